Source: an optimization exercise on an open RTL-to-GDS flow (aim: small area). Production flows keep margins and buffers that such runs may drop.
RTL that was checked went through simulation tests only; none was proved equivalent to the original.
Order is by start time. A run may have started before the one above it ended, and the first run may already hold edits.
Some runs may be left out. An edit can pass the tests and still lose a function that they never use.
Only the layout flow was run in runs 3 to 5; the RTL was not checked for function there.
Power figures rest on the tool's default switching activity, not on a simulated workload.

`config.mk`:
```
export PLATFORM = sky130hd
export DESIGN_NAME = objetoNotas
export DESIGN_NICKNAME = objetoNotas
export VERILOG_FILES = /design/flow/design.v
export SDC_FILE = /design/flow/constraint.sdc
export NUM_CORES = 4
export LEC_CHECK = 0
export CAP_MARGIN = 20
export CORE_MARGIN = 2
export CORE_UTILIZATION = 40
export SLEW_MARGIN = 20
```
`design.v`:
```
`timescale 1ns/1ps
`default_nettype none
package notePkg;
	typedef logic [9:0] noteCoord;
	typedef logic [7:0] pixelXCoord;
	typedef logic [6:0] pixelYCoord;
	typedef logic [5:0] noteNumber;
	typedef logic [2:0] pixelColor;
	localparam int noteSpacing = 10;
	localparam int noteWidth = 2;
	localparam int noteHeight = 2;
	localparam pixelColor noteColor = 3'b011;
	localparam pixelColor backgroundColor = 3'b000;
endpackage
`default_nettype wire
`timescale 1ns/1ps
`default_nettype none
module objetoNotas
(
	input wire logic clk,
	input wire logic reset,
	input wire logic [5:0] numeroNota,
	input wire logic [9:0] posicionYNotaCancion1,
	input wire logic cuente,
	input wire logic movimientoIzquierda,
	input wire logic movimientoDerecha,
	input wire logic [7:0] x,
	input wire logic [6:0] y,
	output logic [2:0] color,
	output logic notaActiva
);
	localparam int noteCount = 23;
	logic [8:0] scrollPhase;
	logic [noteCount-1:0][7:0] yStore;
	logic [noteCount-1:0][8:0] xStore;
	logic hit;
	logic [6:0] loadY;
	logic [noteCount-1:0] loadMask;
	logic [8:0] loadHalfX;
	logic [8:0] loadXCode;
	logic [7:0] yCode;
	logic [7:0] loadYCode;
	assign loadY = posicionYNotaCancion1[6:0];
	for (genvar i = 0; i < noteCount; i++)
	begin : decode
		assign loadMask[i] = cuente && (numeroNota == 6'(i + 1));
	end
	assign loadHalfX = scrollPhase + 9'(numeroNota) * 9'd5;
	assign loadXCode = loadHalfX ^ (loadHalfX >> 1);
	always_comb
	begin
		case (loadY)
			7'd0: yCode = 8'h00;
			7'd1: yCode = 8'h01;
			7'd2: yCode = 8'h03;
			7'd3: yCode = 8'h07;
			7'd4: yCode = 8'h06;
			7'd5: yCode = 8'h0e;
			7'd6: yCode = 8'h0c;
			7'd7: yCode = 8'h08;
			7'd8: yCode = 8'h09;
			7'd9: yCode = 8'h0b;
			7'd10: yCode = 8'h1b;
			7'd11: yCode = 8'h1f;
			7'd12: yCode = 8'h1e;
			7'd13: yCode = 8'h1c;
			7'd14: yCode = 8'h18;
			7'd15: yCode = 8'h10;
			7'd16: yCode = 8'h11;
			7'd17: yCode = 8'h13;
			7'd18: yCode = 8'h17;
			7'd19: yCode = 8'h16;
			7'd20: yCode = 8'h36;
			7'd21: yCode = 8'h34;
			7'd22: yCode = 8'h30;
			7'd23: yCode = 8'h31;
			7'd24: yCode = 8'h33;
			7'd25: yCode = 8'h3b;
			7'd26: yCode = 8'h3f;
			7'd27: yCode = 8'h3e;
			7'd28: yCode = 8'h3c;
			7'd29: yCode = 8'h38;
			7'd30: yCode = 8'h28;
			7'd31: yCode = 8'h29;
			7'd32: yCode = 8'h2b;
			7'd33: yCode = 8'h2f;
			7'd34: yCode = 8'h2e;
			7'd35: yCode = 8'h26;
			7'd36: yCode = 8'h24;
			7'd37: yCode = 8'h20;
			7'd38: yCode = 8'h21;
			7'd39: yCode = 8'h23;
			7'd40: yCode = 8'h63;
			7'd41: yCode = 8'h67;
			7'd42: yCode = 8'h66;
			7'd43: yCode = 8'h64;
			7'd44: yCode = 8'h60;
			7'd45: yCode = 8'h68;
			7'd46: yCode = 8'h69;
			7'd47: yCode = 8'h6b;
			7'd48: yCode = 8'h6f;
			7'd49: yCode = 8'h6e;
			7'd50: yCode = 8'h7e;
			7'd51: yCode = 8'h7c;
			7'd52: yCode = 8'h78;
			7'd53: yCode = 8'h79;
			7'd54: yCode = 8'h7b;
			7'd55: yCode = 8'h73;
			7'd56: yCode = 8'h77;
			7'd57: yCode = 8'h76;
			7'd58: yCode = 8'h74;
			7'd59: yCode = 8'h70;
			7'd60: yCode = 8'h50;
			7'd61: yCode = 8'h51;
			7'd62: yCode = 8'h53;
			7'd63: yCode = 8'h57;
			7'd64: yCode = 8'h56;
			7'd65: yCode = 8'h5e;
			7'd66: yCode = 8'h5c;
			7'd67: yCode = 8'h58;
			7'd68: yCode = 8'h59;
			7'd69: yCode = 8'h5b;
			7'd70: yCode = 8'h4b;
			7'd71: yCode = 8'h4f;
			7'd72: yCode = 8'h4e;
			7'd73: yCode = 8'h4c;
			7'd74: yCode = 8'h48;
			7'd75: yCode = 8'h40;
			7'd76: yCode = 8'h41;
			7'd77: yCode = 8'h43;
			7'd78: yCode = 8'h47;
			7'd79: yCode = 8'h46;
			7'd80: yCode = 8'hc6;
			7'd81: yCode = 8'hc4;
			7'd82: yCode = 8'hc0;
			7'd83: yCode = 8'hc1;
			7'd84: yCode = 8'hc3;
			7'd85: yCode = 8'hcb;
			7'd86: yCode = 8'hcf;
			7'd87: yCode = 8'hce;
			7'd88: yCode = 8'hcc;
			7'd89: yCode = 8'hc8;
			7'd90: yCode = 8'hd8;
			7'd91: yCode = 8'hd9;
			7'd92: yCode = 8'hdb;
			7'd93: yCode = 8'hdf;
			7'd94: yCode = 8'hde;
			7'd95: yCode = 8'hd6;
			7'd96: yCode = 8'hd4;
			7'd97: yCode = 8'hd0;
			7'd98: yCode = 8'hd1;
			7'd99: yCode = 8'hd3;
			7'd100: yCode = 8'h93;
			7'd101: yCode = 8'h97;
			7'd102: yCode = 8'h96;
			7'd103: yCode = 8'h94;
			7'd104: yCode = 8'h90;
			7'd105: yCode = 8'h98;
			7'd106: yCode = 8'h99;
			7'd107: yCode = 8'h9b;
			7'd108: yCode = 8'h9f;
			7'd109: yCode = 8'h9e;
			7'd110: yCode = 8'h8e;
			7'd111: yCode = 8'h8c;
			7'd112: yCode = 8'h88;
			7'd113: yCode = 8'h89;
			7'd114: yCode = 8'h8b;
			7'd115: yCode = 8'h83;
			7'd116: yCode = 8'h87;
			7'd117: yCode = 8'h86;
			7'd118: yCode = 8'h84;
			7'd119: yCode = 8'h80;
			7'd120: yCode = 8'ha0;
			7'd121: yCode = 8'ha1;
			7'd122: yCode = 8'ha3;
			7'd123: yCode = 8'ha7;
			7'd124: yCode = 8'ha6;
			7'd125: yCode = 8'hae;
			7'd126: yCode = 8'hac;
			7'd127: yCode = 8'ha8;
			default: yCode = 8'h00;
		endcase
	end
	assign loadYCode = {(posicionYNotaCancion1[9:7] == 3'd0) ? yCode[7:5] : 3'b111, yCode[4:0]};
	for (genvar i = 0; i < noteCount; i++)
	begin : slot
		always_ff @(posedge clk)
		begin
			if (loadMask[i])
			begin
				xStore[i] <= loadXCode;
				yStore[i][4:0] <= loadYCode[4:0];
			end
			if (reset)
			begin
				yStore[i][7:5] <= 3'b111;
			end
			else if (loadMask[i])
			begin
				yStore[i][7:5] <= loadYCode[7:5];
			end
		end
	end
	always_ff @(posedge clk)
	begin
		if (!cuente)
		begin
			if (movimientoIzquierda)
			begin
				scrollPhase <= scrollPhase + 9'd5;
			end
			else if (movimientoDerecha)
			begin
				scrollPhase <= scrollPhase - 9'd5;
			end
		end
	end
	logic [8:0] queryHalfX;
	logic [8:0] queryHalfXLess;
	logic twoColumns;
	logic [8:0] xGray;
	logic [8:0] xFree;
	logic [8:0] xMust1;
	logic [8:0] xMust0;
	logic [7:0] yMust1;
	logic [7:0] yMust0;
	logic [noteCount-1:0] noteHit;
	assign queryHalfX = scrollPhase + 9'(x[7:1]);
	assign queryHalfXLess = queryHalfX - 9'd1;
	assign twoColumns = !x[0] && (x[7:1] != 7'd0);
	assign xGray = queryHalfX ^ (queryHalfX >> 1);
	assign xFree = twoColumns ? (xGray ^ queryHalfXLess ^ (queryHalfXLess >> 1)) : 9'd0;
	assign xMust1 = xGray & ~xFree;
	assign xMust0 = ~xGray & ~xFree;
	always_comb
	begin
		case (y)
			7'd0: begin yMust1 = 8'h00; yMust0 = 8'hff; end
			7'd1: begin yMust1 = 8'h00; yMust0 = 8'hfe; end
			7'd2: begin yMust1 = 8'h00; yMust0 = 8'hfc; end
			7'd3: begin yMust1 = 8'h01; yMust0 = 8'hf8; end
			7'd4: begin yMust1 = 8'h02; yMust0 = 8'hf8; end
			7'd5: begin yMust1 = 8'h06; yMust0 = 8'hf0; end
			7'd6: begin yMust1 = 8'h04; yMust0 = 8'hf1; end
			7'd7: begin yMust1 = 8'h08; yMust0 = 8'hf1; end
			7'd8: begin yMust1 = 8'h08; yMust0 = 8'hf2; end
			7'd9: begin yMust1 = 8'h08; yMust0 = 8'hf4; end
			7'd10: begin yMust1 = 8'h09; yMust0 = 8'he4; end
			7'd11: begin yMust1 = 8'h0b; yMust0 = 8'he0; end
			7'd12: begin yMust1 = 8'h1a; yMust0 = 8'he0; end
			7'd13: begin yMust1 = 8'h1c; yMust0 = 8'he0; end
			7'd14: begin yMust1 = 8'h18; yMust0 = 8'he1; end
			7'd15: begin yMust1 = 8'h10; yMust0 = 8'he3; end
			7'd16: begin yMust1 = 8'h10; yMust0 = 8'he6; end
			7'd17: begin yMust1 = 8'h10; yMust0 = 8'hec; end
			7'd18: begin yMust1 = 8'h11; yMust0 = 8'he8; end
			7'd19: begin yMust1 = 8'h12; yMust0 = 8'he8; end
			7'd20: begin yMust1 = 8'h16; yMust0 = 8'hc8; end
			7'd21: begin yMust1 = 8'h14; yMust0 = 8'hc9; end
			7'd22: begin yMust1 = 8'h30; yMust0 = 8'hc9; end
			7'd23: begin yMust1 = 8'h30; yMust0 = 8'hca; end
			7'd24: begin yMust1 = 8'h30; yMust0 = 8'hcc; end
			7'd25: begin yMust1 = 8'h31; yMust0 = 8'hc4; end
			7'd26: begin yMust1 = 8'h33; yMust0 = 8'hc0; end
			7'd27: begin yMust1 = 8'h3a; yMust0 = 8'hc0; end
			7'd28: begin yMust1 = 8'h3c; yMust0 = 8'hc0; end
			7'd29: begin yMust1 = 8'h38; yMust0 = 8'hc1; end
			7'd30: begin yMust1 = 8'h28; yMust0 = 8'hc3; end
			7'd31: begin yMust1 = 8'h28; yMust0 = 8'hc6; end
			7'd32: begin yMust1 = 8'h28; yMust0 = 8'hd4; end
			7'd33: begin yMust1 = 8'h29; yMust0 = 8'hd0; end
			7'd34: begin yMust1 = 8'h2a; yMust0 = 8'hd0; end
			7'd35: begin yMust1 = 8'h26; yMust0 = 8'hd0; end
			7'd36: begin yMust1 = 8'h24; yMust0 = 8'hd1; end
			7'd37: begin yMust1 = 8'h20; yMust0 = 8'hd9; end
			7'd38: begin yMust1 = 8'h20; yMust0 = 8'hda; end
			7'd39: begin yMust1 = 8'h20; yMust0 = 8'hdc; end
			7'd40: begin yMust1 = 8'h21; yMust0 = 8'h9c; end
			7'd41: begin yMust1 = 8'h23; yMust0 = 8'h98; end
			7'd42: begin yMust1 = 8'h62; yMust0 = 8'h98; end
			7'd43: begin yMust1 = 8'h64; yMust0 = 8'h98; end
			7'd44: begin yMust1 = 8'h60; yMust0 = 8'h99; end
			7'd45: begin yMust1 = 8'h60; yMust0 = 8'h93; end
			7'd46: begin yMust1 = 8'h60; yMust0 = 8'h96; end
			7'd47: begin yMust1 = 8'h68; yMust0 = 8'h94; end
			7'd48: begin yMust1 = 8'h69; yMust0 = 8'h90; end
			7'd49: begin yMust1 = 8'h6a; yMust0 = 8'h90; end
			7'd50: begin yMust1 = 8'h6e; yMust0 = 8'h80; end
			7'd51: begin yMust1 = 8'h6c; yMust0 = 8'h81; end
			7'd52: begin yMust1 = 8'h78; yMust0 = 8'h81; end
			7'd53: begin yMust1 = 8'h78; yMust0 = 8'h82; end
			7'd54: begin yMust1 = 8'h78; yMust0 = 8'h84; end
			7'd55: begin yMust1 = 8'h71; yMust0 = 8'h84; end
			7'd56: begin yMust1 = 8'h73; yMust0 = 8'h80; end
			7'd57: begin yMust1 = 8'h72; yMust0 = 8'h88; end
			7'd58: begin yMust1 = 8'h74; yMust0 = 8'h88; end
			7'd59: begin yMust1 = 8'h70; yMust0 = 8'h89; end
			7'd60: begin yMust1 = 8'h50; yMust0 = 8'h8b; end
			7'd61: begin yMust1 = 8'h50; yMust0 = 8'h8e; end
			7'd62: begin yMust1 = 8'h50; yMust0 = 8'hac; end
			7'd63: begin yMust1 = 8'h51; yMust0 = 8'ha8; end
			7'd64: begin yMust1 = 8'h52; yMust0 = 8'ha8; end
			7'd65: begin yMust1 = 8'h56; yMust0 = 8'ha0; end
			7'd66: begin yMust1 = 8'h54; yMust0 = 8'ha1; end
			7'd67: begin yMust1 = 8'h58; yMust0 = 8'ha1; end
			7'd68: begin yMust1 = 8'h58; yMust0 = 8'ha2; end
			7'd69: begin yMust1 = 8'h58; yMust0 = 8'ha4; end
			7'd70: begin yMust1 = 8'h49; yMust0 = 8'ha4; end
			7'd71: begin yMust1 = 8'h4b; yMust0 = 8'ha0; end
			7'd72: begin yMust1 = 8'h4a; yMust0 = 8'hb0; end
			7'd73: begin yMust1 = 8'h4c; yMust0 = 8'hb0; end
			7'd74: begin yMust1 = 8'h48; yMust0 = 8'hb1; end
			7'd75: begin yMust1 = 8'h40; yMust0 = 8'hb3; end
			7'd76: begin yMust1 = 8'h40; yMust0 = 8'hb6; end
			7'd77: begin yMust1 = 8'h40; yMust0 = 8'hbc; end
			7'd78: begin yMust1 = 8'h41; yMust0 = 8'hb8; end
			7'd79: begin yMust1 = 8'h42; yMust0 = 8'hb8; end
			7'd80: begin yMust1 = 8'h46; yMust0 = 8'h38; end
			7'd81: begin yMust1 = 8'h44; yMust0 = 8'h39; end
			7'd82: begin yMust1 = 8'hc0; yMust0 = 8'h39; end
			7'd83: begin yMust1 = 8'hc0; yMust0 = 8'h3a; end
			7'd84: begin yMust1 = 8'hc0; yMust0 = 8'h3c; end
			7'd85: begin yMust1 = 8'hc1; yMust0 = 8'h34; end
			7'd86: begin yMust1 = 8'hc3; yMust0 = 8'h30; end
			7'd87: begin yMust1 = 8'hca; yMust0 = 8'h30; end
			7'd88: begin yMust1 = 8'hcc; yMust0 = 8'h30; end
			7'd89: begin yMust1 = 8'hc8; yMust0 = 8'h31; end
			7'd90: begin yMust1 = 8'hc8; yMust0 = 8'h23; end
			7'd91: begin yMust1 = 8'hc8; yMust0 = 8'h26; end
			7'd92: begin yMust1 = 8'hd8; yMust0 = 8'h24; end
			7'd93: begin yMust1 = 8'hd9; yMust0 = 8'h20; end
			7'd94: begin yMust1 = 8'hda; yMust0 = 8'h20; end
			7'd95: begin yMust1 = 8'hd6; yMust0 = 8'h20; end
			7'd96: begin yMust1 = 8'hd4; yMust0 = 8'h21; end
			7'd97: begin yMust1 = 8'hd0; yMust0 = 8'h29; end
			7'd98: begin yMust1 = 8'hd0; yMust0 = 8'h2a; end
			7'd99: begin yMust1 = 8'hd0; yMust0 = 8'h2c; end
			7'd100: begin yMust1 = 8'h91; yMust0 = 8'h2c; end
			7'd101: begin yMust1 = 8'h93; yMust0 = 8'h28; end
			7'd102: begin yMust1 = 8'h92; yMust0 = 8'h68; end
			7'd103: begin yMust1 = 8'h94; yMust0 = 8'h68; end
			7'd104: begin yMust1 = 8'h90; yMust0 = 8'h69; end
			7'd105: begin yMust1 = 8'h90; yMust0 = 8'h63; end
			7'd106: begin yMust1 = 8'h90; yMust0 = 8'h66; end
			7'd107: begin yMust1 = 8'h98; yMust0 = 8'h64; end
			7'd108: begin yMust1 = 8'h99; yMust0 = 8'h60; end
			7'd109: begin yMust1 = 8'h9a; yMust0 = 8'h60; end
			7'd110: begin yMust1 = 8'h8e; yMust0 = 8'h60; end
			7'd111: begin yMust1 = 8'h8c; yMust0 = 8'h61; end
			7'd112: begin yMust1 = 8'h88; yMust0 = 8'h71; end
			7'd113: begin yMust1 = 8'h88; yMust0 = 8'h72; end
			7'd114: begin yMust1 = 8'h88; yMust0 = 8'h74; end
			7'd115: begin yMust1 = 8'h81; yMust0 = 8'h74; end
			7'd116: begin yMust1 = 8'h83; yMust0 = 8'h70; end
			7'd117: begin yMust1 = 8'h82; yMust0 = 8'h78; end
			7'd118: begin yMust1 = 8'h84; yMust0 = 8'h78; end
			7'd119: begin yMust1 = 8'h80; yMust0 = 8'h79; end
			7'd120: begin yMust1 = 8'h80; yMust0 = 8'h5b; end
			7'd121: begin yMust1 = 8'h80; yMust0 = 8'h5e; end
			7'd122: begin yMust1 = 8'ha0; yMust0 = 8'h5c; end
			7'd123: begin yMust1 = 8'ha1; yMust0 = 8'h58; end
			7'd124: begin yMust1 = 8'ha2; yMust0 = 8'h58; end
			7'd125: begin yMust1 = 8'ha6; yMust0 = 8'h50; end
			7'd126: begin yMust1 = 8'ha4; yMust0 = 8'h51; end
			7'd127: begin yMust1 = 8'ha8; yMust0 = 8'h51; end
			default: begin yMust1 = 8'h00; yMust0 = 8'h00; end
		endcase
	end
	for (genvar i = 0; i < noteCount; i++)
	begin : test
		assign noteHit[i] = ((xStore[i] & xMust0) | (~xStore[i] & xMust1)) == 9'd0
			&& ((yStore[i] & yMust0) | (~yStore[i] & yMust1)) == 8'd0;
	end
	always_ff @(posedge clk)
	begin
		if (reset)
		begin
			hit <= 1'b0;
		end
		else
		begin
			hit <= |noteHit;
		end
	end
	assign notaActiva = hit;
	assign color = {1'b0, hit, hit};
endmodule
`default_nettype wire
```
`run.sh`:
```
#!/bin/bash
# synth_recipe.tcl (not shown) runs the flow's synth.tcl, then flattens the netlist and writes it again
# the make line also repeats each setting of config.mk as NAME=value (left out here)
make -C /OpenROAD-flow-scripts/flow DESIGN_CONFIG=/design/flow/config.mk WORK_HOME=/design/flow/orfs CLKGATE_MAP_FILE= SYNTH_SCRIPT=/design/flow/synth_recipe.tcl finish
```
`constraint.sdc`:
```
create_clock -name core_clock -period 5.0 [get_ports {clk}]
set_input_delay 1.0000 -clock core_clock [delete_from_list [all_inputs] [get_ports {clk}]]
set_output_delay 1.0000 -clock core_clock [all_outputs]
set_load 0.01 [all_outputs]
```
==> results.txt, run 1 <==
The reported leakage power came out at 10.9 nW. The final hold violation count came to 0. Of the synthesized area, sequential elements account for 0.494.

The number of optimization iterations in the first detailed-route pass came out at 6. The cell at the root of the clock tree is clkbuf_16. The number of flip-flops and latches in the synthesized netlist came out at 401. The boundary pin count came out at 40. The slew at the pin with the worst max-slew slack is roughly 1.1 ns. The placer congestion estimate came out at 0.964. Buffers inserted during clock tree synthesis total 42. The cell count after synthesis came out at 2123. The total global routing track utilization came out at 0.269. In this run the core area contains 87 standard-cell rows. The highest-delay cell along the critical path is clkdlybuf4s50_1. The number of nets in the synthesized netlist is 2209.

IR analysis of the VDD net gives a maximum drop of 0.000506 V. The data required time of the critical path came out at about 5.5 ns. The worst setup path is captured at a flop.

The synthesized area per cell came out at 10.8 um^2. The average wire per cell in the routed design came out at roughly 25 um. Of the cells placed in the final design, the portion with a size suffix greater than 1 is 0.238. By area the synthesized netlist is led by edfxtp_1 43%, dfxtp_1 6.1%, xor2_1 3.9%. Walking the worst path, the cells encountered are clkdlybuf4s50_1 -> ha_4 -> buf_4 -> a21o_1 -> a221oi_4 -> xnor2_2 -> clkinv_4 -> ha_4 -> buf_4 -> nand2b_1 -> nand4_1 -> a21oi_2 -> o221ai_2 -> a2111oi_4 -> nand4_1 -> a2111oi_4 -> nand2_1 -> o211ai_1 -> nor3_1 -> o211a_1 -> a41oi_2. The number of DRC violations after detailed routing is 0. The initial core utilization came out at 0.406.

The die area is a little under 0.06 mm^2. The net count reported at finish came out at 2582. The number of synthesized flops with an enable pin came out at 331. In this run the most critical hold path is launched from yStore[167]. The number of cells traversed by the worst register-to-register path is 23.

The fraction of post-synthesis cell area in the top cell type by area is 0.433. The number of vias per cell came out at approximately 6. The run finished with no timing, DRC or antenna violations. The classification of the worst setup path is in -> reg. The detailed-route via count came out at 19600.

The tree built by TritonCTS fans out to about 400 sinks. The number of nets with antenna violations after detailed routing is 0. The core footprint came out at 0.0565 mm^2.

Based on the critical path, the design can be clocked at up to 0.209 GHz. The instance count along the most critical hold path is 1. Across all register-to-register paths, the minimum setup slack is roughly 0.38 ns. In this design, the stage delay of the slowest critical-path cell is 0.47 ns.

The number of global-route vias before repair is 19200. The initial antenna violation count came out at 0. The largest fanout on the critical path came out at 5.

Setup violations remaining at the end of the flow were counted as 0. The end of the worst register-to-register path is hit. The final number of max-transition violations came to 0. Of all flip-flops after synthesis, the portion carrying an async set or reset was 0. The power per standard cell area is 529 mW/mm^2. The min-delay analysis places its worst path in the category reg -> reg. In the post-synthesis netlist, the cell with the most instances is edfxtp_1. The area growth from synthesis to layout is 26.0%. The number of unique standard cell types used by synthesis came out at 114. The violation count after the first detailed-route iteration is 2299. The maximum number of pins on one net before global-route repair came out at 48. The total congestion overflow after global routing came out at 0.

By count the netlist is led by 331 x edfxtp_1, 160 x nand2_1, 156 x nor2_1. The total placed instance area is 0.0272 mm^2. The final clock period utilization by the worst path is 0.958. In this run the tool buffered the top-level ports with 38 buffer cells. After layout, the minimum clock period comes to roughly 4.8 ns. The end-of-flow core utilization came out at 0.512.

Among all flip-flop cells after synthesis, the most frequent one is edfxtp_1. Of all cell types, the one taking the most synthesized area is edfxtp_1. The floorplan die width came out at 243 um. The first-pass GRT wire length came out at 121000 um. The normalized max-slew margin came out at 0.291. STA classifies the critical path startpoint as an input pin.

The startpoint identified for the worst register-to-register timing path is scrollPhase[1]. The final instance area came out at 0.0289 mm^2. The total half-perimeter wirelength after legalization and detailed placement is 58500 um. The worst-case clock buffer depth is 3. Wires add up to 80700 um.

The post-synthesis cell area is 0.0229 mm^2. The floorplan die height came out at 243 um. The worst hold path terminates at yStore[167].

The clock tree from TritonCTS is done. Max-cap violations in this run came to 0. For this run, the number of Yosys warnings is 1.

The insertion delay to the later sink of the worst-skew pair is 0.56 ns. The H-tree depth reported by CTS came out at 2. Between clock sinks in the finished design, the worst skew comes to 0.0140 ns.

The clock transition time at the flip-flop clock pins of the worst setup and hold paths came out at around 0.07 ns. The arrival time of the worst setup path is 5.27 ns.
## routing by layer
layer	routed length (um)	up-vias	share of wire	global-route usage
met5	0	-	0	0
met4	3550	0	0.044	0.106
met3	6110	152	0.076	0.0348
met2	37500	862	0.47	0.445
met1	33500	9707	0.42	0.358
li1	-	8832	-	-
## registers in the layout, indices dropped and copies added, names as in the netlist
name and flops:
hit 1, xStore 207, yStore 184, scrollPhase 9
## metrics by stage
stage	setup WS, ns	TNS, ns	cells	power, mW	hold slack (ns)
after floorplan	0.000766	0	2123	8.35	0.446
after global placement	-0.802	-0.802	3204	11.8	0.460
after detailed placement	-0.887	-0.887	3204	11.9	0.470
after CTS	0.00766	0	3285	15.2	0.485
after global routing	-0.00246	-0.00246	3286	16.0	0.509
final	0.211	0	3287	15.3	0.485
## critical path: cells and delay by family
kind | cells | cell delay (ns)
buffers and inverters | 4 | 0.85
xor gates and xnor gates | 1 | 0.19
AOI/OAI and AO/OA | 9 | 2.06
and+or+nand+nor | 5 | 0.69
adders and majority gates | 2 | 0.50
## kinds of logic after synthesis
kind of cell	share of synthesized area
other	0.000163
and+or+nand+nor	0.124
AOI/OAI and AO/OA	0.198
adders and majority gates	0.0296
DFF	0.494
buffers and inverters	0.0436
xor gates and xnor gates	0.0860
muxes	0.0248
## how the worst max path moves through the flow
stage	start	to	slack [ns]	cells past startpoint
global placement	x[1]	hit	-0.80	20
detailed placement	x[1]	hit	-0.89	21
global route	x[3]	hit	-0.002	21
CTS	x[1]	hit	0.008	21
finish	x[3]	hit	0.21	21
floorplan	x[1]	hit	0.0008	19
## power by group
part	switching (mW)	total (mW)	leakage, nW	internal (mW)
Sequential	0.0617	4.52	3.57	4.45
Clock	1.34	3.20	0.672	1.86
Combinational	4.43	7.58	6.63	3.15
## area by class of cell
class                      instances  area [um^2]
antenna                            1         2.50
clock buffer                      61         1230
clock inverter                    17          161
fill                            5010        27600
inverter                          93          354
multi-input combinational       1496        11000
sequential                       401        11300
tap                              756          946
timing repair buffer             462         3870
## what timing repair did
| action | CTS | global route |
|---|---|---|
| pin swaps | 11 | 22 |
| endpoints found under the setup margin | 1 | 1 |
| hold buffers | 0 | 0 |
| gates resized for setup | 24 | 32 |
| setup buffers | 3 | 1 |
## placed cells by master (no fill, tap or decap), types with 21 or more instances in the layout
cell / Yosys / routed
dfxtp_1: 70 / 70
a21oi_1: 104 / 98
nand2_1: 160 / 160
clkdlybuf4s50_1: 0 / 35
edfxtp_1: 331 / 331
nand3_1: 48 / 48
nor4_1: 24 / 21
a221oi_1: 32 / 26
a211o_1: 76 / 76
o221ai_1: 25 / 23
nor2b_1: 26 / 26
ha_1: 43 / 39
xor2_1: 101 / 98
buf_4: 16 / 399
nor2_1: 156 / 154
mux2i_1: 49 / 47
o211ai_1: 21 / 21
inv_1: 89 / 89
a211oi_1: 37 / 33
xnor2_1: 88 / 83
buf_12: 0 / 24
nor3_1: 42 / 41
o22ai_1: 34 / 33
nand4_1: 21 / 21
clkbuf_16: 0 / 45
o21ai_0: 80 / 80
==> run 2, diff against run 1 <==
==> design.v (replaced) <==
`timescale 1ns/1ps
`default_nettype none
package notePkg;
	typedef logic [9:0] noteCoord;
	typedef logic [7:0] pixelXCoord;
	typedef logic [6:0] pixelYCoord;
	typedef logic [5:0] noteNumber;
	typedef logic [2:0] pixelColor;
	localparam int noteSpacing = 10;
	localparam int noteWidth = 2;
	localparam int noteHeight = 2;
	localparam pixelColor noteColor = 3'b011;
	localparam pixelColor backgroundColor = 3'b000;
endpackage
`default_nettype wire
`timescale 1ns/1ps
`default_nettype none
module hitZeros3
(
	input wire logic [2:0] stored,
	input wire logic [2:0] must0,
	output logic ok
);
	assign ok = !((stored[0] && must0[0]) || (stored[1] && must0[1]) || (stored[2] && must0[2]));
endmodule
module hitZeros2
(
	input wire logic [1:0] stored,
	input wire logic [1:0] must0,
	output logic ok
);
	assign ok = !((stored[0] && must0[0]) || (stored[1] && must0[1]));
endmodule
module hitOnes2Chain
(
	input wire logic [1:0] stored,
	input wire logic [1:0] mustNot1,
	input wire logic okIn,
	output logic bad
);
	assign bad = !((stored[0] || mustNot1[0]) && (stored[1] || mustNot1[1]) && okIn);
endmodule
module hitOnes2
(
	input wire logic [1:0] stored,
	input wire logic [1:0] mustNot1,
	output logic bad
);
	assign bad = !((stored[0] || mustNot1[0]) && (stored[1] || mustNot1[1]));
endmodule
module hitOnes1
(
	input wire logic stored,
	input wire logic mustNot1,
	output logic ok
);
	assign ok = stored || mustNot1;
endmodule
module hitNone4
(
	input wire logic [3:0] bad,
	output logic ok
);
	assign ok = !(|bad);
endmodule
module hitAll3
(
	input wire logic [2:0] ok,
	output logic miss
);
	assign miss = !(&ok);
endmodule
module noteMatch
(
	input wire logic [16:0] stored,
	input wire logic [16:0] must0,
	input wire logic [16:0] mustNot1,
	output logic miss
);
	logic [5:0] zerosOk;
	logic [7:0] bad;
	logic lastOk;
	logic [1:0] badNone;
	for (genvar g = 0; g < 5; g++)
	begin : zeros
		hitZeros3 zeroGroup (
			.stored(stored[3*g+2:3*g]),
			.must0(must0[3*g+2:3*g]),
			.ok(zerosOk[g])
		);
	end
	hitZeros2 zeroPair (
		.stored(stored[16:15]),
		.must0(must0[16:15]),
		.ok(zerosOk[5])
	);
	for (genvar g = 0; g < 6; g++)
	begin : onesChain
		hitOnes2Chain oneGroup (
			.stored(stored[2*g+1:2*g]),
			.mustNot1(mustNot1[2*g+1:2*g]),
			.okIn(zerosOk[g]),
			.bad(bad[g])
		);
	end
	for (genvar g = 6; g < 8; g++)
	begin : ones
		hitOnes2 oneGroup (
			.stored(stored[2*g+1:2*g]),
			.mustNot1(mustNot1[2*g+1:2*g]),
			.bad(bad[g])
		);
	end
	hitOnes1 oneLast (
		.stored(stored[16]),
		.mustNot1(mustNot1[16]),
		.ok(lastOk)
	);
	hitNone4 noneLow (
		.bad(bad[3:0]),
		.ok(badNone[0])
	);
	hitNone4 noneHigh (
		.bad(bad[7:4]),
		.ok(badNone[1])
	);
	hitAll3 all (
		.ok({lastOk, badNone}),
		.miss(miss)
	);
endmodule
`default_nettype wire
`timescale 1ns/1ps
`default_nettype none
module objetoNotas
(
	input wire logic clk,
	input wire logic reset,
	input wire logic [5:0] numeroNota,
	input wire logic [9:0] posicionYNotaCancion1,
	input wire logic cuente,
	input wire logic movimientoIzquierda,
	input wire logic movimientoDerecha,
	input wire logic [7:0] x,
	input wire logic [6:0] y,
	output logic [2:0] color,
	output logic notaActiva
);
	localparam int noteCount = 23;
	localparam logic [7:0] emptyCode = 8'h81;
	function automatic logic [8:0] add9(input logic [8:0] a, input logic [8:0] b);
		logic carry;
		carry = 1'b0;
		for (int i = 0; i < 9; i++)
		begin
			add9[i] = a[i] ^ b[i] ^ carry;
			carry = (a[i] && b[i]) || (carry && (a[i] ^ b[i]));
		end
	endfunction
	logic [8:0] scrollPhase;
	logic [noteCount-1:0][16:0] noteStore;
	logic hit;
	logic [noteCount-1:0] writeSlot;
	logic [8:0] slotHalfX;
	logic [8:0] loadHalfX;
	logic [6:0] loadY;
	logic [2:0] loadYThermo;
	logic [7:0] loadYCode;
	logic [16:0] writeData;
	for (genvar i = 0; i < noteCount; i++)
	begin : decode
		assign writeSlot[i] = reset || (cuente && (numeroNota == 6'(i + 1)));
	end
	assign slotHalfX = add9(9'(numeroNota), {1'b0, numeroNota, 2'b00});
	assign loadHalfX = add9(scrollPhase, slotHalfX);
	assign loadY = posicionYNotaCancion1[6:0];
	assign loadYThermo = {loadY[1:0] == 2'd3, loadY[1], loadY[1:0] != 2'd0};
	assign loadYCode = {loadY[6:2] ^ (loadY[6:2] >> 1), loadYThermo ^ {3{loadY[2]}}};
	assign writeData[8:0] = loadHalfX ^ (loadHalfX >> 1);
	assign writeData[16:9] = (reset || (posicionYNotaCancion1[9:7] != 3'd0)) ? emptyCode : loadYCode;
	for (genvar i = 0; i < noteCount; i++)
	begin : slot
		always_ff @(posedge clk)
		begin
			if (writeSlot[i])
			begin
				noteStore[i] <= writeData;
			end
		end
	end
	logic scrollRight;
	assign scrollRight = !movimientoIzquierda;
	always_ff @(posedge clk)
	begin
		if (!cuente && (movimientoIzquierda || movimientoDerecha))
		begin
			scrollPhase <= add9(scrollPhase, {{6{scrollRight}}, !scrollRight, scrollRight, 1'b1});
		end
	end
	logic [8:0] queryHalfX;
	logic twoColumns;
	logic [8:0] xGray;
	logic [8:0] xLowest;
	logic [8:0] xFree;
	logic [4:0] row;
	logic [4:0] rowGray;
	logic [4:0] rowLowest;
	logic [4:0] rowFree;
	logic [1:0] yLow;
	logic [2:0] lowMust1;
	logic [2:0] lowMust0;
	logic [16:0] must1;
	logic [16:0] must0;
	logic [noteCount-1:0] noteMiss;
	assign queryHalfX = add9(scrollPhase, 9'(x[7:1]));
	assign twoColumns = !x[0] && (x[7:1] != 7'd0);
	assign xGray = queryHalfX ^ (queryHalfX >> 1);
	for (genvar b = 0; b < 8; b++)
	begin : xLow
		assign xLowest[b] = queryHalfX[b] && (queryHalfX[b:0] == 9'(1 << b));
	end
	assign xLowest[8] = (queryHalfX[7:0] == 8'd0);
	assign xFree = twoColumns ? xLowest : 9'd0;
	assign row = y[6:2];
	assign rowGray = row ^ (row >> 1);
	for (genvar b = 0; b < 5; b++)
	begin : rowLow
		assign rowLowest[b] = row[b] && (row[b:0] == 5'(1 << b));
	end
	assign rowFree = y[1] ? 5'd0 : rowLowest;
	assign yLow = y[1:0];
	always_comb
	begin
		case (yLow)
			2'd0: begin lowMust1 = 3'b000; lowMust0 = 3'b011; end
			2'd1: begin lowMust1 = 3'b000; lowMust0 = 3'b110; end
			2'd2: begin lowMust1 = 3'b000; lowMust0 = 3'b100; end
			default: begin lowMust1 = 3'b001; lowMust0 = 3'b000; end
		endcase
	end
	assign must1 = {rowGray & ~rowFree, y[2] ? lowMust0 : lowMust1, xGray & ~xFree};
	assign must0 = {~rowGray & ~rowFree, y[2] ? lowMust1 : lowMust0, ~xGray & ~xFree};
	for (genvar i = 0; i < noteCount; i++)
	begin : test
		noteMatch match (
			.stored(noteStore[i]),
			.must0(must0),
			.mustNot1(~must1),
			.miss(noteMiss[i])
		);
	end
	always_ff @(posedge clk)
	begin
		if (reset)
		begin
			hit <= 1'b0;
		end
		else
		begin
			hit <= !(&noteMiss);
		end
	end
	assign notaActiva = hit;
	assign color = {1'b0, hit, hit};
endmodule
`default_nettype wire
--- a/config.mk
+++ b/config.mk
@@ -9,3 +9,4 @@
 export CORE_MARGIN = 2
 export CORE_UTILIZATION = 40
 export SLEW_MARGIN = 20
+export SYNTH_HIERARCHICAL = 1
==> results.txt, run 2 <==
The net count reported at finish is 1343 (was 2582). The core footprint is 0.0456 mm^2 (was 0.0565 mm^2). Setup repair after global routing could not meet its margin everywhere.

The fraction of post-synthesis cell area in the top cell type by area came out at 0.648 (was 0.433). The post-layout worst setup margin came out at -0.260 ns (was 0.211 ns). The total inserted antenna cells is 0 (was 1). The register with the highest flop count is noteStore (was xStore). The number of setup violations in the final report was 1 (was 0). The number of flip-flops under the largest register name came out at 391 (was 207). The setup slack of the worst register-to-register path came out at -0.21 ns (was 0.38 ns). The number of nets with antenna violations after detailed routing came to 0 (unchanged).

The reported leakage power came out at 7.22 nW (was 10.9 nW). The final number of max-transition violations came to 0 (unchanged). The number of global-route vias before repair came to 12600 (was 19200).

Post-synth top cells: 400 x edfxtp_1, 138 x o221ai_2, 115 x a222oi_1 (was 331 x edfxtp_1, 160 x nand2_1, 156 x nor2_1). The die area is 0.0481 mm^2 (was 0.0593 mm^2). Top post-synthesis cells by area: edfxtp_1 65%, o221ai_2 11%, a222oi_1 6.2% (was edfxtp_1 43%, dfxtp_1 6.1%, xor2_1 3.9%). The first-pass GRT wire length is 80600 um (was 121000 um). The power per standard cell area is 653 mW/mm^2 (was 529 mW/mm^2). The number of DRC violations after detailed routing is 0 (unchanged). The number of vias per cell came out at 6.48 (was 5.95). Largest registers: noteStore: 391 flops, scrollPhase: 9 flops, hit: 1 flops (was xStore: 207 flops, yStore: 184 flops, scrollPhase: 9 flops). The number of optimization iterations in the first detailed-route pass is 10 (was 6). The layout overhead on the synthesized area is 21.9% (was 26.0%). The total congestion overflow after global routing came out at 0 (unchanged).

The classification of the worst setup path is in -> reg (unchanged). The post-synthesis cell area came to 0.0185 mm^2 (was 0.0229 mm^2). The switching power summed over all nets is 5.35 mW (was 5.83 mW). The total half-perimeter wirelength after legalization and detailed placement came to 35300 um (was 58500 um).

The clock period minus worst slack is 5.26 ns (was 4.79 ns). The worst clock skew on the final layout is 0.0243 ns (was 0.0140 ns). The placement row count came out at 78 (was 87).

The placer congestion estimate came out at 0.855 (was 0.964). The total global routing track utilization is 0.228 (was 0.269). The initial antenna violation count is 0 (unchanged). The internal power came out at 9.40 mW (was 9.47 mW).

The cell count after synthesis came out at 1052 (was 2123). The cell accounting for the most synthesized area was edfxtp_1 (unchanged). The boundary pin count came out at 40 (unchanged).

The fraction of layout instances using a drive strength above 1 came out at 0.372 (was 0.238). The post-synthesis async set-or-reset flop share is 0 (unchanged). The portion of total power attributed to combinational logic came out at 0.388 (was 0.496). The normalized max-slew margin came out at 0.288 (was 0.291). The insertion delay to the later sink of the worst-skew pair came out at 0.58 ns (was 0.56 ns). The proportion of synthesized chip area in sequential cells came out at 0.649 (was 0.494). The number of unique standard cell types used by synthesis came out at 45 (was 114).

The max-cap violation count is 0 (unchanged). The highest clock rate came out at 0.190 GHz (was 0.209 GHz). The slew at the pin with the worst max-slew slack is 1.07 ns (was 1.06 ns). The instance count along the most critical hold path came out at 2 (was 1). The hold buffer count at cts is 0 (unchanged). The floorplan die width came to 219 um (was 243 um). The number of flip-flops and latches in the synthesized netlist is 401 (unchanged). The reg-to-reg startpoint was scrollPhase[0] (was scrollPhase[1]). The number of synthesized flops with an enable pin is 400 (was 331). The TritonCTS buffer count came out at 44 (was 42). The leading cell type by number of instances after synthesis is edfxtp_1 (unchanged).

The synthesized area per cell is 17.6 um^2 (was 10.8 um^2). The sequential share of power came out at 0.397 (was 0.295). The initial core utilization is 0.407 (was 0.406). The count of port buffers added during placement is 38 (unchanged).

The end-of-flow core utilization was 0.496 (was 0.512). The sum of negative setup slack came out at -0.260 ns (was 0 ns). The most frequent standard cell in the layout excluding fill and tap cells is edfxtp_1 (was buf_4). The clock tree from TritonCTS was done (unchanged).

The category of the worst setup path capture point is a flop (unchanged). The beginning of the worst hold path is scrollPhase[0] (was yStore[167]). The launch point of the worst path was x[1] (was x[3]). The filler cell count is 3763 (was 5010). The arrival time of the worst setup path came out at 5.77 ns (was 5.27 ns). The maximum number of pins on one net before global-route repair came out at 26 (was 48). The top flip-flop cell by instance count after synthesis is edfxtp_1 (unchanged). The floorplan die height came out at 219 um (was 243 um). The H-tree depth reported by CTS came to 2 (unchanged). The layout checks failed on negative setup slack. The part of the total power dissipated in the clock network is 0.215 (was 0.209). The violation count after the first detailed-route iteration is 1667 (was 2299). The sink of the worst hold path is scrollPhase[0] (was yStore[167]). The final hold violation count came out at 0 (unchanged).

The total wire length is 54500 um (was 80700 um). The largest fanout on the critical path is 4 (was 5). The count of yosys warnings during synthesis was 7 (was 1). The data required time of the critical path is 5.52 ns (was 5.49 ns). The worst hold-check path type is reg -> reg (unchanged). Result of the run: finished with violations (was finished clean). The fraction of power spent switching nets was 0.363 (was 0.381). The worst-case clock buffer depth came out at 3 (unchanged). The final clock period utilization by the worst path came out at 1.05 (was 0.958). The number of cells traversed by the worst register-to-register path came to 22 (was 23). The cell at the root of the clock tree is clkbuf_16 (unchanged). The worst-case vdd ir drop came to 0.000442 V (was 0.000506 V).

The net count of the mapped netlist is 1132 (was 2209). The detailed-route via count is 12300 (was 19600). The count of clock tree sinks came out at 401 (unchanged). The kind of start point of the critical path is an input pin (unchanged). Commonest non-fill, non-tap cells in the layout: 400 x edfxtp_1, 138 x o221ai_2, 119 x buf_4, 115 x a222oi_1 (was 399 x buf_4, 331 x edfxtp_1, 160 x nand2_1, 154 x nor2_1).

The end of the worst register-to-register path is hit (unchanged). The clock transition time at the flip-flop clock pins of the worst setup and hold paths came out at 0.06 ns (was 0.07 ns). The average wire per cell in the routed design is 28.8 um (was 24.5 um).
## run 2: how the worst max path moves through the flow
stage	to	slack (ns)	cells past startpoint
after global routing	hit	-0.36	23
after detailed placement	hit	-1.44	22
after floorplan	hit	-0.24	20
after CTS	hit	-0.27	22
final	hit	-0.26	23
after global placement	hit	-1.47	22
## run 2: final cells by class
cell class / count / area, um^2 / share of cell area
Tap cell: 600 / 751 / 0.0332
Inverter: 50 / 190 / 0.00842
Clock buffer: 60 / 1230 / 0.0546
Multi-Input combinational cell: 592 / 6660 / 0.295
Sequential cell: 401 / 12000 / 0.533
Clock inverter: 17 / 174 / 0.00770
Timing Repair Buffer: 174 / 1550 / 0.0687
## run 2: cells by family (layout without fill, tap and decap cells)
family | Yosys count | in the layout | synth area share
DFF | 401 | 401 | 0.649
AOI/OAI and AO/OA | 373 | 373 | 0.225
and+or+nand+nor | 147 | 147 | 0.0605
buffers and inverters | 59 | 301 | 0.0130
adders and majority gates | 44 | 44 | 0.0390
xor gates and xnor gates | 24 | 24 | 0.0113
muxes | 3 | 3 | 0.00176
other | 1 | 1 | 0.000202
## run 2: repair_timing
item	in CTS	in global routing
pin swaps	17	20
setup buffers	8	1
setup endpoints to repair	1	1
hold endpoints to repair	0	0
resized for setup	29	9
## run 2: per-module statistics from Yosys (local to each module, per instance), a selection
module	area (um^2)	flops+latches
hitAll3	5.00	0
hitOnes2	6.26	0
hitZeros2	12.5	0
objetoNotas	13900	401
hitNone4	12.5	0
hitOnes2Chain	15.0	0
hitZeros3	10.0	0
hitOnes1	6.26	0
## run 2: metal layers
layer	part of all wire	vias to the layer above	global-route usage
met5	0	-	0
met3	0.061	106	0.0292
met4	0.034	0	0.0930
met2	0.50	503	0.391
li1	-	5242	-
met1	0.40	6420	0.294
## run 2: critical path, cell delays in order
cell	delay (ns)
buf_8	0.10
ha_4	0.14
fa_2	0.34
fa_2	0.34
inv_2	0.06
fa_2	0.18
inv_2	0.04
fa_2	0.33
fa_2	0.37
fa_2	0.41
ha_4	0.31
buf_6	0.12
and3_4	0.21
a21oi_4	0.08
buf_6	0.14
buf_6	0.11
a222oi_1	0.39
o221ai_2	0.20
nor4_4	0.38
nand3_2	0.15
nand4_1	0.17
nor4_2	0.08
a21oi_1	0.12
## run 2: power groups by stage
stage | Sequential (mW) | Clock, mW | Combinational [mW]
after floorplan | 5.68 | 0 | 3.13
after global placement | 5.90 | 0 | 5.44
after detailed placement | 5.91 | 0 | 5.49
after CTS | 5.85 | 3.22 | 5.68
after global routing | 5.96 | 3.35 | 6.11
final | 5.86 | 3.17 | 5.72
## run 2: through the flow
step / setup slack [ns] / power, mW / instances / hold slack (ns) / area, um^2
floorplan: -0.236 / 8.81 / 1052 / 0.597 / 18600
global placement: -1.47 / 11.3 / 1809 / 0.680 / 21000
detailed placement: -1.44 / 11.4 / 1809 / 0.670 / 21000
CTS: -0.268 / 14.7 / 1894 / 0.752 / 22600
global route: -0.358 / 15.4 / 1894 / 0.782 / 22600
finish: -0.260 / 14.7 / 1894 / 0.743 / 22600
==> run 3, diff against run 2 <==
--- a/design.v
+++ b/design.v
@@ -12,6 +12,19 @@
 	localparam pixelColor noteColor = 3'b011;
 	localparam pixelColor backgroundColor = 3'b000;
 endpackage
+`default_nettype wire
+`timescale 1ns/1ps
+`default_nettype none
+module noteHold
+(
+	input wire logic stored,
+	input wire logic write,
+	input wire logic hold,
+	input wire logic data,
+	output logic next
+);
+	assign next = (write && data) || (hold && stored);
+endmodule
 `default_nettype wire
 `timescale 1ns/1ps
 `default_nettype none
@@ -178,14 +191,24 @@
 	assign loadYCode = {loadY[6:2] ^ (loadY[6:2] >> 1), loadYThermo ^ {3{loadY[2]}}};
 	assign writeData[8:0] = loadHalfX ^ (loadHalfX >> 1);
 	assign writeData[16:9] = (reset || (posicionYNotaCancion1[9:7] != 3'd0)) ? emptyCode : loadYCode;
+	logic [noteCount-1:0] holdSlot;
+	logic [noteCount-1:0][16:0] noteNext;
 	for (genvar i = 0; i < noteCount; i++)
 	begin : slot
+		assign holdSlot[i] = !writeSlot[i];
+		for (genvar b = 0; b < 17; b++)
+		begin : bits
+			noteHold hold (
+				.stored(noteStore[i][b]),
+				.write(writeSlot[i]),
+				.hold(holdSlot[i]),
+				.data(writeData[b]),
+				.next(noteNext[i][b])
+			);
+		end
 		always_ff @(posedge clk)
 		begin
-			if (writeSlot[i])
-			begin
-				noteStore[i] <= writeData;
-			end
+			noteStore[i] <= noteNext[i];
 		end
 	end
 	logic scrollRight;
==> flow/run.sh (new file) <==
#!/bin/bash
# Standard layout, with one extra step between synthesis and floorplan: every
# combinational cell that synthesis upsized goes back to its smallest drive
# strength (flow/downsize.py); the standard timing and design repair of the
# later steps upsizes or buffers again wherever it is needed.
set -euo pipefail
here=$(pwd)
bash standard.sh synth > "$here/synth.log" 2>&1
results=$(ls -d "$here"/orfs/results/*/objetoNotas/base)
platform_dir="$FLOW_HOME/platforms/$FLOW_PLATFORM"
python3 flow/downsize.py "$results/1_2_yosys.v" "$platform_dir/lib/sky130_fd_sc_hd__tt_025C_1v80.lib" > "$here/downsize.log" 2>&1
bash standard.sh > "$here/layout.log" 2>&1
==> flow/downsize.py (new file) <==
#!/usr/bin/env python3
"""Swap every combinational cell in a netlist for the smallest cell of the same
function (same base name, another drive strength) that the platform allows.
Flip-flops, buffers and inverters are left alone; timing repair later in the
flow upsizes again wherever timing or slew needs it."""
import re, sys

netlist, lib = sys.argv[1], sys.argv[2]
# the platform's dont-use cells: low-power and probe cells
dont_use = ["sky130_fd_sc_hd__lpflow_*", "sky130_fd_sc_hd__probe*"]
area = {}
for chunk in re.split(r'\n\s*cell\s*\(', open(lib).read())[1:]:
    name = re.match(r'\s*"?(\w+)"?\s*\)', chunk)
    a = re.search(r'\n\s*area\s*:\s*([\d.]+)', chunk)
    if name and a:
        area[name.group(1)] = float(a.group(1))
banned = set()
for pat in dont_use:
    rx = re.compile('^' + pat.replace('*', '.*') + '$')
    banned |= {c for c in area if rx.match(c)}
keep = re.compile(r'sky130_fd_sc_hd__(df|edf|sdf|dl|buf|clkbuf|inv|clkinv|bufinv|conb|tap|fill|decap|diode|dly|clkdly)')
best = {}
for c in area:
    if c in banned or keep.match(c):
        continue
    m = re.match(r'(sky130_fd_sc_hd__\w+?)_(\d+)$', c)
    if not m:
        continue
    base = m.group(1)
    key = (area[c], -int(m.group(2)))
    if base not in best or key < best[base][0]:
        best[base] = (key, c)
text = open(netlist).read()
count = 0
def swap(m):
    global count
    cell = m.group(0)
    b = re.match(r'(sky130_fd_sc_hd__\w+?)_(\d+)$', cell)
    if not b or keep.match(cell) or b.group(1) not in best:
        return cell
    new = best[b.group(1)][1]
    if new != cell:
        count += 1
    return new
text = re.sub(r'\bsky130_fd_sc_hd__\w+_\d+\b', swap, text)
open(netlist, 'w').write(text)
print(f"downsize: {count} cells swapped")
==> standard.sh (new file) <==
#!/bin/bash
# synth_recipe.tcl (not shown) runs the flow's synth.tcl, then flattens the netlist and writes it again
# the make line also repeats each setting of config.mk as NAME=value (left out here)
make -C /OpenROAD-flow-scripts/flow DESIGN_CONFIG=/design/flow/config.mk WORK_HOME=/design/flow/orfs CLKGATE_MAP_FILE= SYNTH_SCRIPT=/design/flow/synth_recipe.tcl "${@:-finish}"
--- a/config.mk
+++ b/config.mk
@@ -8,5 +8,6 @@
 export CAP_MARGIN = 20
 export CORE_MARGIN = 2
 export CORE_UTILIZATION = 40
+export GPL_TIMING_DRIVEN = 0
 export SLEW_MARGIN = 20
 export SYNTH_HIERARCHICAL = 1
removed: run.sh
==> results.txt, run 3 <==
The number of nets with antenna violations after detailed routing is 0 (unchanged). The worst clock skew on the final layout came out at 0.0141 ns (was 0.0243 ns). Layout Check Fails: negative setup slack (unchanged). The max-cap violation count is 0 (unchanged). The critical path's most frequent cell was fa_2 (unchanged).

The cell count after synthesis came out at 1478 (was 1052). The fraction of power spent switching nets came out at 0.412 (was 0.363). The arrival time of the worst setup path is 5.65 ns (was 5.77 ns). The sequential share of power is 0.301 (was 0.397). The count of yosys warnings during synthesis came out at 7 (unchanged). The highest-delay cell along the critical path is fa_2 (unchanged). The sum of buffers and inverters on the critical path was 4 (was 6). The clock transition time at the flip-flop clock pins of the worst setup and hold paths was 0.06 ns (about the same).

The final number of max-transition violations is 0 (unchanged). Series of cell instances along the critical path: buf_8 -> ha_4 -> inv_2 -> fa_2 -> fa_2 -> fa_2 -> fa_2 -> inv_2 -> fa_2 -> fa_2 -> buf_4 -> xnor2_4 -> o31a_4 -> a222oi_1 -> o221ai_1 -> nor4_2 -> nand3_1 -> nand4_1 -> nor4_4 -> a21oi_2 (was buf_8 -> ha_4 -> fa_2 -> fa_2 -> inv_2 -> fa_2 -> inv_2 -> fa_2 -> fa_2 -> fa_2 -> ha_4 -> buf_6 -> and3_4 -> a21oi_4 -> buf_6 -> buf_6 -> a222oi_1 -> o221ai_2 -> nor4_4 -> nand3_2 -> nand4_1 -> nor4_2 -> a21oi_1). The normalized max-slew margin came to 0.194 (was 0.288).

The number of cells traversed by the worst register-to-register path is 19 (was 22). The first-pass GRT wire length is 105000 um (was 80600 um). The initial antenna violation count is 1 (was 0). The total global routing track utilization is 0.323 (was 0.228).

RSZ-0062 raised after global routing: true (unchanged). The global-route met1 utilization came out at 0.425 (was 0.294). The pre-CTS setup slack came out at -1.83 ns (was -1.44 ns). Result of the run: finished with violations (unchanged). The count of clock tree sinks is 401 (unchanged). The core footprint came out at 0.0419 mm^2 (was 0.0456 mm^2). The net count of the mapped netlist came out at 1558 (was 1132). The number of DRC violations after detailed routing is 0 (unchanged). The placement row count came out at 75 (was 78). The die area came out at 0.0440 mm^2 (was 0.0481 mm^2). The TritonCTS buffer count came to 44 (unchanged).

The initial core utilization is 0.404 (was 0.407). The post-synthesis cell area is 0.0169 mm^2 (was 0.0185 mm^2). The delay of the slowest cell on the worst path was 0.45 ns (was 0.41 ns).

The detailed-route via count came out at 16500 (was 12300). The clock tree from TritonCTS is done (unchanged). The fraction of layout instances using a drive strength above 1 came out at 0.183 (was 0.372). The worst-case vdd ir drop came out at 0.000648 V (was 0.000442 V).

The floorplan die height came out at 210 um (was 219 um). The data required time of the critical path is 5.40 ns (was 5.52 ns). The net count reported at finish came to 1732 (was 1343). The portion of total power attributed to combinational logic is 0.495 (was 0.388). The number of global-route vias before repair came to 16100 (was 12600). The cell at the root of the clock tree was clkbuf_16 (unchanged).

The maximum number of pins on one net before global-route repair is 25 (was 26). Commonest non-fill, non-tap cells in the layout: 392 x dfxtp_1, 391 x a22o_1, 138 x o221ai_1, 115 x a222oi_1, 47 x clkbuf_16 (was 400 x edfxtp_1, 138 x o221ai_2, 119 x buf_4, 115 x a222oi_1). The total half-perimeter wirelength after legalization and detailed placement is 42200 um (was 35300 um). The worst-case clock buffer depth came to 3 (unchanged). The reported leakage power came to 8.25 nW (was 7.22 nW). The boundary pin count is 40 (unchanged).

The number of optimization iterations in the first detailed-route pass came out at 10 (unchanged). The kind of start point of the critical path was an input pin (unchanged). The slew at the pin with the worst max-slew slack is 1.21 ns (was 1.07 ns). The final hold violation count came out at 0 (unchanged).

The number of flip-flops under the largest register name came to 391 (unchanged). The category of the worst setup path capture point is a flop (unchanged). The switching power summed over all nets came out at 6.65 mW (was 5.35 mW).

The violation count after the first detailed-route iteration is 2930 (was 1667). Largest registers: noteStore: 391 flops, scrollPhase: 9 flops, hit: 1 flops (unchanged). The layout overhead on the synthesized area came out at 28.2% (was 21.9%). The largest fanout on the critical path is 6 (was 4). The placer congestion estimate came to 0.836 (was 0.855). The register with the highest flop count is noteStore (unchanged). The classification of the worst setup path is in -> reg (unchanged). The number of setup violations in the final report came out at 1 (unchanged).

The total inserted antenna cells came out at 0 (unchanged). The count of port buffers added during placement is 37 (was 38). The synthesized area per cell came out at 11.4 um^2 (was 17.6 um^2). The part of the total power dissipated in the clock network came to 0.204 (was 0.215).

The hold buffer count at cts came out at 0 (unchanged). The highest clock rate came out at 0.191 GHz (was 0.190 GHz). The setup slack of the worst register-to-register path was -0.17 ns (was -0.21 ns). The internal power was 9.50 mW (was 9.40 mW). The sum of negative setup slack is -0.244 ns (was -0.260 ns). The number of vias per cell is 7.44 (was 6.48). The fraction of met3 tracks used by global routing is 0.0929 (was 0.0292). The total wire length came out at 73300 um (was 54500 um). The reg-to-reg startpoint was scrollPhase[0] (unchanged). The met2 capacity usage during global routing came out at 0.482 (was 0.391). The end of the worst register-to-register path is hit (unchanged). The most used routing layer in global routing is met2 (unchanged).

The sink of the worst hold path is noteStore[33] (was scrollPhase[0]). The total congestion overflow after global routing came out at 0 (unchanged). The clock period minus worst slack came out at 5.24 ns (was 5.26 ns). The instance count along the most critical hold path came to 1 (was 2). The floorplan die width came out at 210 um (was 219 um). The worst hold-check path type is reg -> reg (unchanged). The final clock period utilization by the worst path is 1.05 (about the same).

The H-tree depth reported by CTS is 2 (unchanged). The beginning of the worst hold path is noteStore[33] (was scrollPhase[0]). The insertion delay to the later sink of the worst-skew pair is 0.56 ns (was 0.58 ns).

The cell type group with the largest total delay on the critical path is adder cells (unchanged). The average wire per cell in the routed design came to 33.0 um (was 28.8 um). The post-layout worst setup margin is -0.244 ns (was -0.260 ns). The power per standard cell area came out at 745 mW/mm^2 (was 653 mW/mm^2).

The most frequent standard cell in the layout excluding fill and tap cells is dfxtp_1 (was edfxtp_1).
[run 3: final cells by class]
| cell class | count | area [um^2] |
|---|---|---|
| repair buffers | 122 | 1780 |
| clock buffers | 64 | 1300 |
| fillers | 3628 | 20200 |
| inverters | 53 | 205 |
| flip-flops and latches | 401 | 8120 |
| clock inverters | 12 | 135 |
| plain buffers | 19 | 111 |
| well taps | 539 | 674 |
| multi-input cells | 1011 | 9380 |
[run 3: worst max-delay path by stage]
stage / from / to / slack, ns / cells after the start
2_1_floorplan: x[1] / hit / 0.04 / 20
3_3_place_gp: x[1] / hit / -2.73 / 17
3_5_place_dp: x[1] / hit / -1.83 / 20
4_1_cts: x[1] / hit / -0.28 / 23
5_1_grt: x[1] / hit / -0.32 / 23
6_report: x[1] / hit / -0.24 / 20
[run 3: what timing repair did]
action,in CTS,in global routing
resized for setup,45,12
pin swaps,24,17
setup endpoints to repair,38,1
cloned,5,1
hold endpoints to repair,0,0
setup buffers,31,6
[run 3: power by group through the flow]
stage               logic, mW  clock network [mW]  registers [mW]
detailed placement       6.58                   0            4.87
CTS                      7.53                3.31            4.82
floorplan                3.46                   0            4.69
global placement         5.53                   0            4.85
finish                   7.99                3.30            4.86
global route             8.17                3.44            4.96
[run 3: metal layers]
layer	up-vias	wire (um)	part of all wire
met1	8051	28300	0.39
met4	0	3920	0.053
met3	280	9660	0.13
met2	1324	31500	0.43
met5	-	0	0
li1	6861	-	-
[run 3: per-stage QoR]
stage / area [um^2] / hold WS (ns) / cells / power, mW / util
floorplan: 17100 / 0.455 / 1478 / 8.15 / -
global placement: 18100 / 0.468 / 2054 / 10.4 / 0.433
detailed placement: 19500 / 0.470 / 2102 / 11.4 / 0.467
CTS: 21600 / 0.488 / 2214 / 15.7 / 0.516
global route: 21700 / 0.507 / 2221 / 16.6 / 0.518
finish: 21700 / 0.495 / 2221 / 16.2 / 0.518
==> run 4, diff against run 3 <==
--- a/design.v
+++ b/design.v
@@ -184,8 +184,8 @@
 	begin : decode
 		assign writeSlot[i] = reset || (cuente && (numeroNota == 6'(i + 1)));
 	end
-	assign slotHalfX = add9(9'(numeroNota), {1'b0, numeroNota, 2'b00});
-	assign loadHalfX = add9(scrollPhase, slotHalfX);
+	assign slotHalfX = 9'(numeroNota) + {1'b0, numeroNota, 2'b00};
+	assign loadHalfX = scrollPhase + slotHalfX;
 	assign loadY = posicionYNotaCancion1[6:0];
 	assign loadYThermo = {loadY[1:0] == 2'd3, loadY[1], loadY[1:0] != 2'd0};
 	assign loadYCode = {loadY[6:2] ^ (loadY[6:2] >> 1), loadYThermo ^ {3{loadY[2]}}};
@@ -235,7 +235,7 @@
 	logic [16:0] must1;
 	logic [16:0] must0;
 	logic [noteCount-1:0] noteMiss;
-	assign queryHalfX = add9(scrollPhase, 9'(x[7:1]));
+	assign queryHalfX = scrollPhase + 9'(x[7:1]);
 	assign twoColumns = !x[0] && (x[7:1] != 7'd0);
 	assign xGray = queryHalfX ^ (queryHalfX >> 1);
 	for (genvar b = 0; b < 8; b++)
--- a/config.mk
+++ b/config.mk
@@ -7,7 +7,8 @@
 export LEC_CHECK = 0
 export CAP_MARGIN = 20
 export CORE_MARGIN = 2
-export CORE_UTILIZATION = 40
+export CORE_UTILIZATION = 60
+export CTS_BUF_LIST = sky130_fd_sc_hd__clkbuf_4 sky130_fd_sc_hd__clkbuf_8
 export GPL_TIMING_DRIVEN = 0
 export SLEW_MARGIN = 20
 export SYNTH_HIERARCHICAL = 1
==> results.txt, run 4 <==
Result of the run: finished with violations (unchanged). Layout Check Fails: negative setup slack (unchanged). The reported leakage power is 8.13 nW (was 8.25 nW). The die area was 0.0299 mm^2 (was 0.0440 mm^2). The H-tree depth reported by CTS is 3 (was 2). The worst hold-check path type is reg -> reg (unchanged). The TritonCTS buffer count is 66 (was 44). The power after layout came out at 15.1 mW (was 16.2 mW).

The placement row count is 61 (was 75). The cell count after synthesis is 1509 (was 1478). The number of vias per cell came out at 8.11 (was 7.44). The net count of the mapped netlist came out at 1591 (was 1558). The classification of the worst setup path is in -> reg (unchanged).

The total congestion overflow after global routing was 0 (unchanged). The number of nets with antenna violations after detailed routing is 0 (unchanged). The count of clock tree sinks is 401 (unchanged). The final clock period utilization by the worst path is 1.02 (was 1.05). The total global routing track utilization was 0.409 (was 0.323). Largest registers: noteStore: 391 flops, scrollPhase: 9 flops, hit: 1 flops (unchanged). The first-pass GRT wire length was 94700 um (was 105000 um).

The slew at the pin with the worst max-slew slack was 1.30 ns (was 1.21 ns). The category of the worst setup path capture point is a flop (unchanged). The reg-to-reg startpoint is scrollPhase[0] (unchanged). The cell at the root of the clock tree is clkbuf_8 (was clkbuf_16). The data required time of the critical path came out at 5.41 ns (was 5.40 ns). The worst-case vdd ir drop was 0.000438 V (was 0.000648 V). The kind of start point of the critical path is an input pin (unchanged). The worst hold margin came out at 0.489 ns (was 0.495 ns). The power per standard cell area came out at 722 mW/mm^2 (was 745 mW/mm^2). The clock tree from TritonCTS is done (unchanged). The insertion delay to the later sink of the worst-skew pair was 0.59 ns (was 0.56 ns). The layout overhead on the synthesized area came out at 22.5% (was 28.2%).

The post-placement cell count came to 1964 (was 2102). The floorplan die height is 173 um (was 210 um). The max-cap violation count came to 0 (unchanged). The number of DRC violations after detailed routing came to 0 (unchanged). The final hold violation count came out at 0 (unchanged). The launch point of the worst path is x[1] (unchanged). The placer congestion estimate came to 0.848 (was 0.836). The worst clock skew on the final layout is 0.0173 ns (was 0.0141 ns). The maximum number of pins on one net before global-route repair is 27 (was 25). The fraction of layout instances using a drive strength above 1 is 0.159 (was 0.183). The beginning of the worst hold path was noteStore[373] (was noteStore[33]).

The violation count after the first detailed-route iteration came out at 3554 (was 2930). The total wire length is 66700 um (was 73300 um). The hold buffer count at cts is 0 (unchanged). The floorplan die width is 173 um (was 210 um). The pre-CTS setup slack came out at -1.47 ns (was -1.83 ns).

The clock transition time at the flip-flop clock pins of the worst setup and hold paths came out at 0.06 ns (about the same). The instance count along the most critical hold path is 1 (unchanged). The total placed instance area is 0.0192 mm^2 (was 0.0195 mm^2). The end-of-flow core utilization was 0.750 (was 0.518).

The highest clock rate is 0.196 GHz (was 0.191 GHz). The final instance area is 0.0210 mm^2 (was 0.0217 mm^2). The synthesized area per cell is 11.3 um^2 (was 11.4 um^2). The worst-case clock buffer depth is 3 (unchanged). The number of global-route vias before repair came out at 15900 (was 16100). The detailed-route via count is 17000 (was 16500).

The post-synthesis cell area came out at 0.0171 mm^2 (was 0.0169 mm^2). The count of yosys warnings during synthesis came out at 7 (unchanged). The average wire per cell in the routed design is 31.8 um (was 33.0 um). The total half-perimeter wirelength after legalization and detailed placement is 39000 um (was 42200 um). The boundary pin count is 40 (unchanged).

The number of flip-flops under the largest register name came out at 391 (unchanged). The core footprint came out at 0.0279 mm^2 (was 0.0419 mm^2). The most frequent standard cell in the layout excluding fill and tap cells is dfxtp_1 (unchanged). The final standard cell count with taps included and fillers excluded came out at 2097 (was 2221). The filler cell count was 1969 (was 3628). The final number of max-transition violations is 0 (unchanged).

The clock period minus worst slack came to 5.11 ns (was 5.24 ns). The net count reported at finish came out at 1754 (was 1732). The post-layout worst setup margin is -0.113 ns (was -0.244 ns). The sum of negative setup slack came out at -0.113 ns (was -0.244 ns). The number of setup violations in the final report came to 1 (unchanged). The count of port buffers added during placement came out at 36 (was 37).

The normalized max-slew margin came out at 0.130 (was 0.194). The initial antenna violation count came to 0 (was 1). The initial core utilization was 0.612 (was 0.404). Commonest non-fill, non-tap cells in the layout: 392 x dfxtp_1, 391 x a22o_1, 139 x o221ai_1, 115 x a222oi_1, 75 x clkbuf_8 (was 392 x dfxtp_1, 391 x a22o_1, 138 x o221ai_1, 115 x a222oi_1, 47 x clkbuf_16). The largest fanout on the critical path came out at 12 (was 6). The register with the highest flop count is noteStore (unchanged). The arrival time of the worst setup path came out at 5.52 ns (was 5.65 ns). The number of cells traversed by the worst register-to-register path is 16 (was 19). The number of optimization iterations in the first detailed-route pass is 12 (was 10).
==> run 4: area by class of cell <==
class / count / area, um^2 / share of cell area
sequential: 401 / 8120 / 0.387
clock buffer: 107 / 1270 / 0.0607
clock inverter: 7 / 104 / 0.00496
inverter: 58 / 218 / 0.0104
timing repair buffer: 90 / 1380 / 0.0660
tap: 378 / 473 / 0.0226
buffer: 10 / 50.0 / 0.00239
antenna: 1 / 2.50 / 0.000119
multi-input combinational: 1045 / 9330 / 0.445
==> run 4: worst paths after layout <==
check | end | slack (ns)
hold reg to reg | noteStore[373] | 0.49
setup / recovery | hit | -0.11
hold / removal | noteStore[373] | 0.49
setup reg to reg | hit | 0.23
==> run 4: critical path, stage by stage <==
cell and delay, ns:
clkdlybuf4s50_1 0.43, ha_1 0.26, fa_1 0.44, a211oi_2 0.23, nor2_1 0.11, nor2_1 0.36
inv_1 0.20, ha_1 0.28, a21oi_4 0.32, mux2_4 0.42, a222oi_1 0.17, o221ai_1 0.18
nor4_2 0.10, nand3_1 0.19, nand4_1 0.13, nor4_1 0.49, a21oi_1 0.19
==> run 4: per-layer routing <==
metal  track usage  wire, um
met5             0         0
met4         0.254      4100
met3         0.113      9530
met2         0.618     28700
met1         0.522     24300
==> run 4: where the power goes <==
part,total [mW],internal (mW),switching (mW)
registers,4.91,4.15,0.752
clock network,3.02,1.71,1.31
logic,7.20,2.98,4.22
total,15.1,8.85,6.28
==> run 4: repair_timing <==
item,4_1_cts,5_1_grt
setup buffers,3,10
resized for setup,14,21
cloned,1,4
pin swaps,1,10
endpoints found under the setup margin,1,1
endpoints found under the hold margin,0,0
==> run 5, diff against run 4 <==
--- a/design.v
+++ b/design.v
@@ -15,15 +15,78 @@
 `default_nettype wire
 `timescale 1ns/1ps
 `default_nettype none
+module carryPg
+(
+	input wire logic a,
+	input wire logic b,
+	output logic g,
+	output logic p
+);
+	assign g = a && b;
+	assign p = a ^ b;
+endmodule
+module carryMerge
+(
+	input wire logic gHigh,
+	input wire logic pHigh,
+	input wire logic gLow,
+	input wire logic pLow,
+	output logic g,
+	output logic p
+);
+	assign g = gHigh || (pHigh && gLow);
+	assign p = pHigh && pLow;
+endmodule
+module carryMergeG
+(
+	input wire logic gHigh,
+	input wire logic pHigh,
+	input wire logic gLow,
+	output logic g
+);
+	assign g = gHigh || (pHigh && gLow);
+endmodule
+module queryAdder
+(
+	input wire logic [8:0] a,
+	input wire logic [6:0] b,
+	output logic [8:0] sum
+);
+	logic [6:0] g;
+	logic [6:0] p;
+	logic [7:1] carry;
+	logic g32, p32, g54, p54, g64, p64;
+	for (genvar i = 0; i < 7; i++)
+	begin : bits
+		carryPg pg (.a(a[i]), .b(b[i]), .g(g[i]), .p(p[i]));
+	end
+	assign carry[1] = g[0];
+	carryMergeG m10 (.gHigh(g[1]), .pHigh(p[1]), .gLow(g[0]), .g(carry[2]));
+	carryMerge m32 (.gHigh(g[3]), .pHigh(p[3]), .gLow(g[2]), .pLow(p[2]), .g(g32), .p(p32));
+	carryMerge m54 (.gHigh(g[5]), .pHigh(p[5]), .gLow(g[4]), .pLow(p[4]), .g(g54), .p(p54));
+	carryMergeG m20 (.gHigh(g[2]), .pHigh(p[2]), .gLow(carry[2]), .g(carry[3]));
+	carryMergeG m30 (.gHigh(g32), .pHigh(p32), .gLow(carry[2]), .g(carry[4]));
+	carryMerge m64 (.gHigh(g[6]), .pHigh(p[6]), .gLow(g54), .pLow(p54), .g(g64), .p(p64));
+	carryMergeG m40 (.gHigh(g[4]), .pHigh(p[4]), .gLow(carry[4]), .g(carry[5]));
+	carryMergeG m50 (.gHigh(g54), .pHigh(p54), .gLow(carry[4]), .g(carry[6]));
+	carryMergeG m60 (.gHigh(g64), .pHigh(p64), .gLow(carry[4]), .g(carry[7]));
+	assign sum[0] = p[0];
+	assign sum[6:1] = p[6:1] ^ carry[6:1];
+	assign sum[7] = a[7] ^ carry[7];
+	assign sum[8] = a[8] ^ (a[7] && carry[7]);
+endmodule
+`default_nettype wire
+`timescale 1ns/1ps
+`default_nettype none
 module noteHold
 (
 	input wire logic stored,
 	input wire logic write,
 	input wire logic hold,
-	input wire logic data,
+	input wire logic flipData,
 	output logic next
 );
-	assign next = (write && data) || (hold && stored);
+	assign next = !((stored || write) && (hold || flipData));
 endmodule
 `default_nettype wire
 `timescale 1ns/1ps
@@ -76,12 +139,13 @@
 );
 	assign ok = !(|bad);
 endmodule
-module hitAll3
+module hitBoth
 (
-	input wire logic [2:0] ok,
+	input wire logic okA,
+	input wire logic okB,
 	output logic miss
 );
-	assign miss = !(&ok);
+	assign miss = !(okA && okB);
 endmodule
 module noteMatch
 (
@@ -90,57 +154,31 @@
 	input wire logic [16:0] mustNot1,
 	output logic miss
 );
-	logic [5:0] zerosOk;
-	logic [7:0] bad;
+	logic [2:0] yZerosOk;
+	logic [3:0] yBad;
+	logic yOk;
+	logic [2:0] xZerosOk;
+	logic [3:0] xBad;
+	logic xOk;
 	logic lastOk;
-	logic [1:0] badNone;
-	for (genvar g = 0; g < 5; g++)
-	begin : zeros
-		hitZeros3 zeroGroup (
-			.stored(stored[3*g+2:3*g]),
-			.must0(must0[3*g+2:3*g]),
-			.ok(zerosOk[g])
-		);
-	end
-	hitZeros2 zeroPair (
-		.stored(stored[16:15]),
-		.must0(must0[16:15]),
-		.ok(zerosOk[5])
-	);
-	for (genvar g = 0; g < 6; g++)
-	begin : onesChain
-		hitOnes2Chain oneGroup (
-			.stored(stored[2*g+1:2*g]),
-			.mustNot1(mustNot1[2*g+1:2*g]),
-			.okIn(zerosOk[g]),
-			.bad(bad[g])
-		);
-	end
-	for (genvar g = 6; g < 8; g++)
-	begin : ones
-		hitOnes2 oneGroup (
-			.stored(stored[2*g+1:2*g]),
-			.mustNot1(mustNot1[2*g+1:2*g]),
-			.bad(bad[g])
-		);
-	end
-	hitOnes1 oneLast (
-		.stored(stored[16]),
-		.mustNot1(mustNot1[16]),
-		.ok(lastOk)
-	);
-	hitNone4 noneLow (
-		.bad(bad[3:0]),
-		.ok(badNone[0])
-	);
-	hitNone4 noneHigh (
-		.bad(bad[7:4]),
-		.ok(badNone[1])
-	);
-	hitAll3 all (
-		.ok({lastOk, badNone}),
-		.miss(miss)
-	);
+	hitZeros3 yZeros0 (.stored(stored[11:9]), .must0(must0[11:9]), .ok(yZerosOk[0]));
+	hitZeros3 yZeros1 (.stored(stored[14:12]), .must0(must0[14:12]), .ok(yZerosOk[1]));
+	hitZeros2 yZeros2 (.stored(stored[16:15]), .must0(must0[16:15]), .ok(yZerosOk[2]));
+	hitOnes2Chain yOnes0 (.stored(stored[10:9]), .mustNot1(mustNot1[10:9]), .okIn(yZerosOk[0]), .bad(yBad[0]));
+	hitOnes2Chain yOnes1 (.stored(stored[12:11]), .mustNot1(mustNot1[12:11]), .okIn(yZerosOk[1]), .bad(yBad[1]));
+	hitOnes2Chain yOnes2 (.stored(stored[14:13]), .mustNot1(mustNot1[14:13]), .okIn(yZerosOk[2]), .bad(yBad[2]));
+	hitOnes2 yOnes3 (.stored(stored[16:15]), .mustNot1(mustNot1[16:15]), .bad(yBad[3]));
+	hitNone4 yAll (.bad(yBad), .ok(yOk));
+	hitZeros3 xZeros0 (.stored(stored[2:0]), .must0(must0[2:0]), .ok(xZerosOk[0]));
+	hitZeros3 xZeros1 (.stored(stored[5:3]), .must0(must0[5:3]), .ok(xZerosOk[1]));
+	hitZeros3 xZeros2 (.stored(stored[8:6]), .must0(must0[8:6]), .ok(xZerosOk[2]));
+	hitOnes2Chain xOnes0 (.stored(stored[1:0]), .mustNot1(mustNot1[1:0]), .okIn(xZerosOk[0]), .bad(xBad[0]));
+	hitOnes2Chain xOnes1 (.stored(stored[3:2]), .mustNot1(mustNot1[3:2]), .okIn(xZerosOk[1]), .bad(xBad[1]));
+	hitOnes2Chain xOnes2 (.stored(stored[5:4]), .mustNot1(mustNot1[5:4]), .okIn(xZerosOk[2]), .bad(xBad[2]));
+	hitOnes2Chain xOnes3 (.stored(stored[7:6]), .mustNot1(mustNot1[7:6]), .okIn(yOk), .bad(xBad[3]));
+	hitOnes1 xOnes4 (.stored(stored[8]), .mustNot1(mustNot1[8]), .ok(lastOk));
+	hitNone4 xAll (.bad(xBad), .ok(xOk));
+	hitBoth both (.okA(xOk), .okB(lastOk), .miss(miss));
 endmodule
 `default_nettype wire
 `timescale 1ns/1ps
@@ -171,6 +209,7 @@
 		end
 	endfunction
 	logic [8:0] scrollPhase;
+	logic phase;
 	logic [noteCount-1:0][16:0] noteStore;
 	logic hit;
 	logic [noteCount-1:0] writeSlot;
@@ -202,7 +241,7 @@
 				.stored(noteStore[i][b]),
 				.write(writeSlot[i]),
 				.hold(holdSlot[i]),
-				.data(writeData[b]),
+				.flipData(writeData[b] ^ phase),
 				.next(noteNext[i][b])
 			);
 		end
@@ -211,6 +250,10 @@
 			noteStore[i] <= noteNext[i];
 		end
 	end
+	always_ff @(posedge clk)
+	begin
+		phase <= !phase;
+	end
 	logic scrollRight;
 	assign scrollRight = !movimientoIzquierda;
 	always_ff @(posedge clk)
@@ -221,6 +264,8 @@
 		end
 	end
 	logic [8:0] queryHalfX;
+	logic [8:0] scrollPhaseLess;
+	logic [8:0] queryHalfXLess;
 	logic twoColumns;
 	logic [8:0] xGray;
 	logic [8:0] xLowest;
@@ -230,19 +275,16 @@
 	logic [4:0] rowLowest;
 	logic [4:0] rowFree;
 	logic [1:0] yLow;
-	logic [2:0] lowMust1;
-	logic [2:0] lowMust0;
+	logic [2:0] lowFree;
 	logic [16:0] must1;
 	logic [16:0] must0;
 	logic [noteCount-1:0] noteMiss;
-	assign queryHalfX = scrollPhase + 9'(x[7:1]);
+	assign scrollPhaseLess = scrollPhase - 9'd1;
+	queryAdder addQuery (.a(scrollPhase), .b(x[7:1]), .sum(queryHalfX));
+	queryAdder addQueryLess (.a(scrollPhaseLess), .b(x[7:1]), .sum(queryHalfXLess));
 	assign twoColumns = !x[0] && (x[7:1] != 7'd0);
 	assign xGray = queryHalfX ^ (queryHalfX >> 1);
-	for (genvar b = 0; b < 8; b++)
-	begin : xLow
-		assign xLowest[b] = queryHalfX[b] && (queryHalfX[b:0] == 9'(1 << b));
-	end
-	assign xLowest[8] = (queryHalfX[7:0] == 8'd0);
+	assign xLowest = {queryHalfX[8] ^ queryHalfXLess[8], queryHalfX[7:0] & ~queryHalfXLess[7:0]};
 	assign xFree = twoColumns ? xLowest : 9'd0;
 	assign row = y[6:2];
 	assign rowGray = row ^ (row >> 1);
@@ -255,14 +297,18 @@
 	always_comb
 	begin
 		case (yLow)
-			2'd0: begin lowMust1 = 3'b000; lowMust0 = 3'b011; end
-			2'd1: begin lowMust1 = 3'b000; lowMust0 = 3'b110; end
-			2'd2: begin lowMust1 = 3'b000; lowMust0 = 3'b100; end
-			default: begin lowMust1 = 3'b001; lowMust0 = 3'b000; end
+			2'd0: lowFree = 3'b100;
+			2'd1: lowFree = 3'b001;
+			2'd2: lowFree = 3'b011;
+			default: lowFree = 3'b110;
 		endcase
 	end
-	assign must1 = {rowGray & ~rowFree, y[2] ? lowMust0 : lowMust1, xGray & ~xFree};
-	assign must0 = {~rowGray & ~rowFree, y[2] ? lowMust1 : lowMust0, ~xGray & ~xFree};
+	logic [16:0] cubeValue;
+	logic [16:0] cubeFree;
+	assign cubeValue = {rowGray, {3{y[2] ^ (yLow == 2'd3)}}, xGray} ^ {17{phase}};
+	assign cubeFree = {rowFree, lowFree, xFree};
+	assign must1 = (cubeValue & ~cubeFree) | {reset, 16'd0};
+	assign must0 = (~cubeValue & ~cubeFree) | {reset, 16'd0};
 	for (genvar i = 0; i < noteCount; i++)
 	begin : test
 		noteMatch match (
@@ -274,14 +320,7 @@
 	end
 	always_ff @(posedge clk)
 	begin
-		if (reset)
-		begin
-			hit <= 1'b0;
-		end
-		else
-		begin
-			hit <= !(&noteMiss);
-		end
+		hit <= !(&noteMiss);
 	end
 	assign notaActiva = hit;
 	assign color = {1'b0, hit, hit};
==> flow/run.sh (replaced) <==
#!/bin/bash
# Standard layout, with its own clock-tree options and one extra step
# between synthesis and floorplan: every
# combinational cell that synthesis upsized goes back to its smallest drive
# strength (flow/downsize.py); the standard timing and design repair of the
# later steps upsizes or buffers again wherever it is needed.
set -euo pipefail
here=$(pwd)
bash standard.sh synth > "$here/synth.log" 2>&1
results=$(ls -d "$here"/orfs/results/*/objetoNotas/base)
platform_dir="$FLOW_HOME/platforms/$FLOW_PLATFORM"
python3 flow/downsize.py "$results/1_2_yosys.v" "$platform_dir/lib/sky130_fd_sc_hd__tt_025C_1v80.lib" > "$here/downsize.log" 2>&1
# Clock tree: larger sink clusters on clkbuf_8 and no dummy loads (the
# standard flow's H-tree balancing adds dozens of them)
export CTS_ARGS="-sink_clustering_enable -repair_clock_nets -sink_clustering_size 15 -sink_clustering_max_diameter 80 -buf_list sky130_fd_sc_hd__clkbuf_8 -dont_use_dummy_load"
bash standard.sh > "$here/layout.log" 2>&1
--- a/config.mk
+++ b/config.mk
@@ -7,8 +7,7 @@
 export LEC_CHECK = 0
 export CAP_MARGIN = 20
 export CORE_MARGIN = 2
-export CORE_UTILIZATION = 60
-export CTS_BUF_LIST = sky130_fd_sc_hd__clkbuf_4 sky130_fd_sc_hd__clkbuf_8
+export CORE_UTILIZATION = 40
 export GPL_TIMING_DRIVEN = 0
 export SLEW_MARGIN = 20
 export SYNTH_HIERARCHICAL = 1
==> results.txt, run 5 <==
The layout overhead on the synthesized area is 16.3% (was 22.5%). Commonest non-fill, non-tap cells in the layout: 414 x o22ai_1, 393 x dfxtp_1, 161 x o221ai_1, 115 x a222oi_1, 52 x inv_1 (was 392 x dfxtp_1, 391 x a22o_1, 139 x o221ai_1, 115 x a222oi_1, 75 x clkbuf_8). The total wire length came out at 60800 um (was 66700 um).

The initial antenna violation count is 0 (unchanged). The clock period minus worst slack is 5.11 ns (about the same). The total congestion overflow after global routing came out at 0 (unchanged). The insertion delay to the later sink of the worst-skew pair came to 0.64 ns (was 0.59 ns). The cell count after synthesis is 1566 (was 1509). The reported leakage power came out at 7.01 nW (was 8.13 nW). The cell type group with the largest total delay on the critical path is simple AND/OR/NAND/NOR gates (unchanged). Largest registers: noteStore: 391 flops, scrollPhase: 9 flops (was noteStore: 391 flops, scrollPhase: 9 flops, hit: 1 flops).

The placer congestion estimate came to 0.863 (was 0.848). The net count reported at finish is 1769 (was 1754). The number of vias per cell came out at 7.16 (was 8.11). The fraction of layout instances using a drive strength above 1 came out at 0.0998 (was 0.159). The boundary pin count is 40 (unchanged).

The delay of the slowest cell on the worst path is 0.78 ns (was 0.49 ns). The power per standard cell area is 633 mW/mm^2 (was 722 mW/mm^2). The TritonCTS buffer count came out at 30 (was 66). The final hold violation count is 0 (unchanged). The most numerous cell type found on the critical path is nor4_1. The detailed-route via count is 15900 (was 17000). The number of global-route vias before repair came out at 15600 (was 15900). The count of clock tree sinks came out at 402 (was 401). The floorplan die width is 208 um (was 173 um). Result of the run: finished with violations (unchanged). The category of the worst setup path capture point is a flop (unchanged). The worst hold-check path type is reg -> reg (unchanged).

The cell at the root of the clock tree was clkbuf_8 (unchanged). The kind of start point of the critical path is an input pin (unchanged). The number of setup violations in the final report is 1 (unchanged). The data required time of the critical path was 5.53 ns (was 5.41 ns). The highest clock rate is 0.196 GHz (about the same). The net count of the mapped netlist was 1649 (was 1591). The total half-perimeter wirelength after legalization and detailed placement was 40300 um (was 39000 um).

The total global routing track utilization is 0.270 (was 0.409). The classification of the worst setup path is in -> reg (unchanged). The final clock period utilization by the worst path came out at 1.02 (about the same). The number of DRC violations after detailed routing is 0 (unchanged).

The die area is 0.0433 mm^2 (was 0.0299 mm^2). The maximum number of pins on one net before global-route repair came to 24 (was 27). The count of yosys warnings during synthesis is 7 (unchanged). The average wire per cell in the routed design is 27.5 um (was 31.8 um). The most frequent standard cell in the layout excluding fill and tap cells was o22ai_1 (was dfxtp_1). The worst-case clock buffer depth came to 3 (unchanged). The register with the highest flop count was noteStore (unchanged). The max-cap violation count is 0 (unchanged).

The core footprint came out at 0.0410 mm^2 (was 0.0279 mm^2). The end-of-flow core utilization came out at 0.473 (was 0.750). The count of port buffers added during placement is 37 (was 36). Layout Check Fails: negative setup slack (unchanged).

The worst clock skew on the final layout is 0.0477 ns (was 0.0173 ns). The pre-CTS setup slack is -0.574 ns (was -1.47 ns). The largest fanout on the critical path is 23 (was 12). The slew at the pin with the worst max-slew slack is 1.23 ns (was 1.30 ns). The hold buffer count at cts is 0 (unchanged). The sum of negative setup slack is -0.113 ns (about the same). The filler cell count came out at 3763 (was 1969).

The floorplan die height is 208 um (was 173 um). The first-pass GRT wire length is 92200 um (was 94700 um). The number of optimization iterations in the first detailed-route pass is 10 (was 12). Series of cell instances along the critical path: clkdlybuf4s50_1 -> inv_1 -> ha_1 -> nor2b_1 -> a21boi_1 -> a211o_1 -> a22oi_1 -> o221ai_1 -> nor4_1 -> o221ai_1 -> nor4_1 -> nand2_1 -> nand4_1 -> nor4_1 -> nand2_1 (was clkdlybuf4s50_1 -> ha_1 -> fa_1 -> a211oi_2 -> nor2_1 -> nor2_1 -> inv_1 -> ha_1 -> a21oi_4 -> mux2_4 -> a222oi_1 -> o221ai_1 -> nor4_2 -> nand3_1 -> nand4_1 -> nor4_1 -> a21oi_1).

The synthesized area per cell came out at 10.6 um^2 (was 11.3 um^2). The H-tree depth reported by CTS is 1 (was 3). The post-synthesis cell area is 0.0167 mm^2 (was 0.0171 mm^2). The number of flip-flops under the largest register name came out at 391 (unchanged). The final instance area is 0.0194 mm^2 (was 0.0210 mm^2). The number of nets with antenna violations after detailed routing is 0 (unchanged). The final number of max-transition violations was 0 (unchanged). The post-layout worst setup margin is -0.113 ns (about the same). The initial core utilization is 0.406 (was 0.612). The sum of buffers and inverters on the critical path was 2 (unchanged). The normalized max-slew margin was 0.177 (was 0.130). The placement row count was 74 (was 61).

The worst-case vdd ir drop came out at 0.000467 V (was 0.000438 V). The violation count after the first detailed-route iteration is 2271 (was 3554). The clock tree from TritonCTS is done (unchanged).

The arrival time of the worst setup path came out at 5.64 ns (was 5.52 ns). The total inserted antenna cells is 0 (was 1). The highest-delay cell along the critical path was a211o_1 (was nor4_1). The total placed instance area is 0.0189 mm^2 (was 0.0192 mm^2).

The clock transition time at the flip-flop clock pins of the worst setup and hold paths came out at 0.10 ns (was 0.06 ns).
-- run 5: area by class of cell --
type                            count  area (um^2)  share of cell area
Multi-Input combinational cell   1098         8660               0.447
Buffer                             14         82.6             0.00426
Sequential cell                   402         8140               0.420
Clock buffer                       30          413              0.0213
Tap cell                          532          666              0.0343
Timing Repair Buffer               88         1230              0.0633
Inverter                           52          195              0.0101
-- run 5: layer usage --
layer  part of all wire  vias up  global-route usage  wire length (um)
met2               0.46      870               0.442             27900
met4              0.036        0               0.107              2180
met3              0.089      172              0.0391              5420
li1                   -     7015                   -                 -
met5                  0        -                   0                 0
met1               0.42     7818               0.361             25400
-- run 5: stage by stage --
stage / hold WS [ns] / total power [mW] / instances
floorplan: 0.436 / 8.05 / 1566
detailed placement: 0.454 / 10.6 / 2183
CTS: 0.468 / 12.1 / 2213
finish: 0.473 / 12.3 / 2216
global route: 0.486 / 12.8 / 2216
global placement: 0.447 / 9.74 / 2135
-- run 5: timing repair --
action / in CTS / in global routing
setup endpoints to repair: 0 / 1
setup buffers: 0 / 2
resized for setup: 0 / 3
-- run 5: final timing paths --
check / startpoint / endpoint / slack (ns) / cells past startpoint
max: y[2] / hit / -0.11 / 15
min: noteStore[365] / noteStore[365] / 0.47 / 1
max reg2reg: scrollPhase[0] / hit / 0.35 / 20
min reg2reg: noteStore[365] / noteStore[365] / 0.47 / 1
-- run 5: report_power, final --
| part | internal, mW | leakage, nW | total, mW | switching (mW) |
|---|---|---|---|---|
| clock network | 0.535 | 0.216 | 1.57 | 1.03 |
| logic | 2.32 | 3.39 | 5.73 | 3.41 |
| registers | 4.24 | 3.40 | 4.98 | 0.746 |
==> run 6, diff against run 5 <==
--- a/design.v
+++ b/design.v
@@ -12,69 +12,6 @@
 	localparam pixelColor noteColor = 3'b011;
 	localparam pixelColor backgroundColor = 3'b000;
 endpackage
-`default_nettype wire
-`timescale 1ns/1ps
-`default_nettype none
-module carryPg
-(
-	input wire logic a,
-	input wire logic b,
-	output logic g,
-	output logic p
-);
-	assign g = a && b;
-	assign p = a ^ b;
-endmodule
-module carryMerge
-(
-	input wire logic gHigh,
-	input wire logic pHigh,
-	input wire logic gLow,
-	input wire logic pLow,
-	output logic g,
-	output logic p
-);
-	assign g = gHigh || (pHigh && gLow);
-	assign p = pHigh && pLow;
-endmodule
-module carryMergeG
-(
-	input wire logic gHigh,
-	input wire logic pHigh,
-	input wire logic gLow,
-	output logic g
-);
-	assign g = gHigh || (pHigh && gLow);
-endmodule
-module queryAdder
-(
-	input wire logic [8:0] a,
-	input wire logic [6:0] b,
-	output logic [8:0] sum
-);
-	logic [6:0] g;
-	logic [6:0] p;
-	logic [7:1] carry;
-	logic g32, p32, g54, p54, g64, p64;
-	for (genvar i = 0; i < 7; i++)
-	begin : bits
-		carryPg pg (.a(a[i]), .b(b[i]), .g(g[i]), .p(p[i]));
-	end
-	assign carry[1] = g[0];
-	carryMergeG m10 (.gHigh(g[1]), .pHigh(p[1]), .gLow(g[0]), .g(carry[2]));
-	carryMerge m32 (.gHigh(g[3]), .pHigh(p[3]), .gLow(g[2]), .pLow(p[2]), .g(g32), .p(p32));
-	carryMerge m54 (.gHigh(g[5]), .pHigh(p[5]), .gLow(g[4]), .pLow(p[4]), .g(g54), .p(p54));
-	carryMergeG m20 (.gHigh(g[2]), .pHigh(p[2]), .gLow(carry[2]), .g(carry[3]));
-	carryMergeG m30 (.gHigh(g32), .pHigh(p32), .gLow(carry[2]), .g(carry[4]));
-	carryMerge m64 (.gHigh(g[6]), .pHigh(p[6]), .gLow(g54), .pLow(p54), .g(g64), .p(p64));
-	carryMergeG m40 (.gHigh(g[4]), .pHigh(p[4]), .gLow(carry[4]), .g(carry[5]));
-	carryMergeG m50 (.gHigh(g54), .pHigh(p54), .gLow(carry[4]), .g(carry[6]));
-	carryMergeG m60 (.gHigh(g64), .pHigh(p64), .gLow(carry[4]), .g(carry[7]));
-	assign sum[0] = p[0];
-	assign sum[6:1] = p[6:1] ^ carry[6:1];
-	assign sum[7] = a[7] ^ carry[7];
-	assign sum[8] = a[8] ^ (a[7] && carry[7]);
-endmodule
 `default_nettype wire
 `timescale 1ns/1ps
 `default_nettype none
@@ -264,8 +201,6 @@
 		end
 	end
 	logic [8:0] queryHalfX;
-	logic [8:0] scrollPhaseLess;
-	logic [8:0] queryHalfXLess;
 	logic twoColumns;
 	logic [8:0] xGray;
 	logic [8:0] xLowest;
@@ -279,12 +214,14 @@
 	logic [16:0] must1;
 	logic [16:0] must0;
 	logic [noteCount-1:0] noteMiss;
-	assign scrollPhaseLess = scrollPhase - 9'd1;
-	queryAdder addQuery (.a(scrollPhase), .b(x[7:1]), .sum(queryHalfX));
-	queryAdder addQueryLess (.a(scrollPhaseLess), .b(x[7:1]), .sum(queryHalfXLess));
+	assign queryHalfX = scrollPhase + 9'(x[7:1]);
 	assign twoColumns = !x[0] && (x[7:1] != 7'd0);
 	assign xGray = queryHalfX ^ (queryHalfX >> 1);
-	assign xLowest = {queryHalfX[8] ^ queryHalfXLess[8], queryHalfX[7:0] & ~queryHalfXLess[7:0]};
+	for (genvar b = 0; b < 8; b++)
+	begin : xLow
+		assign xLowest[b] = queryHalfX[b] && (queryHalfX[b:0] == 9'(1 << b));
+	end
+	assign xLowest[8] = (queryHalfX[7:0] == 8'd0);
 	assign xFree = twoColumns ? xLowest : 9'd0;
 	assign row = y[6:2];
 	assign rowGray = row ^ (row >> 1);
==> results.txt, run 6 <==
The total global routing track utilization came out at 0.272 (was 0.270). The number of cells traversed by the worst register-to-register path came out at 16 (was 20). The hold buffer count at cts is 0 (unchanged). The clock tree from TritonCTS is done (unchanged). The net count of the mapped netlist came out at 1645 (was 1649). The register with the highest flop count is noteStore (unchanged).

The most frequent standard cell in the layout excluding fill and tap cells is o22ai_1 (unchanged). The data required time of the critical path came out at 5.56 ns (was 5.53 ns). The initial core utilization came out at 0.404 (was 0.406).

Commonest non-fill, non-tap cells in the layout: 415 x o22ai_1, 393 x dfxtp_1, 161 x o221ai_1, 115 x a222oi_1, 53 x inv_1 (was 414 x o22ai_1, 393 x dfxtp_1, 161 x o221ai_1, 115 x a222oi_1, 52 x inv_1). The core footprint came out at 0.0408 mm^2 (was 0.0410 mm^2). The fraction of layout instances using a drive strength above 1 came out at 0.107 (was 0.0998). The number of global-route vias before repair is 15300 (was 15600). The floorplan die height was 207 um (was 208 um).

The largest fanout on the critical path came to 23 (unchanged). The count of clock tree sinks came out at 402 (unchanged). The total inserted antenna cells came out at 0 (unchanged). The final hold violation count came to 0 (unchanged). The net count reported at finish is 1770 (was 1769).

The final standard cell count with taps included and fillers excluded came to 2218 (was 2216). The post-placement cell count is 2180 (was 2183). The cell count after synthesis is 1563 (was 1566). The die area came out at 0.0429 mm^2 (was 0.0433 mm^2). The reported leakage power is 6.86 nW (was 7.01 nW). The H-tree depth reported by CTS is 1 (unchanged).

The floorplan die width came out at 207 um (was 208 um). The detailed-route via count came to 15900 (about the same). The slew at the pin with the worst max-slew slack is 1.23 ns (about the same). The average wire per cell in the routed design is 27.9 um (was 27.5 um).

The synthesized area per cell is 10.6 um^2 (about the same). The first-pass GRT wire length came out at 91700 um (was 92200 um). The boundary pin count is 40 (unchanged). The normalized max-slew margin is 0.169 (was 0.177). The end of the worst register-to-register path is hit (unchanged). The number of optimization iterations in the first detailed-route pass came to 7 (was 10). The max-cap violation count came out at 0 (unchanged). The number of vias per cell is 7.17 (was 7.16). The worst hold margin came out at 0.475 ns (was 0.473 ns). The maximum number of pins on one net before global-route repair came out at 24 (unchanged). The total congestion overflow after global routing is 0 (unchanged). The worst-case vdd ir drop was 0.000436 V (was 0.000467 V).

The total half-perimeter wirelength after legalization and detailed placement came out at 40100 um (was 40300 um). The initial antenna violation count is 1 (was 0). The placer congestion estimate is 0.819 (was 0.863).

The category of the worst setup path capture point is a flop (unchanged). The TritonCTS buffer count came out at 30 (unchanged). The setup slack of the worst register-to-register path came out at 0.43 ns (was 0.35 ns). The highest clock rate came to 0.207 GHz (was 0.196 GHz). The power per standard cell area is 658 mW/mm^2 (was 633 mW/mm^2). The worst-case clock buffer depth was 3 (unchanged). The number of flip-flops under the largest register name was 391 (unchanged). The layout overhead on the synthesized area came out at 17.6% (was 16.3%). The kind of start point of the critical path is an input pin (unchanged). The total placed instance area was 0.0188 mm^2 (was 0.0189 mm^2). The reg-to-reg startpoint is scrollPhase[0] (unchanged). The beginning of the worst hold path is noteStore[365] (unchanged).

The insertion delay to the later sink of the worst-skew pair is 0.68 ns (was 0.64 ns). The cell at the root of the clock tree is clkbuf_8 (unchanged). The total wire length was 62000 um (was 60800 um). The count of port buffers added during placement is 38 (was 37).

The arrival time of the worst setup path is 5.40 ns (was 5.64 ns). Result of the run: finished clean (was finished with violations). The final instance area is 0.0194 mm^2 (about the same). The number of setup violations in the final report came to 0 (was 1). The worst hold-check path type is reg -> reg (unchanged). The violation count after the first detailed-route iteration came out at 2230 (was 2271). The clock transition time at the flip-flop clock pins of the worst setup and hold paths was 0.10 ns (about the same). The final clock period utilization by the worst path is 0.968 (was 1.02).

The instance count along the most critical hold path is 1 (unchanged). The post-synthesis cell area is 0.0165 mm^2 (was 0.0167 mm^2). The number of DRC violations after detailed routing is 0 (unchanged). The sink of the worst hold path is noteStore[365] (unchanged). The placement row count is 74 (unchanged). The worst clock skew on the final layout is 0.0946 ns (was 0.0477 ns). The count of yosys warnings during synthesis is 7 (unchanged).

Largest registers: noteStore: 391 flops, scrollPhase: 9 flops (unchanged). The number of nets with antenna violations after detailed routing is 0 (unchanged). The classification of the worst setup path is in -> reg (unchanged).

The final number of max-transition violations is 0 (unchanged). The clock period minus worst slack is 4.84 ns (was 5.11 ns).
run 6: final cells by class:
type	instances	area (um^2)
tap	532	666
sequential	402	8140
inverter	54	203
fill	3726	21400
multi-input combinational	1096	8680
buffer	14	67.6
clock buffer	30	413
timing repair buffer	90	1250
run 6: power breakdown:
| part | internal [mW] | switching, mW |
|---|---|---|
| Combinational | 2.49 | 3.76 |
| Sequential | 4.23 | 0.745 |
| Clock | 0.535 | 1.02 |
| Total | 7.26 | 5.53 |
run 6: worst max-delay path: stages:
cell and delay [ns]:
clkdlybuf4s50_1 0.45, ha_1 0.26, fa_1 0.42, xor2_1 0.44
inv_1 0.13, ha_1 0.20, and2_1 0.13, clkbuf_1 0.23
a21oi_1 0.38, mux2_4 0.52, a222oi_1 0.17, o221ai_1 0.12
nor4_1 0.09, nand2_1 0.10, nand4_1 0.24, nor4_2 0.40
nand2_1 0.10
run 6: per-layer routing:
| metal | track usage | up-vias | part of all wire | wire, um |
|---|---|---|---|---|
| met4 | 0.127 | 2 | 0.045 | 2810 |
| li1 | - | 7058 | - | - |
| met2 | 0.449 | 873 | 0.47 | 29000 |
| met1 | 0.354 | 7771 | 0.40 | 25000 |
| met3 | 0.0374 | 207 | 0.084 | 5220 |
| met5 | 0 | - | 0.00018 | 11 |
run 6: what timing repair did:
item / 4_1_cts / 5_1_grt
setup endpoints to repair: 1 / 1
setup buffers: 0 / 5
resized for setup: 2 / 15
pin swaps: 0 / 1
gates cloned: 0 / 3
run 6: worst max-delay path by stage:
stage	from	endpoint	slack [ns]	cells past startpoint
after floorplan	x[1]	hit	0.46	16
after global routing	x[1]	hit	-0.03	16
after detailed placement	x[1]	hit	-1.05	16
after CTS	x[1]	hit	0.03	16
final	x[1]	hit	0.16	17
after global placement	numeroNota[5]	noteStore[160]	-2.71	10
run 6: per-stage QoR:
| stage | worst slack (ns) | utilization | TNS (ns) | power [mW] |
|---|---|---|---|---|
| 2_1_floorplan | 0.460 | - | 0 | 8.07 |
| 5_1_grt | -0.0330 | 0.476 | -0.0330 | 13.3 |
| 3_5_place_dp | -1.05 | 0.461 | -1.05 | 10.9 |
| 6_report | 0.160 | 0.476 | 0 | 12.8 |
| 4_1_cts | 0.0290 | 0.471 | 0 | 12.4 |
| 3_3_place_gp | -2.71 | 0.430 | -239.05 | 9.84 |
==> run 7, diff against run 6 <==
--- a/design.v
+++ b/design.v
@@ -15,6 +15,69 @@
 `default_nettype wire
 `timescale 1ns/1ps
 `default_nettype none
+module carryPg
+(
+	input wire logic a,
+	input wire logic b,
+	output logic g,
+	output logic p
+);
+	assign g = a && b;
+	assign p = a ^ b;
+endmodule
+module carryMerge
+(
+	input wire logic gHigh,
+	input wire logic pHigh,
+	input wire logic gLow,
+	input wire logic pLow,
+	output logic g,
+	output logic p
+);
+	assign g = gHigh || (pHigh && gLow);
+	assign p = pHigh && pLow;
+endmodule
+module carryMergeG
+(
+	input wire logic gHigh,
+	input wire logic pHigh,
+	input wire logic gLow,
+	output logic g
+);
+	assign g = gHigh || (pHigh && gLow);
+endmodule
+module queryAdder
+(
+	input wire logic [8:0] a,
+	input wire logic [6:0] b,
+	output logic [8:0] sum
+);
+	logic [6:0] g;
+	logic [6:0] p;
+	logic [7:1] carry;
+	logic g32, p32, g54, p54, g64, p64;
+	for (genvar i = 0; i < 7; i++)
+	begin : bits
+		carryPg pg (.a(a[i]), .b(b[i]), .g(g[i]), .p(p[i]));
+	end
+	assign carry[1] = g[0];
+	carryMergeG m10 (.gHigh(g[1]), .pHigh(p[1]), .gLow(g[0]), .g(carry[2]));
+	carryMerge m32 (.gHigh(g[3]), .pHigh(p[3]), .gLow(g[2]), .pLow(p[2]), .g(g32), .p(p32));
+	carryMerge m54 (.gHigh(g[5]), .pHigh(p[5]), .gLow(g[4]), .pLow(p[4]), .g(g54), .p(p54));
+	carryMergeG m20 (.gHigh(g[2]), .pHigh(p[2]), .gLow(carry[2]), .g(carry[3]));
+	carryMergeG m30 (.gHigh(g32), .pHigh(p32), .gLow(carry[2]), .g(carry[4]));
+	carryMerge m64 (.gHigh(g[6]), .pHigh(p[6]), .gLow(g54), .pLow(p54), .g(g64), .p(p64));
+	carryMergeG m40 (.gHigh(g[4]), .pHigh(p[4]), .gLow(carry[4]), .g(carry[5]));
+	carryMergeG m50 (.gHigh(g54), .pHigh(p54), .gLow(carry[4]), .g(carry[6]));
+	carryMergeG m60 (.gHigh(g64), .pHigh(p64), .gLow(carry[4]), .g(carry[7]));
+	assign sum[0] = p[0];
+	assign sum[6:1] = p[6:1] ^ carry[6:1];
+	assign sum[7] = a[7] ^ carry[7];
+	assign sum[8] = a[8] ^ (a[7] && carry[7]);
+endmodule
+`default_nettype wire
+`timescale 1ns/1ps
+`default_nettype none
 module noteHold
 (
 	input wire logic stored,
@@ -76,13 +139,12 @@
 );
 	assign ok = !(|bad);
 endmodule
-module hitBoth
+module hitAll3
 (
-	input wire logic okA,
-	input wire logic okB,
+	input wire logic [2:0] ok,
 	output logic miss
 );
-	assign miss = !(okA && okB);
+	assign miss = !(&ok);
 endmodule
 module noteMatch
 (
@@ -112,10 +174,10 @@
 	hitOnes2Chain xOnes0 (.stored(stored[1:0]), .mustNot1(mustNot1[1:0]), .okIn(xZerosOk[0]), .bad(xBad[0]));
 	hitOnes2Chain xOnes1 (.stored(stored[3:2]), .mustNot1(mustNot1[3:2]), .okIn(xZerosOk[1]), .bad(xBad[1]));
 	hitOnes2Chain xOnes2 (.stored(stored[5:4]), .mustNot1(mustNot1[5:4]), .okIn(xZerosOk[2]), .bad(xBad[2]));
-	hitOnes2Chain xOnes3 (.stored(stored[7:6]), .mustNot1(mustNot1[7:6]), .okIn(yOk), .bad(xBad[3]));
+	hitOnes2 xOnes3 (.stored(stored[7:6]), .mustNot1(mustNot1[7:6]), .bad(xBad[3]));
 	hitOnes1 xOnes4 (.stored(stored[8]), .mustNot1(mustNot1[8]), .ok(lastOk));
 	hitNone4 xAll (.bad(xBad), .ok(xOk));
-	hitBoth both (.okA(xOk), .okB(lastOk), .miss(miss));
+	hitAll3 all (.ok({yOk, xOk, lastOk}), .miss(miss));
 endmodule
 `default_nettype wire
 `timescale 1ns/1ps
@@ -164,9 +226,13 @@
 	assign loadHalfX = scrollPhase + slotHalfX;
 	assign loadY = posicionYNotaCancion1[6:0];
 	assign loadYThermo = {loadY[1:0] == 2'd3, loadY[1], loadY[1:0] != 2'd0};
-	assign loadYCode = {loadY[6:2] ^ (loadY[6:2] >> 1), loadYThermo ^ {3{loadY[2]}}};
-	assign writeData[8:0] = loadHalfX ^ (loadHalfX >> 1);
-	assign writeData[16:9] = (reset || (posicionYNotaCancion1[9:7] != 3'd0)) ? emptyCode : loadYCode;
+	logic [4:0] loadRow;
+	logic [8:0] loadHalfXFlip;
+	assign loadRow = loadY[6:2] ^ {phase, 1'b0, phase, 1'b0, phase};
+	assign loadYCode = {loadRow ^ (loadRow >> 1), loadYThermo ^ {3{loadY[2] ^ phase}}};
+	assign loadHalfXFlip = loadHalfX ^ {phase, 1'b0, phase, 1'b0, phase, 1'b0, phase, 1'b0, phase};
+	assign writeData[8:0] = loadHalfXFlip ^ (loadHalfXFlip >> 1);
+	assign writeData[16:9] = (reset || (posicionYNotaCancion1[9:7] != 3'd0)) ? (emptyCode ^ {8{phase}}) : loadYCode;
 	logic [noteCount-1:0] holdSlot;
 	logic [noteCount-1:0][16:0] noteNext;
 	for (genvar i = 0; i < noteCount; i++)
@@ -178,7 +244,7 @@
 				.stored(noteStore[i][b]),
 				.write(writeSlot[i]),
 				.hold(holdSlot[i]),
-				.flipData(writeData[b] ^ phase),
+				.flipData(writeData[b]),
 				.next(noteNext[i][b])
 			);
 		end
@@ -201,11 +267,15 @@
 		end
 	end
 	logic [8:0] queryHalfX;
+	logic [8:0] scrollPhaseLess;
+	logic [8:0] queryHalfXLess;
 	logic twoColumns;
+	logic [8:0] queryHalfXFlip;
 	logic [8:0] xGray;
 	logic [8:0] xLowest;
 	logic [8:0] xFree;
 	logic [4:0] row;
+	logic [4:0] rowFlip;
 	logic [4:0] rowGray;
 	logic [4:0] rowLowest;
 	logic [4:0] rowFree;
@@ -214,17 +284,17 @@
 	logic [16:0] must1;
 	logic [16:0] must0;
 	logic [noteCount-1:0] noteMiss;
-	assign queryHalfX = scrollPhase + 9'(x[7:1]);
+	assign scrollPhaseLess = scrollPhase - 9'd1;
+	queryAdder addQuery (.a(scrollPhase), .b(x[7:1]), .sum(queryHalfX));
+	queryAdder addQueryLess (.a(scrollPhaseLess), .b(x[7:1]), .sum(queryHalfXLess));
 	assign twoColumns = !x[0] && (x[7:1] != 7'd0);
-	assign xGray = queryHalfX ^ (queryHalfX >> 1);
-	for (genvar b = 0; b < 8; b++)
-	begin : xLow
-		assign xLowest[b] = queryHalfX[b] && (queryHalfX[b:0] == 9'(1 << b));
-	end
-	assign xLowest[8] = (queryHalfX[7:0] == 8'd0);
+	assign queryHalfXFlip = queryHalfX ^ {phase, 1'b0, phase, 1'b0, phase, 1'b0, phase, 1'b0, phase};
+	assign xGray = queryHalfXFlip ^ (queryHalfXFlip >> 1);
+	assign xLowest = {queryHalfX[8] ^ queryHalfXLess[8], queryHalfX[7:0] & ~queryHalfXLess[7:0]};
 	assign xFree = twoColumns ? xLowest : 9'd0;
 	assign row = y[6:2];
-	assign rowGray = row ^ (row >> 1);
+	assign rowFlip = row ^ {phase, 1'b0, phase, 1'b0, phase};
+	assign rowGray = rowFlip ^ (rowFlip >> 1);
 	for (genvar b = 0; b < 5; b++)
 	begin : rowLow
 		assign rowLowest[b] = row[b] && (row[b:0] == 5'(1 << b));
@@ -242,7 +312,7 @@
 	end
 	logic [16:0] cubeValue;
 	logic [16:0] cubeFree;
-	assign cubeValue = {rowGray, {3{y[2] ^ (yLow == 2'd3)}}, xGray} ^ {17{phase}};
+	assign cubeValue = {rowGray, {3{y[2] ^ (yLow == 2'd3) ^ phase}}, xGray};
 	assign cubeFree = {rowFree, lowFree, xFree};
 	assign must1 = (cubeValue & ~cubeFree) | {reset, 16'd0};
 	assign must0 = (~cubeValue & ~cubeFree) | {reset, 16'd0};
--- a/flow/downsize.py
+++ b/flow/downsize.py
@@ -1,10 +1,13 @@
 #!/usr/bin/env python3
-"""Swap every combinational cell in a netlist for the smallest cell of the same
-function (same base name, another drive strength) that the platform allows.
-Flip-flops, buffers and inverters are left alone; timing repair later in the
-flow upsizes again wherever timing or slew needs it."""
+"""Swap combinational cells in a netlist for the smallest cell of the same
+function (same base name, another drive strength) that the platform allows,
+where the cell drives at most MAX_FANOUT pins. Flip-flops, buffers and
+inverters are left alone, and so are cells that drive more pins, which
+synthesis sized for their load; timing repair later in the flow upsizes
+again wherever timing or slew needs it."""
 import re, sys
 
+MAX_FANOUT = 3
 netlist, lib = sys.argv[1], sys.argv[2]
 # the platform's dont-use cells: low-power and probe cells
 dont_use = ["sky130_fd_sc_hd__lpflow_*", "sky130_fd_sc_hd__probe*"]
@@ -30,18 +33,32 @@
     key = (area[c], -int(m.group(2)))
     if base not in best or key < best[base][0]:
         best[base] = (key, c)
+
 text = open(netlist).read()
+inst_rx = re.compile(r'^(\s*)(sky130_fd_sc_hd__\w+)(\s+\S+\s*\()(.*?)\);', re.M | re.S)
+conn_rx = re.compile(r'\.(\w+)\(([^()]*)\)')
+outputs = {'X', 'Y', 'Q', 'Q_N', 'COUT', 'SUM', 'HI', 'LO'}
+loads = {}
+for m in inst_rx.finditer(text):
+    for pin, net in conn_rx.findall(m.group(4)):
+        if pin not in outputs:
+            net = net.strip()
+            loads[net] = loads.get(net, 0) + 1
 count = 0
 def swap(m):
     global count
-    cell = m.group(0)
+    cell = m.group(2)
     b = re.match(r'(sky130_fd_sc_hd__\w+?)_(\d+)$', cell)
     if not b or keep.match(cell) or b.group(1) not in best:
-        return cell
+        return m.group(0)
+    fanout = max([loads.get(net.strip(), 0) for pin, net in conn_rx.findall(m.group(4)) if pin in outputs] or [0])
+    if fanout > MAX_FANOUT:
+        return m.group(0)
     new = best[b.group(1)][1]
-    if new != cell:
-        count += 1
-    return new
-text = re.sub(r'\bsky130_fd_sc_hd__\w+_\d+\b', swap, text)
+    if new == cell:
+        return m.group(0)
+    count += 1
+    return m.group(1) + new + m.group(3) + m.group(4) + ');'
+text = inst_rx.sub(swap, text)
 open(netlist, 'w').write(text)
 print(f"downsize: {count} cells swapped")
==> results.txt, run 7 <==
The number of setup violations in the final report is 0 (unchanged). The boundary pin count came to 40 (unchanged). The clock transition time at the flip-flop clock pins of the worst setup and hold paths was 0.10 ns (about the same).

The placement row count was 74 (unchanged). The post-cts repair resize count was 0 (was 2). The maximum number of pins on one net before global-route repair came out at 24 (unchanged).

The reported leakage power was 6.91 nW (was 6.86 nW). The H-tree depth reported by CTS came out at 1 (unchanged). The core footprint is 0.0409 mm^2 (was 0.0408 mm^2).

The data required time of the critical path is 5.60 ns (was 5.56 ns). The number of vias per cell came out at 7.29 (was 7.17). The worst clock skew on the final layout is 0.0828 ns (was 0.0946 ns). The hold buffer count at cts came out at 0 (unchanged). The max-cap violation count is 0 (unchanged). Commonest non-fill, non-tap cells in the layout: 437 x o22ai_1, 393 x dfxtp_1, 138 x o221ai_1, 115 x a222oi_1, 53 x nor4_1 (was 415 x o22ai_1, 393 x dfxtp_1, 161 x o221ai_1, 115 x a222oi_1, 53 x inv_1). The highest clock rate is 0.207 GHz (about the same).

The met1 layer wirelength in the final routing came out at 25500 um (was 25000 um). The total half-perimeter wirelength after legalization and detailed placement came out at 40600 um (was 40100 um). The normalized max-slew margin came out at 0.276 (was 0.169). The number of flip-flops under the largest register name came out at 391 (unchanged). The synthesized area per cell is 10.7 um^2 (was 10.6 um^2). The total length of routed met2 wires is 27500 um (was 29000 um).

The sum of negative setup slack was 0 ns (unchanged). The number of optimization iterations in the first detailed-route pass is 10 (was 7). The floorplan die width is 208 um (was 207 um). The post-synthesis cell area came out at 0.0166 mm^2 (was 0.0165 mm^2). The cell count after synthesis came out at 1557 (was 1563). The worst-case clock buffer depth came out at 3 (unchanged). The net count of the mapped netlist came out at 1636 (was 1645).

The floorplan die height is 208 um (was 207 um). The count of clock tree sinks is 402 (unchanged). The placer congestion estimate came out at 0.853 (was 0.819). The number of global-route vias before repair is 15400 (was 15300). The total global routing track utilization is 0.272 (about the same). The violation count after the first detailed-route iteration came out at 2276 (was 2230). The fraction of layout instances using a drive strength above 1 came out at 0.0975 (was 0.107). The count of port buffers added during placement came out at 36 (was 38). The net count reported at finish is 1753 (was 1770). Setup repair after global routing left no endpoint under its margin. The worst hold-check path type is reg -> reg (unchanged). The number of nets with antenna violations after detailed routing came out at 0 (unchanged). The average wire per cell in the routed design is 28.1 um (was 27.9 um). The classification of the worst setup path is reg -> reg (was in -> reg). The count of yosys warnings during synthesis is 7 (unchanged). The power after layout came out at 12.4 mW (was 12.8 mW).

The category of the worst setup path capture point is a flop (unchanged). Result of the run: finished clean (unchanged). The layout overhead on the synthesized area came out at 15.1% (was 17.6%). The TritonCTS buffer count is 31 (was 30).

The post-CTS setup buffer count came out at 0 (unchanged). The first-pass GRT wire length is 92200 um (was 91700 um). The final hold violation count came to 0 (unchanged).

The final clock period utilization by the worst path came out at 0.965 (was 0.968). The detailed-route via count came out at 16100 (was 15900). The insertion delay to the later sink of the worst-skew pair is 0.68 ns (about the same). The register with the highest flop count is noteStore (unchanged). The initial core utilization came out at 0.406 (was 0.404). The total congestion overflow after global routing is 0 (unchanged).

The arrival time of the worst setup path is 5.43 ns (was 5.40 ns). The most frequent standard cell in the layout excluding fill and tap cells is o22ai_1 (unchanged). The slew at the pin with the worst max-slew slack was 1.08 ns (was 1.23 ns). The power per standard cell area came to 647 mW/mm^2 (was 658 mW/mm^2). The largest fanout on the critical path came out at 23 (unchanged). The clock tree from TritonCTS is done (unchanged). Largest registers: noteStore: 391 flops, scrollPhase: 9 flops (unchanged). The number of DRC violations after detailed routing is 0 (unchanged).

The top metal layer carrying routed signals is met4 (was met5). The worst-case vdd ir drop was 0.000363 V (was 0.000436 V). The clock period minus worst slack came out at 4.83 ns (was 4.84 ns). The final number of max-transition violations is 0 (unchanged). The total met3 wirelength after detailed routing is 6070 um (was 5220 um).

The end-of-flow core utilization is 0.467 (was 0.476). The die area came to 0.0432 mm^2 (was 0.0429 mm^2). The initial antenna violation count was 2 (was 1).

The kind of start point of the critical path was a flop (was input pin). The total wire length came out at 61900 um (was 62000 um). The cell at the root of the clock tree is clkbuf_8 (unchanged).
[run 7: worst max-delay path, cell delays in order (launching register included)]
cell,delay (ns)
edfxtp_1,0.55
inv_1,0.16
ha_1,0.28
xor2_1,0.15
ha_1,0.34
and2_1,0.15
a21o_1,0.22
a21o_1,0.19
ha_1,0.19
xor2_1,0.18
o21a_1,0.24
mux2_2,0.55
a222oi_1,0.39
o221ai_1,0.18
nor4_1,0.49
nand3_1,0.19
nand4_1,0.11
nor2_1,0.08
nand2_1,0.17
[run 7: final timing paths]
path | from | endpoint | slack [ns] | cells after the start
worst max-delay path | scrollPhase[0] | hit | 0.17 | 18
worst min-delay path | noteStore[382] | noteStore[382] | 0.47 | 1
worst max register to register | scrollPhase[0] | hit | 0.17 | 18
worst min register to register | noteStore[382] | noteStore[382] | 0.47 | 1
[run 7: final cells by class]
cell class | count | area [um^2]
clock buffer | 31 | 427
sequential | 402 | 8140
inverter | 48 | 180
multi-input combinational | 1093 | 8530
timing repair buffer | 84 | 1090
tap | 532 | 666
antenna | 1 | 2.50
fill | 3774 | 21800
buffer | 14 | 83.8
[run 7: per-stage QoR]
stage	instance area (um^2)	hold slack [ns]	setup slack [ns]	std cells
2_1_floorplan	16600	0.436	0.654	1557
3_3_place_gp	17600	0.448	-1.97	2125
3_5_place_dp	18700	0.452	-0.329	2173
4_1_cts	19100	0.467	0.287	2204
5_1_grt	19100	0.484	0.0736	2204
6_report	19100	0.469	0.175	2205
[run 7: power breakdown]
part | internal, mW | total (mW) | switching, mW
combinational | 2.36 | 5.81 | 3.45
sequential | 4.23 | 4.98 | 0.753
clock | 0.551 | 1.58 | 1.03
[run 7: per-layer routing]
layer,up-vias,track usage
li1,7026,-
met1,7788,0.368
met2,1017,0.424
met3,237,0.0463
met4,0,0.130
met5,-,0
==> run 8, diff against run 7 <==
--- a/flow/run.sh
+++ b/flow/run.sh
@@ -13,4 +13,7 @@
 # Clock tree: larger sink clusters on clkbuf_8 and no dummy loads (the
 # standard flow's H-tree balancing adds dozens of them)
 export CTS_ARGS="-sink_clustering_enable -repair_clock_nets -sink_clustering_size 15 -sink_clustering_max_diameter 80 -buf_list sky130_fd_sc_hd__clkbuf_8 -dont_use_dummy_load"
+# Port buffers: every input and output still gets one, as in the standard
+# flow, but a plain buf_2 rather than the delay cell the flow picks by itself
+export BUFFER_PORTS_ARGS="-buffer_cell sky130_fd_sc_hd__buf_2"
 bash standard.sh > "$here/layout.log" 2>&1
--- a/config.mk
+++ b/config.mk
@@ -7,7 +7,7 @@
 export LEC_CHECK = 0
 export CAP_MARGIN = 20
 export CORE_MARGIN = 2
-export CORE_UTILIZATION = 40
+export CORE_UTILIZATION = 55
 export GPL_TIMING_DRIVEN = 0
 export SLEW_MARGIN = 20
 export SYNTH_HIERARCHICAL = 1
==> results.txt, run 8 <==
The post-CTS setup buffer count came out at 0 (unchanged). Result of the run: finished clean (unchanged). RSZ-0062 raised after global routing: false (unchanged). The insertion delay to the later sink of the worst-skew pair was 0.67 ns (was 0.68 ns).

The final number of max-transition violations is 0 (unchanged). The number of setup violations in the final report came out at 0 (unchanged). The number of optimization iterations in the first detailed-route pass came out at 9 (was 10). The number of global-route vias before repair is 15400 (about the same). The final instance area is 0.0189 mm^2 (was 0.0191 mm^2). The final standard cell count with taps included and fillers excluded was 2071 (was 2205). The reg-to-reg startpoint is scrollPhase[0] (unchanged). The number of vias per cell is 7.84 (was 7.29). The kind of start point of the critical path is a flop (unchanged).

The count of yosys warnings during synthesis is 7 (unchanged). The total wire length was 64200 um (was 61900 um). The floorplan die height came to 178 um (was 208 um). The switching power summed over all nets came out at 5.70 mW (was 5.24 mW).

The sink of the worst hold path is noteStore[161] (was noteStore[382]). The worst hold margin is 0.470 ns (was 0.469 ns). The detailed-route via count is 16200 (was 16100). The net count reported at finish came out at 1761 (was 1753). Largest registers: noteStore: 391 flops, scrollPhase: 9 flops (unchanged). The count of clock tree sinks came out at 402 (unchanged). The fraction of layout instances using a drive strength above 1 is 0.124 (was 0.0975).

The clock period minus worst slack is 4.74 ns (was 4.83 ns). The data required time of the critical path came out at 5.53 ns (was 5.60 ns). The instance count along the most critical hold path came out at 1 (unchanged). The arrival time of the worst setup path came out at 5.27 ns (was 5.43 ns). The floorplan die width came out at 178 um (was 208 um). Commonest non-fill, non-tap cells in the layout: 437 x o22ai_1, 393 x dfxtp_1, 138 x o221ai_1, 115 x a222oi_1, 52 x nor4_1 (was 437 x o22ai_1, 393 x dfxtp_1, 138 x o221ai_1, 115 x a222oi_1, 53 x nor4_1). The setup slack of the worst register-to-register path is 0.26 ns (was 0.17 ns). The initial antenna violation count is 0 (was 2). The core footprint was 0.0297 mm^2 (was 0.0409 mm^2). The sequential share of power came to 0.384 (was 0.403).

The count of port buffers added during placement is 36 (unchanged). The category of the worst setup path capture point is a flop (unchanged). The net count of the mapped netlist is 1636 (unchanged). The classification of the worst setup path was reg -> reg (unchanged). The boundary pin count came out at 40 (unchanged).

The total half-perimeter wirelength after legalization and detailed placement came out at 41000 um (was 40600 um). The clock transition time at the flip-flop clock pins of the worst setup and hold paths is 0.10 ns (about the same). The final hold violation count is 0 (unchanged).

The placement row count is 63 (was 74). The worst-case clock buffer depth is 3 (unchanged). The H-tree depth reported by CTS came out at 1 (unchanged).

The post-synthesis cell area is 0.0166 mm^2 (unchanged). The highest clock rate is 0.211 GHz (was 0.207 GHz). The number of DRC violations after detailed routing is 0 (unchanged).

The slew at the pin with the worst max-slew slack came out at 1.00 ns (was 1.08 ns). The largest fanout on the critical path was 23 (unchanged). The worst-case vdd ir drop is 0.000468 V (was 0.000363 V). The number of cells traversed by the worst register-to-register path is 18 (unchanged). The normalized max-slew margin is 0.332 (was 0.276). The die area was 0.0316 mm^2 (was 0.0432 mm^2). The hold buffer count at cts is 0 (unchanged). The part of the total power dissipated in the clock network came to 0.119 (was 0.128). The first-pass GRT wire length came out at 93500 um (was 92200 um). The number of nets with antenna violations after detailed routing is 0 (unchanged). The clock tree from TritonCTS is done (unchanged). The register with the highest flop count is noteStore (unchanged).

The cell count after synthesis was 1557 (unchanged). The placer congestion estimate came to 0.868 (was 0.853). The worst clock skew on the final layout came to 0.0911 ns (was 0.0828 ns). The number of flip-flops under the largest register name is 391 (unchanged). The post-placement cell count is 2040 (was 2173). The beginning of the worst hold path was noteStore[161] (was noteStore[382]). The synthesized area per cell was 10.7 um^2 (unchanged). The filler cell count came out at 2449 (was 3774). The portion of total power attributed to combinational logic is 0.497 (was 0.469). The end of the worst register-to-register path was hit (unchanged). The internal power is 7.28 mW (was 7.14 mW). The reported leakage power came out at 7.01 nW (was 6.91 nW).

The total placed instance area came out at 0.0185 mm^2 (was 0.0187 mm^2). The post-cts repair resize count is 0 (unchanged). The violation count after the first detailed-route iteration is 2510 (was 2276).

The initial core utilization was 0.559 (was 0.406). The maximum number of pins on one net before global-route repair is 24 (unchanged). The end-of-flow core utilization was 0.638 (was 0.467).

The TritonCTS buffer count came out at 30 (was 31). The layout overhead on the synthesized area was 14.1% (was 15.1%). The max-cap violation count came to 0 (unchanged). The final clock period utilization by the worst path came out at 0.948 (was 0.965).

The most frequent standard cell in the layout excluding fill and tap cells is o22ai_1 (unchanged). The worst hold-check path type was reg -> reg (unchanged). The power per standard cell area is 685 mW/mm^2 (was 647 mW/mm^2). The total congestion overflow after global routing came to 0 (unchanged).

The average wire per cell in the routed design came out at 31.0 um (was 28.1 um). The total global routing track utilization is 0.397 (was 0.272). The fraction of power spent switching nets came to 0.439 (was 0.423). The cell at the root of the clock tree is clkbuf_8 (unchanged).
-- run 8: stage by stage --
| stage | setup TNS [ns] | power, mW | setup WS (ns) |
|---|---|---|---|
| after floorplan | 0 | 8.14 | 0.654 |
| after CTS | 0 | 12.7 | 0.130 |
| after global placement | -154.19 | 10.2 | -2.07 |
| final | 0 | 13.0 | 0.259 |
| after global routing | 0 | 13.3 | 0.129 |
| after detailed placement | -0.175 | 11.2 | -0.175 |
-- run 8: how the worst max path moves through the flow --
stage / startpoint / to / slack [ns] / cells past startpoint
after floorplan: x[2] / hit / 0.65 / 14
after global placement: x[2] / hit / -2.07 / 14
after detailed placement: x[2] / hit / -0.18 / 16
after CTS: scrollPhase[0] / hit / 0.13 / 18
after global routing: scrollPhase[2] / hit / 0.13 / 18
final: scrollPhase[0] / hit / 0.26 / 18
-- run 8: per-layer routing --
| metal | track usage | wire (um) |
|---|---|---|
| met3 | 0.104 | 7710 |
| met2 | 0.609 | 28200 |
| met4 | 0.204 | 3430 |
| met5 | 0 | 0 |
| met1 | 0.514 | 24900 |
-- run 8: power by group through the flow --
| stage | Sequential (mW) | Combinational [mW] | Clock (mW) |
|---|---|---|---|
| 2_1_floorplan | 4.84 | 3.31 | 0 |
| 3_3_place_gp | 5.00 | 5.19 | 0 |
| 3_5_place_dp | 5.01 | 6.14 | 0 |
| 4_1_cts | 4.94 | 6.16 | 1.56 |
| 5_1_grt | 5.09 | 6.58 | 1.67 |
| 6_report | 4.98 | 6.45 | 1.54 |
-- run 8: critical path, cell delays in order (launching register included) --
cell and delay, ns:
edfxtp_1 0.53, inv_1 0.14, ha_1 0.26, xor2_1 0.16, ha_1 0.35, and2_1 0.15
a21o_1 0.23, a21o_1 0.18, ha_1 0.18, xor2_1 0.17, a21oi_1 0.33, mux2_4 0.55
a222oi_1 0.20, o221ai_1 0.14, nor4_1 0.09, nand3_1 0.10, nand4_1 0.24, nor4_1 0.55
nand2_1 0.13
-- run 8: cell type report --
class	instances	area, um^2	share of cell area
Inverter	48	180	0.00951
Antenna cell	1	2.50	0.000132
Timing Repair Buffer	93	1100	0.0582
Multi-Input combinational cell	1093	8540	0.451
Tap cell	390	488	0.0258
Sequential cell	402	8140	0.429
Clock buffer	30	413	0.0218
Buffer	14	83.8	0.00442
==> run 9, diff against run 8 <==
--- a/flow/run.sh
+++ b/flow/run.sh
@@ -12,7 +12,7 @@
 python3 flow/downsize.py "$results/1_2_yosys.v" "$platform_dir/lib/sky130_fd_sc_hd__tt_025C_1v80.lib" > "$here/downsize.log" 2>&1
 # Clock tree: larger sink clusters on clkbuf_8 and no dummy loads (the
 # standard flow's H-tree balancing adds dozens of them)
-export CTS_ARGS="-sink_clustering_enable -repair_clock_nets -sink_clustering_size 15 -sink_clustering_max_diameter 80 -buf_list sky130_fd_sc_hd__clkbuf_8 -dont_use_dummy_load"
+export CTS_ARGS="-sink_clustering_enable -repair_clock_nets -sink_clustering_size 12 -sink_clustering_max_diameter 60 -buf_list {sky130_fd_sc_hd__clkbuf_4 sky130_fd_sc_hd__clkbuf_8} -dont_use_dummy_load"
 # Port buffers: every input and output still gets one, as in the standard
 # flow, but a plain buf_2 rather than the delay cell the flow picks by itself
 export BUFFER_PORTS_ARGS="-buffer_cell sky130_fd_sc_hd__buf_2"
--- a/config.mk
+++ b/config.mk
@@ -7,7 +7,7 @@
 export LEC_CHECK = 0
 export CAP_MARGIN = 20
 export CORE_MARGIN = 2
-export CORE_UTILIZATION = 55
+export CORE_UTILIZATION = 40
 export GPL_TIMING_DRIVEN = 0
 export SLEW_MARGIN = 20
 export SYNTH_HIERARCHICAL = 1
==> results.txt, run 9 <==
The final standard cell count with taps included and fillers excluded came out at 2214 (was 2071). The final instance area is 0.0190 mm^2 (was 0.0189 mm^2). The power per standard cell area is 656 mW/mm^2 (was 685 mW/mm^2).

The number of flip-flops under the largest register name is 391 (unchanged). The first-pass GRT wire length came out at 92100 um (was 93500 um). The worst-case clock buffer depth is 3 (unchanged). The post-CTS setup buffer count is 0 (unchanged). The layout overhead on the synthesized area is 14.5% (was 14.1%). The largest fanout on the critical path came out at 23 (unchanged). The floorplan die height is 208 um (was 178 um). The classification of the worst setup path was reg -> reg (unchanged). The net count of the mapped netlist came out at 1636 (unchanged). The boundary pin count came to 40 (unchanged). The worst hold-check path type is reg -> reg (unchanged).

The total inserted antenna cells is 0 (was 1). Commonest non-fill, non-tap cells in the layout: 437 x o22ai_1, 393 x dfxtp_1, 138 x o221ai_1, 115 x a222oi_1, 53 x nor4_1 (was 437 x o22ai_1, 393 x dfxtp_1, 138 x o221ai_1, 115 x a222oi_1, 52 x nor4_1). The initial antenna violation count is 1 (was 0). Largest registers: noteStore: 391 flops, scrollPhase: 9 flops (unchanged). The synthesized area per cell is 10.7 um^2 (unchanged). The filler cell count is 3874 (was 2449). The reg-to-reg startpoint is scrollPhase[0] (unchanged). The number of optimization iterations in the first detailed-route pass came out at 9 (unchanged). The TritonCTS buffer count came out at 41 (was 30).

The cell at the root of the clock tree is clkbuf_8 (unchanged). The total wire length is 60400 um (was 64200 um). The placement row count is 74 (was 63).

The clock transition time at the flip-flop clock pins of the worst setup and hold paths is 0.08 ns (was 0.10 ns). The cell count after synthesis came out at 1557 (unchanged). RSZ-0062 raised after global routing: false (unchanged). The post-synthesis cell area came out at 0.0166 mm^2 (unchanged). The data required time of the critical path came out at 5.56 ns (was 5.53 ns).

The post-placement cell count is 2173 (was 2040). The H-tree depth reported by CTS was 2 (was 1). The clock tree from TritonCTS is done (unchanged). The detailed-route via count came out at 15800 (was 16200). The post-cts repair resize count is 0 (unchanged). The power after layout is 12.5 mW (was 13.0 mW). The initial core utilization came out at 0.406 (was 0.559). The register area is 0.00814 mm^2 (unchanged). The total congestion overflow after global routing is 0 (unchanged). The normalized max-slew margin is 0.167 (was 0.332). The fraction of layout instances using a drive strength above 1 is 0.124 (about the same).

The placer congestion estimate came to 0.853 (was 0.868). The insertion delay to the later sink of the worst-skew pair is 0.64 ns (was 0.67 ns). The multi-input logic area is 0.00853 mm^2 (was 0.00854 mm^2). The total half-perimeter wirelength after legalization and detailed placement is 40800 um (was 41000 um). The maximum number of pins on one net before global-route repair was 24 (unchanged). The die area came out at 0.0432 mm^2 (was 0.0316 mm^2).

The core footprint came out at 0.0409 mm^2 (was 0.0297 mm^2). The number of vias per cell is 7.15 (was 7.84). The final hold violation count is 0 (unchanged). The worst hold margin came out at 0.468 ns (was 0.470 ns). The total global routing track utilization is 0.272 (was 0.397). Result of the run: finished clean (unchanged). The total placed instance area came out at 0.0184 mm^2 (was 0.0185 mm^2).

The violation count after the first detailed-route iteration came out at 1896 (was 2510). The count of clock tree sinks is 402 (unchanged). The highest clock rate came out at 0.213 GHz (was 0.211 GHz). The worst-case vdd ir drop is 0.000400 V (was 0.000468 V). The number of setup violations in the final report came out at 0 (unchanged).

The most frequent standard cell in the layout excluding fill and tap cells is o22ai_1 (unchanged). The net count reported at finish is 1763 (was 1761). The launch point of the worst path is scrollPhase[0] (unchanged).

The arrival time of the worst setup path came out at 5.25 ns (was 5.27 ns). The max-cap violation count came out at 0 (unchanged). The number of DRC violations after detailed routing is 0 (unchanged). The hold buffer count at cts came out at 0 (unchanged). The category of the worst setup path capture point is a flop (unchanged). The slew at the pin with the worst max-slew slack is 1.25 ns (was 1.00 ns). The average wire per cell in the routed design is 27.3 um (was 31.0 um). The reported leakage power was 6.97 nW (was 7.01 nW).

The count of yosys warnings during synthesis came out at 7 (unchanged). The final number of max-transition violations was 0 (unchanged). The number of nets with antenna violations after detailed routing is 0 (unchanged). The kind of start point of the critical path is a flop (unchanged). The worst clock skew on the final layout is 0.0790 ns (was 0.0911 ns). The count of port buffers added during placement came out at 36 (unchanged). The register with the highest flop count is noteStore (unchanged). The final clock period utilization by the worst path was 0.937 (was 0.948). The number of global-route vias before repair is 15400 (about the same).

The beginning of the worst hold path is noteStore[161] (unchanged). The clock period minus worst slack is 4.68 ns (was 4.74 ns). The floorplan die width came out at 208 um (was 178 um).
run 9: cell count changes in the layout (fill, tap and decap cells not counted), sizes merged:
cell	change
clkbuf	+11
buf	-9
diode	-1
run 9: critical path, cell delays in order (launching register included):
cell and delay, ns:
edfxtp_1 0.57, inv_1 0.16, ha_1 0.27, xor2_1 0.16, ha_1 0.34, and2_1 0.15, a21o_1 0.22, a21o_1 0.18
ha_1 0.19, xor2_1 0.18, o21a_1 0.23, mux2_2 0.54, a222oi_1 0.37, o221ai_1 0.17, nor4_1 0.33, nand3_1 0.20
nand4_1 0.20, nor4_1 0.08, nand2_1 0.14
run 9: final timing paths:
path,to,slack (ns),cells past startpoint
max reg2reg,hit,0.32,18
min,noteStore[161],0.47,1
min reg2reg,noteStore[161],0.47,1
max,hit,0.32,18
run 9: power by group:
| group | switching (mW) | leakage, nW | internal (mW) |
|---|---|---|---|
| Clock | 1.09 | 0.295 | 0.731 |
| Combinational | 3.36 | 3.28 | 2.30 |
| Sequential | 0.752 | 3.40 | 4.23 |
| Total | 5.21 | 6.97 | 7.27 |
run 9: per-stage QoR:
step                      setup TNS, ns  setup slack [ns]  utilization
after floorplan                       0             0.654            -
after global placement           -66.99             -1.29        0.427
after detailed placement         -0.112            -0.112        0.451
after CTS                             0             0.269        0.465
after global routing                  0            0.0582        0.465
final                                 0             0.315        0.465
run 9: cell type report:
class                   instances  area share
flip-flops and latches        402       0.428
inverters                      48     0.00947
repair buffers                 84      0.0453
multi-input cells            1093       0.448
well taps                     532      0.0350
clock buffers                  41      0.0297
plain buffers                  14     0.00441
run 9: metal layers:
metal / vias to the layer above / GRT usage / wire length, um
met4: 0 / 0.114 / 2210
li1: 7046 / - / -
met5: - / 0 / 0
met1: 7829 / 0.361 / 25600
met3: 161 / 0.0455 / 4930
met2: 805 / 0.438 / 27600
==> run 10, diff against run 9 <==
--- a/flow/run.sh
+++ b/flow/run.sh
@@ -12,7 +12,7 @@
 python3 flow/downsize.py "$results/1_2_yosys.v" "$platform_dir/lib/sky130_fd_sc_hd__tt_025C_1v80.lib" > "$here/downsize.log" 2>&1
 # Clock tree: larger sink clusters on clkbuf_8 and no dummy loads (the
 # standard flow's H-tree balancing adds dozens of them)
-export CTS_ARGS="-sink_clustering_enable -repair_clock_nets -sink_clustering_size 12 -sink_clustering_max_diameter 60 -buf_list {sky130_fd_sc_hd__clkbuf_4 sky130_fd_sc_hd__clkbuf_8} -dont_use_dummy_load"
+export CTS_ARGS="-sink_clustering_enable -repair_clock_nets -sink_clustering_size 15 -sink_clustering_max_diameter 80 -buf_list sky130_fd_sc_hd__clkbuf_8 -dont_use_dummy_load"
 # Port buffers: every input and output still gets one, as in the standard
 # flow, but a plain buf_2 rather than the delay cell the flow picks by itself
 export BUFFER_PORTS_ARGS="-buffer_cell sky130_fd_sc_hd__buf_2"
==> results.txt, run 10 <==
The die area is 0.0432 mm^2 (unchanged). The net count of the mapped netlist is 1636 (unchanged). The initial antenna violation count is 1 (unchanged). The setup slack of the worst register-to-register path came out at 0.21 ns (was 0.32 ns). The floorplan die height was 208 um (unchanged).

The cell at the root of the clock tree is clkbuf_8 (unchanged). The category of the worst setup path capture point is a flop (unchanged). The slew at the pin with the worst max-slew slack is 1.29 ns (was 1.25 ns). The reg-to-reg startpoint is scrollPhase[0] (unchanged). The violation count after the first detailed-route iteration is 2033 (was 1896). The layout overhead on the synthesized area is 13.7% (was 14.5%). The post-placement cell count is 2173 (unchanged). The data required time of the critical path is 5.59 ns (was 5.56 ns).

The TritonCTS buffer count is 31 (was 41). Largest registers: noteStore: 391 flops, scrollPhase: 9 flops (unchanged). The worst clock skew on the final layout is 0.0346 ns (was 0.0790 ns). The total congestion overflow after global routing was 0 (unchanged).

The post-synthesis cell area is 0.0166 mm^2 (unchanged). The total placed instance area came to 0.0184 mm^2 (unchanged). The post-cts repair resize count is 0 (unchanged).

The final standard cell count with taps included and fillers excluded is 2204 (was 2214). The critical path's most frequent cell is ha_1 (unchanged). The number of vias per cell came out at 7.18 (was 7.15). The clock transition time at the flip-flop clock pins of the worst setup and hold paths is 0.10 ns (was 0.08 ns). The worst-case vdd ir drop is 0.000398 V (was 0.000400 V). The core footprint came out at 0.0409 mm^2 (unchanged).

Series of cell instances along the critical path: inv_1 -> ha_1 -> xor2_1 -> ha_1 -> and2_1 -> a21o_1 -> a21o_1 -> ha_1 -> xor2_1 -> o21a_1 -> mux2_2 -> a222oi_1 -> o221ai_1 -> nor4_1 -> nand3_1 -> nand4_1 -> nor4_1 -> nand2_1 (unchanged). The total inserted antenna cells came out at 0 (unchanged). The arrival time of the worst setup path came out at 5.38 ns (was 5.25 ns). The sum of buffers and inverters on the critical path is 1 (unchanged). RSZ-0062 raised after global routing: false (unchanged). The worst hold-check path type is reg -> reg (unchanged). The register with the highest flop count is noteStore (unchanged). The placer congestion estimate is 0.853 (unchanged). The total global routing track utilization is 0.269 (was 0.272).

The final clock period utilization by the worst path came out at 0.959 (was 0.937). The number of DRC violations after detailed routing was 0 (unchanged). The end of the worst register-to-register path was hit (unchanged). The fraction of layout instances using a drive strength above 1 is 0.118 (was 0.124). The delay of the slowest cell on the worst path is 0.58 ns (was 0.57 ns). Commonest non-fill, non-tap cells in the layout: 437 x o22ai_1, 393 x dfxtp_1, 138 x o221ai_1, 115 x a222oi_1, 53 x nor4_1 (unchanged). The number of flip-flops under the largest register name is 391 (unchanged). The normalized max-slew margin came out at 0.138 (was 0.167).

The power per standard cell area was 649 mW/mm^2 (was 656 mW/mm^2). The instance count along the most critical hold path came out at 1 (unchanged). The worst-case clock buffer depth is 3 (unchanged).

The sink of the worst hold path was noteStore[365] (was noteStore[161]). The initial core utilization is 0.406 (unchanged). The number of setup violations in the final report is 0 (unchanged). The number of global-route vias before repair came out at 15400 (about the same).

The total wire length was 60200 um (was 60400 um). The final hold violation count came out at 0 (unchanged). The largest fanout on the critical path is 23 (unchanged).

The max-cap violation count came to 0 (unchanged). The first-pass GRT wire length is 91800 um (was 92100 um). The number of nets with antenna violations after detailed routing is 0 (unchanged). The placement row count came out at 74 (unchanged). The total half-perimeter wirelength after legalization and detailed placement is 40800 um (unchanged).

The insertion delay to the later sink of the worst-skew pair came out at 0.66 ns (was 0.64 ns). The most frequent standard cell in the layout excluding fill and tap cells is o22ai_1 (unchanged). The cell count after synthesis came to 1557 (unchanged). The highest clock rate is 0.209 GHz (was 0.213 GHz).

The detailed-route via count is 15800 (about the same). The count of clock tree sinks is 402 (unchanged). The hold buffer count at cts was 0 (unchanged). The kind of start point of the critical path is a flop (unchanged). The floorplan die width was 208 um (unchanged).

The beginning of the worst hold path is noteStore[365] (was noteStore[161]). The count of port buffers added during placement is 36 (unchanged). The average wire per cell in the routed design is 27.3 um (about the same). The clock period minus worst slack came out at 4.79 ns (was 4.68 ns). The boundary pin count is 40 (unchanged).

The number of cells traversed by the worst register-to-register path came out at 18 (unchanged). The final number of max-transition violations is 0 (unchanged). The final instance area came out at 0.0189 mm^2 (was 0.0190 mm^2). The H-tree depth reported by CTS is 1 (was 2). Result of the run: finished clean (unchanged).

The count of yosys warnings during synthesis is 7 (unchanged). The post-CTS setup buffer count was 0 (unchanged). The number of optimization iterations in the first detailed-route pass is 9 (unchanged).

The reported leakage power came out at 6.90 nW (was 6.97 nW). The synthesized area per cell was 10.7 um^2 (unchanged). The clock tree from TritonCTS is done (unchanged).

The classification of the worst setup path was reg -> reg (unchanged). The net count reported at finish came to 1753 (was 1763). The cell type group with the largest total delay on the critical path is compound AO/OA/AOI/OAI gates (unchanged). The maximum number of pins on one net before global-route repair is 24 (unchanged).

The highest-delay cell along the critical path was edfxtp_1 (unchanged).
[run 10: cell count changes in the layout (fill, tap and decap cells not counted)]
cell	before	now
clkbuf_8	41	31
[run 10: worst max path at each step]
stage	startpoint	end	cells past startpoint
2_1_floorplan	x[2]	hit	14
3_3_place_gp	x[2]	hit	15
3_5_place_dp	x[2]	hit	16
4_1_cts	scrollPhase[0]	hit	16
5_1_grt	scrollPhase[0]	hit	19
6_report	scrollPhase[0]	hit	18
[run 10: through the flow]
| stage | util | total power, mW | worst slack, ns | TNS [ns] | hold WS [ns] |
|---|---|---|---|---|---|
| detailed placement | 0.451 | 10.5 | -0.112 | -0.112 | 0.453 |
| CTS | 0.461 | 12.1 | 0.214 | 0 | 0.468 |
| global route | 0.461 | 12.8 | 0.00335 | 0 | 0.482 |
| floorplan | - | 8.14 | 0.654 | 0 | 0.436 |
| global placement | 0.427 | 9.78 | -1.29 | -66.99 | 0.451 |
| finish | 0.461 | 12.3 | 0.206 | 0 | 0.469 |
[run 10: layer usage]
metal  share of wire  up-vias  GRT usage
li1                -     7007          -
met1            0.43     7859      0.359
met2            0.46      791      0.438
met3           0.079      163     0.0430
met4           0.033        0     0.0990
met5               0        -          0
[run 10: power by group]
group | internal [mW] | total (mW) | switching [mW]
Sequential | 4.23 | 4.99 | 0.754
Clock | 0.551 | 1.60 | 1.05
Combinational | 2.30 | 5.66 | 3.36
[run 10: final cells by class]
class,count,area [um^2]
Multi-Input combinational cell,1093,8530
Fill cell,3884,22000
Timing Repair Buffer,84,861
Buffer,14,83.8
Tap cell,532,666
Clock buffer,31,427
Inverter,48,180
Sequential cell,402,8140
==> run 11, diff against run 10 <==
--- a/design.v
+++ b/design.v
@@ -75,6 +75,25 @@
 	assign sum[7] = a[7] ^ carry[7];
 	assign sum[8] = a[8] ^ (a[7] && carry[7]);
 endmodule
+module lowestSetBit
+(
+	input wire logic [8:0] value,
+	output logic [8:0] lowest
+);
+	logic low4;
+	logic high4;
+	assign low4 = |value[3:0];
+	assign high4 = |value[7:4];
+	assign lowest[0] = value[0];
+	assign lowest[1] = value[1] && !value[0];
+	assign lowest[2] = value[2] && !(|value[1:0]);
+	assign lowest[3] = value[3] && !(|value[2:0]);
+	assign lowest[4] = value[4] && !low4;
+	assign lowest[5] = value[5] && !(low4 || value[4]);
+	assign lowest[6] = value[6] && !(low4 || (|value[5:4]));
+	assign lowest[7] = value[7] && !(low4 || (|value[6:4]));
+	assign lowest[8] = !(low4 || high4);
+endmodule
 `default_nettype wire
 `timescale 1ns/1ps
 `default_nettype none
@@ -267,8 +286,6 @@
 		end
 	end
 	logic [8:0] queryHalfX;
-	logic [8:0] scrollPhaseLess;
-	logic [8:0] queryHalfXLess;
 	logic twoColumns;
 	logic [8:0] queryHalfXFlip;
 	logic [8:0] xGray;
@@ -284,14 +301,12 @@
 	logic [16:0] must1;
 	logic [16:0] must0;
 	logic [noteCount-1:0] noteMiss;
-	assign scrollPhaseLess = scrollPhase - 9'd1;
 	queryAdder addQuery (.a(scrollPhase), .b(x[7:1]), .sum(queryHalfX));
-	queryAdder addQueryLess (.a(scrollPhaseLess), .b(x[7:1]), .sum(queryHalfXLess));
 	assign twoColumns = !x[0] && (x[7:1] != 7'd0);
+	lowestSetBit lowest (.value(queryHalfX), .lowest(xLowest));
+	assign xFree = twoColumns ? xLowest : 9'd0;
 	assign queryHalfXFlip = queryHalfX ^ {phase, 1'b0, phase, 1'b0, phase, 1'b0, phase, 1'b0, phase};
 	assign xGray = queryHalfXFlip ^ (queryHalfXFlip >> 1);
-	assign xLowest = {queryHalfX[8] ^ queryHalfXLess[8], queryHalfX[7:0] & ~queryHalfXLess[7:0]};
-	assign xFree = twoColumns ? xLowest : 9'd0;
 	assign row = y[6:2];
 	assign rowFlip = row ^ {phase, 1'b0, phase, 1'b0, phase};
 	assign rowGray = rowFlip ^ (rowFlip >> 1);
==> results.txt, run 11 <==
The critical path's most frequent cell is a21o_1 (was ha_1). The net count reported at finish is 1709 (was 1753). The H-tree depth reported by CTS is 1 (unchanged). The initial antenna violation count came to 0 (was 1). The sum of negative setup slack is 0 ns (unchanged).

The count of clock tree sinks is 402 (unchanged). The cell count after synthesis is 1521 (was 1557). The total half-perimeter wirelength after legalization and detailed placement was 38400 um (was 40800 um). The kind of start point of the critical path is a flop (unchanged).

The first-pass GRT wire length is 88200 um (was 91800 um). The clock tree from TritonCTS is done (unchanged). The net count of the mapped netlist is 1591 (was 1636). The clock period minus worst slack was 4.36 ns (was 4.79 ns). Series of cell instances along the critical path: ha_1 -> a21o_1 -> a21o_1 -> a21o_1 -> ha_1 -> xor2_1 -> xor2_1 -> nand2_1 -> or2_2 -> nand3_1 -> nand4_1 -> nor4_1 -> nand2_1 (was inv_1 -> ha_1 -> xor2_1 -> ha_1 -> and2_1 -> a21o_1 -> a21o_1 -> ha_1 -> xor2_1 -> o21a_1 -> mux2_2 -> a222oi_1 -> o221ai_1 -> nor4_1 -> nand3_1 -> nand4_1 -> nor4_1 -> nand2_1). The layout overhead on the synthesized area is 14.5% (was 13.7%). Result of the run: finished clean (unchanged). The final hold violation count came to 0 (unchanged).

The max-cap violation count is 0 (unchanged). The total wire length was 59800 um (was 60200 um). The hold buffer count at cts came out at 0 (unchanged). The final number of max-transition violations came to 0 (unchanged). The portion of total power attributed to combinational logic came out at 0.487 (was 0.462).

The insertion delay to the later sink of the worst-skew pair is 0.62 ns (was 0.66 ns). The number of nets with antenna violations after detailed routing was 0 (unchanged). The worst hold-check path type is reg -> reg (unchanged). The number of flip-flops under the largest register name is 391 (unchanged). The total global routing track utilization came out at 0.274 (was 0.269). The end-of-flow core utilization is 0.465 (was 0.461).

The post-cts repair resize count is 0 (unchanged). The synthesized area per cell is 10.7 um^2 (about the same). The register with the highest flop count is noteStore (unchanged).

The maximum number of pins on one net before global-route repair came out at 24 (unchanged). The part of the total power dissipated in the clock network is 0.121 (was 0.131). The worst hold margin is 0.471 ns (was 0.469 ns).

The reported leakage power came to 6.70 nW (was 6.90 nW). The floorplan die width came to 205 um (was 208 um). The violation count after the first detailed-route iteration came out at 2056 (was 2033). The initial core utilization was 0.406 (about the same). The power per standard cell area came out at 684 mW/mm^2 (was 649 mW/mm^2). The boundary pin count is 40 (unchanged). The total congestion overflow after global routing came out at 0 (unchanged). The internal power came to 7.20 mW (was 7.09 mW). The placement row count came to 73 (was 74). The number of DRC violations after detailed routing came to 0 (unchanged). The average wire per cell in the routed design came out at 27.6 um (was 27.3 um). The TritonCTS buffer count came out at 30 (was 31).

The total inserted antenna cells came to 0 (unchanged). The placer congestion estimate is 0.797 (was 0.853). The clock transition time at the flip-flop clock pins of the worst setup and hold paths is 0.10 ns (about the same). The number of vias per cell came out at 7.23 (was 7.18). The cell type group with the largest total delay on the critical path was simple AND/OR/NAND/NOR gates (was compound AO/OA/AOI/OAI gates). The sequential share of power was 0.392 (was 0.407). The count of yosys warnings during synthesis is 7 (unchanged).

The number of optimization iterations in the first detailed-route pass is 9 (unchanged). The highest-delay cell along the critical path is nand2_1 (was edfxtp_1). The core footprint came out at 0.0399 mm^2 (was 0.0409 mm^2). The final clock period utilization by the worst path came out at 0.871 (was 0.959). Largest registers: noteStore: 391 flops, scrollPhase: 9 flops (unchanged). RSZ-0062 raised after global routing: false (unchanged). The largest fanout on the critical path came out at 23 (unchanged).

The switching power summed over all nets is 5.50 mW (was 5.17 mW). The die area is 0.0422 mm^2 (was 0.0432 mm^2). The delay of the slowest cell on the worst path is 0.68 ns (was 0.58 ns). The number of global-route vias before repair was 14800 (was 15400). The worst clock skew on the final layout is 0.0345 ns (was 0.0346 ns).

The number of setup violations in the final report came out at 0 (unchanged). The fraction of layout instances using a drive strength above 1 is 0.122 (was 0.118). The filler cell count came to 3725 (was 3884). The cell at the root of the clock tree is clkbuf_8 (unchanged). The worst-case vdd ir drop came out at 0.000673 V (was 0.000398 V).

The floorplan die height is 205 um (was 208 um). Commonest non-fill, non-tap cells in the layout: 437 x o22ai_1, 393 x dfxtp_1, 138 x o221ai_1, 115 x a222oi_1, 51 x nor4_1 (was 437 x o22ai_1, 393 x dfxtp_1, 138 x o221ai_1, 115 x a222oi_1, 53 x nor4_1). The highest clock rate is 0.230 GHz (was 0.209 GHz). The arrival time of the worst setup path is 4.84 ns (was 5.38 ns).

The sum of buffers and inverters on the critical path came out at 0 (was 1). The count of port buffers added during placement came to 36 (unchanged). The classification of the worst setup path is reg -> reg (unchanged). The post-CTS setup buffer count came to 0 (unchanged). The detailed-route via count came out at 15600 (was 15800).

The fraction of power spent switching nets was 0.433 (was 0.422). The slew at the pin with the worst max-slew slack came to 1.23 ns (was 1.29 ns). The normalized max-slew margin was 0.181 (was 0.138).

The data required time of the critical path came out at 5.49 ns (was 5.59 ns). The most frequent standard cell in the layout excluding fill and tap cells was o22ai_1 (unchanged). The post-synthesis cell area is 0.0162 mm^2 (was 0.0166 mm^2). The worst-case clock buffer depth came out at 3 (unchanged). The category of the worst setup path capture point was a flop (unchanged).
run 11: final timing paths:
path	cells past startpoint	startpoint	slack, ns	end
worst min-delay path	1	noteStore[331]	0.47	noteStore[331]
worst max register to register	13	scrollPhase[1]	0.64	hit
worst max-delay path	13	scrollPhase[1]	0.64	hit
worst min register to register	1	noteStore[331]	0.47	noteStore[331]
run 11: through the flow:
stage                     total power [mW]  std cells  setup WS, ns  cell area [um^2]
after floorplan                       8.29       1521         0.668             16200
after global placement                10.2       2082         -1.52             17100
after detailed placement              11.0       2132        0.0896             18200
after CTS                             12.5       2162         0.674             18600
after global routing                  13.2       2162         0.394             18600
final                                 12.7       2162         0.644             18600
run 11: per-layer routing:
| metal | vias up | global-route usage | part of all wire |
|---|---|---|---|
| li1 | 6873 | - | - |
| met1 | 7643 | 0.354 | 0.40 |
| met4 | 0 | 0.128 | 0.043 |
| met3 | 211 | 0.0336 | 0.085 |
| met2 | 900 | 0.458 | 0.47 |
| met5 | - | 0 | 0 |
run 11: final cells by class:
| cell class | instances | area (um^2) | share of cell area |
|---|---|---|---|
| multi-input cells | 1062 | 8170 | 0.440 |
| inverters | 43 | 161 | 0.00869 |
| well taps | 525 | 657 | 0.0354 |
| flip-flops and latches | 402 | 8140 | 0.438 |
| repair buffers | 86 | 960 | 0.0517 |
| clock buffers | 30 | 413 | 0.0222 |
| plain buffers | 14 | 80.1 | 0.00431 |
run 11: power by group through the flow:
stage          Clock [mW]  Sequential [mW]  Combinational, mW
2_1_floorplan           0             4.83               3.45
3_3_place_gp            0             4.98               5.21
3_5_place_dp            0             5.01               6.03
4_1_cts              1.56             4.95               6.03
5_1_grt              1.67             5.09               6.45
6_report             1.54             4.98               6.18
==> run 12, diff against run 11 <==
--- a/config.mk
+++ b/config.mk
@@ -5,9 +5,9 @@
 export SDC_FILE = /design/flow/constraint.sdc
 export NUM_CORES = 4
 export LEC_CHECK = 0
-export CAP_MARGIN = 20
+export CAP_MARGIN = 5
 export CORE_MARGIN = 2
 export CORE_UTILIZATION = 40
 export GPL_TIMING_DRIVEN = 0
-export SLEW_MARGIN = 20
+export SLEW_MARGIN = 5
 export SYNTH_HIERARCHICAL = 1
==> results.txt, run 12 <==
The max-cap violation count came out at 0 (unchanged). The reported leakage power came to 6.61 nW (was 6.70 nW). The number of global-route vias before repair is 14700 (was 14800). The insertion delay to the later sink of the worst-skew pair is 0.64 ns (was 0.62 ns). The classification of the worst setup path is reg -> reg (unchanged).

The total wire length came out at 59500 um (was 59800 um). The floorplan die width is 205 um (unchanged). The most frequent standard cell in the layout excluding fill and tap cells was o22ai_1 (unchanged). RSZ-0062 raised after global routing: false (unchanged). The cell count after synthesis is 1521 (unchanged).

The final instance area is 0.0184 mm^2 (was 0.0186 mm^2). The placement row count is 73 (unchanged). The count of yosys warnings during synthesis is 7 (unchanged). The H-tree depth reported by CTS came out at 1 (unchanged).

The power per standard cell area is 686 mW/mm^2 (was 684 mW/mm^2). The post-CTS setup buffer count came out at 0 (unchanged). The number of nets with antenna violations after detailed routing is 0 (unchanged). The fraction of layout instances using a drive strength above 1 came out at 0.107 (was 0.122).

The number of setup violations in the final report came to 0 (unchanged). The final clock period utilization by the worst path is 0.967 (was 0.871). The arrival time of the worst setup path is 5.34 ns (was 4.84 ns). The data required time of the critical path is 5.51 ns (was 5.49 ns). The first-pass GRT wire length came out at 87900 um (was 88200 um).

The worst hold-check path type was reg -> reg (unchanged). The core footprint was 0.0399 mm^2 (unchanged). The number of DRC violations after detailed routing came out at 0 (unchanged). The number of cells traversed by the worst register-to-register path came to 15 (was 13). The highest clock rate is 0.207 GHz (was 0.230 GHz). The detailed-route via count is 15600 (about the same). The hold buffer count at cts is 0 (unchanged). The violation count after the first detailed-route iteration is 2290 (was 2056). The top metal layer carrying routed signals was met4 (unchanged). The total length of routed met2 wires is 27700 um (was 28200 um). The initial core utilization is 0.406 (unchanged). Result of the run: finished clean (unchanged).

The final number of max-transition violations is 0 (unchanged). The placer congestion estimate was 0.797 (unchanged). The total placed instance area is 0.0180 mm^2 (was 0.0182 mm^2). The register with the highest flop count is noteStore (unchanged).

The clock period minus worst slack came out at 4.84 ns (was 4.36 ns). The post-cts repair resize count is 0 (unchanged). The maximum number of pins on one net before global-route repair came to 24 (unchanged).

The number of optimization iterations in the first detailed-route pass is 7 (was 9). The normalized max-slew margin is 0.0395 (was 0.181). The worst-case clock buffer depth is 3 (unchanged). The layout overhead on the synthesized area is 13.3% (was 14.5%). The highest-delay cell along the critical path is nand2_1 (unchanged).

The category of the worst setup path capture point is a flop (unchanged). The total congestion overflow after global routing is 0 (unchanged). The post-synthesis cell area is 0.0162 mm^2 (unchanged). The clock tree from TritonCTS is done (unchanged). The total inserted antenna cells is 0 (unchanged). The worst hold margin came out at 0.472 ns (was 0.471 ns). The die area was 0.0422 mm^2 (unchanged). The average wire per cell in the routed design is 27.7 um (was 27.6 um).

The worst clock skew on the final layout came out at 0.0218 ns (was 0.0345 ns). The net count reported at finish is 1696 (was 1709). The final hold violation count is 0 (unchanged). The slew at the pin with the worst max-slew slack came out at 1.44 ns (was 1.23 ns). The total met3 wirelength after detailed routing is 5390 um (was 5050 um).

The largest fanout on the critical path came out at 23 (unchanged). The clock transition time at the flip-flop clock pins of the worst setup and hold paths came out at 0.10 ns (about the same). Commonest non-fill, non-tap cells in the layout: 437 x o22ai_1, 393 x dfxtp_1, 138 x o221ai_1, 115 x a222oi_1, 51 x nor4_1 (unchanged). The boundary pin count came out at 40 (unchanged). The floorplan die height came out at 205 um (unchanged). The net count of the mapped netlist came out at 1591 (unchanged). The instance count along the most critical hold path came out at 1 (unchanged). The kind of start point of the critical path is a flop (unchanged). The count of port buffers added during placement came out at 36 (unchanged). The synthesized area per cell came out at 10.7 um^2 (unchanged). The total global routing track utilization is 0.275 (was 0.274).

The initial antenna violation count is 0 (unchanged). The cell at the root of the clock tree is clkbuf_8 (unchanged). The total half-perimeter wirelength after legalization and detailed placement came to 37100 um (was 38400 um). The met1 layer wirelength in the final routing came out at 23600 um (was 23900 um).

The number of flip-flops under the largest register name is 391 (unchanged). Largest registers: noteStore: 391 flops, scrollPhase: 9 flops (unchanged). The count of clock tree sinks came out at 402 (unchanged). The delay of the slowest cell on the worst path came out at 0.83 ns (was 0.68 ns). The worst-case vdd ir drop was 0.000660 V (was 0.000673 V).

Series of cell instances along the critical path: ha_1 -> a21o_1 -> a21o_1 -> a21o_1 -> ha_1 -> xor2_1 -> xor2_1 -> xor2_1 -> nand2_1 -> o22ai_1 -> nor4_1 -> nand3_1 -> nand4_1 -> nor4_1 -> nand2_1 (was ha_1 -> a21o_1 -> a21o_1 -> a21o_1 -> ha_1 -> xor2_1 -> xor2_1 -> nand2_1 -> or2_2 -> nand3_1 -> nand4_1 -> nor4_1 -> nand2_1). The TritonCTS buffer count is 30 (unchanged). The number of vias per cell came to 7.24 (was 7.23).
run 12: changes by cell type in the layout (fill, tap and decap cells not counted), sizes merged:
cell and delta:
buf -13
run 12: cell type report:
type / count / area, um^2
buffer: 14 / 80.1
clock buffer: 30 / 413
fill: 3731 / 21500
inverter: 43 / 161
multi-input combinational: 1062 / 8130
sequential: 402 / 8140
tap: 525 / 657
timing repair buffer: 73 / 793
run 12: through the flow:
stage / power, mW / TNS (ns) / setup slack, ns / instances / utilization
after global placement: 10.2 / -83.77 / -1.52 / 2082 / 0.427
after floorplan: 8.29 / 0 / 0.668 / 1521 / -
final: 12.6 / 0 / 0.164 / 2149 / 0.460
after global routing: 13.1 / 0 / 0.00521 / 2149 / 0.460
after CTS: 12.4 / 0 / 0.331 / 2149 / 0.460
after detailed placement: 10.9 / -0.269 / -0.269 / 2119 / 0.450
run 12: critical path, delay by kind of cell, from the launching register on:
family,cells,cell delay [ns]
simple gates,6,1.76
compound gates,4,1.06
xor+xnor,3,0.85
fa+ha+maj,2,0.54
flops,1,0.49
run 12: routing by layer:
layer,vias up,track usage
met4,0,0.127
met1,7592,0.357
li1,6831,-
met5,-,0
met2,916,0.454
met3,230,0.0366
run 12: final timing paths:
kind                       start             end  slack, ns
setup / recovery  scrollPhase[1]             hit       0.16
hold / removal    noteStore[144]  noteStore[144]       0.47
hold reg to reg   noteStore[144]  noteStore[144]       0.47
setup reg to reg  scrollPhase[1]             hit       0.16
run 12: power breakdown:
group | internal [mW] | total [mW] | switching (mW)
Clock | 0.534 | 1.55 | 1.01
Sequential | 4.23 | 4.98 | 0.752
Combinational | 2.35 | 6.07 | 3.72
Total | 7.12 | 12.6 | 5.49
==> run 13, diff against run 12 <==
--- a/flow/run.sh
+++ b/flow/run.sh
@@ -12,7 +12,7 @@
 python3 flow/downsize.py "$results/1_2_yosys.v" "$platform_dir/lib/sky130_fd_sc_hd__tt_025C_1v80.lib" > "$here/downsize.log" 2>&1
 # Clock tree: larger sink clusters on clkbuf_8 and no dummy loads (the
 # standard flow's H-tree balancing adds dozens of them)
-export CTS_ARGS="-sink_clustering_enable -repair_clock_nets -sink_clustering_size 15 -sink_clustering_max_diameter 80 -buf_list sky130_fd_sc_hd__clkbuf_8 -dont_use_dummy_load"
+export CTS_ARGS="-sink_clustering_enable -repair_clock_nets -sink_clustering_size 18 -sink_clustering_max_diameter 90 -buf_list sky130_fd_sc_hd__clkbuf_8 -dont_use_dummy_load"
 # Port buffers: every input and output still gets one, as in the standard
 # flow, but a plain buf_2 rather than the delay cell the flow picks by itself
 export BUFFER_PORTS_ARGS="-buffer_cell sky130_fd_sc_hd__buf_2"
==> results.txt, run 13 <==
The total global routing track utilization came out at 0.276 (was 0.275). The post-synthesis cell area came out at 0.0162 mm^2 (unchanged). The max-cap violation count came out at 0 (unchanged). The H-tree depth reported by CTS is 1 (unchanged). The part of the total power dissipated in the clock network is 0.117 (was 0.123). The post-cts repair resize count came out at 0 (unchanged). The total half-perimeter wirelength after legalization and detailed placement came to 37100 um (unchanged). The sum of buffers and inverters on the critical path is 0 (unchanged). The count of clock tree sinks came out at 402 (unchanged). Series of cell instances along the critical path: ha_1 -> a21o_1 -> a21o_1 -> a21o_1 -> xor2_1 -> xnor2_1 -> xnor2_1 -> nand2_1 -> o22ai_1 -> nor4_1 -> nand3_1 -> nand4_1 -> nor4_1 -> nand2_1 (was ha_1 -> a21o_1 -> a21o_1 -> a21o_1 -> ha_1 -> xor2_1 -> xor2_1 -> xor2_1 -> nand2_1 -> o22ai_1 -> nor4_1 -> nand3_1 -> nand4_1 -> nor4_1 -> nand2_1).

The floorplan die width was 205 um (unchanged). The synthesized area per cell came to 10.7 um^2 (unchanged). The clock transition time at the flip-flop clock pins of the worst setup and hold paths is 0.11 ns (was 0.10 ns). The final clock period utilization by the worst path came to 0.935 (was 0.967).

The placement row count is 73 (unchanged). The cell type group with the largest total delay on the critical path is simple AND/OR/NAND/NOR gates (unchanged). The end-of-flow core utilization came out at 0.459 (was 0.460). The number of vias per cell came out at 7.24 (about the same). The reported leakage power is 6.58 nW (was 6.61 nW).

The total wire length is 59400 um (was 59500 um). The arrival time of the worst setup path came out at 5.16 ns (was 5.34 ns). The sequential share of power came out at 0.398 (was 0.395). The violation count after the first detailed-route iteration is 2475 (was 2290).

In this design, the critical path's most frequently occurring cell is a21o_1. The delay of the slowest cell on the worst path came out at 0.81 ns (was 0.83 ns). The worst clock skew on the final layout came out at 0.0465 ns (was 0.0218 ns).

The insertion delay to the later sink of the worst-skew pair was 0.62 ns (was 0.64 ns). The number of nets with antenna violations after detailed routing is 0 (unchanged). The TritonCTS buffer count is 26 (was 30). The switching power summed over all nets was 5.47 mW (was 5.49 mW).

The maximum number of pins on one net before global-route repair came to 24 (unchanged). The category of the worst setup path capture point is a flop (unchanged). The final hold violation count came out at 0 (unchanged).

The fraction of layout instances using a drive strength above 1 came to 0.105 (was 0.107). The count of yosys warnings during synthesis came out at 7 (unchanged). The floorplan die height is 205 um (unchanged). The final number of max-transition violations is 0 (unchanged). The final instance area is 0.0183 mm^2 (was 0.0184 mm^2). The internal power came out at 7.05 mW (was 7.12 mW). The kind of start point of the critical path is a flop (unchanged). The number of flip-flops under the largest register name is 391 (unchanged). The hold buffer count at cts came to 0 (unchanged). The clock tree from TritonCTS is done (unchanged). The most frequent standard cell in the layout excluding fill and tap cells is o22ai_1 (unchanged).

The first-pass GRT wire length came to 88000 um (was 87900 um). The slew at the pin with the worst max-slew slack came out at 1.41 ns (was 1.44 ns). The worst-case clock buffer depth came out at 3 (unchanged).

The number of setup violations in the final report came to 0 (unchanged). Commonest non-fill, non-tap cells in the layout: 437 x o22ai_1, 393 x dfxtp_1, 138 x o221ai_1, 115 x a222oi_1, 51 x nor4_1 (unchanged). The number of DRC violations after detailed routing is 0 (unchanged).

The worst-case vdd ir drop is 0.000674 V (was 0.000660 V). The largest fanout on the critical path came out at 23 (unchanged). The highest-delay cell along the critical path is nand2_1 (unchanged).

The portion of total power attributed to combinational logic is 0.486 (was 0.482). Result of the run: finished clean (unchanged). The fraction of power spent switching nets is 0.437 (was 0.435). The total placed instance area is 0.0180 mm^2 (unchanged). The power after layout was 12.5 mW (was 12.6 mW). The die area was 0.0422 mm^2 (unchanged). Largest registers: noteStore: 391 flops, scrollPhase: 9 flops (unchanged). The layout overhead on the synthesized area is 13.0% (was 13.3%).

The initial core utilization came to 0.406 (unchanged). The worst hold-check path type is reg -> reg (unchanged). The cell at the root of the clock tree is clkbuf_8 (unchanged). RSZ-0062 raised after global routing: false (unchanged).

The count of port buffers added during placement came out at 36 (unchanged). The highest clock rate is 0.214 GHz (was 0.207 GHz). The number of global-route vias before repair is 14700 (about the same). The cell count after synthesis is 1521 (unchanged). The average wire per cell in the routed design is 27.7 um (about the same).

The clock period minus worst slack is 4.67 ns (was 4.84 ns). The detailed-route via count is 15500 (was 15600). The register with the highest flop count is noteStore (unchanged). The core footprint was 0.0399 mm^2 (unchanged). The sum of negative setup slack came out at 0 ns (unchanged). The net count of the mapped netlist came out at 1591 (unchanged).

The normalized max-slew margin is 0.0571 (was 0.0395). The post-CTS setup buffer count is 0 (unchanged). The initial antenna violation count came out at 1 (was 0). The data required time of the critical path is 5.48 ns (was 5.51 ns). The boundary pin count is 40 (unchanged). The classification of the worst setup path is reg -> reg (unchanged). The net count reported at finish came to 1692 (was 1696). The number of optimization iterations in the first detailed-route pass is 8 (was 7). The post-placement cell count came out at 2119 (unchanged). The final standard cell count with taps included and fillers excluded came out at 2146 (was 2149). The placer congestion estimate is 0.797 (unchanged).

The total congestion overflow after global routing came out at 0 (unchanged). The power per standard cell area came out at 683 mW/mm^2 (was 686 mW/mm^2).
## run 13: worst register-to-register path: cells and delay by family (launching register included)
kind | cells | cell delay (ns)
AOI/OAI and AO/OA | 4 | 1.11
xor gates and xnor gates | 3 | 0.82
adders and majority gates | 1 | 0.37
DFF | 1 | 0.50
and+or+nand+nor | 6 | 1.75
## run 13: final cells by class
cell class | count | area, um^2
Multi-Input combinational cell | 1062 | 8140
Clock buffer | 26 | 358
Tap cell | 525 | 657
Fill cell | 3738 | 21600
Sequential cell | 402 | 8140
Antenna cell | 1 | 2.50
Timing Repair Buffer | 73 | 793
Inverter | 43 | 161
Buffer | 14 | 80.1
## run 13: metrics by stage
stage	setup slack [ns]	hold WS, ns
floorplan	0.668	0.436
global placement	-1.52	0.450
detailed placement	-0.269	0.458
CTS	0.279	0.474
global route	0.112	0.492
finish	0.326	0.474
## run 13: worst paths after layout
kind,start,to,slack [ns],cells after the start
worst max-delay path,scrollPhase[1],hit,0.33,14
worst min-delay path,noteStore[76],noteStore[76],0.47,1
worst max register to register,scrollPhase[1],hit,0.33,14
worst min register to register,noteStore[76],noteStore[76],0.47,1
## run 13: per-layer routing
| layer | vias to the layer above | global-route usage | routed length [um] |
|---|---|---|---|
| met5 | - | 0 | 0 |
| met1 | 7594 | 0.357 | 23600 |
| li1 | 6832 | - | - |
| met4 | 0 | 0.121 | 2400 |
| met2 | 907 | 0.457 | 28000 |
| met3 | 199 | 0.0399 | 5460 |
## run 13: power groups by stage
stage	registers, mW	clock network (mW)	logic (mW)
finish	4.98	1.46	6.08
floorplan	4.83	0	3.45
global route	5.10	1.60	6.33
detailed placement	5.02	0	5.91
CTS	4.95	1.49	5.91
global placement	4.98	0	5.21
==> run 14, diff against run 13 <==
--- a/flow/run.sh
+++ b/flow/run.sh
@@ -12,7 +12,7 @@
 python3 flow/downsize.py "$results/1_2_yosys.v" "$platform_dir/lib/sky130_fd_sc_hd__tt_025C_1v80.lib" > "$here/downsize.log" 2>&1
 # Clock tree: larger sink clusters on clkbuf_8 and no dummy loads (the
 # standard flow's H-tree balancing adds dozens of them)
-export CTS_ARGS="-sink_clustering_enable -repair_clock_nets -sink_clustering_size 18 -sink_clustering_max_diameter 90 -buf_list sky130_fd_sc_hd__clkbuf_8 -dont_use_dummy_load"
+export CTS_ARGS="-sink_clustering_enable -repair_clock_nets -sink_clustering_size 15 -sink_clustering_max_diameter 80 -buf_list sky130_fd_sc_hd__clkbuf_8 -dont_use_dummy_load"
 # Port buffers: every input and output still gets one, as in the standard
 # flow, but a plain buf_2 rather than the delay cell the flow picks by itself
 export BUFFER_PORTS_ARGS="-buffer_cell sky130_fd_sc_hd__buf_2"
--- a/config.mk
+++ b/config.mk
@@ -5,9 +5,9 @@
 export SDC_FILE = /design/flow/constraint.sdc
 export NUM_CORES = 4
 export LEC_CHECK = 0
-export CAP_MARGIN = 5
+export CAP_MARGIN = 0
 export CORE_MARGIN = 2
 export CORE_UTILIZATION = 40
 export GPL_TIMING_DRIVEN = 0
-export SLEW_MARGIN = 5
+export SLEW_MARGIN = 0
 export SYNTH_HIERARCHICAL = 1
==> results.txt, run 14 <==
The count of clock tree sinks is 402 (unchanged). The number of nets with antenna violations after detailed routing came to 0 (unchanged). The top metal layer carrying routed signals is met5 (was met4). The arrival time of the worst setup path is 5.27 ns (was 5.16 ns). The worst hold-check path type is reg -> reg (unchanged). The delay of the slowest cell on the worst path came out at 0.83 ns (was 0.81 ns). The detailed-route via count came out at 15600 (was 15500). The total length of routed met2 wires came out at 27700 um (was 28000 um). The reg-to-reg startpoint is scrollPhase[1] (unchanged). The placement row count came out at 73 (unchanged). The setup slack of the worst register-to-register path came out at 0.24 ns (was 0.33 ns). The number of setup violations in the final report is 0 (unchanged).

The number of flip-flops under the largest register name came out at 391 (unchanged). Largest registers: noteStore: 391 flops, scrollPhase: 9 flops (unchanged). Result of the run: finished clean (unchanged). The switching power summed over all nets came out at 5.46 mW (was 5.47 mW). The initial core utilization is 0.406 (unchanged). The initial antenna violation count is 1 (unchanged). The number of cells traversed by the worst register-to-register path is 15 (was 14). The fraction of power spent switching nets came out at 0.440 (was 0.437). The net count reported at finish came to 1689 (was 1692).

The die area is 0.0422 mm^2 (unchanged). The cell count after synthesis is 1521 (unchanged). The power after layout is 12.4 mW (was 12.5 mW).

The TritonCTS buffer count was 30 (was 26). The clock transition time at the flip-flop clock pins of the worst setup and hold paths was 0.10 ns (was 0.11 ns). Series of cell instances along the critical path: ha_1 -> a21o_1 -> a21o_1 -> a21o_1 -> ha_1 -> xor2_1 -> xor2_1 -> xor2_1 -> nand2_1 -> o22ai_1 -> nor4_1 -> nand3_1 -> nand4_1 -> nor4_1 -> nand2_1 (was ha_1 -> a21o_1 -> a21o_1 -> a21o_1 -> xor2_1 -> xnor2_1 -> xnor2_1 -> nand2_1 -> o22ai_1 -> nor4_1 -> nand3_1 -> nand4_1 -> nor4_1 -> nand2_1).

The total met3 wirelength after detailed routing is 5720 um (was 5460 um). The slew at the pin with the worst max-slew slack came out at 1.46 ns (was 1.41 ns). The multi-input logic area came to 0.00812 mm^2 (was 0.00814 mm^2). The hold buffer count at cts is 0 (unchanged). The kind of start point of the critical path is a flop (unchanged). The highest-delay cell along the critical path was nand2_1 (unchanged). The floorplan die height is 205 um (unchanged). The portion of total power attributed to combinational logic came out at 0.473 (was 0.486). The floorplan die width is 205 um (unchanged). The highest clock rate is 0.210 GHz (was 0.214 GHz). The fraction of layout instances using a drive strength above 1 came to 0.103 (was 0.105). The total half-perimeter wirelength after legalization and detailed placement is 36600 um (was 37100 um).

The first-pass GRT wire length is 88400 um (was 88000 um). The H-tree depth reported by CTS came to 1 (unchanged). The clock tree from TritonCTS is done (unchanged). The number of vias per cell came to 7.29 (was 7.24).

The met1 layer wirelength in the final routing is 23600 um (about the same). The filler cell count came out at 3740 (was 3738). The placer congestion estimate came out at 0.797 (unchanged). Commonest non-fill, non-tap cells in the layout: 437 x o22ai_1, 393 x dfxtp_1, 138 x o221ai_1, 115 x a222oi_1, 51 x nor4_1 (unchanged).

The end of the worst register-to-register path is hit (unchanged). The violation count after the first detailed-route iteration is 2158 (was 2475). The core footprint came out at 0.0399 mm^2 (unchanged). The worst-case clock buffer depth is 3 (unchanged). The register with the highest flop count is noteStore (unchanged). The number of DRC violations after detailed routing came out at 0 (unchanged). The worst clock skew on the final layout was 0.00859 ns (was 0.0465 ns). The count of port buffers added during placement is 36 (unchanged).

The cell at the root of the clock tree is clkbuf_8 (unchanged). The synthesized area per cell was 10.7 um^2 (unchanged). The maximum number of pins on one net before global-route repair came to 24 (unchanged). The part of the total power dissipated in the clock network came out at 0.126 (was 0.117). The sequential share of power came to 0.401 (was 0.398). The boundary pin count came out at 40 (unchanged). The classification of the worst setup path is reg -> reg (unchanged). The beginning of the worst hold path is noteStore[144] (was noteStore[76]). The category of the worst setup path capture point is a flop (unchanged). The layout overhead on the synthesized area was 12.4% (was 13.0%). The reported leakage power was 6.54 nW (was 6.58 nW). The number of global-route vias before repair came out at 14700 (about the same).

The number of optimization iterations in the first detailed-route pass is 10 (was 8). The count of yosys warnings during synthesis came out at 7 (unchanged). The total global routing track utilization came out at 0.277 (was 0.276).

The average wire per cell in the routed design came out at 27.9 um (was 27.7 um). The power per standard cell area was 680 mW/mm^2 (was 683 mW/mm^2). The internal power is 6.94 mW (was 7.05 mW). The max-cap violation count was 0 (unchanged). The final clock period utilization by the worst path came to 0.951 (was 0.935). The instance count along the most critical hold path came to 1 (unchanged). The final number of max-transition violations was 0 (unchanged).

The clock period minus worst slack is 4.76 ns (was 4.67 ns). The normalized max-slew margin came out at 0.0258 (was 0.0571). The largest fanout on the critical path is 23 (unchanged).

The insertion delay to the later sink of the worst-skew pair was 0.65 ns (was 0.62 ns). The total congestion overflow after global routing came out at 0 (unchanged). The most frequent standard cell in the layout excluding fill and tap cells is o22ai_1 (unchanged).

The sink of the worst hold path is noteStore[144] (was noteStore[76]). The total wire length came out at 59700 um (was 59400 um). The end-of-flow core utilization was 0.457 (was 0.459). The net count of the mapped netlist is 1591 (unchanged). The total inserted antenna cells came out at 0 (was 1).

The register area is 0.00814 mm^2 (unchanged). The data required time of the critical path came out at 5.51 ns (was 5.48 ns). The worst-case vdd ir drop is 0.000622 V (was 0.000674 V). The final hold violation count was 0 (unchanged). The post-cts repair resize count is 0 (unchanged).

The post-CTS setup buffer count came out at 0 (unchanged). RSZ-0062 raised after global routing: false (unchanged). The worst hold margin came out at 0.472 ns (was 0.474 ns).

The post-synthesis cell area came out at 0.0162 mm^2 (unchanged).
==> run 14: routing by layer <==
layer / up-vias / GRT usage
met5: - / 0
met4: 2 / 0.137
met3: 221 / 0.0358
met2: 918 / 0.459
met1: 7623 / 0.357
li1: 6843 / -
==> run 14: worst max-delay path: cells and delay by family (launching register included) <==
kind | cells | cell delay, ns
and+or+nand+nor | 6 | 1.76
AOI/OAI and AO/OA | 4 | 0.96
xor gates and xnor gates | 3 | 0.84
adders and majority gates | 2 | 0.54
DFF | 1 | 0.49
==> run 14: area by class of cell <==
class | instances | share of cell area
Sequential cell | 402 | 0.446
Multi-Input combinational cell | 1062 | 0.445
Timing Repair Buffer | 66 | 0.0368
Tap cell | 525 | 0.0360
Clock buffer | 30 | 0.0226
Inverter | 43 | 0.00885
Buffer | 14 | 0.00439
==> run 14: worst max path at each step <==
stage | slack, ns | to | startpoint
after global placement | -1.52 | noteStore[109] | numeroNota[1]
after global routing | 0.05 | hit | scrollPhase[1]
after detailed placement | -0.24 | hit | x[2]
after CTS | 0.29 | hit | scrollPhase[1]
after floorplan | 0.67 | hit | x[2]
final | 0.24 | hit | scrollPhase[1]
==> run 14: power groups by stage <==
stage	registers (mW)	clock network, mW	logic, mW
final	4.97	1.56	5.87
after floorplan	4.83	0	3.45
after global routing	5.10	1.69	6.13
after global placement	4.98	0	5.21
after CTS	4.94	1.58	5.71
after detailed placement	5.02	0	5.70
==> run 14: through the flow <==
stage | setup slack (ns) | cells | setup TNS [ns] | instance area, um^2
final | 0.243 | 2142 | 0 | 18200
after global routing | 0.0483 | 2142 | 0 | 18200
after CTS | 0.292 | 2142 | 0 | 18200
after detailed placement | -0.236 | 2112 | -0.236 | 17800
after global placement | -1.52 | 2082 | -83.77 | 17100
after floorplan | 0.668 | 1521 | 0 | 16200
==> run 15, diff against run 14 <==
--- a/flow/run.sh
+++ b/flow/run.sh
@@ -14,6 +14,6 @@
 # standard flow's H-tree balancing adds dozens of them)
 export CTS_ARGS="-sink_clustering_enable -repair_clock_nets -sink_clustering_size 15 -sink_clustering_max_diameter 80 -buf_list sky130_fd_sc_hd__clkbuf_8 -dont_use_dummy_load"
 # Port buffers: every input and output still gets one, as in the standard
-# flow, but a plain buf_2 rather than the delay cell the flow picks by itself
-export BUFFER_PORTS_ARGS="-buffer_cell sky130_fd_sc_hd__buf_2"
+# flow, but a plain buf_1 rather than the delay cell the flow picks by itself
+export BUFFER_PORTS_ARGS="-buffer_cell sky130_fd_sc_hd__buf_1"
 bash standard.sh > "$here/layout.log" 2>&1
==> results.txt, run 15 <==
The number of setup violations in the final report came out at 0 (unchanged). The cell at the root of the clock tree was clkbuf_8 (unchanged). RSZ-0062 raised after global routing: false (unchanged). The data required time of the critical path is 5.46 ns (was 5.51 ns).

The core footprint was 0.0399 mm^2 (unchanged). The reg-to-reg startpoint is scrollPhase[1] (unchanged). The largest fanout on the critical path came to 23 (unchanged). Commonest non-fill, non-tap cells in the layout: 437 x o22ai_1, 393 x dfxtp_1, 138 x o221ai_1, 115 x a222oi_1, 51 x nor4_1 (unchanged). The total half-perimeter wirelength after legalization and detailed placement came out at 37400 um (was 36600 um).

The pre-CTS setup slack came out at -0.161 ns (was -0.236 ns). Largest registers: noteStore: 391 flops, scrollPhase: 9 flops (unchanged). The first-pass GRT wire length is 88600 um (was 88400 um). The filler cell count was 3776 (was 3740). The H-tree depth reported by CTS was 1 (unchanged). The die area was 0.0422 mm^2 (unchanged). The total placed instance area was 0.0178 mm^2 (about the same). The final standard cell count with taps included and fillers excluded came out at 2141 (was 2142). Result of the run: finished clean (unchanged). The final instance area is 0.0182 mm^2 (about the same).

The layout overhead on the synthesized area is 12.3% (was 12.4%). The total congestion overflow after global routing is 0 (unchanged). The worst-case clock buffer depth came out at 3 (unchanged). The net count of the mapped netlist came out at 1591 (unchanged).

The end-of-flow core utilization was 0.456 (was 0.457). The end of the worst register-to-register path was hit (unchanged). The detailed-route via count is 15500 (was 15600). The placer congestion estimate is 0.831 (was 0.797). The reported leakage power came out at 6.45 nW (was 6.54 nW). The clock transition time at the flip-flop clock pins of the worst setup and hold paths came out at 0.10 ns (about the same). The power after layout came to 12.4 mW (about the same). The number of flip-flops under the largest register name came to 391 (unchanged). The post-cts repair resize count was 0 (unchanged). The post-layout worst setup margin was 0.299 ns (was 0.243 ns).

The count of yosys warnings during synthesis came to 7 (unchanged). The number of global-route vias before repair is 14700 (about the same). The power per standard cell area came to 680 mW/mm^2 (about the same). The number of vias per cell came out at 7.22 (was 7.29). The placement row count came to 73 (unchanged). The number of cells traversed by the worst register-to-register path came out at 15 (unchanged). The beginning of the worst hold path is noteStore[339] (was noteStore[144]).

The arrival time of the worst setup path came out at 5.16 ns (was 5.27 ns). The clock period minus worst slack is 4.70 ns (was 4.76 ns). The floorplan die height came out at 205 um (unchanged). The number of DRC violations after detailed routing is 0 (unchanged). The total wire length is 59000 um (was 59700 um). The clock tree from TritonCTS is done (unchanged). The setup slack of the worst register-to-register path is 0.30 ns (was 0.24 ns). The cell count after synthesis is 1521 (unchanged). The sink of the worst hold path is noteStore[339] (was noteStore[144]). The total global routing track utilization came out at 0.273 (was 0.277). The normalized max-slew margin came out at 0.0623 (was 0.0258). The count of port buffers added during placement is 36 (unchanged). The hold buffer count at cts came to 0 (unchanged). The synthesized area per cell is 10.7 um^2 (unchanged). The count of clock tree sinks was 402 (unchanged).

The most frequent standard cell in the layout excluding fill and tap cells is o22ai_1 (unchanged). The TritonCTS buffer count came out at 30 (unchanged). The boundary pin count came out at 40 (unchanged). The worst-case vdd ir drop came out at 0.000654 V (was 0.000622 V). The worst hold-check path type is reg -> reg (unchanged).

The highest clock rate is 0.213 GHz (was 0.210 GHz). The initial antenna violation count came out at 0 (was 1). The total inserted antenna cells was 0 (unchanged).

The violation count after the first detailed-route iteration came out at 2142 (was 2158). The register with the highest flop count was noteStore (unchanged). The post-CTS setup buffer count is 0 (unchanged).

The final clock period utilization by the worst path came to 0.940 (was 0.951). The fraction of layout instances using a drive strength above 1 is 0.0798 (was 0.103). The number of optimization iterations in the first detailed-route pass came out at 9 (was 10). The net count reported at finish came out at 1688 (was 1689). The multi-input logic area came out at 0.00810 mm^2 (was 0.00812 mm^2).

The insertion delay to the later sink of the worst-skew pair came out at 0.63 ns (was 0.65 ns). The maximum number of pins on one net before global-route repair came out at 24 (unchanged). The post-synthesis cell area came out at 0.0162 mm^2 (unchanged). The post-placement cell count is 2111 (was 2112). The instance count along the most critical hold path is 1 (unchanged).

The slew at the pin with the worst max-slew slack came to 1.40 ns (was 1.46 ns). The average wire per cell in the routed design was 27.5 um (was 27.9 um). The number of nets with antenna violations after detailed routing is 0 (unchanged). The initial core utilization came to 0.406 (unchanged). The category of the worst setup path capture point is a flop (unchanged).

The worst hold margin came out at 0.474 ns (was 0.472 ns). The final hold violation count came out at 0 (unchanged). The classification of the worst setup path is reg -> reg (unchanged). The floorplan die width came to 205 um (unchanged). The worst clock skew on the final layout is 0.0494 ns (was 0.00859 ns). The max-cap violation count came out at 0 (unchanged). The kind of start point of the critical path is a flop (unchanged). The sum of negative setup slack is 0 ns (unchanged). The final number of max-transition violations came out at 0 (unchanged). The register area came out at 0.00814 mm^2 (unchanged).
[run 15: how the worst max path moves through the flow]
stage,from,to,slack (ns),cells past startpoint
final,scrollPhase[1],hit,0.30,15
after detailed placement,x[2],hit,-0.16,16
after global placement,numeroNota[3],noteStore[364],-1.47,9
after CTS,scrollPhase[1],hit,0.38,15
after global routing,scrollPhase[1],hit,0.06,14
after floorplan,x[2],hit,0.67,16
[run 15: power breakdown]
group	switching [mW]	internal (mW)	leakage (nW)
Clock	1.00	0.535	0.216
Sequential	0.750	4.23	3.40
Combinational	3.68	2.18	2.83
Total	5.43	6.94	6.45
[run 15: area by class of cell]
cell class | count | area share
Buffer | 14 | 0.00440
Multi-Input combinational cell | 1062 | 0.445
Timing Repair Buffer | 65 | 0.0365
Inverter | 43 | 0.00886
Tap cell | 525 | 0.0361
Clock buffer | 30 | 0.0227
Sequential cell | 402 | 0.447
[run 15: worst max-delay path, stage by stage, from the launching register on]
cell and delay, ns:
edfxtp_1 0.50, ha_1 0.36, a21o_1 0.22, a21o_1 0.21, a21o_1 0.17, ha_1 0.18
xor2_1 0.17, xor2_1 0.31, xor2_1 0.31, nand2_1 0.81, o22ai_1 0.38, nor4_1 0.09
nand3_1 0.12, nand4_1 0.18, nor4_1 0.38, nand2_1 0.17
[run 15: metal layers]
layer | up-vias | global-route usage | routed length (um)
met1 | 7555 | 0.358 | 24000
li1 | 6829 | - | -
met3 | 200 | 0.0341 | 5240
met5 | - | 0 | 0
met2 | 876 | 0.454 | 27300
met4 | 0 | 0.118 | 2430
==> run 16, diff against run 15 <==
--- a/flow/run.sh
+++ b/flow/run.sh
@@ -14,6 +14,6 @@
 # standard flow's H-tree balancing adds dozens of them)
 export CTS_ARGS="-sink_clustering_enable -repair_clock_nets -sink_clustering_size 15 -sink_clustering_max_diameter 80 -buf_list sky130_fd_sc_hd__clkbuf_8 -dont_use_dummy_load"
 # Port buffers: every input and output still gets one, as in the standard
-# flow, but a plain buf_1 rather than the delay cell the flow picks by itself
-export BUFFER_PORTS_ARGS="-buffer_cell sky130_fd_sc_hd__buf_1"
+# flow, but a plain buf_2 rather than the delay cell the flow picks by itself
+export BUFFER_PORTS_ARGS="-buffer_cell sky130_fd_sc_hd__buf_2"
 bash standard.sh > "$here/layout.log" 2>&1
--- a/config.mk
+++ b/config.mk
@@ -7,7 +7,7 @@
 export LEC_CHECK = 0
 export CAP_MARGIN = 0
 export CORE_MARGIN = 2
-export CORE_UTILIZATION = 40
+export CORE_UTILIZATION = 45
 export GPL_TIMING_DRIVEN = 0
 export SLEW_MARGIN = 0
 export SYNTH_HIERARCHICAL = 1
==> results.txt, run 16 <==
The number of nets with antenna violations after detailed routing is 0 (unchanged). The cell type group with the largest total delay on the critical path was simple AND/OR/NAND/NOR gates (unchanged). The total global routing track utilization came out at 0.303 (was 0.273). The clock transition time at the flip-flop clock pins of the worst setup and hold paths came out at 0.11 ns (was 0.10 ns). The highest-delay cell along the critical path is nand2_1 (unchanged). The post-layout worst setup margin came out at 0.342 ns (was 0.299 ns). The worst hold-check path type is reg -> reg (unchanged). The worst-case clock buffer depth came out at 3 (unchanged).

The final clock period utilization by the worst path is 0.932 (was 0.940). The final hold violation count was 0 (unchanged). The post-CTS setup buffer count is 0 (unchanged). The setup slack of the worst register-to-register path came out at 0.34 ns (was 0.30 ns).

The number of flip-flops under the largest register name is 391 (unchanged). The number of setup violations in the final report is 0 (unchanged). The critical path's most frequent cell is a21o_1. The total congestion overflow after global routing is 0 (unchanged). Result of the run: finished clean (unchanged). The power after layout came to 12.3 mW (was 12.4 mW). The clock period minus worst slack is 4.66 ns (was 4.70 ns). The post-cts repair resize count came out at 0 (unchanged). The cell count after synthesis came out at 1521 (unchanged). The floorplan die width is 194 um (was 205 um). The most frequent standard cell in the layout excluding fill and tap cells is o22ai_1 (unchanged). The maximum number of pins on one net before global-route repair came out at 24 (unchanged). The insertion delay to the later sink of the worst-skew pair is 0.64 ns (was 0.63 ns). The average wire per cell in the routed design is 28.7 um (was 27.5 um).

The net count of the mapped netlist is 1591 (unchanged). The total inserted antenna cells is 0 (unchanged). RSZ-0062 raised after global routing: false (unchanged). The slew at the pin with the worst max-slew slack is 1.42 ns (was 1.40 ns). Series of cell instances along the critical path: ha_1 -> a21o_1 -> a21o_1 -> a21o_1 -> xor2_1 -> xnor2_1 -> xnor2_1 -> nand2_1 -> o22ai_1 -> nor4_1 -> nand3_1 -> nand4_1 -> nor4_1 -> nand2_1 (was ha_1 -> a21o_1 -> a21o_1 -> a21o_1 -> ha_1 -> xor2_1 -> xor2_1 -> xor2_1 -> nand2_1 -> o22ai_1 -> nor4_1 -> nand3_1 -> nand4_1 -> nor4_1 -> nand2_1). The kind of start point of the critical path is a flop (unchanged). The TritonCTS buffer count is 30 (unchanged).

The total half-perimeter wirelength after legalization and detailed placement is 36800 um (was 37400 um). The number of DRC violations after detailed routing came out at 0 (unchanged). The number of vias per cell came out at 7.41 (was 7.22). The number of cells on the critical path is 14 (was 15). The boundary pin count is 40 (unchanged). The post-synthesis cell area came to 0.0162 mm^2 (unchanged). The pre-CTS setup slack came out at -0.232 ns (was -0.161 ns). The layout overhead on the synthesized area is 11.4% (was 12.3%). Largest registers: noteStore: 391 flops, scrollPhase: 9 flops (unchanged). The clock tree from TritonCTS is done (unchanged). The number of global-route vias before repair came out at 14700 (about the same). The number of cells traversed by the worst register-to-register path is 14 (was 15).

The first-pass GRT wire length is 88500 um (was 88600 um). The data required time of the critical path is 5.50 ns (was 5.46 ns). The fraction of layout instances using a drive strength above 1 is 0.0999 (was 0.0798). The count of port buffers added during placement is 36 (unchanged). The category of the worst setup path capture point was a flop (unchanged). The reported leakage power is 6.50 nW (was 6.45 nW). The detailed-route via count is 15400 (was 15500). The H-tree depth reported by CTS came out at 1 (unchanged). The net count reported at finish came out at 1683 (was 1688). The cell at the root of the clock tree is clkbuf_8 (unchanged). The core footprint came out at 0.0356 mm^2 (was 0.0399 mm^2). The delay of the slowest cell on the worst path is 0.82 ns (was 0.81 ns). The reg-to-reg startpoint is scrollPhase[1] (unchanged). The normalized max-slew margin is 0.0489 (was 0.0623).

The classification of the worst setup path is reg -> reg (unchanged). The placer congestion estimate is 0.828 (was 0.831). The die area is 0.0376 mm^2 (was 0.0422 mm^2).

The arrival time of the worst setup path came out at 5.15 ns (was 5.16 ns). The power per standard cell area was 678 mW/mm^2 (was 680 mW/mm^2). The launch point of the worst path was scrollPhase[1] (unchanged).

The end of the worst register-to-register path was hit (unchanged). The violation count after the first detailed-route iteration came out at 2044 (was 2142). The synthesized area per cell came out at 10.7 um^2 (unchanged).

The register with the highest flop count is noteStore (unchanged). The placement row count came out at 69 (was 73). The highest clock rate was 0.215 GHz (was 0.213 GHz). The largest fanout on the critical path is 23 (unchanged). The sum of buffers and inverters on the critical path came out at 0 (unchanged).

The total wire length came out at 59500 um (was 59000 um). The initial antenna violation count is 0 (unchanged). The floorplan die height is 194 um (was 205 um). The initial core utilization is 0.456 (was 0.406). The count of yosys warnings during synthesis came to 7 (unchanged). Commonest non-fill, non-tap cells in the layout: 437 x o22ai_1, 393 x dfxtp_1, 138 x o221ai_1, 115 x a222oi_1, 51 x nor4_1 (unchanged). The end point of the critical path is hit (unchanged). The worst clock skew on the final layout came out at 0.0159 ns (was 0.0494 ns).

The end-of-flow core utilization is 0.508 (was 0.456). The number of optimization iterations in the first detailed-route pass is 13 (was 9). The count of clock tree sinks is 402 (unchanged). The max-cap violation count came out at 0 (unchanged). The worst-case vdd ir drop came out at 0.000833 V (was 0.000654 V). The hold buffer count at cts was 0 (unchanged). The final number of max-transition violations is 0 (unchanged).
==> run 16: worst min path at each step <==
stage | start | end | slack [ns] | cells past startpoint
floorplan | noteStore[110] | noteStore[110] | 0.44 | 1
CTS | noteStore[110] | noteStore[110] | 0.47 | 1
global placement | noteStore[348] | noteStore[348] | 0.45 | 1
global route | noteStore[50] | noteStore[50] | 0.49 | 1
detailed placement | noteStore[365] | noteStore[365] | 0.45 | 1
finish | noteStore[144] | noteStore[144] | 0.47 | 1
==> run 16: routing by layer <==
metal,wire [um],part of all wire,GRT usage,up-vias
met5,0,0,0,-
met3,5840,0.098,0.0560,191
met1,24100,0.41,0.399,7480
met2,27400,0.46,0.492,876
met4,2120,0.036,0.120,0
li1,-,-,-,6814
==> run 16: through the flow <==
step	hold slack, ns	cell area (um^2)	TNS, ns	cells
2_1_floorplan	0.436	16200	0	1521
3_3_place_gp	0.447	17000	-80.48	2018
3_5_place_dp	0.455	17700	-0.232	2042
4_1_cts	0.468	18100	0	2072
5_1_grt	0.488	18100	0	2072
6_report	0.468	18100	0	2072
==> run 16: layout make-up <==
cell class,instances,area [um^2]
buffer,14,80.1
clock buffer,30,413
fill,3288,17500
inverter,43,161
multi-input combinational,1062,8120
sequential,402,8140
tap,461,577
timing repair buffer,60,582
==> run 16: where the power goes <==
group	internal, mW	switching, mW	leakage [nW]	total, mW
Sequential	4.23	0.756	3.40	4.99
Clock	0.534	1.03	0.216	1.56
Combinational	2.07	3.64	2.88	5.71
==> run 17, diff against run 16 <==
--- a/design.v
+++ b/design.v
@@ -143,14 +143,6 @@
 );
 	assign bad = !((stored[0] || mustNot1[0]) && (stored[1] || mustNot1[1]));
 endmodule
-module hitOnes1
-(
-	input wire logic stored,
-	input wire logic mustNot1,
-	output logic ok
-);
-	assign ok = stored || mustNot1;
-endmodule
 module hitNone4
 (
 	input wire logic [3:0] bad,
@@ -158,12 +150,15 @@
 );
 	assign ok = !(|bad);
 endmodule
-module hitAll3
+module hitLast
 (
-	input wire logic [2:0] ok,
+	input wire logic stored,
+	input wire logic mustNot1,
+	input wire logic okA,
+	input wire logic okB,
 	output logic miss
 );
-	assign miss = !(&ok);
+	assign miss = !((stored || mustNot1) && okA && okB);
 endmodule
 module noteMatch
 (
@@ -178,7 +173,6 @@
 	logic [2:0] xZerosOk;
 	logic [3:0] xBad;
 	logic xOk;
-	logic lastOk;
 	hitZeros3 yZeros0 (.stored(stored[11:9]), .must0(must0[11:9]), .ok(yZerosOk[0]));
 	hitZeros3 yZeros1 (.stored(stored[14:12]), .must0(must0[14:12]), .ok(yZerosOk[1]));
 	hitZeros2 yZeros2 (.stored(stored[16:15]), .must0(must0[16:15]), .ok(yZerosOk[2]));
@@ -194,9 +188,8 @@
 	hitOnes2Chain xOnes1 (.stored(stored[3:2]), .mustNot1(mustNot1[3:2]), .okIn(xZerosOk[1]), .bad(xBad[1]));
 	hitOnes2Chain xOnes2 (.stored(stored[5:4]), .mustNot1(mustNot1[5:4]), .okIn(xZerosOk[2]), .bad(xBad[2]));
 	hitOnes2 xOnes3 (.stored(stored[7:6]), .mustNot1(mustNot1[7:6]), .bad(xBad[3]));
-	hitOnes1 xOnes4 (.stored(stored[8]), .mustNot1(mustNot1[8]), .ok(lastOk));
 	hitNone4 xAll (.bad(xBad), .ok(xOk));
-	hitAll3 all (.ok({yOk, xOk, lastOk}), .miss(miss));
+	hitLast last (.stored(stored[8]), .mustNot1(mustNot1[8]), .okA(yOk), .okB(xOk), .miss(miss));
 endmodule
 `default_nettype wire
 `timescale 1ns/1ps
==> results.txt, run 17 <==
Result of the run: finished clean (unchanged). The layout overhead on the synthesized area came out at 11.7% (was 11.4%). The initial core utilization is 0.455 (was 0.456).

The placement row count is 69 (unchanged). Commonest non-fill, non-tap cells in the layout: 437 x o22ai_1, 393 x dfxtp_1, 138 x o221ai_1, 115 x a222oi_1, 51 x nor4_1 (unchanged). The post-synthesis cell area came to 0.0161 mm^2 (was 0.0162 mm^2). The total congestion overflow after global routing came to 0 (unchanged). The detailed-route via count came out at 15400 (about the same). The filler cell count is 3260 (was 3288).

The register with the highest flop count is noteStore (unchanged). The fraction of power spent switching nets is 0.447 (was 0.442). The portion of total power attributed to combinational logic came out at 0.466 (about the same). The most frequent standard cell in the layout excluding fill and tap cells was o22ai_1 (unchanged). The synthesized area per cell is 10.8 um^2 (was 10.7 um^2).

The count of clock tree sinks is 402 (unchanged). The final instance area came out at 0.0180 mm^2 (was 0.0181 mm^2). The category of the worst setup path capture point was a flop (unchanged). The floorplan die width is 193 um (was 194 um). The kind of start point of the critical path is a flop (unchanged). Series of cell instances along the critical path: ha_1 -> a21o_1 -> a21o_1 -> a21o_1 -> xor2_1 -> xnor2_1 -> xnor2_1 -> nand2_1 -> o22ai_1 -> nor4_1 -> o211ai_1 -> nand4_1 -> nor4_1 -> nand2_1 (was ha_1 -> a21o_1 -> a21o_1 -> a21o_1 -> xor2_1 -> xnor2_1 -> xnor2_1 -> nand2_1 -> o22ai_1 -> nor4_1 -> nand3_1 -> nand4_1 -> nor4_1 -> nand2_1). The largest fanout on the critical path was 23 (unchanged). The slew at the pin with the worst max-slew slack is 1.45 ns (was 1.42 ns). The number of flip-flops under the largest register name is 391 (unchanged). The boundary pin count is 40 (unchanged). The critical path's most frequent cell was a21o_1 (unchanged). The clock tree from TritonCTS was done (unchanged). The number of DRC violations after detailed routing came out at 0 (unchanged). The die area is 0.0374 mm^2 (was 0.0376 mm^2). The worst hold-check path type is reg -> reg (unchanged).

The total inserted antenna cells is 0 (unchanged). The total placed instance area is 0.0176 mm^2 (was 0.0177 mm^2). The violation count after the first detailed-route iteration is 2360 (was 2044). The initial antenna violation count came out at 0 (unchanged). The total half-perimeter wirelength after legalization and detailed placement was 36700 um (was 36800 um). The net count of the mapped netlist is 1568 (was 1591).

The fraction of layout instances using a drive strength above 1 was 0.0903 (was 0.0999). The count of port buffers added during placement is 36 (unchanged). The average wire per cell in the routed design is 29.0 um (was 28.7 um). The worst-case clock buffer depth is 3 (unchanged).

The power after layout is 12.3 mW (about the same). The reported leakage power is 6.47 nW (was 6.50 nW). The core footprint is 0.0355 mm^2 (was 0.0356 mm^2). The post-CTS setup buffer count is 0 (unchanged). The number of vias per cell came out at 7.51 (was 7.41). The final hold violation count is 0 (unchanged).

The power per standard cell area is 681 mW/mm^2 (was 678 mW/mm^2). The switching power summed over all nets is 5.48 mW (was 5.42 mW). The first-pass GRT wire length came to 89700 um (was 88500 um). The max-cap violation count is 0 (unchanged). The net count reported at finish came out at 1666 (was 1683).

The number of global-route vias before repair was 14900 (was 14700). The number of nets with antenna violations after detailed routing is 0 (unchanged). The arrival time of the worst setup path is 5.33 ns (was 5.15 ns). The floorplan die height came out at 193 um (was 194 um). The data required time of the critical path was 5.49 ns (was 5.50 ns). The final number of max-transition violations came out at 0 (unchanged). The cell type group with the largest total delay on the critical path is simple AND/OR/NAND/NOR gates (unchanged). The normalized max-slew margin is 0.0299 (was 0.0489).

The placer congestion estimate is 0.804 (was 0.828). The number of setup violations in the final report is 0 (unchanged). The part of the total power dissipated in the clock network is 0.127 (about the same). The highest clock rate came out at 0.207 GHz (was 0.215 GHz). Largest registers: noteStore: 391 flops, scrollPhase: 9 flops (unchanged). The clock period minus worst slack came out at 4.84 ns (was 4.66 ns). The worst-case vdd ir drop is 0.000637 V (was 0.000833 V). The TritonCTS buffer count is 30 (unchanged). The maximum number of pins on one net before global-route repair came out at 24 (unchanged).

The cell at the root of the clock tree is clkbuf_8 (unchanged). The sequential share of power came out at 0.407 (about the same). The delay of the slowest cell on the worst path came out at 0.85 ns (was 0.82 ns). The insertion delay to the later sink of the worst-skew pair is 0.64 ns (about the same). The H-tree depth reported by CTS is 1 (unchanged). The sum of buffers and inverters on the critical path is 0 (unchanged). The worst hold margin is 0.476 ns (was 0.468 ns). The internal power is 6.79 mW (was 6.83 mW). The total wire length came out at 59500 um (about the same). The worst clock skew on the final layout came out at 0.0504 ns (was 0.0159 ns). The classification of the worst setup path is reg -> reg (unchanged). The final clock period utilization by the worst path is 0.967 (was 0.932). The highest-delay cell along the critical path is nand2_1 (unchanged). The cell count after synthesis came to 1498 (was 1521). The number of optimization iterations in the first detailed-route pass is 11 (was 13).

The total global routing track utilization is 0.305 (was 0.303). The count of yosys warnings during synthesis came out at 7 (unchanged). RSZ-0062 raised after global routing: false (unchanged). The clock transition time at the flip-flop clock pins of the worst setup and hold paths is 0.11 ns (about the same).
==> run 17: repair_timing <==
| item | 4_1_cts | 5_1_grt |
|---|---|---|
| hold buffers | 0 | 0 |
| setup endpoints to repair | 0 | 1 |
| resized for setup | 0 | 1 |
==> run 17: worst paths after layout <==
check                 start        endpoint  depth (start not counted)  slack [ns]
max          scrollPhase[1]             hit                         14        0.16
max reg2reg  scrollPhase[1]             hit                         14        0.16
min reg2reg  noteStore[129]  noteStore[129]                          1        0.48
min          noteStore[129]  noteStore[129]                          1        0.48
==> run 17: layout make-up <==
cell class	count	area, um^2	share of cell area
Sequential cell	402	8140	0.451
Multi-Input combinational cell	1039	8020	0.445
Timing Repair Buffer	66	634	0.0352
Tap cell	461	577	0.0320
Clock buffer	30	413	0.0229
Inverter	43	161	0.00895
Buffer	14	80.1	0.00444
==> run 17: power by group through the flow <==
stage	Sequential [mW]	Combinational (mW)	Clock, mW
floorplan	4.84	3.38	0
global placement	4.99	5.10	0
detailed placement	5.03	5.47	0
CTS	4.96	5.48	1.59
global route	5.11	5.92	1.71
finish	4.99	5.72	1.56
==> run 17: per-layer routing <==
layer | vias to the layer above | share of wire | track usage
li1 | 6786 | - | -
met1 | 7541 | 0.41 | 0.411
met2 | 918 | 0.45 | 0.489
met3 | 186 | 0.097 | 0.0455
met4 | 0 | 0.038 | 0.128
met5 | - | 0 | 0
==> run 17: stage by stage <==
| step | util | setup TNS (ns) | std cells | setup slack, ns |
|---|---|---|---|---|
| after floorplan | - | 0 | 1498 | 0.620 |
| after global placement | 0.476 | -64.67 | 1995 | -1.44 |
| after detailed placement | 0.496 | -0.538 | 2025 | -0.538 |
| after CTS | 0.508 | 0 | 2055 | 0.118 |
| after global routing | 0.508 | 0 | 2055 | 0.00641 |
| final | 0.508 | 0 | 2055 | 0.163 |
==> run 18, diff against run 17 <==
--- a/config.mk
+++ b/config.mk
@@ -5,9 +5,9 @@
 export SDC_FILE = /design/flow/constraint.sdc
 export NUM_CORES = 4
 export LEC_CHECK = 0
-export CAP_MARGIN = 0
+export CAP_MARGIN = 5
 export CORE_MARGIN = 2
 export CORE_UTILIZATION = 45
 export GPL_TIMING_DRIVEN = 0
-export SLEW_MARGIN = 0
+export SLEW_MARGIN = 5
 export SYNTH_HIERARCHICAL = 1
==> results.txt, run 18 <==
Result of the run: finished clean (unchanged). The post-layout worst setup margin is 0.145 ns (was 0.163 ns). The power per standard cell area came out at 690 mW/mm^2 (was 681 mW/mm^2).

The count of port buffers added during placement is 36 (unchanged). The total congestion overflow after global routing is 0 (unchanged). The insertion delay to the later sink of the worst-skew pair is 0.65 ns (was 0.64 ns). The number of global-route vias before repair came out at 14900 (about the same). The final standard cell count with taps included and fillers excluded came out at 2059 (was 2055). The kind of start point of the critical path is a flop (unchanged). The die area came out at 0.0374 mm^2 (unchanged).

The filler cell count came out at 3236 (was 3260). The highest clock rate is 0.206 GHz (was 0.207 GHz). The data required time of the critical path came out at 5.48 ns (was 5.49 ns). The fraction of met3 tracks used by global routing is 0.0471 (was 0.0455). The total inserted antenna cells is 0 (unchanged).

RSZ-0062 raised after global routing: false (unchanged). The total global routing track utilization came out at 0.306 (was 0.305). The setup slack of the worst register-to-register path is 0.15 ns (was 0.16 ns). The boundary pin count is 40 (unchanged).

The arrival time of the worst setup path is 5.34 ns (was 5.33 ns). The detailed-route via count came to 15500 (was 15400). The most used routing layer in global routing is met2 (unchanged). The first-pass GRT wire length is 89500 um (was 89700 um). The cell at the root of the clock tree was clkbuf_8 (unchanged). The number of setup violations in the final report is 0 (unchanged).

The met2 capacity usage during global routing came out at 0.490 (was 0.489). The total wire length came out at 60100 um (was 59500 um). The violation count after the first detailed-route iteration is 2229 (was 2360). The worst clock skew on the final layout is 0.0151 ns (was 0.0504 ns).

The normalized max-slew margin came out at 0.0356 (was 0.0299). The core footprint came out at 0.0355 mm^2 (unchanged). The category of the worst setup path capture point is a flop (unchanged). The end-of-flow core utilization came out at 0.511 (was 0.508).

The count of yosys warnings during synthesis is 7 (unchanged). The pre-CTS setup slack is -0.536 ns (was -0.538 ns). The initial core utilization came out at 0.455 (unchanged). The number of DRC violations after detailed routing is 0 (unchanged). The placer congestion estimate was 0.804 (unchanged). The total half-perimeter wirelength after legalization and detailed placement is 37400 um (was 36700 um).

The clock tree from TritonCTS is done (unchanged). The clock period minus worst slack came out at 4.85 ns (was 4.84 ns). The post-synthesis cell area came out at 0.0161 mm^2 (unchanged). The clock transition time at the flip-flop clock pins of the worst setup and hold paths came out at 0.10 ns (was 0.11 ns). The average wire per cell in the routed design is 29.2 um (was 29.0 um). The H-tree depth reported by CTS came out at 1 (unchanged). The worst-case clock buffer depth is 3 (unchanged). The most frequent standard cell in the layout excluding fill and tap cells was o22ai_1 (unchanged).

The number of flip-flops under the largest register name is 391 (unchanged). The count of clock tree sinks is 402 (unchanged). The reported leakage power is 6.52 nW (was 6.47 nW).

The net count of the mapped netlist is 1568 (unchanged). The number of nets with antenna violations after detailed routing came out at 0 (unchanged). The floorplan die height is 193 um (unchanged). The TritonCTS buffer count was 30 (unchanged).

The floorplan die width was 193 um (unchanged). The register with the highest flop count is noteStore (unchanged). The net count reported at finish came to 1670 (was 1666).

The largest fanout on the critical path is 23 (unchanged). The post-cts repair resize count is 0 (unchanged). Largest registers: noteStore: 391 flops, scrollPhase: 9 flops (unchanged). Commonest non-fill, non-tap cells in the layout: 437 x o22ai_1, 393 x dfxtp_1, 138 x o221ai_1, 115 x a222oi_1, 51 x nor4_1 (unchanged). The max-cap violation count came to 0 (unchanged).

The final number of max-transition violations is 0 (unchanged). The number of vias per cell was 7.53 (was 7.51). The number of optimization iterations in the first detailed-route pass came out at 13 (was 11). The cell count after synthesis is 1498 (unchanged). The global-route met1 utilization is 0.405 (was 0.411). The hold buffer count at cts came out at 0 (unchanged). The slew at the pin with the worst max-slew slack is 1.44 ns (was 1.45 ns).

The post-CTS setup buffer count is 0 (unchanged). The classification of the worst setup path is reg -> reg (unchanged). The initial antenna violation count is 1 (was 0). The maximum number of pins on one net before global-route repair is 24 (unchanged). The post-placement cell count is 2029 (was 2025). The final hold violation count is 0 (unchanged).

The fraction of layout instances using a drive strength above 1 came out at 0.0945 (was 0.0903). The worst hold-check path type was reg -> reg (unchanged). The layout overhead on the synthesized area came out at 12.4% (was 11.7%). The final clock period utilization by the worst path is 0.971 (was 0.967). The worst-case vdd ir drop came to 0.000648 V (was 0.000637 V). The placement row count came to 69 (unchanged).

The synthesized area per cell came to 10.8 um^2 (unchanged).
-- run 18: per-stage QoR --
stage | total power, mW | instance area, um^2 | hold WS [ns] | setup TNS (ns)
2_1_floorplan | 8.22 | 16100 | 0.444 | 0
3_3_place_gp | 10.1 | 16900 | 0.453 | -64.67
3_5_place_dp | 10.7 | 17700 | 0.461 | -0.536
4_1_cts | 12.3 | 18100 | 0.476 | 0
5_1_grt | 12.9 | 18100 | 0.492 | 0
6_report | 12.5 | 18100 | 0.476 | 0
-- run 18: worst paths after layout --
path / cells past startpoint / end / from
setup / recovery: 14 / hit / scrollPhase[2]
hold / removal: 1 / noteStore[246] / noteStore[246]
setup reg to reg: 14 / hit / scrollPhase[2]
hold reg to reg: 1 / noteStore[246] / noteStore[246]
-- run 18: layout make-up --
cell class,count,area [um^2],area share
well taps,461,577,0.0318
multi-input cells,1039,8050,0.444
flip-flops and latches,402,8140,0.449
plain buffers,14,80.1,0.00442
clock buffers,30,413,0.0228
inverters,43,161,0.00890
repair buffers,70,719,0.0397
-- run 18: routing by layer --
metal	up-vias	share of wire	wire length, um
met3	213	0.095	5720
met5	-	0.00027	16
met4	2	0.042	2530
met1	7596	0.41	24600
li1	6797	-	-
met2	904	0.45	27200
-- run 18: where the power goes --
part           internal, mW  leakage [nW]  switching (mW)  total [mW]
sequential             4.23          3.40           0.767        5.00
clock                 0.535         0.216            1.04        1.57
combinational          2.20          2.90            3.75        5.94
-- run 18: worst max-delay path: stages (launching register included) --
cell	delay, ns
edfxtp_1	0.52
ha_1	0.38
and2_1	0.15
a21o_1	0.22
a21o_1	0.18
xor2_1	0.24
xnor2_1	0.15
xnor2_1	0.30
nand2_1	0.89
o221ai_1	0.51
nor4_1	0.09
o211ai_1	0.14
nand4_1	0.22
nor4_1	0.51
nand2_1	0.19
==> run 19, diff against run 18 <==
--- a/flow/run.sh
+++ b/flow/run.sh
@@ -10,9 +10,9 @@
 results=$(ls -d "$here"/orfs/results/*/objetoNotas/base)
 platform_dir="$FLOW_HOME/platforms/$FLOW_PLATFORM"
 python3 flow/downsize.py "$results/1_2_yosys.v" "$platform_dir/lib/sky130_fd_sc_hd__tt_025C_1v80.lib" > "$here/downsize.log" 2>&1
-# Clock tree: larger sink clusters on clkbuf_8 and no dummy loads (the
+# Clock tree: larger sink clusters on clkbuf_16 and no dummy loads (the
 # standard flow's H-tree balancing adds dozens of them)
-export CTS_ARGS="-sink_clustering_enable -repair_clock_nets -sink_clustering_size 15 -sink_clustering_max_diameter 80 -buf_list sky130_fd_sc_hd__clkbuf_8 -dont_use_dummy_load"
+export CTS_ARGS="-sink_clustering_enable -repair_clock_nets -sink_clustering_size 25 -sink_clustering_max_diameter 100 -buf_list sky130_fd_sc_hd__clkbuf_16 -dont_use_dummy_load"
 # Port buffers: every input and output still gets one, as in the standard
 # flow, but a plain buf_2 rather than the delay cell the flow picks by itself
 export BUFFER_PORTS_ARGS="-buffer_cell sky130_fd_sc_hd__buf_2"
--- a/config.mk
+++ b/config.mk
@@ -5,9 +5,9 @@
 export SDC_FILE = /design/flow/constraint.sdc
 export NUM_CORES = 4
 export LEC_CHECK = 0
-export CAP_MARGIN = 5
+export CAP_MARGIN = 0
 export CORE_MARGIN = 2
 export CORE_UTILIZATION = 45
 export GPL_TIMING_DRIVEN = 0
-export SLEW_MARGIN = 5
+export SLEW_MARGIN = 0
 export SYNTH_HIERARCHICAL = 1
==> results.txt, run 19 <==
Result of the run: finished clean (unchanged). The total met3 wirelength after detailed routing is 5390 um (was 5720 um). The total inserted antenna cells was 0 (unchanged).

The cell at the root of the clock tree was clkbuf_16 (was clkbuf_8). The max-cap violation count came out at 0 (unchanged). The most frequent standard cell in the layout excluding fill and tap cells is o22ai_1 (unchanged).

The floorplan die height came out at 193 um (unchanged). The arrival time of the worst setup path came out at 5.27 ns (was 5.34 ns). The post-layout worst setup margin is 0.125 ns (was 0.145 ns). The initial core utilization came out at 0.455 (unchanged). Series of cell instances along the critical path: buf_2 -> ha_1 -> a21o_1 -> a21o_1 -> a21o_1 -> xor2_1 -> xnor2_1 -> xnor2_1 -> nand2_1 -> o221ai_1 -> nor4_1 -> o211ai_1 -> nand4_1 -> nor4_1 -> nand2_1 (was ha_1 -> and2_1 -> a21o_1 -> a21o_1 -> xor2_1 -> xnor2_1 -> xnor2_1 -> nand2_1 -> o221ai_1 -> nor4_1 -> o211ai_1 -> nand4_1 -> nor4_1 -> nand2_1). Commonest non-fill, non-tap cells in the layout: 437 x o22ai_1, 393 x dfxtp_1, 138 x o221ai_1, 115 x a222oi_1, 51 x nor4_1 (unchanged).

The final hold violation count came out at 0 (unchanged). The register area came out at 0.00814 mm^2 (unchanged). The average wire per cell in the routed design came out at 29.0 um (was 29.2 um). The insertion delay to the later sink of the worst-skew pair is 0.55 ns (was 0.65 ns).

The total wire length is 59200 um (was 60100 um). The power per standard cell area is 686 mW/mm^2 (was 690 mW/mm^2). The post-placement cell count came out at 2025 (was 2029).

The net count of the mapped netlist came out at 1568 (unchanged). The cell type group with the largest total delay on the critical path is simple AND/OR/NAND/NOR gates (unchanged). The number of optimization iterations in the first detailed-route pass came out at 12 (was 13). The delay of the slowest cell on the worst path was 0.86 ns (was 0.89 ns).

The sequential share of power came out at 0.402 (was 0.399). The classification of the worst setup path is in -> reg (was reg -> reg). The worst-case clock buffer depth was 3 (unchanged). The highest clock rate came out at 0.205 GHz (was 0.206 GHz). The sum of negative setup slack is 0 ns (unchanged). The die area is 0.0374 mm^2 (unchanged). The worst hold-check path type is reg -> reg (unchanged). The TritonCTS buffer count is 20 (was 30). The count of port buffers added during placement is 36 (unchanged).

The total placed instance area was 0.0176 mm^2 (was 0.0177 mm^2). The count of clock tree sinks is 402 (unchanged). The portion of total power attributed to combinational logic came out at 0.459 (was 0.475). The part of the total power dissipated in the clock network came to 0.139 (was 0.126).

The number of nets with antenna violations after detailed routing is 0 (unchanged). Largest registers: noteStore: 391 flops, scrollPhase: 9 flops (unchanged). The multi-input logic area came out at 0.00803 mm^2 (was 0.00805 mm^2). The worst-case vdd ir drop came out at 0.000664 V (was 0.000648 V). The reported leakage power came out at 6.50 nW (was 6.52 nW).

The detailed-route via count is 15400 (was 15500). The sum of buffers and inverters on the critical path came out at 1 (was 0). The register with the highest flop count is noteStore (unchanged). The placer congestion estimate is 0.804 (unchanged). The net count reported at finish came out at 1656 (was 1670). The filler cell count came out at 3229 (was 3236). The fraction of power spent switching nets came to 0.439 (was 0.444). The power after layout came to 12.4 mW (was 12.5 mW). The fraction of layout instances using a drive strength above 1 was 0.0852 (was 0.0945). The top metal layer carrying routed signals is met4 (was met5). The floorplan die width came out at 193 um (unchanged). The normalized max-slew margin is 0.0349 (was 0.0356). The boundary pin count came out at 40 (unchanged). The switching power summed over all nets is 5.45 mW (was 5.55 mW). The clock tree from TritonCTS is done (unchanged).

The post-synthesis cell area is 0.0161 mm^2 (unchanged). The highest-delay cell along the critical path is nand2_1 (unchanged). The cell count after synthesis came out at 1498 (unchanged). The category of the worst setup path capture point was a flop (unchanged). The total global routing track utilization is 0.304 (was 0.306).

The post-CTS setup buffer count came out at 0 (unchanged). The number of setup violations in the final report came out at 0 (unchanged). The layout overhead on the synthesized area is 12.3% (was 12.4%). The final number of max-transition violations is 0 (unchanged). The kind of start point of the critical path was an input pin (was flop). Counting stages on the worst path, the most repeated cell is a21o_1.

The data required time of the critical path is 5.40 ns (was 5.48 ns). The worst hold margin is 0.474 ns (was 0.476 ns). The worst clock skew on the final layout came out at 0.0524 ns (was 0.0151 ns).

The largest fanout on the critical path came out at 23 (unchanged). The clock period minus worst slack came out at 4.87 ns (was 4.85 ns). The number of vias per cell is 7.54 (was 7.53). The total congestion overflow after global routing came out at 0 (unchanged). The final clock period utilization by the worst path came out at 0.975 (was 0.971). The end-of-flow core utilization came out at 0.511 (about the same). The internal power came out at 6.97 mW (was 6.96 mW).

The final standard cell count with taps included and fillers excluded is 2045 (was 2059). The count of yosys warnings during synthesis is 7 (unchanged). RSZ-0062 raised after global routing: false (unchanged). The pre-CTS setup slack is -0.538 ns (was -0.536 ns).

The synthesized area per cell is 10.8 um^2 (unchanged). The number of global-route vias before repair is 14800 (was 14900). The first-pass GRT wire length is 89300 um (was 89500 um). The number of flip-flops under the largest register name was 391 (unchanged). The clock transition time at the flip-flop clock pins of the worst setup and hold paths is 0.10 ns (about the same). The core footprint came out at 0.0355 mm^2 (unchanged). The initial antenna violation count is 0 (was 1).

The slew at the pin with the worst max-slew slack is 1.44 ns (about the same). The H-tree depth reported by CTS was 1 (unchanged). The final instance area was 0.0181 mm^2 (about the same).

The placement row count was 69 (unchanged). The total length of routed met2 wires is 26800 um (was 27200 um). The maximum number of pins on one net before global-route repair was 26 (was 24). The violation count after the first detailed-route iteration came out at 2259 (was 2229). The met1 layer wirelength in the final routing came out at 24800 um (was 24600 um).

The total half-perimeter wirelength after legalization and detailed placement came out at 36700 um (was 37400 um). The number of DRC violations after detailed routing is 0 (unchanged).
[run 19: final cells by class]
type,count,share of cell area
Sequential cell,402,0.449
Clock buffer,20,0.0276
Multi-Input combinational cell,1039,0.443
Inverter,43,0.00891
Tap cell,461,0.0318
Timing Repair Buffer,66,0.0350
Buffer,14,0.00442
[run 19: repair_timing]
action / 4_1_cts / 5_1_grt
gates resized for setup: 0 / 2
setup endpoints to repair: 0 / 1
hold buffers: 0 / 0
[run 19: final timing paths]
check                                     from  slack, ns       endpoint  cells after the start
worst max-delay path                      x[2]       0.13            hit                     15
worst min-delay path             noteStore[55]       0.47  noteStore[55]                      1
worst max register to register  scrollPhase[1]       0.24            hit                     14
worst min register to register   noteStore[55]       0.47  noteStore[55]                      1
[run 19: power by group through the flow]
stage,Sequential (mW),Clock (mW),Combinational (mW)
global placement,4.99,0,5.10
floorplan,4.84,0,3.38
finish,4.99,1.73,5.70
CTS,4.96,1.77,5.48
detailed placement,5.03,0,5.47
global route,5.11,1.87,5.92
[run 19: routing by layer]
layer | global-route usage | vias up
met5 | 0 | -
met4 | 0.126 | 0
met3 | 0.0478 | 194
met1 | 0.408 | 7568
li1 | - | 6771
met2 | 0.488 | 880

-- re-timing with driven ports --
The results above use ideal ports. As a check the final layouts listed here were re-extracted and re-timed, cells and wires unchanged.
Step 1 (the two cells are an assumption about what drives the block):
set clk [get_ports {clk}]
set_driving_cell -lib_cell sky130_fd_sc_hd__clkbuf_16 $clk
set_driving_cell -lib_cell sky130_fd_sc_hd__buf_2 [delete_from_list [all_inputs] $clk]
Step 2 adds t to the input delays and takes it off the output delays; t is the mean of the earliest and latest rising clock arrival at the registers after step 1. Input paths then give back, and output paths get back, about the clock's delay inside the block.
Slacks: no drivers / after step 1 / after step 2; pairs: no drivers / after step 1.
run | shift t [ns] | setup slack, ns | hold WS [ns] | worst setup path after step 2 | slew at the worst register clock pin (ns)
run 1 | 0.613 | 0.211 / 0.245 / -0.367 | 0.485 / 0.485 / 0.485 | input to register | 0.07 / 0.07
run 2 | 0.629 | -0.260 / -0.248 / -0.877 | 0.743 / 0.743 / 0.743 | input to register | 0.06 / 0.06
run 3 | 0.611 | -0.244 / -0.243 / -0.854 | 0.495 / 0.495 / 0.495 | input to register | 0.06 / 0.06
run 4 | 0.625 | -0.113 / -0.088 / -0.713 | 0.489 / 0.489 / 0.489 | input to register | 0.07 / 0.07
run 5 | 0.664 | -0.113 / -0.094 / -0.758 | 0.473 / 0.473 / 0.473 | input to register | 0.11 / 0.11
run 6 | 0.679 | 0.160 / 0.184 / -0.495 | 0.475 / 0.475 / 0.475 | input to register | 0.11 / 0.11
run 7 | 0.695 | 0.175 / 0.175 / -0.412 | 0.469 / 0.469 / 0.469 | input to register | 0.11 / 0.11
run 8 | 0.676 | 0.259 / 0.259 / -0.260 | 0.470 / 0.470 / 0.470 | input to register | 0.10 / 0.10
run 9 | 0.650 | 0.315 / 0.315 / 0.030 | 0.468 / 0.468 / 0.468 | input to register | 0.08 / 0.08
run 10 | 0.693 | 0.206 / 0.206 / -0.020 | 0.469 / 0.469 / 0.469 | input to register | 0.10 / 0.10
run 11 | 0.658 | 0.644 / 0.644 / 0.090 | 0.471 / 0.471 / 0.471 | input to register | 0.10 / 0.10
run 12 | 0.678 | 0.164 / 0.164 / -0.402 | 0.472 / 0.472 / 0.472 | input to register | 0.10 / 0.10
run 13 | 0.649 | 0.326 / 0.326 / -0.210 | 0.474 / 0.474 / 0.474 | input to register | 0.12 / 0.12
run 14 | 0.696 | 0.243 / 0.243 / -0.316 | 0.472 / 0.472 / 0.472 | input to register | 0.10 / 0.10
run 15 | 0.655 | 0.299 / 0.299 / -0.262 | 0.474 / 0.474 / 0.474 | input to register | 0.11 / 0.11
run 16 | 0.678 | 0.342 / 0.342 / -0.179 | 0.468 / 0.468 / 0.468 | input to register | 0.11 / 0.11
run 17 | 0.664 | 0.163 / 0.163 / -0.457 | 0.476 / 0.476 / 0.476 | input to register | 0.11 / 0.11
run 18 | 0.689 | 0.145 / 0.145 / -0.449 | 0.476 / 0.476 / 0.476 | input to register | 0.10 / 0.10
run 19 | 0.574 | 0.125 / 0.157 / -0.417 | 0.474 / 0.474 / 0.474 | input to register | 0.10 / 0.10
With both steps, setup timing fails in 13 of these runs, where it was met with ideal ports. The setup slack of run 6, which loses most, moves by +0.024 ns with the drivers and by -0.655 ns with both steps.
